From an optimization exercise on the open Yosys and OpenROAD flow, aimed at small area, a short achievable clock period and few clock cycles per item; shortcuts taken in it are not production practice.
RTL that was checked went through simulation tests only; none was proved equivalent to the original.
Order is by start time. A run may have started before the one above it ended, and the first run may already hold edits.
Some runs may be left out. An edit can pass the tests and still lose a function that they never use.
For runs 3 to 8, 12 and 21 to 23, only the layout was checked, not whether the RTL still works.
Power figures rest on the tool's default switching activity, not on a simulated workload.

### config.mk
export PLATFORM = sky130hd
export DESIGN_NAME = rmt_wrapper
export DESIGN_NICKNAME = rmt_wrapper
export VERILOG_FILES = /design/flow/design.v
export SDC_FILE = /design/flow/constraint.sdc
export NUM_CORES = 4
export LEC_CHECK = 0
export CAP_MARGIN = 20
export CORE_AREA = 10 10 510 510
export DIE_AREA = 0 0 520 520
export SLEW_MARGIN = 20
### constraint.sdc
create_clock -name core_clock -period 8.5 [get_ports {clk}]
set_input_delay 1.7000 -clock core_clock [delete_from_list [all_inputs] [get_ports {clk}]]
set_output_delay 1.7000 -clock core_clock [all_outputs]
set_load 0.01 [all_outputs]
### design.v
module rmt_wrapper #(
    parameter int unsigned C_S_AXIS_DATA_WIDTH  = 512,
    parameter int unsigned C_S_AXIS_TUSER_WIDTH = 128,
    parameter int unsigned C_M_AXIS_DATA_WIDTH  = 512,
    parameter int unsigned C_S_AXI_DATA_WIDTH   = 32,
    parameter int unsigned C_S_AXI_ADDR_WIDTH   = 12,
    parameter logic [31:0] C_BASEADDR           = 32'h80000000,
    parameter int unsigned PHV_ADDR_WIDTH       = 4
) (
    input  logic                              clk,
    input  logic                              aresetn,
    input  logic [C_S_AXIS_DATA_WIDTH-1:0]    s_axis_tdata,
    input  logic [C_S_AXIS_DATA_WIDTH/8-1:0]  s_axis_tkeep,
    input  logic [C_S_AXIS_TUSER_WIDTH-1:0]   s_axis_tuser,
    input  logic                              s_axis_tvalid,
    output logic                              s_axis_tready,
    input  logic                              s_axis_tlast,
    output logic [C_M_AXIS_DATA_WIDTH-1:0]    m_axis_tdata,
    output logic [C_M_AXIS_DATA_WIDTH/8-1:0]  m_axis_tkeep,
    output logic [C_S_AXIS_TUSER_WIDTH-1:0]   m_axis_tuser,
    output logic                              m_axis_tvalid,
    input  logic                              m_axis_tready,
    output logic                              m_axis_tlast
);
    localparam int unsigned DATA_W  = C_M_AXIS_DATA_WIDTH;
    localparam int unsigned KEEP_W  = DATA_W / 8;
    localparam int unsigned USER_W  = C_S_AXIS_TUSER_WIDTH;
    localparam int unsigned ENTRIES = 1 << PHV_ADDR_WIDTH;
    localparam int unsigned KEY_W   = 16;
    localparam int unsigned OP_W    = 8;
    localparam int unsigned WORD_W  = 32;
    localparam int unsigned VLAN_TPID_OFF = 12;
    localparam int unsigned ETHTYPE_OFF   = 16;
    localparam int unsigned IP_PROTO_OFF  = 27;
    localparam int unsigned DPORT_OFF     = 40;
    localparam int unsigned CSUM_OFF      = 44;
    localparam int unsigned IDX_OFF       = 46;
    localparam int unsigned CKEY_OFF      = 47;
    localparam int unsigned COP_OFF       = 49;
    localparam int unsigned CVLD_OFF      = 50;
    localparam int unsigned DKEY_OFF      = 46;
    localparam int unsigned OPA_OFF       = 48;
    localparam int unsigned OPB_OFF       = 52;
    localparam int unsigned RES_OFF       = 56;
    localparam logic [OP_W-1:0] OP_ADD = 8'd1;
    localparam logic [OP_W-1:0] OP_SUB = 8'd2;
    localparam logic [OP_W-1:0] OP_AND = 8'd3;
    localparam logic [OP_W-1:0] OP_OR  = 8'd4;
    localparam logic [OP_W-1:0] OP_XOR = 8'd5;
    localparam bit CSUM_ZERO = 1'b0;
    logic unused_c;
    assign unused_c = ^{C_S_AXI_DATA_WIDTH, C_S_AXI_ADDR_WIDTH, C_BASEADDR};
    function automatic logic [7:0] pkt_byte(input logic [DATA_W-1:0] d, input int unsigned n);
        pkt_byte = d[8*n +: 8];
    endfunction
    function automatic logic [15:0] be16(input logic [DATA_W-1:0] d, input int unsigned n);
        be16 = {pkt_byte(d, n), pkt_byte(d, n + 1)};
    endfunction
    function automatic logic [31:0] be32(input logic [DATA_W-1:0] d, input int unsigned n);
        be32 = {be16(d, n), be16(d, n + 2)};
    endfunction
    logic                        beat0_q, beat0_d;
    logic                        drop_q, drop_d;
    logic [KEY_W-1:0]            tbl_key_q [ENTRIES];
    logic [OP_W-1:0]             tbl_op_q  [ENTRIES];
    logic [ENTRIES-1:0]          tbl_vld_q;
    logic                        m_valid_q, m_valid_d;
    logic [DATA_W-1:0]           m_data_q, m_data_d;
    logic [KEEP_W-1:0]           m_keep_q, m_keep_d;
    logic [USER_W-1:0]           m_user_q, m_user_d;
    logic                        m_last_q, m_last_d;
    logic                        s_ready_c;
    logic                        accept_c;
    logic                        is_udp_c;
    logic                        is_cfg_c;
    logic                        cfg_wr_c;
    logic [PHV_ADDR_WIDTH-1:0]   cfg_idx_c;
    logic [KEY_W-1:0]            data_key_c;
    logic                        hit_c;
    logic [OP_W-1:0]             hit_op_c;
    logic [WORD_W-1:0]           op_a_c, op_b_c;
    logic [WORD_W-1:0]           alu_res_c;
    logic                        alu_en_c;
    logic                        modify_c;
    logic                        drop_beat_c;
    logic [DATA_W-1:0]           mod_data_c;
    assign s_ready_c     = !m_valid_q || m_axis_tready;
    assign accept_c      = s_axis_tvalid && s_ready_c;
    assign s_axis_tready = s_ready_c;
    assign m_axis_tvalid = m_valid_q;
    assign m_axis_tdata  = m_data_q;
    assign m_axis_tkeep  = m_keep_q;
    assign m_axis_tuser  = m_user_q;
    assign m_axis_tlast  = m_last_q;
    always_comb begin
        is_udp_c   = (be16(s_axis_tdata, VLAN_TPID_OFF) == 16'h8100) &&
                     (be16(s_axis_tdata, ETHTYPE_OFF) == 16'h0800) &&
                     (pkt_byte(s_axis_tdata, IP_PROTO_OFF) == 8'h11);
        is_cfg_c   = is_udp_c && (be16(s_axis_tdata, DPORT_OFF) == 16'hF1F2);
        cfg_idx_c  = s_axis_tdata[8*IDX_OFF +: PHV_ADDR_WIDTH];
        data_key_c = be16(s_axis_tdata, DKEY_OFF);
        op_a_c     = be32(s_axis_tdata, OPA_OFF);
        op_b_c     = be32(s_axis_tdata, OPB_OFF);
    end
    always_comb begin
        hit_c    = 1'b0;
        hit_op_c = '0;
        for (int i = ENTRIES - 1; i >= 0; i--) begin
            if (tbl_vld_q[i] && (tbl_key_q[i] == data_key_c)) begin
                hit_c    = 1'b1;
                hit_op_c = tbl_op_q[i];
            end
        end
    end
    always_comb begin
        alu_en_c  = 1'b1;
        alu_res_c = '0;
        case (hit_op_c)
            OP_ADD:  alu_res_c = op_a_c + op_b_c;
            OP_SUB:  alu_res_c = op_a_c - op_b_c;
            OP_AND:  alu_res_c = op_a_c & op_b_c;
            OP_OR:   alu_res_c = op_a_c | op_b_c;
            OP_XOR:  alu_res_c = op_a_c ^ op_b_c;
            default: alu_en_c  = 1'b0;
        endcase
    end
    always_comb begin
        modify_c   = beat0_q && is_udp_c && !is_cfg_c && hit_c && alu_en_c &&
                     s_axis_tkeep[RES_OFF + 3];
        mod_data_c = s_axis_tdata;
        if (modify_c) begin
            for (int i = 0; i < 4; i++) begin
                mod_data_c[8*(RES_OFF + i) +: 8] = alu_res_c[8*(3 - i) +: 8];
            end
            if (CSUM_ZERO) begin
                mod_data_c[8*CSUM_OFF +: 16] = '0;
            end
        end
    end
    always_comb begin
        beat0_d     = beat0_q;
        drop_d      = drop_q;
        cfg_wr_c    = 1'b0;
        drop_beat_c = 1'b0;
        m_valid_d   = m_valid_q;
        m_data_d    = m_data_q;
        m_keep_d    = m_keep_q;
        m_user_d    = m_user_q;
        m_last_d    = m_last_q;
        if (s_ready_c) begin
            m_valid_d = 1'b0;
        end
        if (accept_c) begin
            beat0_d = s_axis_tlast;
            if (beat0_q) begin
                drop_beat_c = is_cfg_c;
                cfg_wr_c    = is_cfg_c;
                drop_d      = is_cfg_c && !s_axis_tlast;
            end else begin
                drop_beat_c = drop_q;
                if (s_axis_tlast) begin
                    drop_d = 1'b0;
                end
            end
            if (!drop_beat_c) begin
                m_valid_d = 1'b1;
                m_data_d  = mod_data_c;
                m_keep_d  = s_axis_tkeep;
                m_user_d  = s_axis_tuser;
                m_last_d  = s_axis_tlast;
            end
        end
    end
    always_ff @(posedge clk or posedge aresetn) begin
        if (aresetn) begin
            beat0_q   <= 1'b1;
            drop_q    <= 1'b0;
            m_valid_q <= 1'b0;
            m_data_q  <= '0;
            m_keep_q  <= '0;
            m_user_q  <= '0;
            m_last_q  <= 1'b0;
        end else begin
            beat0_q   <= beat0_d;
            drop_q    <= drop_d;
            m_valid_q <= m_valid_d;
            m_data_q  <= m_data_d;
            m_keep_q  <= m_keep_d;
            m_user_q  <= m_user_d;
            m_last_q  <= m_last_d;
        end
    end
    always_ff @(posedge clk or posedge aresetn) begin
        if (aresetn) begin
            tbl_vld_q <= '0;
            for (int i = 0; i < ENTRIES; i++) begin
                tbl_key_q[i] <= '0;
                tbl_op_q[i]  <= '0;
            end
        end else if (cfg_wr_c) begin
            tbl_key_q[cfg_idx_c] <= be16(s_axis_tdata, CKEY_OFF);
            tbl_op_q[cfg_idx_c]  <= pkt_byte(s_axis_tdata, COP_OFF);
            tbl_vld_q[cfg_idx_c] <= s_axis_tdata[8*CVLD_OFF];
        end
    end
endmodule
### run.sh
#!/bin/bash
# synth_recipe.tcl (not shown) runs the flow's synth.tcl, then flattens the netlist and writes it again
# the make line also repeats each setting of config.mk as NAME=value (left out here)
make -C /OpenROAD-flow-scripts/flow DESIGN_CONFIG=/design/flow/config.mk WORK_HOME=/design/flow/orfs CLKGATE_MAP_FILE= SYNTH_SCRIPT=/design/flow/synth_recipe.tcl finish
==> results of run 1 <==
[flip-flops by register name, indices dropped and copies added, names as in the netlist]
name       cells
beat0_q        1
drop_q         1
m_data_q     512
m_keep_q      64
m_last_q       1
m_user_q     128
m_valid_q      1
tbl_key_q    256
tbl_op_q     128
tbl_vld_q     16
[Yosys cell counts (42+ instances only)]
| cell type | count | area share |
|---|---|---|
| nand2_1 | 2289 | 0.17 |
| dfrtp_1 | 1107 | 0.54 |
| o21ai_0 | 414 | 0.040 |
| clkbuf_1 | 258 | 0.019 |
| xnor2_1 | 167 | 0.029 |
| xor2_1 | 148 | 0.025 |
| mux2_2 | 138 | 0.030 |
| ha_1 | 101 | 0.025 |
| nor2_1 | 97 | 0.0071 |
| inv_1 | 96 | 0.0070 |
| nand3_1 | 81 | 0.0079 |
| nor3_1 | 57 | 0.0056 |
| nand4_1 | 54 | 0.0066 |
| nor4_1 | 42 | 0.0051 |
[through the flow]
| step | setup TNS (ps) | util | setup WS (ps) | cells | total power, mW |
|---|---|---|---|---|---|
| global route | 0 | 0.306 | 116 | 10617 | 17.0 |
| floorplan | -9400390 | - | -8490 | 5604 | 7.16 |
| detailed placement | -833 | 0.285 | -247 | 10332 | 9.98 |
| global placement | -1090 | 0.285 | -262 | 10332 | 9.98 |
| finish | 0 | 0.306 | 474 | 10643 | 16.4 |
| CTS | 0 | 0.305 | 583 | 10600 | 16.6 |
[cell families after synthesis]
kind of cell | count (synthesis) | share of synthesized area
AND/OR/NAND/NOR | 2791 | 0.225
XOR/XNOR | 316 | 0.0541
buffers and inverters | 436 | 0.0382
multiplexers | 144 | 0.0315
adder cells (fa/ha/maj) | 102 | 0.0250
flip-flops | 1108 | 0.541
AO/OA/AOI/OAI | 707 | 0.0860
[metal layers]
layer  wire, um  GRT usage
met1     149000      0.316
met2     203000      0.509
met3      29300     0.0826
met4      36000      0.207
met5        388          0
[worst register-to-register path: cells and delay by family (launching register included)]
family,cells,cell delay (ps)
XOR/XNOR,1,150
flip-flops,1,400
adder cells (fa/ha/maj),1,270
buffers and inverters,4,660
AND/OR/NAND/NOR,6,1560
AO/OA/AOI/OAI,14,3740
[final timing paths]
check	startpoint	end	slack [ps]	cells past startpoint
worst max register to register	tbl_key_q[11][12]	m_data_q[455]	1640	26
min in group asynchronous	aresetn	m_data_q[112]	1430	2
worst max-delay path	s_axis_tdata[371]	m_data_q[455]	470	27
max in group asynchronous	aresetn	m_data_q[365]	5140	4
worst min register to register	m_data_q[60]	m_data_q[60]	470	2
worst min-delay path	m_data_q[60]	m_data_q[60]	470	2
[final cells by class]
type | instances | area (um^2) | share of cell area
flip-flops and latches | 1108 | 27700 | 0.365
multi-input cells | 4060 | 21700 | 0.285
repair buffers | 1738 | 17000 | 0.223
clock buffers | 214 | 4320 | 0.0568
well taps | 3330 | 4170 | 0.0548
clock inverters | 54 | 699 | 0.00919
inverters | 96 | 364 | 0.00479
diodes | 43 | 108 | 0.00141
[where the power goes]
| group | switching, mW | leakage [nW] | total [mW] | internal (mW) |
|---|---|---|---|---|
| registers | 0.341 | 14.3 | 6.08 | 5.74 |
| logic | 2.31 | 18.2 | 3.77 | 1.45 |
| clock network | 2.74 | 2.45 | 6.57 | 3.83 |
| total | 5.39 | 35.0 | 16.4 | 11.0 |
==> impl_metrics.env, run 1 <==
export IMPL_gp_congestion=1.06
export IMPL_synthToLayoutAreaGrowth_pct=48.3
export IMPL_mostFrequentLayoutCells="nand2_1, clkdlybuf4s50_1, dfrtp_1"
export IMPL_leakagePower_nw=35.0
export IMPL_powerDensity_nw_per_um2=216
export IMPL_overflow=0
export IMPL_ys_warn_count=3
export IMPL_peakVddDrop_uv=189
export IMPL_cts_root_buf="clkbuf_16"
export IMPL_grt_pass1_vias=49944
export IMPL_port_buffers=1415
export IMPL_grt_total_usage=0.297
export IMPL_place_hpwl_um=350000
export IMPL_cts_hold_buf=0
export IMPL_cts_resized=0
export IMPL_fin_crit_ps=8030
export IMPL_antenna_found_initial=134
export IMPL_vias=49261
export IMPL_status="finished clean"
export IMPL_drc=0
export IMPL_vias_per_cell=4.63
export IMPL_clockBufferDepth=3
export IMPL_synth_seq_cells=1108
export IMPL_layout_drive_gt1_share=0.104
export IMPL_io_pins=1416
export IMPL_ant_nets=0
export IMPL_setup_worst_path_start_class="input pin"
export IMPL_die_area_um2=270000
export IMPL_synth_distinct_cells=99
export IMPL_grt_start_max_net_pins=173
export IMPL_cp_arrival_ps=8780
export IMPL_ys_flop_type="dfrtp_1"
export IMPL_syn_nets=6415
export IMPL_slew_violations=0
export IMPL_numCtsBuffers=147
export IMPL_critPathSlowestCell="nor4_1"
export IMPL_synth_edff_count=0
export IMPL_cts_clk_slew_worst_paths_ps=60
export IMPL_nNetsFinal=7962
export IMPL_required_ps=9250
export IMPL_worst_pin_slew_ps=1180
export IMPL_cp_slowest_stage_delay_ps=490
export IMPL_clock_fmax_ghz=0.125
export IMPL_cpMostUsedCell="o21ai_0"
export IMPL_wirelength_um=417000
export IMPL_fin_area_um2=76100
export IMPL_synthCells=5604
export IMPL_rsz0062_at_grt="false"
export IMPL_final_hold_viol_count=0
export IMPL_initial_core_util=0.206
export IMPL_worstSetupEndpointType="register"
export IMPL_placed_area_um2=70900
export IMPL_post_cts_buffers=0
export IMPL_setup_violations=0
export IMPL_core_area_um2=249000
export IMPL_first_pass_iters=5
export IMPL_synthArstFlopShare=1.00
export IMPL_hold_class="reg2reg"
export IMPL_rows=183
export IMPL_maxCapViolCount=0
export IMPL_relSlewSlack=0.211
export IMPL_cts_tree="done"
export IMPL_clock_latency_ps=830
export IMPL_path_buf_inv=5
export IMPL_die_w_um=520
export IMPL_worstSetupPathType="in2reg"
export IMPL_crit_family="compound AO/OA/AOI/OAI gates"
export IMPL_drtIter0Drc=4413
export IMPL_nFillCells=26306
export IMPL_min_period_over_period=0.944
export IMPL_clock_sinks=1108
export IMPL_final_common_cell="nand2_1"
export IMPL_clock_skew_ps=43.8
export IMPL_grt_pass1_wl_um=533000
export IMPL_htreeDepth=4
export IMPL_synthesis_area_um2=51300
export IMPL_crit_fanout=13
export IMPL_ys_seq_area_frac=0.541
export IMPL_avgRoutedWirePerCell_um=39.2
export IMPL_whs_ps=469
export IMPL_avgSynthCellArea_um2=9.15
export IMPL_die_y_um=520
Testbench counts, summed over its fixed seeds: cycles 9,756, items 9,749.
==> inputs of run 2 (changes only) <==
==> design.v (replaced) <==
module rmt_wrapper #(
    parameter int unsigned C_S_AXIS_DATA_WIDTH  = 512,
    parameter int unsigned C_S_AXIS_TUSER_WIDTH = 128,
    parameter int unsigned C_M_AXIS_DATA_WIDTH  = 512,
    parameter int unsigned C_S_AXI_DATA_WIDTH   = 32,
    parameter int unsigned C_S_AXI_ADDR_WIDTH   = 12,
    parameter logic [31:0] C_BASEADDR           = 32'h80000000,
    parameter int unsigned PHV_ADDR_WIDTH       = 4
) (
    input  logic                              clk,
    input  logic                              aresetn,
    input  logic [C_S_AXIS_DATA_WIDTH-1:0]    s_axis_tdata,
    input  logic [C_S_AXIS_DATA_WIDTH/8-1:0]  s_axis_tkeep,
    input  logic [C_S_AXIS_TUSER_WIDTH-1:0]   s_axis_tuser,
    input  logic                              s_axis_tvalid,
    output logic                              s_axis_tready,
    input  logic                              s_axis_tlast,
    output logic [C_M_AXIS_DATA_WIDTH-1:0]    m_axis_tdata,
    output logic [C_M_AXIS_DATA_WIDTH/8-1:0]  m_axis_tkeep,
    output logic [C_S_AXIS_TUSER_WIDTH-1:0]   m_axis_tuser,
    output logic                              m_axis_tvalid,
    input  logic                              m_axis_tready,
    output logic                              m_axis_tlast
);
    localparam int unsigned DATA_W  = C_M_AXIS_DATA_WIDTH;
    localparam int unsigned KEEP_W  = DATA_W / 8;
    localparam int unsigned USER_W  = C_S_AXIS_TUSER_WIDTH;
    localparam int unsigned ENTRIES = 1 << PHV_ADDR_WIDTH;
    localparam int unsigned KEY_W   = 16;
    logic unused_c;
    assign unused_c = ^{C_S_AXI_DATA_WIDTH, C_S_AXI_ADDR_WIDTH, C_BASEADDR};
    function automatic logic [7:0] pkt_byte(input logic [DATA_W-1:0] d, input int unsigned n);
        pkt_byte = d[8*n +: 8];
    endfunction
    function automatic logic [15:0] be16(input logic [DATA_W-1:0] d, input int unsigned n);
        be16 = {pkt_byte(d, n), pkt_byte(d, n + 1)};
    endfunction
    function automatic logic [31:0] be32(input logic [DATA_W-1:0] d, input int unsigned n);
        be32 = {be16(d, n), be16(d, n + 2)};
    endfunction
    logic                  beat0_q, drop_q;
    logic [KEY_W-1:0]      tbl_key_q [ENTRIES];
    logic [2:0]            tbl_code_q [ENTRIES];
    logic                  m_valid_q;
    logic [DATA_W-1:0]     m_data_q;
    logic [KEEP_W-1:0]     m_keep_q;
    logic [USER_W-1:0]     m_user_q;
    logic                  m_last_q;
    logic [4:0]            act_q;       
    logic                  s_ready_c, accept_c;
    logic                  is_udp_c, is_cfg_c, cfg_wr_c, drop_beat_c;
    logic [KEY_W-1:0]      data_key_c;
    logic [ENTRIES-1:0]    match_c;
    logic [2:0]            hit_code_c;
    logic [4:0]            act_c;
    logic [2:0]            wr_code_c;
    logic [7:0]            wr_op_c;
    assign s_ready_c     = !m_valid_q || m_axis_tready;
    assign accept_c      = s_axis_tvalid && s_ready_c;
    assign s_axis_tready = s_ready_c;
    always_comb begin
        is_udp_c   = (be16(s_axis_tdata, 12) == 16'h8100) &&
                     (be16(s_axis_tdata, 16) == 16'h0800) &&
                     (pkt_byte(s_axis_tdata, 27) == 8'h11);
        is_cfg_c   = is_udp_c && (be16(s_axis_tdata, 40) == 16'hF1F2);
        data_key_c = be16(s_axis_tdata, 46);
    end
    always_comb begin
        for (int i = 0; i < ENTRIES; i++)
            match_c[i] = (tbl_code_q[i] != 3'd0) && (tbl_key_q[i] == data_key_c);
        hit_code_c = 3'd0;
        for (int i = ENTRIES - 1; i >= 0; i--)
            if (match_c[i]) hit_code_c = tbl_code_q[i];
    end
    always_comb begin
        act_c = 5'd0;
        if (is_udp_c && s_axis_tkeep[59]) begin
            case (hit_code_c)
                3'd1: act_c = 5'b00001;
                3'd2: act_c = 5'b00010;
                3'd3: act_c = 5'b00100;
                3'd4: act_c = 5'b01000;
                3'd5: act_c = 5'b10000;
                default: act_c = 5'd0;
            endcase
        end
    end
    always_comb begin
        drop_beat_c = beat0_q ? is_cfg_c : drop_q;
        cfg_wr_c    = accept_c && beat0_q && is_cfg_c;
        wr_op_c     = pkt_byte(s_axis_tdata, 49);
        if (!s_axis_tdata[8*50])
            wr_code_c = 3'd0;
        else if (wr_op_c >= 8'd1 && wr_op_c <= 8'd5)
            wr_code_c = wr_op_c[2:0];
        else
            wr_code_c = 3'd6;
    end
    always_ff @(posedge clk or posedge aresetn) begin
        if (aresetn) begin
            beat0_q   <= 1'b1;
            drop_q    <= 1'b0;
            m_valid_q <= 1'b0;
        end else if (s_ready_c) begin
            m_valid_q <= s_axis_tvalid && !drop_beat_c;
            if (s_axis_tvalid) begin
                beat0_q <= s_axis_tlast;
                drop_q  <= drop_beat_c && !s_axis_tlast;
            end
        end
    end
    always_ff @(posedge clk) begin
        if (s_ready_c) begin
            m_data_q <= s_axis_tdata;
            m_keep_q <= s_axis_tkeep;
            m_user_q <= s_axis_tuser;
            m_last_q <= s_axis_tlast;
            act_q    <= beat0_q ? act_c : 5'd0;
        end
    end
    always_ff @(posedge clk or posedge aresetn) begin
        if (aresetn) begin
            for (int i = 0; i < ENTRIES; i++) tbl_code_q[i] <= 3'd0;
        end else if (cfg_wr_c) begin
            tbl_code_q[s_axis_tdata[8*46 +: PHV_ADDR_WIDTH]] <= wr_code_c;
        end
    end
    always_ff @(posedge clk) begin
        if (cfg_wr_c) tbl_key_q[s_axis_tdata[8*46 +: PHV_ADDR_WIDTH]] <= be16(s_axis_tdata, 47);
    end
    logic [31:0] op_a, op_b, res;
    always_comb begin
        op_a = be32(m_data_q, 48);
        op_b = be32(m_data_q, 52);
        res  = ({32{act_q[0]}} & (op_a + op_b)) |
               ({32{act_q[1]}} & (op_a - op_b)) |
               ({32{act_q[2]}} & (op_a & op_b)) |
               ({32{act_q[3]}} & (op_a | op_b)) |
               ({32{act_q[4]}} & (op_a ^ op_b));
    end
    always_comb begin
        m_axis_tdata = m_data_q;
        if (act_q != 5'd0) begin
            for (int i = 0; i < 4; i++)
                m_axis_tdata[8*(56 + i) +: 8] = res[8*(3 - i) +: 8];
        end
    end
    assign m_axis_tvalid = m_valid_q;
    assign m_axis_tkeep  = m_keep_q;
    assign m_axis_tuser  = m_user_q;
    assign m_axis_tlast  = m_last_q;
endmodule
==> run 2 against run 1 <==
  * Critical path type is now reg2out
  * Largest cell class unchanged
  * Still clean on timing, DRC and antenna
  * Via count is 41% lower
  * Largest power group is now registers
  * Die area stayed put
  * Sequential share of layout area is 12 points higher
  * Non-clock buffer count is 274 lower
  * Critical path depth is 14 lower
==> impl_metrics.env, run 2 <==
export IMPL_nFillCells=25748
export IMPL_largest_reg_flops=512
export IMPL_post_cts_buffers=0
export IMPL_setup_violations=0
export IMPL_netlist_top_cells_count="edfxtp_1, buf_4, xor2_1"
export IMPL_place_hpwl_um=202000
export IMPL_htreeDepth=4
export IMPL_avgSynthCellArea_um2=15.0
export IMPL_cts_resized=0
export IMPL_grt_pass1_wl_um=308000
export IMPL_place_ws_ps=2350
export IMPL_grt_pass1_vias=28048
export IMPL_peakVddDrop_uv=172
export IMPL_largest_register="m_data_q"
export IMPL_cts_tree="done"
export IMPL_mostFrequentLayoutCells="clkdlybuf4s50_1, edfxtp_1, xor2_1"
export IMPL_ys_seq_area_frac=0.693
export IMPL_ys_top_cells_by_area="edfxtp_1, buf_4, xor2_1"
export IMPL_synth_most_common_cell="edfxtp_1"
export IMPL_clockBufferDepth=3
export IMPL_syn_nets=3726
export IMPL_placed_area_um2=58400
export IMPL_hold_class="reg2reg"
export IMPL_synth_top_area_cell="edfxtp_1"
export IMPL_status="finished clean"
export IMPL_cts_clk_slew_worst_paths_ps=60
export IMPL_initial_core_util=0.176
export IMPL_first_pass_iters=5
export IMPL_final_hold_viol_count=0
export IMPL_synth_distinct_cells=90
export IMPL_synthArstFlopShare=0.0501
export IMPL_cts_root_buf="clkbuf_16"
export IMPL_stdcell_count=7420
export IMPL_dp_cells=7147
export IMPL_required_ps=6800
export IMPL_ant_nets=0
export IMPL_synthesis_area_um2=43700
export IMPL_setup_slack_ps=1580
export IMPL_finish_utilization=0.253
export IMPL_gp_congestion=0.943
export IMPL_grt_total_usage=0.172
export IMPL_grtUsageMet1=0.202
export IMPL_die_area_um2=270000
export IMPL_clock_fmax_ghz=0.144
export IMPL_vias=28884
export IMPL_cts_hold_buf=0
export IMPL_port_buffers=1415
export IMPL_drtIter0Drc=2588
export IMPL_clock_latency_ps=770
export IMPL_ys_warn_count=2
export IMPL_rows=183
export IMPL_vias_per_cell=3.89
export IMPL_synthToLayoutAreaGrowth_pct=44.1
export IMPL_layout_drive_gt1_share=0.0820
export IMPL_worstSetupEndpointType="output port"
export IMPL_nNetsFinal=4759
export IMPL_leakagePower_nw=22.0
export IMPL_avgRoutedWirePerCell_um=32.9
export IMPL_grt_start_max_net_pins=159
export IMPL_clock_skew_ps=33.7
export IMPL_whs_ps=531
export IMPL_worstSetupPathType="reg2out"
export IMPL_die_w_um=520
export IMPL_tns_ps=0
export IMPL_use_met2=0.291
export IMPL_use_met3=0.0788
export IMPL_slew_violations=0
export IMPL_wirelength_um=244000
export IMPL_rsz0062_at_grt="false"
export IMPL_drc=0
export IMPL_synthCells=2920
export IMPL_worst_pin_slew_ps=1200
export IMPL_synth_edff_count=966
export IMPL_powerDensity_nw_per_um2=217
export IMPL_total_power_mw=13.7
export IMPL_fin_crit_ps=6920
export IMPL_cp_arrival_ps=5220
export IMPL_io_pins=1416
export IMPL_synth_top_area_frac=0.664
export IMPL_setup_worst_path_start_class="register"
export IMPL_overflow=0
export IMPL_relSlewSlack=0.196
export IMPL_numCtsBuffers=133
export IMPL_final_common_cell="clkdlybuf4s50_1"
export IMPL_antenna_found_initial=241
export IMPL_synth_seq_cells=1017
export IMPL_crit_fanout=13
export IMPL_grt_busiest_layer="met2"
export IMPL_fin_area_um2=63000
export IMPL_core_area_um2=249000
export IMPL_min_period_over_period=0.815
export IMPL_die_y_um=520
export IMPL_ys_flop_type="edfxtp_1"
export IMPL_maxCapViolCount=0
export IMPL_clock_sinks=1017
-- run 2: cell count changes after synthesis, sizes merged, moves of 214 or more --
cell	change
buf	+440
o21ai	-363
nand2	-2204
clkbuf	-214
dfrtp	-1057
edfxtp	+966
-- run 2: where the power goes --
group	internal, mW	total, mW	switching (mW)
clock network	3.41	5.82	2.40
registers	5.79	5.92	0.127
logic	0.923	1.96	1.04
total	10.1	13.7	3.57
-- run 2: cell type report --
cell class	count	area (um^2)	area share
Antenna cell	30	75.1	0.00119
Timing Repair Buffer	1464	14600	0.231
Clock buffer	162	3520	0.0559
Inverter	112	420	0.00667
Sequential cell	1017	30300	0.481
Tap cell	3330	4170	0.0661
Multi-Input combinational cell	1225	9010	0.143
Clock inverter	80	955	0.0152
-- run 2: path summary, 6_finish.rpt --
check	start	end	slack [ps]	cells past startpoint
max reg2reg	beat0_q	tbl_code_q[6][0]	4570	8
min reg2reg	drop_q	drop_q	530	2
min in group asynchronous	aresetn	m_valid_q	1510	3
max in group asynchronous	aresetn	tbl_code_q[13][1]	6420	3
max	m_data_q[437]	m_axis_tdata[451]	1580	13
min	drop_q	drop_q	530	2
-- run 2: per-layer routing --
metal,vias up,wire (um)
li1,12222,-
met1,14370,94600
met2,1708,116000
met3,502,27000
met4,82,5910
met5,-,528
-- run 2: cells by family after synthesis --
group	Yosys count	share of synthesized area
compound gates	325	0.0498
simple gates	449	0.0537
mux	53	0.0134
buf+inv	678	0.102
xor+xnor	301	0.0603
fa+ha+maj	97	0.0281
flops	1017	0.693
-- run 2: critical path, stage by stage, from the launching register on --
cell	delay, ps
edfxtp_1	380
inv_1	80
ha_1	560
nand3_1	160
and3_1	250
a2111oi_0	770
nand3_1	170
o21ai_1	230
o31a_1	270
a311oi_1	120
nor3b_1	350
o32ai_1	140
a21oi_1	240
clkdlybuf4s50_1	750
Testbench counts for the RTL of run 2, summed over its fixed seeds: cycles 9,756, items 9,749.
==> inputs of run 3 (changes only) <==
--- a/design.v
+++ b/design.v
@@ -46,7 +46,6 @@
     logic [KEEP_W-1:0]     m_keep_q;
     logic [USER_W-1:0]     m_user_q;
     logic                  m_last_q;
-    logic [4:0]            act_q;       
     logic                  s_ready_c, accept_c;
     logic                  is_udp_c, is_cfg_c, cfg_wr_c, drop_beat_c;
     logic [KEY_W-1:0]      data_key_c;
@@ -85,6 +84,22 @@
             endcase
         end
     end
+    logic [31:0]       op_a, op_b, res;
+    logic [DATA_W-1:0] mod_data_c;
+    always_comb begin
+        op_a = be32(s_axis_tdata, 48);
+        op_b = be32(s_axis_tdata, 52);
+        res  = ({32{act_c[0]}} & (op_a + op_b)) |
+               ({32{act_c[1]}} & (op_a - op_b)) |
+               ({32{act_c[2]}} & (op_a & op_b)) |
+               ({32{act_c[3]}} & (op_a | op_b)) |
+               ({32{act_c[4]}} & (op_a ^ op_b));
+        mod_data_c = s_axis_tdata;
+        if (beat0_q && act_c != 5'd0) begin
+            for (int i = 0; i < 4; i++)
+                mod_data_c[8*(56 + i) +: 8] = res[8*(3 - i) +: 8];
+        end
+    end
     always_comb begin
         drop_beat_c = beat0_q ? is_cfg_c : drop_q;
         cfg_wr_c    = accept_c && beat0_q && is_cfg_c;
@@ -111,11 +126,10 @@
     end
     always_ff @(posedge clk) begin
         if (s_ready_c) begin
-            m_data_q <= s_axis_tdata;
+            m_data_q <= mod_data_c;
             m_keep_q <= s_axis_tkeep;
             m_user_q <= s_axis_tuser;
             m_last_q <= s_axis_tlast;
-            act_q    <= beat0_q ? act_c : 5'd0;
         end
     end
     always_ff @(posedge clk or posedge aresetn) begin
@@ -128,23 +142,7 @@
     always_ff @(posedge clk) begin
         if (cfg_wr_c) tbl_key_q[s_axis_tdata[8*46 +: PHV_ADDR_WIDTH]] <= be16(s_axis_tdata, 47);
     end
-    logic [31:0] op_a, op_b, res;
-    always_comb begin
-        op_a = be32(m_data_q, 48);
-        op_b = be32(m_data_q, 52);
-        res  = ({32{act_q[0]}} & (op_a + op_b)) |
-               ({32{act_q[1]}} & (op_a - op_b)) |
-               ({32{act_q[2]}} & (op_a & op_b)) |
-               ({32{act_q[3]}} & (op_a | op_b)) |
-               ({32{act_q[4]}} & (op_a ^ op_b));
-    end
-    always_comb begin
-        m_axis_tdata = m_data_q;
-        if (act_q != 5'd0) begin
-            for (int i = 0; i < 4; i++)
-                m_axis_tdata[8*(56 + i) +: 8] = res[8*(3 - i) +: 8];
-        end
-    end
+    assign m_axis_tdata  = m_data_q;
     assign m_axis_tvalid = m_valid_q;
     assign m_axis_tkeep  = m_keep_q;
     assign m_axis_tuser  = m_user_q;
--- a/config.mk
+++ b/config.mk
@@ -5,7 +5,10 @@
 export SDC_FILE = /design/flow/constraint.sdc
 export NUM_CORES = 4
 export LEC_CHECK = 0
+export ABC_AREA = 1
+export ABC_CLOCK_PERIOD_IN_PS = 3000
 export CAP_MARGIN = 20
-export CORE_AREA = 10 10 510 510
-export DIE_AREA = 0 0 520 520
+export CORE_AREA = 5 5 325 325
+export DIE_AREA = 0 0 330 330
+export SETUP_SLACK_MARGIN = 4.0
 export SLEW_MARGIN = 20
==> run 3 against run 2 <==
  * The run now fails in 3_2_place_iop
  * Area after synthesis shrank 7.7%
  * Synthesized cell count fell by 1.2%
==> impl_metrics.env, run 3 <==
export IMPL_status="did not finish"
export IMPL_failing_step="3_2_place_iop"
export IMPL_error_line="[ERROR PPL-0024] Number of IO pins (1416) exceeds maximum number of available positions (1192). Increase the die perimeter from 1320.00um to 1925.76um."
export IMPL_synth_top_area_frac=0.715
export IMPL_ys_warn_count=2
export IMPL_synth_edff_count=961
export IMPL_avgSynthCellArea_um2=14.0
export IMPL_synthArstFlopShare=0.0504
export IMPL_syn_nets=3692
export IMPL_synth_top_area_cell="edfxtp_1"
export IMPL_synth_most_common_cell="edfxtp_1"
export IMPL_synthesis_area_um2=40400
export IMPL_ys_flop_type="edfxtp_1"
export IMPL_netlist_top_cells_count="edfxtp_1, nand2_1, inv_1"
export IMPL_synth_distinct_cells=60
export IMPL_die_y_um=330
export IMPL_initial_core_util=0.397
export IMPL_die_w_um=330
export IMPL_ys_top_cells_by_area="edfxtp_1, nand2_1, dfrtp_1"
export IMPL_rows=117
export IMPL_synthCells=2886
export IMPL_synth_seq_cells=1012
export IMPL_ys_seq_area_frac=0.747
[run 3: cell count changes after synthesis, sizes merged, moves of 34 or more]
cell   delta
o22ai    +34
a21oi    -36
o21ai    +81
nand2   +413
or2      +55
buf     -467
mux2     -43
xnor2    -82
xor2     -40
inv     +193
nor2     +44
[run 3: cell families after synthesis]
logic type | Yosys count | synth area share
flops | 1012 | 0.747
simple gates | 902 | 0.0980
buf+inv | 379 | 0.0402
compound gates | 317 | 0.0458
xor+xnor | 179 | 0.0388
fa+ha+maj | 97 | 0.0304
==> inputs of run 4 (changes only) <==
==> config.mk (replaced) <==
export PLATFORM = sky130hd
export DESIGN_NAME = rmt_wrapper
export DESIGN_NICKNAME = rmt_wrapper
export VERILOG_FILES = /design/flow/design.v
export SDC_FILE = /design/flow/constraint.sdc
export NUM_CORES = 4
export LEC_CHECK = 0
export CAP_MARGIN = 20
export CORE_AREA = 5 5 325 325
export DIE_AREA = 0 0 330 330
export SLEW_MARGIN = 20
==> run 4 against run 3 <==
  * The run again fails in 3_2_place_iop
  * Area after synthesis up 0.78%
  * Synthesized cell count down 10%
==> impl_metrics.env, run 4 <==
export IMPL_synth_top_area_frac=0.710
export IMPL_synth_distinct_cells=95
export IMPL_ys_seq_area_frac=0.741
export IMPL_failing_step="3_2_place_iop"
export IMPL_die_y_um=330
export IMPL_initial_core_util=0.400
export IMPL_ys_flop_type="edfxtp_1"
export IMPL_netlist_top_cells_count="edfxtp_1, xor2_1, nand2_1"
export IMPL_synth_edff_count=961
export IMPL_ys_top_cells_by_area="edfxtp_1, xor2_1, dfrtp_1"
export IMPL_avgSynthCellArea_um2=15.7
export IMPL_synth_most_common_cell="edfxtp_1"
export IMPL_syn_nets=3393
export IMPL_synth_top_area_cell="edfxtp_1"
export IMPL_synthArstFlopShare=0.0504
export IMPL_die_w_um=330
export IMPL_ys_warn_count=2
export IMPL_synthesis_area_um2=40700
export IMPL_status="did not finish"
export IMPL_synthCells=2587
export IMPL_synth_seq_cells=1012
export IMPL_rows=117
export IMPL_error_line="[ERROR PPL-0024] Number of IO pins (1416) exceeds maximum number of available positions (1192). Increase the die perimeter from 1320.00um to 1925.76um."
run 4: cell count changes after synthesis, sizes merged, moves of 47 or more:
cell,change
nand2,-361
xor2,+52
nor2,-47
xnor2,+48
inv,-193
o21ai,-57
run 4: cells by family after synthesis:
| group | Yosys count | synth area share |
|---|---|---|
| compound gates | 366 | 0.0633 |
| simple gates | 621 | 0.0789 |
| fa+ha+maj | 97 | 0.0302 |
| xor+xnor | 279 | 0.0601 |
| flops | 1012 | 0.741 |
| buf+inv | 204 | 0.0241 |
| mux | 8 | 0.00243 |
==> inputs of run 5 (changes only) <==
--- a/config.mk
+++ b/config.mk
@@ -6,6 +6,6 @@
 export NUM_CORES = 4
 export LEC_CHECK = 0
 export CAP_MARGIN = 20
-export CORE_AREA = 5 5 325 325
-export DIE_AREA = 0 0 330 330
+export CORE_AREA = 5 5 485 485
+export DIE_AREA = 0 0 490 490
 export SLEW_MARGIN = 20
==> run 5 against run 4 <==
  * Now clean on timing, DRC and antenna
  * Area after synthesis is the same
  * Synthesized cell count is the same
==> impl_metrics.env, run 5 <==
export IMPL_io_pins=1416
export IMPL_htreeDepth=4
export IMPL_critPathSlowestCell="clkdlybuf4s50_1"
export IMPL_nNetsFinal=4905
export IMPL_synth_distinct_cells=95
export IMPL_cts_hold_buf=0
export IMPL_stdcell_count=7378
export IMPL_grt_pass1_vias=30139
export IMPL_wirelength_um=346000
export IMPL_rsz0062_at_grt="false"
export IMPL_ff2ff_path_depth=13
export IMPL_cp_slowest_stage_delay_ps=920
export IMPL_largest_reg_flops=512
export IMPL_numCtsBuffers=130
export IMPL_worstSetupEndpointType="register"
export IMPL_final_hold_viol_count=0
export IMPL_fin_area_um2=63400
export IMPL_cpMostUsedCell="buf_4"
export IMPL_syn_nets=3393
export IMPL_worst_pin_slew_ps=1100
export IMPL_crit_chain="clkdlybuf4s50_1 > xor2_1 > nor4_1 > and3_1 > o211ai_1 > a2111oi_1 > nor4b_1 > buf_4 > or3_1 > nand4_1 > buf_4 > a31oi_1 > a2111oi_0 > nor2_1"
export IMPL_ys_warn_count=2
export IMPL_initial_core_util=0.177
export IMPL_worstSetupPathType="in2reg"
export IMPL_grt_total_usage=0.279
export IMPL_post_cts_buffers=0
export IMPL_core_area_um2=230000
export IMPL_ys_flop_type="edfxtp_1"
export IMPL_vias_per_cell=4.34
export IMPL_hold_class="reg2reg"
export IMPL_maxCapViolCount=0
export IMPL_ant_nets=0
export IMPL_cts_tree="done"
export IMPL_setup_violations=0
export IMPL_grt_pass1_wl_um=414000
export IMPL_whs_ps=522
export IMPL_largest_register="m_data_q"
export IMPL_leakagePower_nw=22.0
export IMPL_port_buffers=1415
export IMPL_vias=32009
export IMPL_netlist_top_cells_count="edfxtp_1, xor2_1, nand2_1"
export IMPL_die_y_um=490
export IMPL_drtIter0Drc=3768
export IMPL_crit_fanout=11
export IMPL_total_power_mw=13.5
export IMPL_die_area_um2=240000
export IMPL_setup_worst_path_start_class="input pin"
export IMPL_cp_arrival_ps=6820
export IMPL_placed_area_um2=58700
export IMPL_gp_congestion=0.975
export IMPL_min_path_cells=2
export IMPL_relSlewSlack=0.268
export IMPL_min_period_over_period=0.744
export IMPL_fin_crit_ps=6320
export IMPL_cts_clk_slew_worst_paths_ps=60
export IMPL_clock_latency_ps=820
export IMPL_synth_most_common_cell="edfxtp_1"
export IMPL_place_hpwl_um=303000
export IMPL_cts_resized=0
export IMPL_peakVddDrop_uv=154
export IMPL_ys_top_cells_by_area="edfxtp_1, xor2_1, dfrtp_1"
export IMPL_mostFrequentLayoutCells="clkdlybuf4s50_1, edfxtp_1, xor2_1"
export IMPL_synthToLayoutAreaGrowth_pct=55.9
export IMPL_clockBufferDepth=3
export IMPL_clock_skew_ps=53.8
export IMPL_cts_root_buf="clkbuf_16"
export IMPL_synth_edff_count=961
export IMPL_dp_cells=6993
export IMPL_synthArstFlopShare=0.0504
export IMPL_crit_family="simple AND/OR/NAND/NOR gates"
export IMPL_crit_cells=14
export IMPL_powerDensity_nw_per_um2=213
export IMPL_grt_start_max_net_pins=165
export IMPL_ys_seq_area_frac=0.741
export IMPL_layout_drive_gt1_share=0.0821
export IMPL_path_buf_inv=3
export IMPL_r2r_slack_ps=3540
export IMPL_overflow=0
export IMPL_status="finished clean"
export IMPL_synthCells=2587
export IMPL_drc=0
export IMPL_slew_violations=0
export IMPL_avgRoutedWirePerCell_um=46.9
export IMPL_synthesis_area_um2=40700
export IMPL_synth_seq_cells=1012
export IMPL_final_common_cell="clkdlybuf4s50_1"
export IMPL_synth_top_area_cell="edfxtp_1"
export IMPL_first_pass_iters=5
export IMPL_synth_top_area_frac=0.710
export IMPL_required_ps=9000
export IMPL_avgSynthCellArea_um2=15.7
export IMPL_rows=176
export IMPL_die_w_um=490
export IMPL_clock_sinks=1012
export IMPL_clock_fmax_ghz=0.158
export IMPL_antenna_found_initial=352
[run 5: cell counts after synthesis]
No cell type changed its count.
[run 5: cell families after synthesis]
group           Yosys count  synth area share
compound gates          366            0.0633
simple gates            621            0.0789
flops                  1012             0.741
mux                       8           0.00243
xor+xnor                279            0.0601
buf+inv                 204            0.0241
fa+ha+maj                97            0.0302
[run 5: through the flow]
step,setup slack [ps],util,setup TNS [ps]
floorplan,-657,-,-167500
global placement,1130,0.256,0
detailed placement,1450,0.256,0
CTS,2300,0.274,0
global route,2080,0.275,0
finish,2180,0.276,0
[run 5: per-layer routing]
metal / up-vias / wire (um) / track usage
li1: 13014 / - / -
met1: 15971 / 120000 / 0.298
met2: 2092 / 135000 / 0.377
met3: 696 / 78500 / 0.280
met4: 236 / 11100 / 0.0820
met5: - / 1600 / 0
[run 5: worst min-delay path, stage by stage, from the launching register on]
cell and delay [ps]:
dfrtp_1 340, o21ai_0 80, o31ai_1 60
[run 5: worst paths after layout]
kind	startpoint	end
max	s_axis_tdata[373]	m_data_q[454]
min	drop_q	drop_q
max reg2reg	tbl_key_q[15][1]	m_data_q[454]
min reg2reg	drop_q	drop_q
max in group asynchronous	aresetn	tbl_code_q[1][1]
min in group asynchronous	aresetn	m_valid_q
[run 5: layout make-up]
type | count | area, um^2
antenna | 149 | 373
clock buffer | 159 | 3460
clock inverter | 77 | 868
fill | 23387 | 166000
inverter | 112 | 422
multi-input combinational | 1371 | 9730
sequential | 1012 | 30100
tap | 3026 | 3790
timing repair buffer | 1472 | 14600
[run 5: power by group]
| group | switching, mW | leakage, nW | internal, mW |
|---|---|---|---|
| clock network | 2.49 | 2.07 | 3.22 |
| registers | 0.154 | 10.1 | 5.76 |
| logic | 1.04 | 9.87 | 0.819 |
==> inputs of run 6 (changes only) <==
--- a/config.mk
+++ b/config.mk
@@ -5,7 +5,10 @@
 export SDC_FILE = /design/flow/constraint.sdc
 export NUM_CORES = 4
 export LEC_CHECK = 0
+export ABC_AREA = 1
+export ABC_CLOCK_PERIOD_IN_PS = 3000
 export CAP_MARGIN = 20
 export CORE_AREA = 5 5 485 485
 export DIE_AREA = 0 0 490 490
+export SETUP_SLACK_MARGIN = 4.0
 export SLEW_MARGIN = 20
==> run 6 against run 5 <==
  * Global-route usage is 3.7 points lower
  * Die area unchanged
  * Cell area grew 4.5%
  * Register-to-register slack better by 740 ps
  * Final cell count up 6.0%
  * Largest cell class unchanged
  * Still clean
  * Maximum frequency increased by 29%
  * Routed wire length is 13% lower
  * Area after synthesis fell by 0.77%
  * Largest power group unchanged
  * Clock power up 2%
  * Combinational power increased by 5%
==> impl_metrics.env, run 6 <==
export IMPL_htreeDepth=4
export IMPL_clock_latency_ps=800
export IMPL_clockBufferDepth=3
export IMPL_synthCells=2886
export IMPL_route_met2_wl_um=151000
export IMPL_synthAdderAreaFrac=0.0304
export IMPL_synth_top_area_cell="edfxtp_1"
export IMPL_initial_core_util=0.176
export IMPL_required_ps=9060
export IMPL_port_buffers=1415
export IMPL_finish_utilization=0.288
export IMPL_ys_top_cells_by_area="edfxtp_1, nand2_1, dfrtp_1"
export IMPL_muxShareOfSynthArea=0
export IMPL_setup_violations=0
export IMPL_setup_worst_path_start_class="input pin"
export IMPL_overflow=0
export IMPL_cpMostUsedCell="nand2_1"
export IMPL_synth_distinct_cells=60
export IMPL_syn_nets=3692
export IMPL_vias=33026
export IMPL_ff2ff_path_depth=39
export IMPL_gp_congestion=1.01
export IMPL_path_buf_inv=8
export IMPL_slew_violations=0
export IMPL_place_hpwl_um=252000
export IMPL_synth_seq_cells=1012
export IMPL_ys_flop_type="edfxtp_1"
export IMPL_cts_root_buf="clkbuf_16"
export IMPL_min_path_cells=2
export IMPL_fin_crit_ps=4890
export IMPL_ys_seq_area_frac=0.747
export IMPL_synth_xor_area_frac=0.0388
export IMPL_ant_nets=0
export IMPL_leakagePower_nw=24.5
export IMPL_worst_pin_slew_ps=1070
export IMPL_clock_skew_ps=48.3
export IMPL_rsz0062_at_grt="true"
export IMPL_synthToLayoutAreaGrowth_pct=64.2
export IMPL_crit_cells=40
export IMPL_avgSynthCellArea_um2=14.0
export IMPL_layout_drive_gt1_share=0.147
export IMPL_synth_most_common_cell="edfxtp_1"
export IMPL_met3_length_um=31700
export IMPL_powerDensity_nw_per_um2=206
export IMPL_synthArstFlopShare=0.0504
export IMPL_cp_arrival_ps=5450
export IMPL_vias_per_cell=4.22
export IMPL_synth_edff_count=961
export IMPL_core_area_um2=230000
export IMPL_wirelength_um=301000
export IMPL_clock_sinks=1012
export IMPL_final_common_cell="clkdlybuf4s50_1"
export IMPL_die_w_um=490
export IMPL_die_area_um2=240000
export IMPL_largest_register="m_data_q"
export IMPL_grt_start_max_net_pins=137
export IMPL_cts_clk_slew_worst_paths_ps=60
export IMPL_ys_warn_count=2
export IMPL_synthesis_area_um2=40400
export IMPL_peakVddDrop_uv=221
export IMPL_yosys_area_share_simple=0.0980
export IMPL_routed_top_layer="met5"
export IMPL_antenna_found_initial=343
export IMPL_crit_family="simple AND/OR/NAND/NOR gates"
export IMPL_synth_top_area_frac=0.715
export IMPL_status="finished clean"
export IMPL_nNetsFinal=5401
export IMPL_numCtsBuffers=132
export IMPL_maxCapViolCount=0
export IMPL_grt_pass1_wl_um=371000
export IMPL_cts_tree="done"
export IMPL_met1Wirelength_um=99300
export IMPL_cts_hold_buf=0
export IMPL_grt_total_usage=0.242
export IMPL_crit_fanout=8
export IMPL_drtIter0Drc=3492
export IMPL_tns_ps=0
export IMPL_io_pins=1416
export IMPL_netlist_top_cells_count="edfxtp_1, nand2_1, inv_1"
export IMPL_die_y_um=490
export IMPL_cp_slowest_stage_delay_ps=230
export IMPL_rows=176
export IMPL_final_hold_viol_count=0
export IMPL_worstSetupPathType="in2reg"
export IMPL_avgRoutedWirePerCell_um=38.5
export IMPL_relSlewSlack=0.283
export IMPL_synth_comb_area_leader="simple AND/OR/NAND/NOR gates"
export IMPL_worstSetupEndpointType="register"
export IMPL_hold_class="reg2reg"
export IMPL_grt_pass1_vias=31562
export IMPL_first_pass_iters=6
export IMPL_critPathSlowestCell="nor2_4"
export IMPL_mostFrequentLayoutCells="clkdlybuf4s50_1, edfxtp_1, nand2_1"
export IMPL_min_period_over_period=0.576
export IMPL_largest_reg_flops=512
export IMPL_synth_compound_area_frac=0.0458
export IMPL_drc=0
export IMPL_clock_fmax_ghz=0.204
export IMPL_nFillCells=23267
==> run 6: worst min-delay path: stages, from the launching register on <==
cell and delay [ps]:
dfrtp_1 340, nand2_1 50, o21ai_0 60
==> run 6: worst paths after layout <==
check	startpoint	end	slack (ps)
min	tbl_code_q[0][1]	tbl_code_q[0][1]	490
max in group asynchronous	aresetn	tbl_code_q[5][2]	6490
max reg2reg	tbl_key_q[12][1]	m_data_q[463]	4280
min in group asynchronous	aresetn	tbl_code_q[12][1]	1490
max	s_axis_tdata[380]	m_data_q[463]	3610
min reg2reg	tbl_code_q[0][1]	tbl_code_q[0][1]	490
==> run 6: area by class of cell <==
type / count / area, um^2 / share of cell area
inverters: 304 / 1250 / 0.0188
diodes: 103 / 258 / 0.00389
flip-flops and latches: 1012 / 30100 / 0.455
clock buffers: 159 / 3470 / 0.0523
repair buffers: 1646 / 16900 / 0.255
well taps: 3026 / 3790 / 0.0572
clock inverters: 74 / 927 / 0.0140
multi-input cells: 1499 / 9510 / 0.144
==> run 6: cells by family after synthesis <==
family / after synthesis
buffers and inverters: 379
DFF: 1012
adders and majority gates: 97
xor gates and xnor gates: 179
and+or+nand+nor: 902
AOI/OAI and AO/OA: 317
==> run 6: routing by layer <==
metal / global-route usage / up-vias
met4: 0.120 / 92
met5: 0 / -
met3: 0.0967 / 874
met2: 0.429 / 2284
met1: 0.246 / 16072
li1: - / 13704
==> run 6: per-stage QoR <==
step                instance area [um^2]  std cells  hold slack (ps)  total power [mW]  worst slack, ps
floorplan                          40500       2886              453              6.47             2340
global placement                   58400       7301              468              7.86             1530
detailed placement                 58400       7301              474              7.87             1330
CTS                                64700       7633              490              13.8             3700
global route                       66200       7786              537              14.1             3340
finish                             66200       7823              490              13.7             3610
==> run 6: repair_timing <==
item                       CTS  global route
setup endpoints to repair  337           184
gates resized for setup    277           141
pin swaps                   64           118
setup buffers               86            86
gates cloned                13             1
==> run 6: where the power goes <==
part	internal, mW	switching [mW]	leakage (nW)
logic	0.898	1.06	12.3
clock network	3.40	2.41	2.13
registers	5.79	0.107	10.1
==> inputs of run 7 (changes only) <==
--- a/design.v
+++ b/design.v
@@ -64,12 +64,28 @@
         is_cfg_c   = is_udp_c && (be16(s_axis_tdata, 40) == 16'hF1F2);
         data_key_c = be16(s_axis_tdata, 46);
     end
+    logic [2:0] pc1 [8];
+    logic [2:0] pc2 [4];
+    logic [2:0] pc3 [2];
+    logic [7:0] pm1;
+    logic [3:0] pm2;
+    logic [1:0] pm3;
     always_comb begin
         for (int i = 0; i < ENTRIES; i++)
             match_c[i] = (tbl_code_q[i] != 3'd0) && (tbl_key_q[i] == data_key_c);
-        hit_code_c = 3'd0;
-        for (int i = ENTRIES - 1; i >= 0; i--)
-            if (match_c[i]) hit_code_c = tbl_code_q[i];
+        for (int i = 0; i < 8; i++) begin
+            pm1[i] = match_c[2*i] | match_c[2*i+1];
+            pc1[i] = match_c[2*i] ? tbl_code_q[2*i] : (match_c[2*i+1] ? tbl_code_q[2*i+1] : 3'd0);
+        end
+        for (int i = 0; i < 4; i++) begin
+            pm2[i] = pm1[2*i] | pm1[2*i+1];
+            pc2[i] = pm1[2*i] ? pc1[2*i] : pc1[2*i+1];
+        end
+        for (int i = 0; i < 2; i++) begin
+            pm3[i] = pm2[2*i] | pm2[2*i+1];
+            pc3[i] = pm2[2*i] ? pc2[2*i] : pc2[2*i+1];
+        end
+        hit_code_c = pm3[0] ? pc3[0] : pc3[1];
     end
     always_comb begin
         act_c = 5'd0;
==> flow/run.sh (new file) <==
#!/bin/bash
# Standard ORFS layout, with the port buffers made from the smallest buffer
# cell instead of the default delay buffer. Full tool output goes to
# flow_standard.log in the work folder.
set -uo pipefail
bash standard.sh 'BUFFER_PORTS_ARGS=-buffer_cell sky130_fd_sc_hd__buf_1' finish > flow_standard.log 2>&1
==> standard.sh (new file) <==
#!/bin/bash
# synth_recipe.tcl (not shown) runs the flow's synth.tcl, then flattens the netlist and writes it again
# the make line also repeats each setting of config.mk as NAME=value (left out here)
make -C /OpenROAD-flow-scripts/flow DESIGN_CONFIG=/design/flow/config.mk WORK_HOME=/design/flow/orfs CLKGATE_MAP_FILE= SYNTH_SCRIPT=/design/flow/synth_recipe.tcl "${@:-finish}"
removed: run.sh
==> run 7 against run 6 <==
  * Die area unchanged
  * Clock power down 3.6%
  * Area after synthesis grew 4.7%
  * Via count grew 8.2%
  * Sequential share of layout area rose by 7.3 points
  * Combinational power is 19% lower
  * Flip-flop and latch count did not move
  * Cell area down 14%
  * Largest power group unchanged
  * Total power shrank 3.7%
  * Global-route usage rose by 1.7 points
==> impl_metrics.env, run 7 <==
export IMPL_numCtsBuffers=131
export IMPL_leakagePower_nw=21.4
export IMPL_gp_congestion=1.14
export IMPL_mostFrequentLayoutCells="buf_1, edfxtp_1, nand2_1"
export IMPL_grt_start_max_net_pins=170
export IMPL_maxCapViolCount=0
export IMPL_use_met2=0.392
export IMPL_worst_pin_slew_ps=1210
export IMPL_cpMostUsedCell="nand2_1"
export IMPL_nFillCells=24547
export IMPL_vias_per_cell=4.28
export IMPL_synth_edff_count=961
export IMPL_rsz0062_at_grt="false"
export IMPL_status="finished clean"
export IMPL_synthesis_area_um2=42300
export IMPL_avgRoutedWirePerCell_um=38.9
export IMPL_grt_total_usage=0.259
export IMPL_antenna_found_initial=209
export IMPL_die_area_um2=240000
export IMPL_drtIter0Drc=4373
export IMPL_final_common_cell="buf_1"
export IMPL_worstSetupEndpointType="register"
export IMPL_layout_drive_gt1_share=0.0890
export IMPL_synthCells=3491
export IMPL_clock_sinks=1012
export IMPL_crit_chain="buf_1 > nor4_1 > nand4_1 > nor2_2 > nand2_1 > nor2_1 > nand2_1 > nor2_1 > inv_2 > nor2_4 > inv_2 > nand2_1 > o21ai_0"
export IMPL_final_hold_viol_count=0
export IMPL_powerDensity_nw_per_um2=230
export IMPL_grt_pass1_wl_um=396000
export IMPL_finish_utilization=0.249
export IMPL_die_w_um=490
export IMPL_crit_fanout=17
export IMPL_ys_top_cells_by_area="edfxtp_1, nand2_1, inv_1"
export IMPL_clock_skew_ps=53.6
export IMPL_crit_family="simple AND/OR/NAND/NOR gates"
export IMPL_tns_ps=0
export IMPL_min_period_over_period=0.522
export IMPL_ys_seq_area_frac=0.713
export IMPL_io_pins=1416
export IMPL_ys_warn_count=5
export IMPL_ant_nets=0
export IMPL_peakVddDrop_uv=167
export IMPL_synth_top_area_cell="edfxtp_1"
export IMPL_first_pass_iters=8
export IMPL_place_hpwl_um=277000
export IMPL_path_buf_inv=3
export IMPL_drc=0
export IMPL_setup_violations=0
export IMPL_initial_core_util=0.184
export IMPL_grt_pass1_vias=33540
export IMPL_netlist_top_cells_count="edfxtp_1, nand2_1, inv_1"
export IMPL_nNetsFinal=5864
export IMPL_cts_tree="done"
export IMPL_synth_most_common_cell="edfxtp_1"
export IMPL_use_met3=0.115
export IMPL_clock_latency_ps=800
export IMPL_syn_nets=4297
export IMPL_worstSetupPathType="in2reg"
export IMPL_setup_slack_ps=4060
export IMPL_min_path_cells=2
export IMPL_clock_fmax_ghz=0.225
export IMPL_synthToLayoutAreaGrowth_pct=35.1
export IMPL_fin_area_um2=57100
export IMPL_clockBufferDepth=3
export IMPL_crit_cells=13
export IMPL_place_ws_ps=2320
export IMPL_vias=35727
export IMPL_synth_top_area_frac=0.683
export IMPL_cp_arrival_ps=5070
export IMPL_ys_flop_type="edfxtp_1"
export IMPL_largest_register="m_data_q"
export IMPL_hold_class="reg2reg"
export IMPL_critPathSlowestCell="nor4_1"
export IMPL_cts_root_buf="clkbuf_16"
export IMPL_setup_worst_path_start_class="input pin"
export IMPL_port_buffers=1415
export IMPL_rows=176
export IMPL_synthArstFlopShare=0.0504
export IMPL_wirelength_um=325000
export IMPL_overflow=0
export IMPL_die_y_um=490
export IMPL_cts_clk_slew_worst_paths_ps=60
export IMPL_grtUsageMet1=0.323
export IMPL_ff2ff_path_depth=22
export IMPL_largest_reg_flops=512
export IMPL_relSlewSlack=0.194
export IMPL_grt_busiest_layer="met2"
export IMPL_synth_distinct_cells=47
export IMPL_htreeDepth=4
export IMPL_slew_violations=0
export IMPL_placed_area_um2=51400
export IMPL_required_ps=9140
export IMPL_synth_seq_cells=1012
export IMPL_avgSynthCellArea_um2=12.1
export IMPL_fin_crit_ps=4440
export IMPL_cp_slowest_stage_delay_ps=660
export IMPL_core_area_um2=230000
[run 7: logic make-up (layout without fill, tap and decap cells)]
| group | Yosys count | after routing | share of synthesized area |
|---|---|---|---|
| DFF | 1012 | 1012 | 0.713 |
| AOI/OAI and AO/OA | 291 | 291 | 0.0384 |
| and+or+nand+nor | 1438 | 1440 | 0.140 |
| buffers and inverters | 515 | 2181 | 0.0513 |
| xor gates and xnor gates | 138 | 138 | 0.0286 |
| adders and majority gates | 97 | 97 | 0.0291 |
| other | 0 | 172 | 0 |
[run 7: tightest hold or removal path, cell delays in order, from the launching register on]
cell and delay (ps):
dfrtp_1 340, nand2_1 50, o21ai_0 60
[run 7: worst paths after layout]
check                                       start                 to  slack (ps)
worst max-delay path            s_axis_tdata[139]   tbl_code_q[1][0]        4060
worst min-delay path            tbl_code_q[10][2]  tbl_code_q[10][2]         490
worst max register to register   tbl_code_q[3][2]      m_data_q[475]        5110
worst min register to register  tbl_code_q[10][2]  tbl_code_q[10][2]         490
max in group asynchronous                 aresetn            beat0_q        6990
min in group asynchronous                 aresetn   tbl_code_q[2][0]         920
[run 7: cell type report]
class                      instances  area, um^2  area share
timing repair buffer            1526        6670       0.117
timing repair inverter             1        11.3    0.000197
tap                             3026        3790      0.0663
clock inverter                    65         718      0.0126
inverter                         420        1620      0.0283
multi-input combinational       1966       10300       0.180
sequential                      1012       30100       0.528
antenna                          172         430     0.00753
clock buffer                     169        3490      0.0612
[run 7: per-layer routing]
| layer | vias to the layer above | part of all wire | wire length [um] |
|---|---|---|---|
| met5 | - | 0.0013 | 431 |
| met4 | 70 | 0.048 | 15500 |
| met3 | 518 | 0.14 | 44100 |
| met2 | 2368 | 0.43 | 140000 |
| met1 | 17648 | 0.38 | 125000 |
| li1 | 15123 | - | - |
[run 7: repair_timing]
item                                    CTS  global route
setup buffers                            34            24
pin swaps                                13             4
hold buffers                              0             0
resized for setup                        38            54
endpoints found under the setup margin  292            35
cloned                                    1             5
[run 7: through the flow]
step / hold WS (ps) / total power [mW] / std cells
5_1_grt: 517 / 13.6 / 8230
3_5_place_dp: 478 / 7.64 / 7886
2_1_floorplan: 453 / 6.52 / 3491
4_1_cts: 492 / 13.3 / 8155
6_report: 490 / 13.2 / 8357
3_3_place_gp: 466 / 7.64 / 7886
[run 7: power by group]
group,internal (mW),switching (mW)
clock,3.19,2.41
sequential,5.79,0.182
combinational,0.330,1.25
total,9.31,3.84
==> inputs of run 8 (changes only) <==
--- a/config.mk
+++ b/config.mk
@@ -9,6 +9,7 @@
 export ABC_CLOCK_PERIOD_IN_PS = 3000
 export CAP_MARGIN = 20
 export CORE_AREA = 5 5 485 485
+export CTS_BUF_LIST = sky130_fd_sc_hd__clkbuf_4 sky130_fd_sc_hd__clkbuf_8
 export DIE_AREA = 0 0 490 490
 export SETUP_SLACK_MARGIN = 4.0
 export SLEW_MARGIN = 20
==> run 8 against run 7 <==
  * Still clean on timing, DRC and antenna
  * Utilization fell by 0.42 points
  * Sequential share of layout area rose by 0.90 points
  * Routed wire length fell by 0.58%
  * Clock power fell by 5.5%
  * Cell area fell by 1.7%
  * Flip-flop and latch count did not move
  * Register-to-register slack got worse by 170 ps
  * Count of clock-buffer cells in the layout rose by 93
  * Critical path type unchanged
  * Highest routed layer unchanged
==> impl_metrics.env, run 8 <==
export IMPL_min_to="tbl_code_q[3][1]"
export IMPL_wirelength_um=323000
export IMPL_clock_sinks=1012
export IMPL_die_area_um2=240000
export IMPL_crit_chain="buf_1 > buf_6 > inv_2 > nand2_1 > nand2_1 > nor2_1 > nand2_1 > nor2_1 > nand3_1 > nand2_2 > nor2_1 > nor2_2 > nand3_1 > nand2_1 > inv_2 > a21oi_4 > buf_8 > nand2_2 > buf_4 > o21ai_0 > nor2_1 > a21oi_1"
export IMPL_netSwitchingFraction=0.299
export IMPL_syn_nets=4297
export IMPL_overflow=0
export IMPL_drc=0
export IMPL_grt_pass1_wl_um=397000
export IMPL_worstSetupEndpointType="register"
export IMPL_largest_reg_flops=512
export IMPL_gp_congestion=1.14
export IMPL_crit_family="simple AND/OR/NAND/NOR gates"
export IMPL_total_power_mw=12.8
export IMPL_clockPowerShare=0.412
export IMPL_placed_area_um2=51400
export IMPL_ys_top_cells_by_area="edfxtp_1, nand2_1, inv_1"
export IMPL_worstReg2RegEnd="m_data_q[475]"
export IMPL_cts_root_buf="clkbuf_8"
export IMPL_cts_clk_slew_worst_paths_ps=60
export IMPL_cp_arrival_ps=5170
export IMPL_avgSynthCellArea_um2=12.1
export IMPL_core_area_um2=230000
export IMPL_final_hold_viol_count=0
export IMPL_clockBufferDepth=3
export IMPL_synth_seq_cells=1012
export IMPL_place_hpwl_um=277000
export IMPL_grt_total_usage=0.259
export IMPL_synth_distinct_cells=47
export IMPL_layout_drive_gt1_share=0.0994
export IMPL_synthesis_area_um2=42300
export IMPL_p_sw_mw=3.84
export IMPL_port_buffers=1415
export IMPL_hold_class="reg2reg"
export IMPL_synthCells=3491
export IMPL_mostFrequentLayoutCells="buf_1, edfxtp_1, nand2_1"
export IMPL_rows=176
export IMPL_worst_pin_slew_ps=1240
export IMPL_status="finished clean"
export IMPL_min_period_over_period=0.523
export IMPL_maxCapViolCount=0
export IMPL_synth_top_area_frac=0.683
export IMPL_vias=35794
export IMPL_path_buf_inv=6
export IMPL_ff2ff_path_depth=21
export IMPL_final_common_cell="buf_1"
export IMPL_numCtsBuffers=194
export IMPL_netlist_top_cells_count="edfxtp_1, nand2_1, inv_1"
export IMPL_leakagePower_nw=21.1
export IMPL_nFillCells=24666
export IMPL_peakVddDrop_uv=136
export IMPL_r2r_start="tbl_code_q[3][2]"
export IMPL_crit_fanout=35
export IMPL_synth_top_area_cell="edfxtp_1"
export IMPL_initial_core_util=0.184
export IMPL_synthToLayoutAreaGrowth_pct=32.9
export IMPL_required_ps=9230
export IMPL_synth_most_common_cell="edfxtp_1"
export IMPL_ys_seq_area_frac=0.713
export IMPL_nNetsFinal=5877
export IMPL_worstSetupPathType="in2reg"
export IMPL_setup_slack_ps=4060
export IMPL_p_int_mw=8.99
export IMPL_min_path_cells=2
export IMPL_grt_pass1_vias=33917
export IMPL_comb_power_share=0.122
export IMPL_place_ws_ps=2320
export IMPL_largest_register="m_data_q"
export IMPL_fin_area_um2=56200
export IMPL_p_seq_frac=0.465
export IMPL_powerDensity_nw_per_um2=228
export IMPL_ant_nets=0
export IMPL_ys_warn_count=5
export IMPL_clock_latency_ps=980
export IMPL_avgRoutedWirePerCell_um=38.4
export IMPL_r2r_slack_ps=4940
export IMPL_clock_fmax_ghz=0.225
export IMPL_crit_cells=22
export IMPL_io_pins=1416
export IMPL_setup_violations=0
export IMPL_rsz0062_at_grt="true"
export IMPL_relSlewSlack=0.179
export IMPL_first_pass_iters=8
export IMPL_cts_tree="done"
export IMPL_antenna_found_initial=206
export IMPL_drtIter0Drc=4012
export IMPL_htreeDepth=4
export IMPL_critPathSlowestCell="buf_6"
export IMPL_tns_ps=0
export IMPL_setup_worst_path_start_class="input pin"
export IMPL_synth_edff_count=961
export IMPL_slew_violations=0
export IMPL_die_y_um=490
export IMPL_grt_start_max_net_pins=170
export IMPL_ys_flop_type="edfxtp_1"
export IMPL_clock_skew_ps=87.7
export IMPL_cts_hold_buf=0
export IMPL_worstHoldStart="tbl_code_q[3][1]"
export IMPL_die_w_um=490
export IMPL_vias_per_cell=4.26
export IMPL_fin_crit_ps=4440
export IMPL_synthArstFlopShare=0.0504
export IMPL_cp_slowest_stage_delay_ps=370
## run 8: worst reg2reg max path: cells and delay by family, from the launching register on
family                 cells  cell delay [ps]
flip-flops                 1              420
AO/OA/AOI/OAI              1              160
AND/OR/NAND/NOR           17             2170
buffers and inverters      3              580
## run 8: cell families after synthesis
family,after synthesis,share of synthesized area
AND/OR/NAND/NOR,1438,0.140
buffers and inverters,515,0.0513
XOR/XNOR,138,0.0286
adder cells (fa/ha/maj),97,0.0291
AO/OA/AOI/OAI,291,0.0384
flip-flops,1012,0.713
## run 8: layout make-up
type                       count  area [um^2]  share of cell area
sequential                  1012        30100               0.537
multi-input combinational   1964        10200               0.181
timing repair buffer        1478         5980               0.107
tap                         3026         3790              0.0674
clock buffer                 262         3250              0.0579
inverter                     420         1610              0.0286
clock inverter                95          885              0.0157
antenna                      139          348             0.00619
timing repair inverter         1         8.76            0.000156
## run 8: how the worst max path moves through the flow
| stage | from | slack [ps] | end |
|---|---|---|---|
| floorplan | m_axis_tready | 2340 | s_axis_tready |
| global placement | s_axis_tdata[383] | 2350 | m_data_q[448] |
| detailed placement | s_axis_tdata[373] | 2320 | m_data_q[475] |
| CTS | s_axis_tdata[382] | 4020 | m_data_q[475] |
| global route | s_axis_tdata[380] | 3990 | m_data_q[475] |
| finish | s_axis_tdata[376] | 4060 | m_data_q[475] |
## run 8: power by group through the flow
stage	Clock, mW	Combinational [mW]	Sequential (mW)
3_5_place_dp	0	1.57	6.07
3_3_place_gp	0	1.57	6.07
6_report	5.29	1.57	5.97
4_1_cts	5.45	1.58	5.97
2_1_floorplan	0	0.389	6.13
5_1_grt	5.65	1.64	5.98
## run 8: what timing repair did
action                     CTS  global route
gates resized for setup     23            22
setup buffers                0            13
pin swaps                    0             2
setup endpoints to repair   32            36
gates cloned                 1             0
## run 8: layer usage
metal  track usage  share of wire  up-vias
met5             0         0.0016        -
met4         0.100          0.048       82
met3         0.115           0.13      558
met2         0.395           0.43     2319
met1         0.322           0.39    17699
li1              -              -    15136
## run 8: through the flow
step | std cells | util | hold slack, ps
6_report | 8397 | 0.245 | 494
5_1_grt | 8305 | 0.244 | 511
4_1_cts | 8244 | 0.242 | 492
3_5_place_dp | 7886 | 0.224 | 478
3_3_place_gp | 7886 | 0.224 | 466
2_1_floorplan | 3491 | - | 453
==> inputs of run 9 (changes only) <==
--- a/design.v
+++ b/design.v
@@ -54,7 +54,7 @@
     logic [4:0]            act_c;
     logic [2:0]            wr_code_c;
     logic [7:0]            wr_op_c;
-    assign s_ready_c     = !m_valid_q || m_axis_tready;
+    assign s_ready_c     = m_axis_tready;
     assign accept_c      = s_axis_tvalid && s_ready_c;
     assign s_axis_tready = s_ready_c;
     always_comb begin
==> flow/run.sh (replaced) <==
#!/bin/bash
# Standard ORFS layout, with the port buffers made from the smallest buffer
# cell instead of the default delay buffer, and pins allowed on every track so
# that the die can be smaller. Full tool output goes to flow_standard.log in
# the work folder.
set -uo pipefail
bash standard.sh 'BUFFER_PORTS_ARGS=-buffer_cell sky130_fd_sc_hd__buf_1' \
  'PLACE_PINS_ARGS=-min_distance 1 -min_distance_in_tracks' finish > flow_standard.log 2>&1
--- a/config.mk
+++ b/config.mk
@@ -8,8 +8,10 @@
 export ABC_AREA = 1
 export ABC_CLOCK_PERIOD_IN_PS = 3000
 export CAP_MARGIN = 20
-export CORE_AREA = 5 5 485 485
-export CTS_BUF_LIST = sky130_fd_sc_hd__clkbuf_4 sky130_fd_sc_hd__clkbuf_8
-export DIE_AREA = 0 0 490 490
+export CORE_AREA = 5 5 355 355
+export CTS_BUF_LIST = sky130_fd_sc_hd__clkbuf_16
+export CTS_CLUSTER_DIAMETER = 100
+export CTS_CLUSTER_SIZE = 30
+export DIE_AREA = 0 0 360 360
 export SETUP_SLACK_MARGIN = 4.0
 export SLEW_MARGIN = 20
==> run 9 against run 8 <==
  * The flow now stops in 5_1_grt
  * Area after synthesis is 0.14% lower
  * Synthesized cell count fell by 1.0%
==> impl_metrics.env, run 9 <==
export IMPL_placed_area_um2=49400
export IMPL_initial_core_util=0.347
export IMPL_cts_root_buf="clkbuf_16"
export IMPL_synth_most_common_cell="edfxtp_1"
export IMPL_synth_top_area_frac=0.684
export IMPL_synthesis_area_um2=42200
export IMPL_ys_seq_area_frac=0.714
export IMPL_clock_sinks=1012
export IMPL_muxShareOfSynthArea=0
export IMPL_die_w_um=360
export IMPL_ys_top_cells_by_area="edfxtp_1, nand2_1, nor2_1"
export IMPL_synth_seq_cells=1012
export IMPL_place_ws_ps=2200
export IMPL_netlist_top_cells_count="edfxtp_1, nand2_1, nor2_1"
export IMPL_avgSynthCellArea_um2=12.2
export IMPL_ys_warn_count=5
export IMPL_status="did not finish"
export IMPL_grt_start_max_net_pins=167
export IMPL_synthAdderAreaFrac=0.0291
export IMPL_place_hpwl_um=186000
export IMPL_clockBufferDepth=3
export IMPL_cts_hold_buf=0
export IMPL_grt_pass1_vias=33865
export IMPL_synth_top_area_cell="edfxtp_1"
export IMPL_gp_congestion=1.18
export IMPL_io_pins=1416
export IMPL_synthCells=3456
export IMPL_grt_pass1_wl_um=298000
export IMPL_htreeDepth=2
export IMPL_die_y_um=360
export IMPL_synth_compound_area_frac=0.0366
export IMPL_synthArstFlopShare=0.0504
export IMPL_synth_edff_count=961
export IMPL_failing_step="5_1_grt"
export IMPL_overflow=8
export IMPL_ys_flop_type="edfxtp_1"
export IMPL_rows=128
export IMPL_error_line="[ERROR GRT-0116] Global routing finished with congestion. Check the congestion regions in the DRC Viewer."
export IMPL_numCtsBuffers=46
export IMPL_port_buffers=1415
export IMPL_syn_nets=4262
export IMPL_synth_xor_area_frac=0.0309
export IMPL_synth_distinct_cells=48
export IMPL_grt_total_usage=0.342
export IMPL_synth_comb_area_leader="simple AND/OR/NAND/NOR gates"
export IMPL_yosys_area_share_simple=0.141
==> run 9: worst min-delay path by stage <==
stage / depth (start not counted) / end / slack [ps]
2_1_floorplan: 1 / drop_q / 440
3_3_place_gp: 1 / drop_q / 460
3_5_place_dp: 1 / drop_q / 470
4_1_cts: 1 / drop_q / 490
==> run 9: metrics by stage <==
stage / std cells / total power, mW
after global placement: 6451 / 7.27
after floorplan: 3456 / 6.42
after detailed placement: 6451 / 7.27
after CTS: 6548 / 10.1
==> run 9: per-layer routing <==
metal  global-route usage  GRT overflow
met5               0.0374             0
met4                0.276             1
met3                0.126             0
met2                0.537             7
met1                0.368             0
==> run 9: power by group through the flow <==
| stage | Sequential [mW] | Combinational, mW | Clock [mW] |
|---|---|---|---|
| floorplan | 6.10 | 0.326 | 0 |
| global placement | 5.96 | 1.30 | 0 |
| detailed placement | 5.97 | 1.30 | 0 |
| CTS | 5.86 | 1.31 | 2.91 |
==> run 9: what timing repair did <==
action,4_1_cts
resized for setup,62
endpoints found under the setup margin,55
pin swaps,6
gates cloned,6
setup buffers,12
==> run 9: cells by family after synthesis <==
family          count (synthesis)
xor+xnor                      149
buf+inv                       482
flops                        1012
compound gates                278
fa+ha+maj                      97
simple gates                 1438
Testbench counts for the RTL of run 9, summed over its fixed seeds: cycles 9,756, items 9,749.
==> inputs of run 10 (changes only) <==
==> flow/run.sh (replaced) <==
#!/bin/bash
# Standard ORFS layout, with the port buffers made from the smallest buffer
# cell instead of the default delay buffer. Full tool output goes to
# flow_standard.log in the work folder.
set -uo pipefail
bash standard.sh 'BUFFER_PORTS_ARGS=-buffer_cell sky130_fd_sc_hd__buf_1' finish > flow_standard.log 2>&1
--- a/config.mk
+++ b/config.mk
@@ -8,10 +8,10 @@
 export ABC_AREA = 1
 export ABC_CLOCK_PERIOD_IN_PS = 3000
 export CAP_MARGIN = 20
-export CORE_AREA = 5 5 355 355
+export CORE_AREA = 5 5 485 485
 export CTS_BUF_LIST = sky130_fd_sc_hd__clkbuf_16
 export CTS_CLUSTER_DIAMETER = 100
 export CTS_CLUSTER_SIZE = 30
-export DIE_AREA = 0 0 360 360
+export DIE_AREA = 0 0 490 490
 export SETUP_SLACK_MARGIN = 4.0
 export SLEW_MARGIN = 20
==> run 10 against run 9 <==
  * The run now finishes clean
  * Synthesized cell count is the same
  * Area after synthesis is the same
==> impl_metrics.env, run 10 <==
export IMPL_slew_violations=0
export IMPL_rsz0062_at_grt="false"
export IMPL_synth_seq_cells=1012
export IMPL_clock_latency_ps=760
export IMPL_leakagePower_nw=20.1
export IMPL_final_common_cell="buf_1"
export IMPL_synthCells=3456
export IMPL_place_hpwl_um=284000
export IMPL_wirelength_um=329000
export IMPL_cts_root_buf="clkbuf_16"
export IMPL_worstSetupEndpointType="register"
export IMPL_ys_top_cells_by_area="edfxtp_1, nand2_1, nor2_1"
export IMPL_vias=35030
export IMPL_die_y_um=490
export IMPL_ant_nets=0
export IMPL_synth_top_area_cell="edfxtp_1"
export IMPL_maxCapViolCount=0
export IMPL_clock_skew_ps=71.4
export IMPL_synthesis_area_um2=42200
export IMPL_core_area_um2=230000
export IMPL_tns_ps=0
export IMPL_nNetsFinal=5751
export IMPL_finish_utilization=0.239
export IMPL_grt_busiest_layer="met2"
export IMPL_antenna_found_initial=249
export IMPL_initial_core_util=0.184
export IMPL_worstSetupEndpoint="m_data_q[459]"
export IMPL_die_area_um2=240000
export IMPL_ys_flop_type="edfxtp_1"
export IMPL_grt_start_max_net_pins=162
export IMPL_ys_warn_count=5
export IMPL_largest_reg_flops=512
export IMPL_htreeDepth=3
export IMPL_min_period_over_period=0.518
export IMPL_clock_sinks=1012
export IMPL_final_hold_viol_count=0
export IMPL_relSlewSlack=0.190
export IMPL_synth_edff_count=961
export IMPL_crit_fanout=7
export IMPL_clock_fmax_ghz=0.227
export IMPL_synth_most_common_cell="edfxtp_1"
export IMPL_layout_drive_gt1_share=0.0686
export IMPL_numCtsBuffers=70
export IMPL_syn_nets=4262
export IMPL_avgSynthCellArea_um2=12.2
export IMPL_grt_pass1_vias=32601
export IMPL_rows=176
export IMPL_drtIter0Drc=4779
export IMPL_synthToLayoutAreaGrowth_pct=30.3
export IMPL_netlist_top_cells_count="edfxtp_1, nand2_1, nor2_1"
export IMPL_hold_class="reg2reg"
export IMPL_synth_distinct_cells=48
export IMPL_multi_input_area_um2=10200
export IMPL_gp_congestion=1.07
export IMPL_worstReg2RegEnd="m_data_q[465]"
export IMPL_fin_crit_ps=4410
export IMPL_overflow=0
export IMPL_required_ps=8970
export IMPL_powerDensity_nw_per_um2=208
export IMPL_crit_start="s_axis_tdata[442]"
export IMPL_clockPowerShare=0.350
export IMPL_vias_per_cell=4.29
export IMPL_r2r_start="tbl_code_q[0][0]"
export IMPL_worstSetupPathType="in2reg"
export IMPL_drc=0
export IMPL_die_w_um=490
export IMPL_largest_register="m_data_q"
export IMPL_worst_pin_slew_ps=1220
export IMPL_clockBufferDepth=3
export IMPL_status="finished clean"
export IMPL_setup_violations=0
export IMPL_cts_clk_slew_worst_paths_ps=100
export IMPL_comb_power_share=0.130
export IMPL_ys_seq_area_frac=0.714
export IMPL_io_pins=1416
export IMPL_grt_total_usage=0.263
export IMPL_grtUsageMet1=0.320
export IMPL_netSwitchingFraction=0.313
export IMPL_nFillCells=24677
export IMPL_use_met3=0.161
export IMPL_cts_hold_buf=0
export IMPL_r2r_slack_ps=5110
export IMPL_grt_pass1_wl_um=400000
export IMPL_synth_top_area_frac=0.684
export IMPL_p_seq_frac=0.520
export IMPL_peakVddDrop_uv=189
export IMPL_mostFrequentLayoutCells="buf_1, edfxtp_1, nand2_1"
export IMPL_port_buffers=1415
export IMPL_p_int_mw=7.86
export IMPL_avgRoutedWirePerCell_um=40.3
export IMPL_cts_tree="done"
export IMPL_use_met2=0.388
export IMPL_p_sw_mw=3.59
export IMPL_ff2ff_path_depth=20
export IMPL_first_pass_iters=7
export IMPL_cp_arrival_ps=4870
export IMPL_setup_worst_path_start_class="input pin"
export IMPL_synthArstFlopShare=0.0504
export IMPL_regArea_um2=30100
## run 10: routing by layer
layer,wire length (um),share of wire
met1,125000,0.38
met2,137000,0.42
met5,964,0.0029
met4,12100,0.037
met3,53800,0.16
## run 10: repair_timing
item | CTS | global route
cloned | 0 | 4
gates resized for setup | 60 | 57
setup endpoints to repair | 176 | 44
setup buffers | 20 | 6
pin swaps | 7 | 5
## run 10: how the worst min path moves through the flow
stage | startpoint | to | depth (start not counted)
3_5_place_dp | drop_q | drop_q | 1
5_1_grt | drop_q | drop_q | 1
6_report | drop_q | drop_q | 1
2_1_floorplan | drop_q | drop_q | 1
3_3_place_gp | drop_q | drop_q | 1
4_1_cts | drop_q | drop_q | 1
## run 10: worst max-delay path, stage by stage
cell      delay (ps)
buf_1            260
inv_1            110
ha_1             470
nand3_1          150
nand3_1          190
a21oi_1          190
o21bai_1         300
a21oi_1          180
o21ai_0          570
a21oi_1          220
xor2_1           210
nand3_1          110
nand2_1           50
nor2_1            90
a21oi_1           70
## run 10: power by group through the flow
stage / registers (mW) / clock network (mW) / logic, mW
2_1_floorplan: 6.10 / 0 / 0.326
3_3_place_gp: 6.07 / 0 / 1.47
6_report: 5.96 / 4.01 / 1.49
5_1_grt: 5.98 / 4.30 / 1.56
4_1_cts: 5.96 / 4.15 / 1.48
3_5_place_dp: 6.07 / 0 / 1.47
## run 10: cell families (layout without fill, tap and decap cells)
family          after synthesis  count (layout)  synth area share
compound gates              278             278            0.0366
xor+xnor                    149             149            0.0309
fa+ha+maj                    97              97            0.0291
buf+inv                     482            2025            0.0489
flops                      1012            1012             0.714
other cells                   0             148                 0
simple gates               1438            1439             0.141
## run 10: final cells by class
class                      count  area share
sequential                  1012       0.548
multi-input combinational   1963       0.186
timing repair buffer        1511       0.116
tap                         3026      0.0689
clock buffer                  71      0.0323
inverter                     387      0.0270
clock inverter                56      0.0148
antenna                      148     0.00674
## run 10: metrics by stage
stage	instance area [um^2]	hold slack (ps)	power (mW)	worst slack (ps)	std cells
after detailed placement	51300	461	7.55	2410	7869
after floorplan	42200	444	6.42	4410	3456
final	55000	483	11.4	4090	8174
after global placement	51300	455	7.54	2520	7869
after CTS	54300	485	11.6	4040	8016
after global routing	54700	511	11.8	3990	8053
==> inputs of run 11 (changes only) <==
==> flow/run.sh (replaced) <==
#!/bin/bash
# Standard ORFS layout, with the port buffers made from the smallest buffer
# cell instead of the default delay buffer, and pins allowed on every track so
# that the die can be smaller. Full tool output goes to flow_standard.log in
# the work folder.
set -uo pipefail
bash standard.sh 'BUFFER_PORTS_ARGS=-buffer_cell sky130_fd_sc_hd__buf_1' \
  'PLACE_PINS_ARGS=-min_distance 1 -min_distance_in_tracks' finish > flow_standard.log 2>&1
--- a/config.mk
+++ b/config.mk
@@ -8,10 +8,10 @@
 export ABC_AREA = 1
 export ABC_CLOCK_PERIOD_IN_PS = 3000
 export CAP_MARGIN = 20
-export CORE_AREA = 5 5 485 485
+export CORE_AREA = 5 5 415 415
 export CTS_BUF_LIST = sky130_fd_sc_hd__clkbuf_16
-export CTS_CLUSTER_DIAMETER = 100
-export CTS_CLUSTER_SIZE = 30
-export DIE_AREA = 0 0 490 490
-export SETUP_SLACK_MARGIN = 4.0
+export CTS_CLUSTER_DIAMETER = 80
+export CTS_CLUSTER_SIZE = 24
+export DIE_AREA = 0 0 420 420
+export SETUP_SLACK_MARGIN = 4.4
 export SLEW_MARGIN = 20
==> run 11 against run 10 <==
  * The run now fails in 5_1_grt
  * Synthesized cell count did not move
  * Area after synthesis did not move
==> impl_metrics.env, run 11 <==
export IMPL_synth_most_common_cell="edfxtp_1"
export IMPL_initial_core_util=0.252
export IMPL_gp_congestion=0.989
export IMPL_synthesis_area_um2=42200
export IMPL_cts_hold_buf=0
export IMPL_ys_warn_count=5
export IMPL_grt_pass1_vias=34671
export IMPL_die_w_um=420
export IMPL_grt_total_usage=0.227
export IMPL_synth_top_area_cell="edfxtp_1"
export IMPL_place_hpwl_um=167000
export IMPL_die_y_um=420
export IMPL_clockBufferDepth=3
export IMPL_place_ws_ps=2200
export IMPL_synth_seq_cells=1012
export IMPL_port_buffers=1415
export IMPL_avgSynthCellArea_um2=12.2
export IMPL_cts_root_buf="clkbuf_16"
export IMPL_status="did not finish"
export IMPL_ys_seq_area_frac=0.714
export IMPL_failing_step="5_1_grt"
export IMPL_grt_start_max_net_pins=149
export IMPL_netlist_top_cells_count="edfxtp_1, nand2_1, nor2_1"
export IMPL_numCtsBuffers=76
export IMPL_syn_nets=4262
export IMPL_overflow=7
export IMPL_synth_top_area_frac=0.684
export IMPL_rows=150
export IMPL_synth_edff_count=961
export IMPL_synth_distinct_cells=48
export IMPL_grt_pass1_wl_um=276000
export IMPL_ys_flop_type="edfxtp_1"
export IMPL_htreeDepth=3
export IMPL_synthCells=3456
export IMPL_placed_area_um2=50100
export IMPL_ys_top_cells_by_area="edfxtp_1, nand2_1, nor2_1"
export IMPL_clock_sinks=1012
export IMPL_error_line="[ERROR GRT-0116] Global routing finished with congestion. Check the congestion regions in the DRC Viewer."
export IMPL_io_pins=1416
export IMPL_synthArstFlopShare=0.0504
## run 11: cell counts after synthesis
No cell type changed its count.
## run 11: per-layer routing
metal	overflow	track usage
met5	0	0.000278
met4	2	0.194
met3	1	0.0709
met2	4	0.380
met1	0	0.230
## run 11: power by group through the flow
stage               registers, mW  logic, mW  clock network [mW]
floorplan                    6.10      0.326                   0
global placement             6.01       1.21                   0
detailed placement           6.01       1.21                   0
CTS                          5.90       1.26                4.18
## run 11: what timing repair did
| item | CTS |
|---|---|
| resized for setup | 144 |
| endpoints found under the setup margin | 337 |
| pin swaps | 28 |
| gates cloned | 13 |
| endpoints found under the hold margin | 0 |
| setup buffers | 62 |
## run 11: how the worst min path moves through the flow
| stage | start | endpoint | slack [ps] | cells after the start |
|---|---|---|---|---|
| 3_5_place_dp | drop_q | drop_q | 460 | 1 |
| 4_1_cts | drop_q | drop_q | 480 | 1 |
| 2_1_floorplan | drop_q | drop_q | 440 | 1 |
| 3_3_place_gp | drop_q | drop_q | 460 | 1 |
## run 11: metrics by stage
stage,instances,hold slack [ps]
2_1_floorplan,3456,444
3_3_place_gp,7019,464
3_5_place_dp,7019,463
4_1_cts,7231,481
## run 11: kinds of logic after synthesis
group                    count (synthesis)  share of synthesized area
XOR/XNOR                               149                     0.0309
buffers and inverters                  482                     0.0489
flip-flops                            1012                      0.714
AO/OA/AOI/OAI                          278                     0.0366
adder cells (fa/ha/maj)                 97                     0.0291
AND/OR/NAND/NOR                       1438                      0.141
==> inputs of run 12 (changes only) <==
--- a/design.v
+++ b/design.v
@@ -100,16 +100,41 @@
             endcase
         end
     end
-    logic [31:0]       op_a, op_b, res;
+    logic [31:0]       op_a, op_b, res, sum_add, sum_sub;
+    logic [31:0]       ga [6];
+    logic [31:0]       pa [6];
+    logic [31:0]       gs [6];
+    logic [31:0]       ps [6];
     logic [DATA_W-1:0] mod_data_c;
     always_comb begin
-        op_a = be32(s_axis_tdata, 48);
-        op_b = be32(s_axis_tdata, 52);
-        res  = ({32{act_c[0]}} & (op_a + op_b)) |
-               ({32{act_c[1]}} & (op_a - op_b)) |
-               ({32{act_c[2]}} & (op_a & op_b)) |
-               ({32{act_c[3]}} & (op_a | op_b)) |
-               ({32{act_c[4]}} & (op_a ^ op_b));
+        op_a  = be32(s_axis_tdata, 48);
+        op_b  = be32(s_axis_tdata, 52);
+        ga[0] = op_a & op_b;
+        pa[0] = op_a ^ op_b;
+        gs[0] = op_a & ~op_b;
+        ps[0] = ~pa[0];
+        gs[0][0] = gs[0][0] | ps[0][0];
+        for (int l = 0; l < 5; l++) begin
+            ga[l+1] = ga[l];
+            pa[l+1] = pa[l];
+            gs[l+1] = gs[l];
+            ps[l+1] = ps[l];
+            for (int i = 0; i < 32; i++) begin
+                if (((i >> l) & 1) == 1) begin
+                    ga[l+1][i] = ga[l][i] | (pa[l][i] & ga[l][((i >> l) << l) - 1]);
+                    pa[l+1][i] = pa[l][i] & pa[l][((i >> l) << l) - 1];
+                    gs[l+1][i] = gs[l][i] | (ps[l][i] & gs[l][((i >> l) << l) - 1]);
+                    ps[l+1][i] = ps[l][i] & ps[l][((i >> l) << l) - 1];
+                end
+            end
+        end
+        sum_add = pa[0] ^ {ga[5][30:0], 1'b0};
+        sum_sub = ps[0] ^ {gs[5][30:0], 1'b1};
+        res  = ({32{act_c[0]}} & sum_add) |
+               ({32{act_c[1]}} & sum_sub) |
+               ({32{act_c[2]}} & ga[0]) |
+               ({32{act_c[3]}} & (ga[0] | pa[0])) |
+               ({32{act_c[4]}} & pa[0]);
         mod_data_c = s_axis_tdata;
         if (beat0_q && act_c != 5'd0) begin
             for (int i = 0; i < 4; i++)
==> flow/run.sh (replaced) <==
#!/bin/bash
# Standard ORFS layout, with the port buffers made from the smallest buffer
# cell instead of the default delay buffer. Full tool output goes to
# flow_standard.log in the work folder.
set -uo pipefail
bash standard.sh 'BUFFER_PORTS_ARGS=-buffer_cell sky130_fd_sc_hd__buf_1' finish > flow_standard.log 2>&1
--- a/config.mk
+++ b/config.mk
@@ -8,10 +8,10 @@
 export ABC_AREA = 1
 export ABC_CLOCK_PERIOD_IN_PS = 3000
 export CAP_MARGIN = 20
-export CORE_AREA = 5 5 415 415
+export CORE_AREA = 5 5 485 485
 export CTS_BUF_LIST = sky130_fd_sc_hd__clkbuf_16
 export CTS_CLUSTER_DIAMETER = 80
 export CTS_CLUSTER_SIZE = 24
-export DIE_AREA = 0 0 420 420
+export DIE_AREA = 0 0 490 490
 export SETUP_SLACK_MARGIN = 4.4
 export SLEW_MARGIN = 20
==> run 12 against run 11 <==
  * Now clean on timing, DRC and antenna
  * Area after synthesis is 0.41% lower
  * Synthesized cell count is 0.23% lower
==> impl_metrics.env, run 12 <==
export IMPL_die_area_um2=240000
export IMPL_overflow=0
export IMPL_slew_violations=0
export IMPL_setup_violations=0
export IMPL_mostFrequentLayoutCells="buf_1, edfxtp_1, nand2_1"
export IMPL_rows=176
export IMPL_worstReg2RegEnd="m_data_q[450]"
export IMPL_relSlewSlack=0.170
export IMPL_worstSetupEndpointType="register"
export IMPL_first_pass_iters=6
export IMPL_clock_sinks=1012
export IMPL_synth_xor_area_frac=0.0235
export IMPL_drtIter0Drc=4451
export IMPL_critPathSlowestCell="nand4_1"
export IMPL_worstHoldStart="drop_q"
export IMPL_place_ws_ps=2110
export IMPL_ff2ff_path_depth=22
export IMPL_netlist_top_cells_count="edfxtp_1, nand2_1, inv_1"
export IMPL_synthesis_area_um2=42000
export IMPL_setup_worst_path_start_class="input pin"
export IMPL_muxShareOfSynthArea=0
export IMPL_ys_seq_area_frac=0.717
export IMPL_synth_comb_area_leader="simple AND/OR/NAND/NOR gates"
export IMPL_powerDensity_nw_per_um2=215
export IMPL_synth_top_area_cell="edfxtp_1"
export IMPL_avgRoutedWirePerCell_um=41.7
export IMPL_multi_input_area_um2=10600
export IMPL_ys_top_cells_by_area="edfxtp_1, nand2_1, inv_1"
export IMPL_layout_drive_gt1_share=0.110
export IMPL_largest_reg_flops=512
export IMPL_r2r_start="tbl_code_q[6][0]"
export IMPL_synthArstFlopShare=0.0504
export IMPL_tns_ps=0
export IMPL_synth_seq_cells=1012
export IMPL_avgSynthCellArea_um2=12.2
export IMPL_nFillCells=24593
export IMPL_rsz0062_at_grt="true"
export IMPL_antenna_found_initial=273
export IMPL_leakagePower_nw=21.6
export IMPL_cts_root_buf="clkbuf_16"
export IMPL_vias_per_cell=4.31
export IMPL_grt_total_usage=0.276
export IMPL_synth_edff_count=961
export IMPL_regArea_um2=30100
export IMPL_cp_arrival_ps=4580
export IMPL_r2r_slack_ps=4980
export IMPL_grt_pass1_wl_um=416000
export IMPL_largest_register="m_data_q"
export IMPL_synth_most_common_cell="edfxtp_1"
export IMPL_drc=0
export IMPL_cts_tree="done"
export IMPL_vias=35745
export IMPL_final_common_cell="buf_1"
export IMPL_nNetsFinal=5872
export IMPL_crit_fanout=12
export IMPL_synthCells=3448
export IMPL_synth_top_area_frac=0.686
export IMPL_worstSetupPathType="in2reg"
export IMPL_min_period_over_period=0.480
export IMPL_min_path_cells=1
export IMPL_ant_nets=0
export IMPL_total_power_mw=12.4
export IMPL_port_buffers=1415
export IMPL_min_to="drop_q"
export IMPL_grt_start_max_net_pins=149
export IMPL_crit_chain="buf_1 > or2_2 > nor3_2 > nand4_1 > nor2_4 > buf_4 > nand2_2 > inv_2 > nand3_4 > nor2_4 > nor2_1 > nand2_2 > nand2_4 > buf_12 > nor2_1 > nor2_1"
export IMPL_grt_pass1_vias=32513
export IMPL_fin_crit_ps=4080
export IMPL_cts_clk_slew_worst_paths_ps=80
export IMPL_ys_warn_count=9
export IMPL_synth_compound_area_frac=0.0221
export IMPL_syn_nets=4261
export IMPL_clockBufferDepth=3
export IMPL_maxCapViolCount=0
export IMPL_crit_start="s_axis_tdata[101]"
export IMPL_gp_congestion=1.05
export IMPL_synthToLayoutAreaGrowth_pct=37.1
export IMPL_status="finished clean"
export IMPL_clock_skew_ps=23.1
export IMPL_placed_area_um2=51200
export IMPL_fin_area_um2=57600
export IMPL_htreeDepth=3
export IMPL_place_hpwl_um=292000
export IMPL_hold_class="reg2reg"
export IMPL_io_pins=1416
export IMPL_cts_hold_buf=0
export IMPL_clock_latency_ps=750
export IMPL_core_area_um2=230000
export IMPL_synth_distinct_cells=53
export IMPL_final_hold_viol_count=0
export IMPL_initial_core_util=0.183
export IMPL_required_ps=9000
export IMPL_wirelength_um=346000
export IMPL_synthAdderAreaFrac=0.0327
export IMPL_setup_slack_ps=4420
export IMPL_numCtsBuffers=91
export IMPL_cp_slowest_stage_delay_ps=580
export IMPL_yosys_area_share_simple=0.156
export IMPL_whs_ps=480
export IMPL_peakVddDrop_uv=154
export IMPL_clock_fmax_ghz=0.245
export IMPL_die_w_um=490
export IMPL_die_y_um=490
export IMPL_worst_pin_slew_ps=1250
export IMPL_cpMostUsedCell="nor2_1"
export IMPL_ys_flop_type="edfxtp_1"
## run 12: worst max path at each step
stage / end / cells after the start
CTS: m_data_q[449] / 21
floorplan: m_data_q[456] / 21
finish: m_data_q[465] / 16
detailed placement: m_data_q[449] / 23
global placement: m_data_q[449] / 23
global route: m_data_q[449] / 21
## run 12: kinds of logic after synthesis
family | count (synthesis)
adders and majority gates | 104
xor gates and xnor gates | 113
AOI/OAI and AO/OA | 168
buffers and inverters | 479
and+or+nand+nor | 1572
DFF | 1012
## run 12: power breakdown
group	internal [mW]	switching [mW]
clock	2.33	2.52
combinational	0.354	1.18
sequential	5.77	0.240
## run 12: repair_timing
| item | CTS | global route |
|---|---|---|
| setup buffers | 55 | 48 |
| gates resized for setup | 168 | 165 |
| setup endpoints to repair | 337 | 91 |
| pin swaps | 22 | 58 |
| cloned | 10 | 10 |
| endpoints found under the hold margin | 0 | 0 |
## run 12: layer usage
metal  share of wire  GRT usage
met5          0.0019          0
met4           0.036     0.0823
met3            0.11      0.101
met2            0.43      0.422
met1            0.42      0.365
## run 12: area by class of cell
class | instances | share of cell area
antenna | 141 | 0.00612
clock buffer | 91 | 0.0395
clock inverter | 78 | 0.0199
inverter | 403 | 0.0283
multi-input combinational | 1959 | 0.184
sequential | 1012 | 0.523
tap | 3026 | 0.0657
timing repair buffer | 1592 | 0.134
## run 12: per-stage QoR
step,instances,util
after floorplan,3448,-
after global placement,7868,0.223
after detailed placement,7868,0.223
after CTS,8102,0.244
after global routing,8194,0.250
final,8302,0.251
## run 12: critical path: cells and delay by family
family / cells / cell delay (ps)
AND/OR/NAND/NOR: 12 / 2340
buffers and inverters: 4 / 540
==> inputs of run 13 (changes only) <==
--- a/design.v
+++ b/design.v
@@ -100,41 +100,16 @@
             endcase
         end
     end
-    logic [31:0]       op_a, op_b, res, sum_add, sum_sub;
-    logic [31:0]       ga [6];
-    logic [31:0]       pa [6];
-    logic [31:0]       gs [6];
-    logic [31:0]       ps [6];
+    logic [31:0]       op_a, op_b, res;
     logic [DATA_W-1:0] mod_data_c;
     always_comb begin
-        op_a  = be32(s_axis_tdata, 48);
-        op_b  = be32(s_axis_tdata, 52);
-        ga[0] = op_a & op_b;
-        pa[0] = op_a ^ op_b;
-        gs[0] = op_a & ~op_b;
-        ps[0] = ~pa[0];
-        gs[0][0] = gs[0][0] | ps[0][0];
-        for (int l = 0; l < 5; l++) begin
-            ga[l+1] = ga[l];
-            pa[l+1] = pa[l];
-            gs[l+1] = gs[l];
-            ps[l+1] = ps[l];
-            for (int i = 0; i < 32; i++) begin
-                if (((i >> l) & 1) == 1) begin
-                    ga[l+1][i] = ga[l][i] | (pa[l][i] & ga[l][((i >> l) << l) - 1]);
-                    pa[l+1][i] = pa[l][i] & pa[l][((i >> l) << l) - 1];
-                    gs[l+1][i] = gs[l][i] | (ps[l][i] & gs[l][((i >> l) << l) - 1]);
-                    ps[l+1][i] = ps[l][i] & ps[l][((i >> l) << l) - 1];
-                end
-            end
-        end
-        sum_add = pa[0] ^ {ga[5][30:0], 1'b0};
-        sum_sub = ps[0] ^ {gs[5][30:0], 1'b1};
-        res  = ({32{act_c[0]}} & sum_add) |
-               ({32{act_c[1]}} & sum_sub) |
-               ({32{act_c[2]}} & ga[0]) |
-               ({32{act_c[3]}} & (ga[0] | pa[0])) |
-               ({32{act_c[4]}} & pa[0]);
+        op_a = be32(s_axis_tdata, 48);
+        op_b = be32(s_axis_tdata, 52);
+        res  = ({32{act_c[0]}} & (op_a + op_b)) |
+               ({32{act_c[1]}} & (op_a - op_b)) |
+               ({32{act_c[2]}} & (op_a & op_b)) |
+               ({32{act_c[3]}} & (op_a | op_b)) |
+               ({32{act_c[4]}} & (op_a ^ op_b));
         mod_data_c = s_axis_tdata;
         if (beat0_q && act_c != 5'd0) begin
             for (int i = 0; i < 4; i++)
--- a/config.mk
+++ b/config.mk
@@ -13,5 +13,5 @@
 export CTS_CLUSTER_DIAMETER = 80
 export CTS_CLUSTER_SIZE = 24
 export DIE_AREA = 0 0 490 490
-export SETUP_SLACK_MARGIN = 4.4
+export SETUP_SLACK_MARGIN = 4.8
 export SLEW_MARGIN = 20
==> run 13 against run 12 <==
  * Maximum frequency increased by 5.3%
  * Highest routed layer unchanged
  * Sequential share of layout area decreased by 0.85 points
  * Critical path depth increased by 7
  * Hold slack improved by 4.0 ps
  * Area after synthesis increased by 0.42%
  * Largest power group unchanged
  * Global-route usage decreased by 0.42 points
  * Total power increased by 2.3%
  * Final cell count decreased by 0.66%
  * Routed wire length decreased by 1.7%
  * Sequential power increased by 0.7%
  * Critical endpoint is now m_data_q[458]
  * Via count increased by 0.84%
  * Synthesized cell count increased by 0.23%
==> impl_metrics.env, run 13 <==
export IMPL_worst_pin_slew_ps=1220
export IMPL_clock_fmax_ghz=0.258
export IMPL_core_area_um2=230000
export IMPL_crit_start="s_axis_tdata[383]"
export IMPL_die_w_um=490
export IMPL_clock_skew_ps=51.4
export IMPL_grt_total_usage=0.272
export IMPL_hold_class="reg2reg"
export IMPL_antenna_found_initial=233
export IMPL_layout_drive_gt1_share=0.140
export IMPL_synthArstFlopShare=0.0504
export IMPL_cp_arrival_ps=4360
export IMPL_required_ps=8980
export IMPL_gp_congestion=1.03
export IMPL_r2r_start="tbl_code_q[3][0]"
export IMPL_synthesis_area_um2=42200
export IMPL_nNetsFinal=5852
export IMPL_first_pass_iters=6
export IMPL_numCtsBuffers=96
export IMPL_clock_sinks=1012
export IMPL_synth_edff_count=961
export IMPL_place_hpwl_um=288000
export IMPL_ys_flop_type="edfxtp_1"
export IMPL_min_period_over_period=0.456
export IMPL_synth_top_area_cell="edfxtp_1"
export IMPL_ys_top_cells_by_area="edfxtp_1, nand2_1, nor2_1"
export IMPL_final_common_cell="buf_1"
export IMPL_die_area_um2=240000
export IMPL_avgRoutedWirePerCell_um=41.2
export IMPL_drtIter0Drc=4998
export IMPL_clockBufferDepth=3
export IMPL_setup_violations=0
export IMPL_maxCapViolCount=0
export IMPL_rows=176
export IMPL_final_hold_viol_count=0
export IMPL_vias_per_cell=4.37
export IMPL_powerDensity_nw_per_um2=216
export IMPL_grt_start_max_net_pins=171
export IMPL_ys_warn_count=5
export IMPL_synthToLayoutAreaGrowth_pct=38.8
export IMPL_peakVddDrop_uv=140
export IMPL_slew_violations=0
export IMPL_initial_core_util=0.184
export IMPL_largest_register="m_data_q"
export IMPL_cts_hold_buf=0
export IMPL_fin_crit_ps=3880
export IMPL_ant_nets=0
export IMPL_synth_distinct_cells=48
export IMPL_cts_root_buf="clkbuf_16"
export IMPL_clock_latency_ps=780
export IMPL_cts_tree="done"
export IMPL_setup_worst_path_start_class="input pin"
export IMPL_ff2ff_path_depth=19
export IMPL_crit_fanout=15
export IMPL_avgSynthCellArea_um2=12.2
export IMPL_synthCells=3456
export IMPL_worstSetupPathType="in2reg"
export IMPL_ys_seq_area_frac=0.714
export IMPL_status="finished clean"
export IMPL_syn_nets=4262
export IMPL_finish_utilization=0.255
export IMPL_worstHoldStart="drop_q"
export IMPL_worstReg2RegEnd="m_data_q[450]"
export IMPL_synth_most_common_cell="edfxtp_1"
export IMPL_netlist_top_cells_count="edfxtp_1, nand2_1, nor2_1"
export IMPL_grt_pass1_vias=33475
export IMPL_grt_pass1_wl_um=413000
export IMPL_rsz0062_at_grt="true"
export IMPL_die_y_um=490
export IMPL_io_pins=1416
export IMPL_cts_clk_slew_worst_paths_ps=80
export IMPL_min_path_cells=1
export IMPL_min_to="drop_q"
export IMPL_htreeDepth=3
export IMPL_drc=0
export IMPL_worstSetupEndpointType="register"
export IMPL_mostFrequentLayoutCells="buf_1, edfxtp_1, nand2_1"
export IMPL_wirelength_um=340000
export IMPL_synth_seq_cells=1012
export IMPL_vias=36045
export IMPL_r2r_slack_ps=5210
export IMPL_port_buffers=1415
export IMPL_tns_ps=0
export IMPL_overflow=0
export IMPL_relSlewSlack=0.193
export IMPL_leakagePower_nw=21.5
export IMPL_synth_top_area_frac=0.684
export IMPL_largest_reg_flops=512
## run 13: cell types whose count changed after synthesis, moves of 20 or more
cell	before	now
o21ai_0	91	116
a21oi_1	35	98
nor2_1	363	394
nand3_1	137	157
xor2_1	75	109
nand2_1	910	754
## run 13: timing repair
action | CTS | global route
pin swaps | 85 | 48
resized for setup | 375 | 129
setup endpoints to repair | 366 | 293
hold endpoints to repair | 0 | 0
setup buffers | 105 | 4
cloned | 17 | 3
## run 13: power by group
group,switching [mW],internal [mW],leakage (nW)
sequential,0.276,5.77,9.91
combinational,1.24,0.388,9.87
clock,2.63,2.38,1.76
## run 13: final cells by class
cell class / count / area, um^2
fill: 24444 / 171000
sequential: 1012 / 30100
multi-input combinational: 1966 / 11300
timing repair buffer: 1583 / 7930
tap: 3026 / 3790
clock buffer: 99 / 2480
inverter: 387 / 1550
clock inverter: 81 / 1170
antenna: 93 / 233
## run 13: layer usage
| metal | GRT usage | wire (um) | vias to the layer above |
|---|---|---|---|
| li1 | - | - | 15016 |
| met1 | 0.360 | 139000 | 18018 |
| met2 | 0.412 | 146000 | 2438 |
| met3 | 0.108 | 43700 | 497 |
| met4 | 0.0712 | 11200 | 76 |
| met5 | 0 | 495 | - |
## run 13: worst max path at each step
stage,to,slack (ps),cells past startpoint
detailed placement,m_data_q[450],2310,22
finish,m_data_q[458],4620,23
global placement,m_data_q[457],2320,21
floorplan,m_data_q[472],4550,20
CTS,m_axis_tuser[97],4590,1
global route,m_data_q[454],4540,21
## run 13: cells by family after synthesis
group	Yosys count	synth area share
AND/OR/NAND/NOR	1438	0.141
flip-flops	1012	0.714
buffers and inverters	482	0.0489
AO/OA/AOI/OAI	278	0.0366
XOR/XNOR	149	0.0309
adder cells (fa/ha/maj)	97	0.0291
## run 13: critical path, cell delays in order
cell,delay [ps]
buf_2,150
buf_12,170
buf_4,160
nand2_1,60
nand2_1,40
nor2_1,110
nand2_1,110
nor2_4,190
nand3_4,140
nand2_4,110
nor2_4,70
nor2_2,130
nand2_1,70
nor2_2,150
nor2_4,60
nor2_4,140
nor2_4,60
buf_12,140
buf_8,160
nand2_1,100
nor2_1,50
nor2_1,160
a21oi_1,90
## run 13: metrics by stage
stage	total power [mW]	setup slack (ps)	cells	hold slack (ps)	instance area (um^2)
after floorplan	6.43	4550	3456	444	42500
after global placement	7.69	2320	7844	457	51300
after detailed placement	7.69	2310	7844	468	51300
after CTS	12.8	4590	8146	488	57800
after global routing	13.1	4540	8160	512	58400
final	12.7	4620	8247	484	58600
Testbench counts for the RTL of run 13, summed over its fixed seeds: cycles 9,756, items 9,749.
==> inputs of run 14 (changes only) <==
--- a/config.mk
+++ b/config.mk
@@ -13,5 +13,5 @@
 export CTS_CLUSTER_DIAMETER = 80
 export CTS_CLUSTER_SIZE = 24
 export DIE_AREA = 0 0 490 490
-export SETUP_SLACK_MARGIN = 4.8
+export SETUP_SLACK_MARGIN = 4.4
 export SLEW_MARGIN = 20
==> run 14 against run 13 <==
  * Cell area decreased by 3.3%
  * Combinational power decreased by 7%
  * Sequential power decreased by 1%
  * Routed wire length decreased by 2.3%
  * Flip-flop and latch count unchanged
  * Register-to-register slack improved by 20 ps
  * First-iteration DRC count decreased by 5.7%
  * Area after synthesis unchanged
  * Setup slack got worse by 220 ps
  * Critical path type unchanged
  * Critical endpoint is now tbl_code_q[6][1]
==> impl_metrics.env, run 14 <==
export IMPL_synthCells=3456
export IMPL_rsz0062_at_grt="false"
export IMPL_antenna_found_initial=251
export IMPL_final_common_cell="buf_1"
export IMPL_required_ps=9150
export IMPL_avgRoutedWirePerCell_um=40.3
export IMPL_netSwitchingFraction=0.309
export IMPL_yosys_area_share_simple=0.141
export IMPL_peakVddDrop_uv=177
export IMPL_grt_total_usage=0.265
export IMPL_fin_area_um2=56700
export IMPL_nFillCells=24582
export IMPL_mostFrequentLayoutCells="buf_1, edfxtp_1, nand2_1"
export IMPL_r2r_slack_ps=5230
export IMPL_hold_class="reg2reg"
export IMPL_synthToLayoutAreaGrowth_pct=34.3
export IMPL_die_y_um=490
export IMPL_cp_arrival_ps=4740
export IMPL_die_area_um2=240000
export IMPL_port_buffers=1415
export IMPL_setup_violations=0
export IMPL_placed_area_um2=51300
export IMPL_grt_pass1_wl_um=403000
export IMPL_place_ws_ps=2410
export IMPL_io_pins=1416
export IMPL_synth_seq_cells=1012
export IMPL_synth_distinct_cells=48
export IMPL_synth_edff_count=961
export IMPL_synthArstFlopShare=0.0504
export IMPL_synth_xor_area_frac=0.0309
export IMPL_die_w_um=490
export IMPL_synth_compound_area_frac=0.0366
export IMPL_critPathSlowestCell="nand4_1"
export IMPL_fin_crit_ps=4100
export IMPL_layout_drive_gt1_share=0.0957
export IMPL_r2r_start="tbl_code_q[0][1]"
export IMPL_comb_power_share=0.125
export IMPL_drc=0
export IMPL_clock_sinks=1012
export IMPL_ant_nets=0
export IMPL_setup_worst_path_start_class="input pin"
export IMPL_worst_pin_slew_ps=1160
export IMPL_min_period_over_period=0.482
export IMPL_synth_top_area_cell="edfxtp_1"
export IMPL_min_to="drop_q"
export IMPL_final_hold_viol_count=0
export IMPL_grt_start_max_net_pins=162
export IMPL_p_int_mw=8.39
export IMPL_ff2ff_path_depth=20
export IMPL_wirelength_um=332000
export IMPL_cp_slowest_stage_delay_ps=460
export IMPL_ys_warn_count=5
export IMPL_cts_tree="done"
export IMPL_p_sw_mw=3.76
export IMPL_muxShareOfSynthArea=0
export IMPL_multi_input_area_um2=10500
export IMPL_core_area_um2=230000
export IMPL_slew_violations=0
export IMPL_maxCapViolCount=0
export IMPL_syn_nets=4262
export IMPL_largest_register="m_data_q"
export IMPL_avgSynthCellArea_um2=12.2
export IMPL_tns_ps=0
export IMPL_initial_core_util=0.184
export IMPL_clock_skew_ps=83.7
export IMPL_total_power_mw=12.1
export IMPL_netlist_top_cells_count="edfxtp_1, nand2_1, nor2_1"
export IMPL_gp_congestion=1.07
export IMPL_overflow=0
export IMPL_htreeDepth=3
export IMPL_synth_top_area_frac=0.684
export IMPL_crit_chain="buf_1 > nor4_1 > nand4_1 > nor2_2 > nand4_1 > nor2_4 > nand2_1 > nor2_1 > inv_1 > nor2_1 > buf_6 > inv_1 > nand2_1 > o21ai_0"
export IMPL_powerDensity_nw_per_um2=214
export IMPL_cts_root_buf="clkbuf_16"
export IMPL_crit_start="s_axis_tdata[143]"
export IMPL_p_seq_frac=0.490
export IMPL_crit_fanout=17
export IMPL_worstSetupPathType="in2reg"
export IMPL_ys_seq_area_frac=0.714
export IMPL_first_pass_iters=5
export IMPL_ys_top_cells_by_area="edfxtp_1, nand2_1, nor2_1"
export IMPL_clock_fmax_ghz=0.244
export IMPL_status="finished clean"
export IMPL_grt_pass1_vias=32934
export IMPL_synth_most_common_cell="edfxtp_1"
export IMPL_synth_comb_area_leader="simple AND/OR/NAND/NOR gates"
export IMPL_synthesis_area_um2=42200
export IMPL_cts_clk_slew_worst_paths_ps=90
export IMPL_rows=176
export IMPL_regArea_um2=30100
export IMPL_synthAdderAreaFrac=0.0291
export IMPL_largest_reg_flops=512
export IMPL_place_hpwl_um=284000
export IMPL_leakagePower_nw=20.9
export IMPL_clock_latency_ps=800
export IMPL_relSlewSlack=0.227
export IMPL_ys_flop_type="edfxtp_1"
export IMPL_setup_slack_ps=4400
export IMPL_drtIter0Drc=4713
export IMPL_nNetsFinal=5816
export IMPL_numCtsBuffers=92
export IMPL_vias_per_cell=4.34
export IMPL_worstSetupEndpointType="register"
export IMPL_worstReg2RegEnd="m_data_q[477]"
export IMPL_clockPowerShare=0.385
export IMPL_worstHoldStart="drop_q"
export IMPL_min_path_cells=1
export IMPL_clockBufferDepth=3
export IMPL_vias=35809
run 14: cell counts after synthesis:
No cell type changed its count.
run 14: how the worst max path moves through the flow:
stage / endpoint / slack (ps) / cells past startpoint
2_1_floorplan: tbl_code_q[8][1] / 4410 / 13
3_3_place_gp: tbl_code_q[1][2] / 2520 / 16
3_5_place_dp: tbl_code_q[1][0] / 2410 / 16
4_1_cts: m_data_q[476] / 4400 / 25
5_1_grt: m_data_q[458] / 4360 / 22
6_report: tbl_code_q[6][1] / 4400 / 14
run 14: final cells by class:
class	count	area share
Tap cell	3026	0.0668
Antenna cell	139	0.00614
Timing Repair Buffer	1554	0.124
Clock inverter	79	0.0182
Multi-Input combinational cell	1963	0.186
Inverter	387	0.0268
Sequential cell	1012	0.532
Clock buffer	92	0.0406
run 14: power by group through the flow:
stage	clock (mW)	combinational, mW	sequential [mW]
final	4.67	1.52	5.96
after global routing	4.98	1.59	5.98
after CTS	4.82	1.50	5.96
after detailed placement	0	1.47	6.07
after global placement	0	1.47	6.07
after floorplan	0	0.326	6.10
run 14: timing repair:
action / CTS / global route
cloned: 4 / 5
gates resized for setup: 119 / 132
hold endpoints to repair: 0 / 0
hold buffers: 0 / 0
setup endpoints to repair: 336 / 187
setup buffers: 34 / 30
pin swaps: 13 / 17
run 14: through the flow:
stage	cells	hold slack, ps	utilization
after global placement	7869	455	0.223
after global routing	8146	501	0.246
after CTS	8078	477	0.242
after floorplan	3456	444	-
after detailed placement	7869	461	0.223
final	8252	473	0.247
run 14: layer usage:
| metal | share of wire | wire (um) | global-route usage | vias to the layer above |
|---|---|---|---|---|
| met5 | 0.0029 | 967 | 0 | - |
| met4 | 0.038 | 12600 | 0.0742 | 148 |
| met3 | 0.16 | 52800 | 0.157 | 564 |
| met2 | 0.42 | 140000 | 0.394 | 2359 |
| met1 | 0.38 | 126000 | 0.323 | 17775 |
| li1 | - | - | - | 14963 |
run 14: cell families after synthesis:
| kind of cell | count (synthesis) |
|---|---|
| AND/OR/NAND/NOR | 1438 |
| AO/OA/AOI/OAI | 278 |
| flip-flops | 1012 |
| XOR/XNOR | 149 |
| buffers and inverters | 482 |
| adder cells (fa/ha/maj) | 97 |
run 14: worst max-delay path, delay by kind of cell:
family	cells	cell delay (ps)
AND/OR/NAND/NOR	9	2050
AO/OA/AOI/OAI	1	70
buffers and inverters	4	910
==> inputs of run 15 (changes only) <==
--- a/config.mk
+++ b/config.mk
@@ -9,9 +9,9 @@
 export ABC_CLOCK_PERIOD_IN_PS = 3000
 export CAP_MARGIN = 20
 export CORE_AREA = 5 5 485 485
-export CTS_BUF_LIST = sky130_fd_sc_hd__clkbuf_16
-export CTS_CLUSTER_DIAMETER = 80
-export CTS_CLUSTER_SIZE = 24
+export CTS_BUF_LIST = sky130_fd_sc_hd__clkbuf_8
+export CTS_CLUSTER_DIAMETER = 60
+export CTS_CLUSTER_SIZE = 16
 export DIE_AREA = 0 0 490 490
-export SETUP_SLACK_MARGIN = 4.4
+export SETUP_SLACK_MARGIN = 4.8
 export SLEW_MARGIN = 20
==> run 15 against run 14 <==
  * Count of clock-buffer cells in the layout up 46
  * Still clean
  * Setup slack improved by 190 ps
  * Critical endpoint is now m_axis_tuser[88]
  * Maximum frequency up 4.7%
  * Flip-flop and latch count did not move
==> impl_metrics.env, run 15 <==
export IMPL_vias_per_cell=4.36
export IMPL_cts_root_buf="clkbuf_8"
export IMPL_drc=0
export IMPL_setup_slack_ps=4590
export IMPL_synthArstFlopShare=0.0504
export IMPL_syn_nets=4262
export IMPL_slew_violations=0
export IMPL_clock_fmax_ghz=0.256
export IMPL_nFillCells=24484
export IMPL_required_ps=6800
export IMPL_die_area_um2=240000
export IMPL_relSlewSlack=0.299
export IMPL_cp_slowest_stage_delay_ps=1010
export IMPL_leakagePower_nw=21.6
export IMPL_ys_flop_type="edfxtp_1"
export IMPL_synthesis_area_um2=42200
export IMPL_clockBufferDepth=3
export IMPL_ys_warn_count=5
export IMPL_avgSynthCellArea_um2=12.2
export IMPL_grt_pass1_wl_um=410000
export IMPL_hold_class="reg2reg"
export IMPL_cts_hold_buf=0
export IMPL_synthCells=3456
export IMPL_ff2ff_path_depth=18
export IMPL_initial_core_util=0.184
export IMPL_clock_latency_ps=950
export IMPL_synth_seq_cells=1012
export IMPL_grt_start_max_net_pins=171
export IMPL_path_buf_inv=1
export IMPL_port_buffers=1415
export IMPL_rsz0062_at_grt="true"
export IMPL_regArea_um2=30100
export IMPL_powerDensity_nw_per_um2=208
export IMPL_worst_pin_slew_ps=1050
export IMPL_synth_distinct_cells=48
export IMPL_status="finished clean"
export IMPL_min_to="drop_q"
export IMPL_r2r_start="tbl_code_q[3][0]"
export IMPL_tns_ps=0
export IMPL_synth_edff_count=961
export IMPL_worstReg2RegEnd="m_data_q[449]"
export IMPL_min_period_over_period=0.460
export IMPL_ys_top_cells_by_area="edfxtp_1, nand2_1, nor2_1"
export IMPL_netlist_top_cells_count="edfxtp_1, nand2_1, nor2_1"
export IMPL_synthToLayoutAreaGrowth_pct=38.7
export IMPL_grt_pass1_vias=33296
export IMPL_critPathSlowestCell="edfxtp_1"
export IMPL_crit_family="flip-flops"
export IMPL_r2r_slack_ps=5160
export IMPL_die_y_um=490
export IMPL_setup_worst_path_start_class="register"
export IMPL_synth_top_area_cell="edfxtp_1"
export IMPL_htreeDepth=4
export IMPL_io_pins=1416
export IMPL_antenna_found_initial=242
export IMPL_largest_register="m_data_q"
export IMPL_maxCapViolCount=0
export IMPL_place_ws_ps=2310
export IMPL_avgRoutedWirePerCell_um=41.3
export IMPL_gp_congestion=1.03
export IMPL_mostFrequentLayoutCells="buf_1, edfxtp_1, nand2_1"
export IMPL_crit_fanout=2
export IMPL_final_hold_viol_count=0
export IMPL_rows=176
export IMPL_clock_skew_ps=83.4
export IMPL_crit_chain="buf_1"
export IMPL_ant_nets=0
export IMPL_worstSetupPathType="reg2out"
export IMPL_synth_most_common_cell="edfxtp_1"
export IMPL_cts_tree="done"
export IMPL_multi_input_area_um2=11300
export IMPL_wirelength_um=343000
export IMPL_drtIter0Drc=4748
export IMPL_min_path_cells=1
export IMPL_cp_arrival_ps=2210
export IMPL_die_w_um=490
export IMPL_cts_clk_slew_worst_paths_ps=100
export IMPL_setup_violations=0
export IMPL_vias=36270
export IMPL_place_hpwl_um=288000
export IMPL_numCtsBuffers=135
export IMPL_largest_reg_flops=512
export IMPL_first_pass_iters=6
export IMPL_fin_crit_ps=3910
export IMPL_layout_drive_gt1_share=0.155
export IMPL_ys_seq_area_frac=0.714
export IMPL_grt_total_usage=0.272
export IMPL_worstSetupEndpointType="output port"
export IMPL_core_area_um2=230000
export IMPL_worstHoldStart="drop_q"
export IMPL_overflow=0
export IMPL_synth_top_area_frac=0.684
export IMPL_peakVddDrop_uv=134
export IMPL_final_common_cell="buf_1"
export IMPL_nNetsFinal=5899
export IMPL_clock_sinks=1012
-- run 15: how the worst max path moves through the flow --
stage               cells after the start          endpoint         startpoint
CTS                                     1  m_axis_tuser[97]       m_user_q[97]
floorplan                              20     m_data_q[472]  s_axis_tdata[375]
finish                                  1  m_axis_tuser[88]       m_user_q[88]
detailed placement                     22     m_data_q[450]  s_axis_tdata[371]
global route                            1  m_axis_tuser[97]       m_user_q[97]
global placement                       21     m_data_q[457]  s_axis_tdata[371]
-- run 15: stage by stage --
step	std cells	utilization	area [um^2]	hold WS, ps	total power, mW
2_1_floorplan	3456	-	42500	444	6.43
3_3_place_gp	7844	0.224	51300	457	7.69
3_5_place_dp	7844	0.224	51300	468	7.69
4_1_cts	8166	0.246	56500	491	12.3
5_1_grt	8231	0.254	58300	517	12.6
6_report	8315	0.255	58500	487	12.2
-- run 15: area by class of cell --
cell class | count | share of cell area
Inverter | 387 | 0.0267
Sequential cell | 1012 | 0.515
Multi-Input combinational cell | 1968 | 0.193
Tap cell | 3026 | 0.0647
Timing Repair inverter | 3 | 0.00122
Antenna cell | 89 | 0.00380
Clock inverter | 106 | 0.0214
Timing Repair Buffer | 1586 | 0.142
Clock buffer | 138 | 0.0324
-- run 15: power by group --
| group | internal, mW | switching [mW] |
|---|---|---|
| clock | 2.07 | 2.41 |
| sequential | 5.77 | 0.285 |
| combinational | 0.403 | 1.25 |
-- run 15: worst register-to-register path, cell delays in order, from the launching register on --
cell	delay [ps]
dfrtp_1	410
nor3_1	610
nor2_1	110
nand2_1	110
nor2_2	50
nand3_4	140
nand2_4	60
inv_1	90
nand2_4	80
nor2_4	150
nand3_4	130
nand3_4	140
clkinvlp_4	190
buf_6	160
buf_12	150
nand3_1	120
nand2_1	60
nor2_1	210
a21oi_1	90
-- run 15: layer usage --
| layer | share of wire | vias to the layer above | global-route usage |
|---|---|---|---|
| met4 | 0.035 | 98 | 0.0698 |
| met2 | 0.43 | 2531 | 0.412 |
| met5 | 0.0019 | - | 0 |
| li1 | - | 15109 | - |
| met3 | 0.14 | 567 | 0.145 |
| met1 | 0.39 | 17965 | 0.338 |
-- run 15: timing repair --
item | in CTS | in global routing
gates resized for setup | 349 | 286
setup buffers | 65 | 41
gates cloned | 13 | 19
pin swaps | 28 | 87
endpoints found under the setup margin | 436 | 190
-- run 15: cells by family (layout without fill, tap and decap cells) --
family / count (synthesis) / count (layout) / synth area share
flops: 1012 / 1012 / 0.714
other cells: 0 / 89 / 0
simple gates: 1438 / 1444 / 0.141
compound gates: 278 / 278 / 0.0366
xor+xnor: 149 / 149 / 0.0309
fa+ha+maj: 97 / 97 / 0.0291
buf+inv: 482 / 2220 / 0.0489
==> inputs of run 16 (changes only) <==
--- a/config.mk
+++ b/config.mk
@@ -5,7 +5,7 @@
 export SDC_FILE = /design/flow/constraint.sdc
 export NUM_CORES = 4
 export LEC_CHECK = 0
-export ABC_AREA = 1
+export ABC_AREA = 0
 export ABC_CLOCK_PERIOD_IN_PS = 3000
 export CAP_MARGIN = 20
 export CORE_AREA = 5 5 485 485
==> run 16 against run 15 <==
  * Still clean
  * Largest cell class unchanged
  * Synthesized cell count fell by 22%
  * Critical endpoint is now m_data_q[458]
  * Total power decreased by 0.90%
  * Largest power group unchanged
  * First-iteration DRC count up 19%
  * Clock skew grew 1.5 ps
  * Die area unchanged
==> impl_metrics.env, run 16 <==
export IMPL_status="finished clean"
export IMPL_nNetsFinal=5210
export IMPL_synth_top_area_cell="edfxtp_1"
export IMPL_gp_congestion=1.03
export IMPL_synthAdderAreaFrac=0.0297
export IMPL_cts_tree="done"
export IMPL_rsz0062_at_grt="true"
export IMPL_vias_per_cell=4.65
export IMPL_grt_pass1_vias=32903
export IMPL_grt_pass1_wl_um=440000
export IMPL_p_seq_frac=0.506
export IMPL_grt_start_max_net_pins=126
export IMPL_clock_skew_ps=84.8
export IMPL_cts_hold_buf=0
export IMPL_wirelength_um=370000
export IMPL_use_met2=0.414
export IMPL_grt_busiest_layer="met1"
export IMPL_maxCapViolCount=0
export IMPL_htreeDepth=4
export IMPL_synth_most_common_cell="edfxtp_1"
export IMPL_clockPowerShare=0.355
export IMPL_setup_slack_ps=3800
export IMPL_worst_pin_slew_ps=1240
export IMPL_placed_area_um2=51000
export IMPL_core_area_um2=230000
export IMPL_mostFrequentLayoutCells="buf_1, edfxtp_1, buf_4"
export IMPL_synth_edff_count=961
export IMPL_required_ps=9270
export IMPL_synth_distinct_cells=99
export IMPL_layout_drive_gt1_share=0.186
export IMPL_ys_flop_type="edfxtp_1"
export IMPL_setup_worst_path_start_class="input pin"
export IMPL_slew_violations=0
export IMPL_muxShareOfSynthArea=0.00487
export IMPL_drtIter0Drc=5633
export IMPL_comb_power_share=0.139
export IMPL_cp_arrival_ps=5470
export IMPL_vias=35726
export IMPL_yosys_area_share_simple=0.0876
export IMPL_relSlewSlack=0.175
export IMPL_synthCells=2685
export IMPL_port_buffers=1415
export IMPL_first_pass_iters=6
export IMPL_setup_violations=0
export IMPL_crit_fanout=9
export IMPL_synthToLayoutAreaGrowth_pct=41.9
export IMPL_worstSetupEndpointType="register"
export IMPL_p_sw_mw=3.98
export IMPL_die_y_um=490
export IMPL_final_common_cell="buf_1"
export IMPL_avgSynthCellArea_um2=15.4
export IMPL_min_period_over_period=0.553
export IMPL_peakVddDrop_uv=143
export IMPL_nFillCells=24233
export IMPL_io_pins=1416
export IMPL_synth_seq_cells=1012
export IMPL_ys_warn_count=5
export IMPL_finish_utilization=0.256
export IMPL_tns_ps=0
export IMPL_synth_compound_area_frac=0.0684
export IMPL_synthArstFlopShare=0.0504
export IMPL_ys_seq_area_frac=0.729
export IMPL_netSwitchingFraction=0.329
export IMPL_powerDensity_nw_per_um2=206
export IMPL_avgRoutedWirePerCell_um=48.2
export IMPL_clock_sinks=1012
export IMPL_fin_crit_ps=4700
export IMPL_grt_total_usage=0.295
export IMPL_hold_class="reg2reg"
export IMPL_netlist_top_cells_count="edfxtp_1, xor2_1, inv_1"
export IMPL_rows=176
export IMPL_worstSetupPathType="in2reg"
export IMPL_drc=0
export IMPL_numCtsBuffers=132
export IMPL_synth_comb_area_leader="simple AND/OR/NAND/NOR gates"
export IMPL_die_area_um2=240000
export IMPL_overflow=0
export IMPL_total_power_mw=12.1
export IMPL_synthesis_area_um2=41300
export IMPL_clock_latency_ps=960
export IMPL_largest_register="m_data_q"
export IMPL_final_hold_viol_count=0
export IMPL_synth_xor_area_frac=0.0578
export IMPL_place_hpwl_um=318000
export IMPL_ant_nets=0
export IMPL_largest_reg_flops=512
export IMPL_initial_core_util=0.180
export IMPL_ys_top_cells_by_area="edfxtp_1, xor2_1, dfrtp_1"
export IMPL_clockBufferDepth=3
export IMPL_cts_root_buf="clkbuf_8"
export IMPL_antenna_found_initial=241
export IMPL_leakagePower_nw=19.5
export IMPL_place_ws_ps=1110
export IMPL_cts_clk_slew_worst_paths_ps=90
export IMPL_p_int_mw=8.10
export IMPL_use_met3=0.113
export IMPL_die_w_um=490
export IMPL_syn_nets=3491
export IMPL_synth_top_area_frac=0.698
export IMPL_clock_fmax_ghz=0.213
export IMPL_fin_area_um2=58700
export IMPL_grtUsageMet1=0.416
==> run 16: per-stage QoR <==
| step | hold WS (ps) | instances |
|---|---|---|
| floorplan | 463 | 2685 |
| global placement | 485 | 7102 |
| detailed placement | 494 | 7102 |
| CTS | 518 | 7490 |
| global route | 534 | 7544 |
| finish | 519 | 7688 |
==> run 16: power by group through the flow <==
stage | clock, mW | combinational (mW) | sequential [mW]
final | 4.29 | 1.67 | 6.11
after global placement | 0 | 1.54 | 6.22
after detailed placement | 0 | 1.53 | 6.22
after CTS | 4.41 | 1.64 | 6.11
after floorplan | 0 | 0.317 | 6.10
after global routing | 4.58 | 1.71 | 6.12
==> run 16: layout make-up <==
class                           instances  area (um^2)  share of cell area
Clock inverter                        103         1160              0.0198
Timing Repair Buffer                 1673         8750               0.149
Clock buffer                          132         1820              0.0310
Inverter                              128          488             0.00832
Tap cell                             3026         3790              0.0645
Multi-Input combinational cell       1457        12200               0.207
Sequential cell                      1012        30100               0.514
Antenna cell                          157          393             0.00669
==> run 16: final timing paths <==
check	from	endpoint	slack, ps	cells past startpoint
worst max-delay path	s_axis_tdata[371]	m_data_q[458]	3800	16
worst min-delay path	tbl_code_q[12][2]	tbl_code_q[12][2]	520	2
worst max register to register	tbl_key_q[9][5]	m_data_q[458]	4170	15
worst min register to register	tbl_code_q[12][2]	tbl_code_q[12][2]	520	2
max in group asynchronous	aresetn	tbl_code_q[3][0]	7080	3
min in group asynchronous	aresetn	m_valid_q	920	3
==> run 16: logic make-up (layout without fill, tap and decap cells) <==
family                     after synthesis  in the layout
AOI/OAI and AO/OA                      401            402
other                                    0            157
buffers and inverters                  218           2036
muxes                                   19             19
and+or+nand+nor                        665            666
DFF                                   1012           1012
xor gates and xnor gates               273            273
adders and majority gates               97             97
==> run 16: metal layers <==
metal	wire, um	share of wire
met5	586	0.0016
met4	14200	0.038
met3	43500	0.12
met2	149000	0.40
met1	163000	0.44
==> run 16: critical path, stage by stage <==
cell and delay, ps:
clkbuf_16 160, buf_4 170, xnor2_1 210, nand4_1 130, or3_1 380, o211ai_1 450
o22a_1 290, a32oi_2 70, buf_4 190, buf_4 140, o21a_4 190, or4_4 610
buf_6 170, or3_1 300, o311a_1 120, a21oi_2 120
==> run 16: timing repair <==
action | CTS | global route
pin swaps | 101 | 63
cloned | 13 | 1
gates resized for setup | 434 | 127
setup buffers | 140 | 40
setup endpoints to repair | 396 | 337
==> inputs of run 17 (changes only) <==
==> flow/run.sh (replaced) <==
#!/bin/bash
# Standard ORFS layout with two changes to how it is made:
#  - port buffers use the smallest buffer cell instead of the default delay buffer;
#  - each input pin is placed next to the output pin of the same pass-through bit
#    (tdata, tkeep, tuser, tlast), so a register sits between two nearby pins.
# Full tool output goes to flow_standard.log in the work folder.
set -uo pipefail
groups=""
for i in $(seq 0 511); do groups+=" -group_pins {s_axis_tdata[$i] m_axis_tdata[$i]}"; done
for i in $(seq 0 63); do groups+=" -group_pins {s_axis_tkeep[$i] m_axis_tkeep[$i]}"; done
for i in $(seq 0 127); do groups+=" -group_pins {s_axis_tuser[$i] m_axis_tuser[$i]}"; done
groups+=" -group_pins {s_axis_tlast m_axis_tlast} -group_pins {s_axis_tvalid m_axis_tvalid}"
groups+=" -group_pins {m_axis_tready s_axis_tready}"
bash standard.sh 'BUFFER_PORTS_ARGS=-buffer_cell sky130_fd_sc_hd__buf_1' \
  "PLACE_PINS_ARGS=$groups" finish > flow_standard.log 2>&1
--- a/config.mk
+++ b/config.mk
@@ -5,7 +5,7 @@
 export SDC_FILE = /design/flow/constraint.sdc
 export NUM_CORES = 4
 export LEC_CHECK = 0
-export ABC_AREA = 0
+export ABC_AREA = 1
 export ABC_CLOCK_PERIOD_IN_PS = 3000
 export CAP_MARGIN = 20
 export CORE_AREA = 5 5 485 485
==> run 17 against run 16 <==
  * Via count shrank 8.0%
  * Sequential power shrank 4.4%
  * Sequential share of layout area grew 0.97 points
  * Hold slack lost 39 ps
  * Setup slack gained 580 ps
  * Clock power shrank 27%
  * Count of clock-buffer cells in the layout shrank 39
  * Maximum frequency grew 14%
  * Area after synthesis grew 2.1%
==> impl_metrics.env, run 17 <==
export IMPL_status="finished clean"
export IMPL_drtIter0Drc=2818
export IMPL_vias=32862
export IMPL_peakVddDrop_uv=140
export IMPL_worst_pin_slew_ps=953
export IMPL_clock_fmax_ghz=0.242
export IMPL_die_w_um=490
export IMPL_mostFrequentLayoutCells="buf_1, edfxtp_1, nand2_1"
export IMPL_synth_seq_cells=1012
export IMPL_drc=0
export IMPL_netlist_top_cells_count="edfxtp_1, nand2_1, nor2_1"
export IMPL_ys_seq_area_frac=0.714
export IMPL_place_hpwl_um=107000
export IMPL_maxCapViolCount=0
export IMPL_grt_total_usage=0.119
export IMPL_synth_most_common_cell="edfxtp_1"
export IMPL_io_pins=1416
export IMPL_numCtsBuffers=89
export IMPL_clockBufferDepth=3
export IMPL_wirelength_um=156000
export IMPL_initial_core_util=0.184
export IMPL_crit_fanout=8
export IMPL_layout_drive_gt1_share=0.137
export IMPL_slew_violations=0
export IMPL_total_power_mw=10.1
export IMPL_ys_flop_type="edfxtp_1"
export IMPL_dp_cells=7850
export IMPL_synth_top_area_cell="edfxtp_1"
export IMPL_gp_congestion=0.920
export IMPL_cts_clk_slew_worst_paths_ps=100
export IMPL_cp_arrival_ps=4720
export IMPL_p_int_mw=7.40
export IMPL_worstSetupPathType="in2reg"
export IMPL_stdcell_count=8190
export IMPL_die_y_um=490
export IMPL_synthToLayoutAreaGrowth_pct=36.4
export IMPL_setup_worst_path_start_class="input pin"
export IMPL_required_ps=9090
export IMPL_clockPowerShare=0.307
export IMPL_overflow=0
export IMPL_nNetsFinal=5906
export IMPL_first_pass_iters=7
export IMPL_ys_warn_count=5
export IMPL_synthesis_area_um2=42200
export IMPL_setup_violations=0
export IMPL_nFillCells=24255
export IMPL_leakagePower_nw=21.1
export IMPL_antenna_found_initial=7
export IMPL_fin_crit_ps=4130
export IMPL_htreeDepth=3
export IMPL_final_common_cell="buf_1"
export IMPL_ant_nets=0
export IMPL_synthCells=3456
export IMPL_cts_tree="done"
export IMPL_die_area_um2=240000
export IMPL_cts_hold_buf=0
export IMPL_grt_start_max_net_pins=158
export IMPL_relSlewSlack=0.365
export IMPL_avgSynthCellArea_um2=12.2
export IMPL_clock_sinks=1012
export IMPL_whs_ps=481
export IMPL_clock_skew_ps=71.3
export IMPL_vias_per_cell=4.01
export IMPL_largest_reg_flops=512
export IMPL_port_buffers=1415
export IMPL_place_ws_ps=1760
export IMPL_grt_pass1_wl_um=217000
export IMPL_rsz0062_at_grt="true"
export IMPL_r2r_start="tbl_code_q[2][0]"
export IMPL_p_sw_mw=2.75
export IMPL_largest_register="m_data_q"
export IMPL_synth_distinct_cells=48
export IMPL_hold_class="reg2reg"
export IMPL_avgRoutedWirePerCell_um=19.0
export IMPL_cts_root_buf="clkbuf_8"
export IMPL_crit_start="s_axis_tdata[217]"
export IMPL_netSwitchingFraction=0.271
export IMPL_synth_edff_count=961
export IMPL_core_area_um2=230000
export IMPL_ys_top_cells_by_area="edfxtp_1, nand2_1, nor2_1"
export IMPL_comb_power_share=0.117
export IMPL_synthArstFlopShare=0.0504
export IMPL_worstSetupEndpointType="register"
export IMPL_worstHoldStart="drop_q"
export IMPL_tns_ps=0
export IMPL_final_hold_viol_count=0
export IMPL_rows=176
export IMPL_min_period_over_period=0.485
export IMPL_grt_pass1_vias=32424
export IMPL_p_seq_frac=0.576
export IMPL_synth_top_area_frac=0.684
export IMPL_syn_nets=4262
export IMPL_setup_slack_ps=4370
export IMPL_clock_latency_ps=910
export IMPL_powerDensity_nw_per_um2=176
## run 17: cell count changes after synthesis, sizes merged, moves of 24 or more
cell and delta:
a21oi +25, xnor2 -82, nor4 -54, o21ai +41
nor2 +282, or3 -24, nand2 +636, nor3 -39
inv +261, xor2 -42, nand3 +101
## run 17: critical path: stages
cell and delay (ps):
buf_1 160, inv_1 110, nand2_1 100, nor4_2 260, buf_4 160, nand4_1 460
nor2_2 290, buf_4 150, nand4_1 190, nor2_2 240, nand2_1 100, nor2_1 140
inv_2 110, buf_6 140, nor2_4 190, clkbuf_16 200
## run 17: per-layer routing
metal / part of all wire / track usage
met2: 0.49 / 0.206
met5: 0.000045 / 0
met3: 0.089 / 0.0309
met1: 0.37 / 0.137
met4: 0.055 / 0.0598
## run 17: cell families (layout without fill, tap and decap cells)
group                      Yosys count  in the layout  share of synthesized area
and+or+nand+nor                   1438           1448                      0.141
adders and majority gates           97             97                     0.0291
DFF                               1012           1012                      0.714
other                                0              4                          0
AOI/OAI and AO/OA                  278            278                     0.0366
xor gates and xnor gates           149            149                     0.0309
buffers and inverters              482           2176                     0.0489
## run 17: metrics by stage
stage	utilization	cell area, um^2
floorplan	-	42500
global placement	0.224	51400
detailed placement	0.224	51400
CTS	0.243	55800
global route	0.251	57600
finish	0.251	57600
## run 17: what timing repair did
item / 4_1_cts / 5_1_grt
gates resized for setup: 283 / 279
pin swaps: 47 / 85
cloned: 28 / 10
setup endpoints to repair: 339 / 337
setup buffers: 89 / 58
## run 17: worst paths after layout
kind	end	slack [ps]	depth (start not counted)
hold reg to reg	drop_q	480	1
setup / recovery	tbl_key_q[0][8]	4370	16
min in group asynchronous	tbl_code_q[13][1]	990	3
hold / removal	drop_q	480	1
max in group asynchronous	tbl_code_q[6][1]	6920	3
setup reg to reg	m_data_q[462]	5300	20
## run 17: power groups by stage
| stage | Clock [mW] | Combinational (mW) | Sequential [mW] |
|---|---|---|---|
| finish | 3.12 | 1.18 | 5.84 |
| global route | 3.45 | 1.27 | 5.87 |
| CTS | 3.28 | 1.15 | 5.85 |
| detailed placement | 0 | 1.12 | 5.95 |
| global placement | 0 | 1.12 | 5.94 |
| floorplan | 0 | 0.333 | 6.10 |
## run 17: layout make-up
type / count / area (um^2) / area share
timing repair buffer: 1635 / 8480 / 0.147
clock inverter: 58 / 653 / 0.0113
clock buffer: 93 / 1280 / 0.0222
multi-input combinational: 1972 / 11600 / 0.202
sequential: 1012 / 30100 / 0.523
antenna: 4 / 10.0 / 0.000174
tap: 3026 / 3790 / 0.0657
inverter: 387 / 1560 / 0.0272
timing repair inverter: 3 / 76.3 / 0.00133
==> inputs of run 18 (changes only) <==
==> flow/run.sh (replaced) <==
#!/bin/bash
# Standard ORFS layout, with the port buffers made from the smallest buffer
# cell instead of the default delay buffer. Full tool output goes to
# flow_standard.log in the work folder.
set -uo pipefail
bash standard.sh 'BUFFER_PORTS_ARGS=-buffer_cell sky130_fd_sc_hd__buf_1' finish > flow_standard.log 2>&1
--- a/config.mk
+++ b/config.mk
@@ -13,5 +13,6 @@
 export CTS_CLUSTER_DIAMETER = 60
 export CTS_CLUSTER_SIZE = 16
 export DIE_AREA = 0 0 490 490
+export PLACE_DENSITY = 0.75
 export SETUP_SLACK_MARGIN = 4.8
 export SLEW_MARGIN = 20
==> run 18 against run 17 <==
  * Combinational power grew about 30%
  * Cell area shrank 0.51%
  * Still clean on timing, DRC and antenna
  * Maximum frequency rose by 9.6%
  * Register-to-register slack worse by 270 ps
  * Clock power rose by 33%
==> impl_metrics.env, run 18 <==
export IMPL_clock_latency_ps=990
export IMPL_grt_pass1_vias=33059
export IMPL_grt_start_max_net_pins=161
export IMPL_ys_seq_area_frac=0.714
export IMPL_netlist_top_cells_count="edfxtp_1, nand2_1, nor2_1"
export IMPL_mostFrequentLayoutCells="buf_1, edfxtp_1, nand2_1"
export IMPL_worstSetupPathType="in2reg"
export IMPL_slew_violations=0
export IMPL_synth_xor_area_frac=0.0309
export IMPL_synth_seq_cells=1012
export IMPL_synth_top_area_cell="edfxtp_1"
export IMPL_initial_core_util=0.184
export IMPL_synth_top_area_frac=0.684
export IMPL_cp_arrival_ps=4460
export IMPL_rsz0062_at_grt="true"
export IMPL_vias=36578
export IMPL_synthCells=3456
export IMPL_clock_skew_ps=89.1
export IMPL_r2r_slack_ps=5030
export IMPL_overflow=0
export IMPL_synth_comb_area_leader="simple AND/OR/NAND/NOR gates"
export IMPL_maxCapViolCount=0
export IMPL_largest_register="m_data_q"
export IMPL_cts_root_buf="clkbuf_8"
export IMPL_avgRoutedWirePerCell_um=39.7
export IMPL_status="finished clean"
export IMPL_worst_pin_slew_ps=1080
export IMPL_place_ws_ps=2310
export IMPL_synth_compound_area_frac=0.0366
export IMPL_core_area_um2=230000
export IMPL_io_pins=1416
export IMPL_ys_flop_type="edfxtp_1"
export IMPL_synth_most_common_cell="edfxtp_1"
export IMPL_setup_violations=0
export IMPL_hold_class="reg2reg"
export IMPL_clock_sinks=1012
export IMPL_avgSynthCellArea_um2=12.2
export IMPL_ys_top_cells_by_area="edfxtp_1, nand2_1, nor2_1"
export IMPL_numCtsBuffers=130
export IMPL_first_pass_iters=7
export IMPL_grt_pass1_wl_um=396000
export IMPL_clock_fmax_ghz=0.266
export IMPL_antenna_found_initial=345
export IMPL_vias_per_cell=4.39
export IMPL_tns_ps=0
export IMPL_largest_reg_flops=512
export IMPL_syn_nets=4262
export IMPL_place_hpwl_um=276000
export IMPL_rows=176
export IMPL_drtIter0Drc=5622
export IMPL_peakVddDrop_uv=121
export IMPL_leakagePower_nw=21.1
export IMPL_relSlewSlack=0.280
export IMPL_cts_hold_buf=0
export IMPL_synth_distinct_cells=48
export IMPL_worstSetupEndpointType="register"
export IMPL_drc=0
export IMPL_required_ps=9200
export IMPL_die_y_um=490
export IMPL_fin_crit_ps=3770
export IMPL_ys_warn_count=5
export IMPL_die_w_um=490
export IMPL_nNetsFinal=5876
export IMPL_synthAdderAreaFrac=0.0291
export IMPL_cts_tree="done"
export IMPL_ant_nets=0
export IMPL_synth_edff_count=961
export IMPL_synthToLayoutAreaGrowth_pct=35.8
export IMPL_crit_fanout=17
export IMPL_min_period_over_period=0.443
export IMPL_cts_clk_slew_worst_paths_ps=90
export IMPL_die_area_um2=240000
export IMPL_synthesis_area_um2=42200
export IMPL_port_buffers=1415
export IMPL_clockBufferDepth=3
export IMPL_setup_slack_ps=4730
export IMPL_yosys_area_share_simple=0.141
export IMPL_htreeDepth=4
export IMPL_grt_total_usage=0.262
export IMPL_gp_congestion=1.12
export IMPL_final_hold_viol_count=0
export IMPL_final_common_cell="buf_1"
export IMPL_wirelength_um=331000
export IMPL_setup_worst_path_start_class="input pin"
export IMPL_muxShareOfSynthArea=0
export IMPL_synthArstFlopShare=0.0504
export IMPL_powerDensity_nw_per_um2=203
export IMPL_layout_drive_gt1_share=0.132
run 18: cell counts after synthesis:
No cell type changed its count.
run 18: worst paths after layout:
path	from	to	depth (start not counted)
max in group asynchronous	aresetn	tbl_code_q[1][1]	2
hold reg to reg	drop_q	drop_q	1
min in group asynchronous	aresetn	tbl_code_q[10][2]	2
hold / removal	drop_q	drop_q	1
setup reg to reg	tbl_code_q[3][0]	m_data_q[477]	17
setup / recovery	s_axis_tdata[375]	m_data_q[477]	23
run 18: through the flow:
| stage | hold slack (ps) | util | instances | total power [mW] | area, um^2 |
|---|---|---|---|---|---|
| global route | 522 | 0.248 | 8228 | 12.0 | 57100 |
| floorplan | 444 | - | 3456 | 6.43 | 42500 |
| detailed placement | 460 | 0.224 | 7848 | 7.47 | 51400 |
| finish | 476 | 0.250 | 8324 | 11.6 | 57300 |
| CTS | 479 | 0.243 | 8159 | 11.7 | 55800 |
| global placement | 454 | 0.224 | 7848 | 7.46 | 51400 |
run 18: metal layers:
metal,vias to the layer above,GRT usage,wire length (um)
met1,17442,0.287,114000
li1,15124,-,-
met4,190,0.0727,13100
met2,2976,0.377,134000
met5,-,0.0141,1830
met3,846,0.221,67600
run 18: cells by family after synthesis:
kind of cell,Yosys count
buf+inv,482
flops,1012
simple gates,1438
xor+xnor,149
fa+ha+maj,97
compound gates,278
run 18: final cells by class:
cell class | count | area, um^2
clock inverters | 101 | 1040
clock buffers | 130 | 1790
diodes | 129 | 323
fillers | 24445 | 172000
repair inverters | 3 | 57.6
flip-flops and latches | 1012 | 30100
inverters | 387 | 1520
multi-input cells | 1971 | 11100
repair buffers | 1565 | 7570
well taps | 3026 | 3790
run 18: what timing repair did:
action	4_1_cts	5_1_grt
setup endpoints to repair	378	255
setup buffers	66	26
endpoints found under the hold margin	0	0
pin swaps	32	58
gates resized for setup	196	215
cloned	14	10
run 18: power breakdown:
| part | internal, mW | switching (mW) |
|---|---|---|
| Combinational | 0.374 | 1.16 |
| Sequential | 5.77 | 0.148 |
| Clock | 1.84 | 2.32 |
run 18: critical path, cell delays in order:
cell     delay (ps)
buf_8           210
inv_1           150
nand2_1         120
nand2_1         100
nor2_1          150
nand2_1          90
nor2_2          160
nand3_4         150
buf_4           180
nor2_1           80
nor2_1           50
nand2_1          50
nand3_1         100
nand3_2         130
nand2_4         100
nor2_4          160
inv_2            60
nand2_4          70
nand2_4          80
nand2_8         220
inv_8           120
nor2_2          130
a21oi_2          40
==> inputs of run 19 (changes only) <==
==> flow/run.sh (replaced) <==
#!/bin/bash
# Standard ORFS layout with two changes to how it is made:
#  - port buffers use the smallest buffer cell instead of the default delay buffer;
#  - for pass-through bits that no logic reads (tdata outside bytes 12..59,
#    tkeep except bit 59, tuser), the input pin is placed next to the output
#    pin of the same bit, so their register sits between two nearby pins.
# Full tool output goes to flow_standard.log in the work folder.
set -uo pipefail
groups=""
for i in $(seq 0 511); do
  if (( i < 96 || i >= 480 )); then groups+=" -group_pins {s_axis_tdata[$i] m_axis_tdata[$i]}"; fi
done
for i in $(seq 0 63); do
  if (( i != 59 )); then groups+=" -group_pins {s_axis_tkeep[$i] m_axis_tkeep[$i]}"; fi
done
for i in $(seq 0 127); do groups+=" -group_pins {s_axis_tuser[$i] m_axis_tuser[$i]}"; done
bash standard.sh 'BUFFER_PORTS_ARGS=-buffer_cell sky130_fd_sc_hd__buf_1' \
  "PLACE_PINS_ARGS=$groups" finish > flow_standard.log 2>&1
==> run 19 against run 18 <==
  * First-iteration DRC count shrank 23%
  * Synthesized cell count did not move
  * Register-to-register slack better by 180 ps
  * Critical path depth is 10 lower
  * Hold slack better by 23 ps
  * Count of clock-buffer cells in the layout fell by 15
  * Clock power decreased by 9.1%
  * Flip-flop and latch count is the same
  * Combinational power fell by 11%
  * Sequential power about the same
  * Clock skew down 19 ps
  * Setup slack lost 65 ps
==> impl_metrics.env, run 19 <==
export IMPL_clock_fmax_ghz=0.261
export IMPL_vias=34982
export IMPL_grt_pass1_wl_um=312000
export IMPL_clock_skew_ps=70.3
export IMPL_rsz0062_at_grt="true"
export IMPL_maxCapViolCount=0
export IMPL_grt_total_usage=0.194
export IMPL_setup_violations=0
export IMPL_finish_utilization=0.250
export IMPL_htreeDepth=3
export IMPL_crit_fanout=8
export IMPL_ys_top_cells_by_area="edfxtp_1, nand2_1, nor2_1"
export IMPL_synthesis_area_um2=42200
export IMPL_mostFrequentLayoutCells="buf_1, edfxtp_1, nand2_1"
export IMPL_drtIter0Drc=4322
export IMPL_largest_register="m_data_q"
export IMPL_worst_pin_slew_ps=1210
export IMPL_synth_distinct_cells=48
export IMPL_die_area_um2=240000
export IMPL_ys_flop_type="edfxtp_1"
export IMPL_ys_seq_area_frac=0.714
export IMPL_clockBufferDepth=3
export IMPL_avgSynthCellArea_um2=12.2
export IMPL_status="finished clean"
export IMPL_cts_tree="done"
export IMPL_initial_core_util=0.184
export IMPL_final_common_cell="buf_1"
export IMPL_place_hpwl_um=198000
export IMPL_overflow=0
export IMPL_synth_seq_cells=1012
export IMPL_grt_pass1_vias=32322
export IMPL_peakVddDrop_uv=121
export IMPL_nNetsFinal=5891
export IMPL_placed_area_um2=51400
export IMPL_worstHoldStart="drop_q"
export IMPL_critPathSlowestCell="ha_1"
export IMPL_r2r_start="tbl_code_q[2][0]"
export IMPL_powerDensity_nw_per_um2=193
export IMPL_required_ps=9160
export IMPL_whs_ps=498
export IMPL_grt_start_max_net_pins=152
export IMPL_synthArstFlopShare=0.0504
export IMPL_cts_root_buf="clkbuf_8"
export IMPL_fin_area_um2=57400
export IMPL_fin_crit_ps=3830
export IMPL_core_area_um2=230000
export IMPL_min_period_over_period=0.451
export IMPL_r2r_slack_ps=5210
export IMPL_die_y_um=490
export IMPL_port_buffers=1415
export IMPL_relSlewSlack=0.185
export IMPL_ff2ff_path_depth=18
export IMPL_crit_start="s_axis_tdata[431]"
export IMPL_worstSetupPathType="in2reg"
export IMPL_vias_per_cell=4.22
export IMPL_cp_slowest_stage_delay_ps=570
export IMPL_tns_ps=0
export IMPL_io_pins=1416
export IMPL_first_pass_iters=7
export IMPL_synth_edff_count=961
export IMPL_rows=176
export IMPL_slew_violations=0
export IMPL_antenna_found_initial=193
export IMPL_min_path_cells=1
export IMPL_ant_nets=0
export IMPL_layout_drive_gt1_share=0.138
export IMPL_numCtsBuffers=114
export IMPL_die_w_um=490
export IMPL_synth_most_common_cell="edfxtp_1"
export IMPL_gp_congestion=1.06
export IMPL_cts_clk_slew_worst_paths_ps=90
export IMPL_synthCells=3456
export IMPL_nFillCells=24291
export IMPL_final_hold_viol_count=0
export IMPL_setup_worst_path_start_class="input pin"
export IMPL_drc=0
export IMPL_largest_reg_flops=512
export IMPL_clock_latency_ps=950
export IMPL_synth_top_area_cell="edfxtp_1"
export IMPL_clock_sinks=1012
export IMPL_netlist_top_cells_count="edfxtp_1, nand2_1, nor2_1"
export IMPL_leakagePower_nw=21.1
export IMPL_hold_class="reg2reg"
export IMPL_synthToLayoutAreaGrowth_pct=35.9
export IMPL_synth_top_area_frac=0.684
export IMPL_cts_hold_buf=0
export IMPL_avgRoutedWirePerCell_um=29.9
export IMPL_ys_warn_count=5
export IMPL_syn_nets=4262
export IMPL_crit_chain="buf_1 > inv_1 > ha_1 > inv_1 > a21oi_1 > o21ai_0 > a21oi_1 > o211ai_1 > or2_2 > nand4_1 > nand2_1 > inv_1 > a21oi_1"
export IMPL_wirelength_um=248000
export IMPL_cp_arrival_ps=4490
export IMPL_worstSetupEndpointType="register"
## run 19: cell count changes in the layout (fill, tap and decap cells not counted), sizes merged, moves of 3 or more
cell,previous run,this run
clkbuf,151,143
clkdlybuf4s15,15,12
buf,1524,1556
clkinvlp,13,6
nand2,767,764
inv,432,425
bufinv,9,4
diode,129,90
## run 19: repair_timing
item	CTS	global route
gates cloned	13	9
pin swaps	33	83
endpoints found under the setup margin	359	166
gates resized for setup	173	273
setup buffers	88	38
## run 19: path summary, 6_finish.rpt
path,end
min reg2reg,drop_q
max reg2reg,m_data_q[449]
max in group asynchronous,tbl_code_q[3][2]
min,drop_q
min in group asynchronous,tbl_code_q[12][2]
max,m_data_q[452]
## run 19: cells by family after synthesis
group / synth area share
AO/OA/AOI/OAI: 0.0366
XOR/XNOR: 0.0309
buffers and inverters: 0.0489
adder cells (fa/ha/maj): 0.0291
flip-flops: 0.714
AND/OR/NAND/NOR: 0.141
## run 19: power by group
part | switching [mW] | internal (mW)
combinational | 0.981 | 0.382
clock | 2.23 | 1.54
sequential | 0.140 | 5.76
total | 3.35 | 7.69
## run 19: critical path: cells and delay by family
family,cells,cell delay (ps)
and+or+nand+nor,3,500
adders and majority gates,1,570
AOI/OAI and AO/OA,5,810
buffers and inverters,4,910
## run 19: layout make-up
type	instances	area [um^2]	area share
well taps	3026	3790	0.0660
diodes	90	225	0.00393
flip-flops and latches	1012	30100	0.525
clock inverters	82	968	0.0169
repair inverters	2	36.3	0.000633
inverters	387	1530	0.0267
multi-input cells	1967	11200	0.196
repair buffers	1601	7870	0.137
clock buffers	115	1580	0.0276
## run 19: metal layers
layer / wire length [um] / global-route usage / up-vias / share of wire
li1: - / - / 15068 / -
met3: 44200 / 0.130 / 632 / 0.18
met4: 10700 / 0.0644 / 142 / 0.043
met2: 111000 / 0.311 / 2510 / 0.45
met5: 936 / 0 / - / 0.0038
met1: 81400 / 0.206 / 16630 / 0.33
## run 19: metrics by stage
stage	cells	worst slack (ps)	total power [mW]
5_1_grt	8203	4640	11.5
6_report	8282	4670	11.0
3_5_place_dp	7847	2380	7.30
2_1_floorplan	3456	4550	6.43
3_3_place_gp	7846	1270	7.27
4_1_cts	8145	4770	11.2
==> inputs of run 20 (changes only) <==
==> flow/run.sh (replaced) <==
#!/bin/bash
# Standard ORFS layout, with the port buffers made from the smallest buffer
# cell instead of the default delay buffer. Full tool output goes to
# flow_standard.log in the work folder.
set -uo pipefail
bash standard.sh 'BUFFER_PORTS_ARGS=-buffer_cell sky130_fd_sc_hd__buf_1' finish > flow_standard.log 2>&1
--- a/config.mk
+++ b/config.mk
@@ -13,6 +13,6 @@
 export CTS_CLUSTER_DIAMETER = 60
 export CTS_CLUSTER_SIZE = 16
 export DIE_AREA = 0 0 490 490
-export PLACE_DENSITY = 0.75
-export SETUP_SLACK_MARGIN = 4.8
+export PLACE_DENSITY = 0.9
+export SETUP_SLACK_MARGIN = 5.0
 export SLEW_MARGIN = 20
==> run 20 against run 19 <==
  * Still clean on timing, DRC and antenna
  * Register-to-register slack worse by 30 ps
  * Clock power up about 10%
  * Sequential power about the same
  * Combinational power up 15%
  * Synthesized cell count unchanged
  * Die area unchanged
  * First-iteration DRC count up 38%
  * Total power up 5.7%
  * Cell area up 2.2%
  * Utilization up 0.55 points
  * Via count up 7.3%
  * Global-route usage up 5.2 points
  * Critical path type unchanged
  * Critical endpoint is now m_data_q[451]
  * Largest cell class unchanged
  * Highest routed layer unchanged
==> impl_metrics.env, run 20 <==
export IMPL_critPathSlowestCell="xor2_1"
export IMPL_clock_latency_ps=930
export IMPL_total_power_mw=11.7
export IMPL_r2r_slack_ps=5180
export IMPL_synth_most_common_cell="edfxtp_1"
export IMPL_crit_chain="buf_12 > buf_8 > buf_4 > xor2_1 > nor3_1 > nand3_1 > nand2_4 > nor2_4 > inv_2 > nor2_4 > nand3_2 > nand2_4 > nor2_4 > buf_12 > inv_4 > nand2_4 > nand2_8 > buf_12 > nand2_8 > nor2_1 > a21oi_1"
export IMPL_numCtsBuffers=132
export IMPL_syn_nets=4262
export IMPL_ant_nets=0
export IMPL_comb_power_share=0.134
export IMPL_slew_violations=0
export IMPL_cts_clk_slew_worst_paths_ps=90
export IMPL_placed_area_um2=51300
export IMPL_synthArstFlopShare=0.0504
export IMPL_p_seq_frac=0.509
export IMPL_worstHoldStart="drop_q"
export IMPL_fin_area_um2=58600
export IMPL_synth_top_area_frac=0.684
export IMPL_grt_total_usage=0.246
export IMPL_largest_register="m_data_q"
export IMPL_nFillCells=24122
export IMPL_cts_tree="done"
export IMPL_stdcell_count=8325
export IMPL_grt_pass1_wl_um=381000
export IMPL_hold_class="reg2reg"
export IMPL_netSwitchingFraction=0.313
export IMPL_drtIter0Drc=5956
export IMPL_die_w_um=490
export IMPL_whs_ps=481
export IMPL_first_pass_iters=11
export IMPL_cp_slowest_stage_delay_ps=420
export IMPL_wirelength_um=312000
export IMPL_clock_fmax_ghz=0.257
export IMPL_clock_skew_ps=67.3
export IMPL_ys_flop_type="edfxtp_1"
export IMPL_synth_top_area_cell="edfxtp_1"
export IMPL_htreeDepth=4
export IMPL_netlist_top_cells_count="edfxtp_1, nand2_1, nor2_1"
export IMPL_peakVddDrop_uv=138
export IMPL_final_common_cell="buf_1"
export IMPL_clockBufferDepth=3
export IMPL_cts_root_buf="clkbuf_8"
export IMPL_mostFrequentLayoutCells="buf_1, edfxtp_1, nand2_1"
export IMPL_avgSynthCellArea_um2=12.2
export IMPL_worst_pin_slew_ps=1040
export IMPL_status="finished clean"
export IMPL_synth_seq_cells=1012
export IMPL_setup_slack_ps=4600
export IMPL_crit_start="s_axis_tdata[368]"
export IMPL_place_hpwl_um=252000
export IMPL_regArea_um2=30100
export IMPL_die_area_um2=240000
export IMPL_clock_sinks=1012
export IMPL_synth_distinct_cells=48
export IMPL_ff2ff_path_depth=20
export IMPL_p_int_mw=8.02
export IMPL_powerDensity_nw_per_um2=199
export IMPL_multi_input_area_um2=11500
export IMPL_tns_ps=0
export IMPL_rows=176
export IMPL_nNetsFinal=5931
export IMPL_antenna_found_initial=272
export IMPL_cp_arrival_ps=4520
export IMPL_min_period_over_period=0.458
export IMPL_leakagePower_nw=22.0
export IMPL_largest_reg_flops=512
export IMPL_layout_drive_gt1_share=0.180
export IMPL_synthCells=3456
export IMPL_crit_fanout=8
export IMPL_worstSetupPathType="in2reg"
export IMPL_port_buffers=1415
export IMPL_drc=0
export IMPL_clockPowerShare=0.357
export IMPL_final_hold_viol_count=0
export IMPL_die_y_um=490
export IMPL_worstSetupEndpoint="m_data_q[451]"
export IMPL_ys_top_cells_by_area="edfxtp_1, nand2_1, nor2_1"
export IMPL_ys_seq_area_frac=0.714
export IMPL_ys_warn_count=5
export IMPL_io_pins=1416
export IMPL_avgRoutedWirePerCell_um=37.5
export IMPL_place_ws_ps=2350
export IMPL_overflow=0
export IMPL_worstSetupEndpointType="register"
export IMPL_maxCapViolCount=0
export IMPL_grt_pass1_vias=34028
export IMPL_finish_utilization=0.255
export IMPL_fin_crit_ps=3900
export IMPL_grt_start_max_net_pins=150
export IMPL_dp_cells=7847
export IMPL_worstReg2RegEnd="m_data_q[451]"
export IMPL_rsz0062_at_grt="true"
export IMPL_synth_edff_count=961
export IMPL_vias=37552
export IMPL_initial_core_util=0.184
export IMPL_r2r_start="tbl_code_q[0][1]"
export IMPL_core_area_um2=230000
export IMPL_relSlewSlack=0.307
export IMPL_setup_violations=0
export IMPL_vias_per_cell=4.51
export IMPL_gp_congestion=1.12
export IMPL_synthesis_area_um2=42200
export IMPL_p_sw_mw=3.65
export IMPL_synthToLayoutAreaGrowth_pct=38.9
export IMPL_required_ps=9120
export IMPL_setup_worst_path_start_class="input pin"
==> run 20: cell counts after synthesis <==
No cell type changed its count.
==> run 20: power groups by stage <==
| stage | Combinational [mW] | Sequential, mW | Clock (mW) |
|---|---|---|---|
| 3_5_place_dp | 1.41 | 6.04 | 0 |
| 3_3_place_gp | 1.41 | 6.04 | 0 |
| 5_1_grt | 1.62 | 5.95 | 4.46 |
| 4_1_cts | 1.52 | 5.93 | 4.27 |
| 2_1_floorplan | 0.333 | 6.10 | 0 |
| 6_report | 1.56 | 5.93 | 4.17 |
==> run 20: layout make-up <==
| type | count | share of cell area |
|---|---|---|
| diodes | 72 | 0.00307 |
| clock buffers | 140 | 0.0329 |
| clock inverters | 96 | 0.0158 |
| inverters | 387 | 0.0267 |
| multi-input cells | 1969 | 0.197 |
| flip-flops and latches | 1012 | 0.514 |
| well taps | 3026 | 0.0646 |
| repair buffers | 1620 | 0.146 |
| repair inverters | 3 | 0.000683 |
==> run 20: cell families after synthesis <==
| kind of cell | count (synthesis) | share of synthesized area |
|---|---|---|
| and+or+nand+nor | 1438 | 0.141 |
| DFF | 1012 | 0.714 |
| buffers and inverters | 482 | 0.0489 |
| AOI/OAI and AO/OA | 278 | 0.0366 |
| xor gates and xnor gates | 149 | 0.0309 |
| adders and majority gates | 97 | 0.0291 |
==> run 20: how the worst min path moves through the flow <==
| stage | endpoint | slack [ps] | cells past startpoint |
|---|---|---|---|
| final | drop_q | 480 | 1 |
| after global routing | drop_q | 520 | 1 |
| after CTS | drop_q | 480 | 1 |
| after detailed placement | drop_q | 460 | 1 |
| after global placement | drop_q | 450 | 1 |
| after floorplan | drop_q | 440 | 1 |
==> run 20: what timing repair did <==
| action | CTS | global route |
|---|---|---|
| hold buffers | 0 | 0 |
| gates cloned | 22 | 4 |
| pin swaps | 95 | 88 |
| gates resized for setup | 530 | 184 |
| setup buffers | 109 | 35 |
| endpoints found under the setup margin | 480 | 456 |
| hold endpoints to repair | 0 | 0 |
==> run 20: per-layer routing <==
| metal | wire length (um) | up-vias | track usage |
|---|---|---|---|
| li1 | - | 15165 | - |
| met1 | 113000 | 17908 | 0.293 |
| met2 | 133000 | 3310 | 0.374 |
| met3 | 51200 | 1039 | 0.146 |
| met4 | 14300 | 130 | 0.0714 |
| met5 | 1120 | - | 0 |
==> run 20: worst max-delay path: cells and delay by family <==
family,cells,cell delay (ps)
AO/OA/AOI/OAI,1,80
XOR/XNOR,1,420
AND/OR/NAND/NOR,12,1490
buffers and inverters,7,790
==> inputs of run 21 (changes only) <==
--- a/design.v
+++ b/design.v
@@ -100,16 +100,41 @@
             endcase
         end
     end
-    logic [31:0]       op_a, op_b, res;
+    logic [31:0]       op_a, op_b, res, sum_add, sum_sub;
+    logic [31:0]       ga [6];
+    logic [31:0]       pa [6];
+    logic [31:0]       gs [6];
+    logic [31:0]       ps [6];
     logic [DATA_W-1:0] mod_data_c;
     always_comb begin
-        op_a = be32(s_axis_tdata, 48);
-        op_b = be32(s_axis_tdata, 52);
-        res  = ({32{act_c[0]}} & (op_a + op_b)) |
-               ({32{act_c[1]}} & (op_a - op_b)) |
-               ({32{act_c[2]}} & (op_a & op_b)) |
-               ({32{act_c[3]}} & (op_a | op_b)) |
-               ({32{act_c[4]}} & (op_a ^ op_b));
+        op_a  = be32(s_axis_tdata, 48);
+        op_b  = be32(s_axis_tdata, 52);
+        ga[0] = op_a & op_b;
+        pa[0] = op_a ^ op_b;
+        gs[0] = op_a & ~op_b;
+        ps[0] = ~pa[0];
+        gs[0][0] = gs[0][0] | ps[0][0];
+        for (int l = 0; l < 5; l++) begin
+            ga[l+1] = ga[l];
+            pa[l+1] = pa[l];
+            gs[l+1] = gs[l];
+            ps[l+1] = ps[l];
+            for (int i = 0; i < 32; i++) begin
+                if (((i >> l) & 1) == 1) begin
+                    ga[l+1][i] = ga[l][i] | (pa[l][i] & ga[l][((i >> l) << l) - 1]);
+                    pa[l+1][i] = pa[l][i] & pa[l][((i >> l) << l) - 1];
+                    gs[l+1][i] = gs[l][i] | (ps[l][i] & gs[l][((i >> l) << l) - 1]);
+                    ps[l+1][i] = ps[l][i] & ps[l][((i >> l) << l) - 1];
+                end
+            end
+        end
+        sum_add = pa[0] ^ {ga[5][30:0], 1'b0};
+        sum_sub = ps[0] ^ {gs[5][30:0], 1'b1};
+        res  = ({32{act_c[0]}} & sum_add) |
+               ({32{act_c[1]}} & sum_sub) |
+               ({32{act_c[2]}} & ga[0]) |
+               ({32{act_c[3]}} & (ga[0] | pa[0])) |
+               ({32{act_c[4]}} & pa[0]);
         mod_data_c = s_axis_tdata;
         if (beat0_q && act_c != 5'd0) begin
             for (int i = 0; i < 4; i++)
--- a/config.mk
+++ b/config.mk
@@ -13,6 +13,6 @@
 export CTS_CLUSTER_DIAMETER = 60
 export CTS_CLUSTER_SIZE = 16
 export DIE_AREA = 0 0 490 490
-export PLACE_DENSITY = 0.9
-export SETUP_SLACK_MARGIN = 5.0
+export PLACE_DENSITY = 0.75
+export SETUP_SLACK_MARGIN = 4.8
 export SLEW_MARGIN = 20
==> run 21 against run 20 <==
  * The layout now fails its checks (antenna rules)
  * Clock skew fell by 11 ps
  * Maximum frequency shrank 1.8%
  * Global-route usage grew 1.8 points
  * Sequential power hardly changed
  * Utilization shrank 0.13 points
  * Synthesized cell count shrank 0.23%
  * Flip-flop and latch count did not move
  * Area after synthesis down 0.41%
  * Largest power group unchanged
==> impl_metrics.env, run 21 <==
export IMPL_status="complete, but fails checks"
export IMPL_so_violations="antenna rules"
export IMPL_ys_top_cells_by_area="edfxtp_1, nand2_1, inv_1"
export IMPL_synth_distinct_cells=53
export IMPL_grt_pass1_vias=32745
export IMPL_grt_pass1_wl_um=399000
export IMPL_worstSetupEndpointType="register"
export IMPL_largest_reg_flops=512
export IMPL_first_pass_iters=6
export IMPL_clock_skew_ps=56.1
export IMPL_p_seq_frac=0.499
export IMPL_finish_utilization=0.254
export IMPL_rows=176
export IMPL_worstReg2RegEnd="m_data_q[466]"
export IMPL_clockPowerShare=0.375
export IMPL_synthCells=3448
export IMPL_die_w_um=490
export IMPL_synth_seq_cells=1012
export IMPL_cts_clk_slew_worst_paths_ps=60
export IMPL_r2r_start="tbl_code_q[10][0]"
export IMPL_ys_flop_type="edfxtp_1"
export IMPL_avgSynthCellArea_um2=12.2
export IMPL_drc=0
export IMPL_netlist_top_cells_count="edfxtp_1, nand2_1, inv_1"
export IMPL_met1Wirelength_um=124000
export IMPL_synth_top_area_frac=0.686
export IMPL_nFillCells=24216
export IMPL_route_met2_wl_um=136000
export IMPL_layout_drive_gt1_share=0.141
export IMPL_grt_start_max_net_pins=130
export IMPL_p_sw_mw=3.57
export IMPL_clockBufferDepth=3
export IMPL_cts_tree="done"
export IMPL_worstHoldStart="drop_q"
export IMPL_core_area_um2=230000
export IMPL_regArea_um2=30100
export IMPL_clock_sinks=1012
export IMPL_worst_pin_slew_ps=1180
export IMPL_cp_slowest_stage_delay_ps=200
export IMPL_cts_hold_buf=0
export IMPL_overflow=0
export IMPL_ys_seq_area_frac=0.717
export IMPL_ant_nets=1
export IMPL_comb_power_share=0.126
export IMPL_drtIter0Drc=4752
export IMPL_vias_per_cell=4.27
export IMPL_crit_fanout=12
export IMPL_cpMostUsedCell="nor2_4"
export IMPL_powerDensity_nw_per_um2=203
export IMPL_maxCapViolCount=0
export IMPL_gp_congestion=1.09
export IMPL_numCtsBuffers=132
export IMPL_die_area_um2=240000
export IMPL_peakVddDrop_uv=148
export IMPL_relSlewSlack=0.212
export IMPL_min_period_over_period=0.467
export IMPL_initial_core_util=0.183
export IMPL_avgRoutedWirePerCell_um=39.5
export IMPL_ys_warn_count=9
export IMPL_min_to="drop_q"
export IMPL_setup_worst_path_start_class="input pin"
export IMPL_ff2ff_path_depth=23
export IMPL_wirelength_um=331000
export IMPL_crit_chain="buf_4 > buf_12 > xor2_1 > nor2_1 > nand2_1 > nor2_4 > nand3_4 > nand2_4 > inv_2 > nand2_4 > nor2_1 > nand3_2 > nand3_4 > nand2_4 > buf_4 > nand2_8 > nor2_4 > nor2_4 > nand2_8 > nand2_8 > nor2_4 > nor2_2"
export IMPL_final_hold_viol_count=0
export IMPL_stdcell_count=8386
export IMPL_port_buffers=1415
export IMPL_worstSetupPathType="in2reg"
export IMPL_synth_edff_count=961
export IMPL_antenna_found_initial=360
export IMPL_cp_arrival_ps=4590
export IMPL_htreeDepth=4
export IMPL_synthToLayoutAreaGrowth_pct=38.7
export IMPL_clock_fmax_ghz=0.252
export IMPL_largest_register="m_data_q"
export IMPL_min_path_cells=1
export IMPL_required_ps=9130
export IMPL_cts_root_buf="clkbuf_8"
export IMPL_clock_latency_ps=910
export IMPL_die_y_um=490
export IMPL_fin_crit_ps=3970
export IMPL_met3_length_um=54500
export IMPL_rsz0062_at_grt="true"
export IMPL_final_common_cell="buf_1"
export IMPL_synthArstFlopShare=0.0504
export IMPL_synth_most_common_cell="edfxtp_1"
export IMPL_p_int_mw=8.27
export IMPL_r2r_slack_ps=5170
export IMPL_vias=35769
export IMPL_synth_top_area_cell="edfxtp_1"
export IMPL_nNetsFinal=5942
export IMPL_syn_nets=4261
export IMPL_setup_violations=0
export IMPL_leakagePower_nw=21.9
export IMPL_slew_violations=0
export IMPL_routed_top_layer="met5"
export IMPL_mostFrequentLayoutCells="buf_1, edfxtp_1, nand2_1"
export IMPL_grt_total_usage=0.265
export IMPL_netSwitchingFraction=0.301
export IMPL_io_pins=1416
export IMPL_critPathSlowestCell="nor2_1"
export IMPL_hold_class="reg2reg"
export IMPL_tns_ps=0
export IMPL_multi_input_area_um2=11100
export IMPL_place_hpwl_um=276000
export IMPL_synthesis_area_um2=42000
export IMPL_dp_cells=7866
run 21: cell count changes in the layout (fill, tap and decap cells not counted), moves of 13 or more:
cell,delta
a21oi_1,-46
a21oi_2,-26
buf_1,+121
buf_2,-121
clkdlybuf4s15_2,+16
diode_2,+50
inv_1,+24
nand2_1,+167
nand3_1,-15
nor2_2,-18
o21ai_0,-13
or2_0,+16
xor2_1,-30
run 21: cells by family after synthesis:
group	count (synthesis)	share of synthesized area
and+or+nand+nor	1572	0.156
DFF	1012	0.717
buffers and inverters	479	0.0490
AOI/OAI and AO/OA	168	0.0221
xor gates and xnor gates	113	0.0235
adders and majority gates	104	0.0327
run 21: cell type report:
| class | count | area share |
|---|---|---|
| clock buffer | 139 | 0.0328 |
| timing repair buffer | 1614 | 0.142 |
| multi-input combinational | 1966 | 0.190 |
| inverter | 403 | 0.0275 |
| antenna | 122 | 0.00524 |
| sequential | 1012 | 0.517 |
| tap | 3026 | 0.0649 |
| clock inverter | 104 | 0.0207 |
run 21: worst max path at each step:
| stage | startpoint | end | slack, ps | cells past startpoint |
|---|---|---|---|---|
| after floorplan | s_axis_tdata[223] | tbl_code_q[10][1] | 4410 | 13 |
| after global placement | s_axis_tdata[223] | tbl_code_q[4][0] | 1880 | 14 |
| after detailed placement | s_axis_tdata[223] | tbl_code_q[4][0] | 1870 | 14 |
| after CTS | m_axis_tready | s_axis_tready | 4580 | 3 |
| after global routing | s_axis_tdata[380] | m_data_q[449] | 4530 | 24 |
| final | s_axis_tdata[380] | m_data_q[477] | 4530 | 22 |
run 21: stage by stage:
| stage | setup slack (ps) | total power [mW] | hold slack [ps] | area, um^2 |
|---|---|---|---|---|
| 6_report | 4530 | 11.8 | 485 | 58300 |
| 5_1_grt | 4530 | 12.2 | 521 | 58100 |
| 4_1_cts | 4580 | 11.9 | 492 | 57100 |
| 3_5_place_dp | 1870 | 7.42 | 469 | 51200 |
| 3_3_place_gp | 1880 | 7.41 | 454 | 51200 |
| 2_1_floorplan | 4410 | 6.38 | 444 | 42200 |
run 21: power by group through the flow:
stage	Sequential, mW	Combinational [mW]	Clock (mW)
after floorplan	6.10	0.286	0
after global placement	6.01	1.40	0
after detailed placement	6.02	1.40	0
after CTS	5.91	1.48	4.56
after global routing	5.93	1.57	4.74
final	5.91	1.50	4.44
run 21: per-layer routing:
metal	track usage	vias up
met3	0.174	841
met4	0.0818	144
met5	0	-
met2	0.389	2742
met1	0.312	16948
li1	-	15094
run 21: critical path, delay by kind of cell:
kind          cells  cell delay (ps)
xor+xnor          1              160
simple gates     17             2120
buf+inv           4              560
run 21: timing repair:
item / in CTS / in global routing
gates cloned: 15 / 5
pin swaps: 80 / 70
endpoints found under the setup margin: 412 / 186
setup buffers: 116 / 19
gates resized for setup: 322 / 157
==> inputs of run 22 (changes only) <==
--- a/design.v
+++ b/design.v
@@ -64,28 +64,12 @@
         is_cfg_c   = is_udp_c && (be16(s_axis_tdata, 40) == 16'hF1F2);
         data_key_c = be16(s_axis_tdata, 46);
     end
-    logic [2:0] pc1 [8];
-    logic [2:0] pc2 [4];
-    logic [2:0] pc3 [2];
-    logic [7:0] pm1;
-    logic [3:0] pm2;
-    logic [1:0] pm3;
     always_comb begin
         for (int i = 0; i < ENTRIES; i++)
             match_c[i] = (tbl_code_q[i] != 3'd0) && (tbl_key_q[i] == data_key_c);
-        for (int i = 0; i < 8; i++) begin
-            pm1[i] = match_c[2*i] | match_c[2*i+1];
-            pc1[i] = match_c[2*i] ? tbl_code_q[2*i] : (match_c[2*i+1] ? tbl_code_q[2*i+1] : 3'd0);
-        end
-        for (int i = 0; i < 4; i++) begin
-            pm2[i] = pm1[2*i] | pm1[2*i+1];
-            pc2[i] = pm1[2*i] ? pc1[2*i] : pc1[2*i+1];
-        end
-        for (int i = 0; i < 2; i++) begin
-            pm3[i] = pm2[2*i] | pm2[2*i+1];
-            pc3[i] = pm2[2*i] ? pc2[2*i] : pc2[2*i+1];
-        end
-        hit_code_c = pm3[0] ? pc3[0] : pc3[1];
+        hit_code_c = 3'd0;
+        for (int i = ENTRIES - 1; i >= 0; i--)
+            if (match_c[i]) hit_code_c = tbl_code_q[i];
     end
     always_comb begin
         act_c = 5'd0;
@@ -100,41 +84,16 @@
             endcase
         end
     end
-    logic [31:0]       op_a, op_b, res, sum_add, sum_sub;
-    logic [31:0]       ga [6];
-    logic [31:0]       pa [6];
-    logic [31:0]       gs [6];
-    logic [31:0]       ps [6];
+    logic [31:0]       op_a, op_b, res;
     logic [DATA_W-1:0] mod_data_c;
     always_comb begin
-        op_a  = be32(s_axis_tdata, 48);
-        op_b  = be32(s_axis_tdata, 52);
-        ga[0] = op_a & op_b;
-        pa[0] = op_a ^ op_b;
-        gs[0] = op_a & ~op_b;
-        ps[0] = ~pa[0];
-        gs[0][0] = gs[0][0] | ps[0][0];
-        for (int l = 0; l < 5; l++) begin
-            ga[l+1] = ga[l];
-            pa[l+1] = pa[l];
-            gs[l+1] = gs[l];
-            ps[l+1] = ps[l];
-            for (int i = 0; i < 32; i++) begin
-                if (((i >> l) & 1) == 1) begin
-                    ga[l+1][i] = ga[l][i] | (pa[l][i] & ga[l][((i >> l) << l) - 1]);
-                    pa[l+1][i] = pa[l][i] & pa[l][((i >> l) << l) - 1];
-                    gs[l+1][i] = gs[l][i] | (ps[l][i] & gs[l][((i >> l) << l) - 1]);
-                    ps[l+1][i] = ps[l][i] & ps[l][((i >> l) << l) - 1];
-                end
-            end
-        end
-        sum_add = pa[0] ^ {ga[5][30:0], 1'b0};
-        sum_sub = ps[0] ^ {gs[5][30:0], 1'b1};
-        res  = ({32{act_c[0]}} & sum_add) |
-               ({32{act_c[1]}} & sum_sub) |
-               ({32{act_c[2]}} & ga[0]) |
-               ({32{act_c[3]}} & (ga[0] | pa[0])) |
-               ({32{act_c[4]}} & pa[0]);
+        op_a = be32(s_axis_tdata, 48);
+        op_b = be32(s_axis_tdata, 52);
+        res  = ({32{act_c[0]}} & (op_a + op_b)) |
+               ({32{act_c[1]}} & (op_a - op_b)) |
+               ({32{act_c[2]}} & (op_a & op_b)) |
+               ({32{act_c[3]}} & (op_a | op_b)) |
+               ({32{act_c[4]}} & (op_a ^ op_b));
         mod_data_c = s_axis_tdata;
         if (beat0_q && act_c != 5'd0) begin
             for (int i = 0; i < 4; i++)
==> run 22 against run 21 <==
  * Now clean on timing, DRC and antenna
  * Area after synthesis fell by 3.5%
  * Clock skew rose by 12 ps
  * Utilization fell by 1.4 points
  * Clock power fell by 13%
  * Combinational power fell by 13%
  * Setup slack got worse by 930 ps
  * Sequential share of layout area rose by 3.1 points
  * Count of clock-buffer cells in the layout fell by 25
  * Die area did not move
  * Non-clock buffer count fell by 28
  * Global-route usage fell by 4.9 points
  * Sequential power barely moved
  * Critical endpoint is now m_data_q[451]
  * Highest routed layer unchanged
==> impl_metrics.env, run 22 <==
export IMPL_cts_clk_slew_worst_paths_ps=90
export IMPL_numCtsBuffers=113
export IMPL_synth_comb_area_leader="simple AND/OR/NAND/NOR gates"
export IMPL_peakVddDrop_uv=138
export IMPL_worstSetupPathType="in2reg"
export IMPL_overflow=0
export IMPL_fin_crit_ps=4900
export IMPL_initial_core_util=0.177
export IMPL_core_area_um2=230000
export IMPL_die_y_um=490
export IMPL_grt_total_usage=0.215
export IMPL_yosys_area_share_simple=0.101
export IMPL_synthCells=2902
export IMPL_leakagePower_nw=19.3
export IMPL_maxCapViolCount=0
export IMPL_avgSynthCellArea_um2=14.0
export IMPL_relSlewSlack=0.279
export IMPL_largest_register="m_data_q"
export IMPL_wirelength_um=270000
export IMPL_worstSetupEndpointType="register"
export IMPL_place_hpwl_um=226000
export IMPL_ys_top_cells_by_area="edfxtp_1, nand2_1, xor2_1"
export IMPL_grt_pass1_wl_um=337000
export IMPL_port_buffers=1415
export IMPL_r2r_slack_ps=4240
export IMPL_rows=176
export IMPL_crit_start="s_axis_tdata[373]"
export IMPL_min_period_over_period=0.576
export IMPL_final_common_cell="buf_1"
export IMPL_layout_drive_gt1_share=0.132
export IMPL_final_hold_viol_count=0
export IMPL_io_pins=1416
export IMPL_synthesis_area_um2=40600
export IMPL_grt_pass1_vias=31435
export IMPL_grt_start_max_net_pins=159
export IMPL_vias_per_cell=4.20
export IMPL_gp_congestion=0.957
export IMPL_first_pass_iters=8
export IMPL_synth_seq_cells=1012
export IMPL_clock_fmax_ghz=0.204
export IMPL_cts_hold_buf=0
export IMPL_synth_compound_area_frac=0.0445
export IMPL_muxShareOfSynthArea=0
export IMPL_crit_fanout=7
export IMPL_die_w_um=490
export IMPL_ys_warn_count=2
export IMPL_required_ps=9140
export IMPL_drc=0
export IMPL_synth_top_area_frac=0.711
export IMPL_critPathSlowestCell="or2_2"
export IMPL_synthArstFlopShare=0.0504
export IMPL_clockBufferDepth=3
export IMPL_place_ws_ps=1510
export IMPL_rsz0062_at_grt="true"
export IMPL_die_area_um2=240000
export IMPL_r2r_start="tbl_code_q[14][0]"
export IMPL_drtIter0Drc=3533
export IMPL_synthAdderAreaFrac=0.0303
export IMPL_clock_latency_ps=900
export IMPL_antenna_found_initial=241
export IMPL_worst_pin_slew_ps=1080
export IMPL_synth_distinct_cells=63
export IMPL_cp_arrival_ps=5530
export IMPL_hold_class="reg2reg"
export IMPL_setup_worst_path_start_class="input pin"
export IMPL_synth_most_common_cell="edfxtp_1"
export IMPL_setup_slack_ps=3600
export IMPL_finish_utilization=0.239
export IMPL_htreeDepth=3
export IMPL_cpMostUsedCell="nand2_1"
export IMPL_synth_top_area_cell="edfxtp_1"
export IMPL_cts_tree="done"
export IMPL_vias=32533
export IMPL_avgRoutedWirePerCell_um=34.9
export IMPL_cts_root_buf="clkbuf_8"
export IMPL_slew_violations=0
export IMPL_status="finished clean"
export IMPL_cp_slowest_stage_delay_ps=310
export IMPL_nFillCells=24482
export IMPL_syn_nets=3708
export IMPL_ys_flop_type="edfxtp_1"
export IMPL_tns_ps=0
export IMPL_netlist_top_cells_count="edfxtp_1, nand2_1, inv_1"
export IMPL_clock_skew_ps=67.9
export IMPL_synth_edff_count=961
export IMPL_powerDensity_nw_per_um2=202
export IMPL_largest_reg_flops=512
export IMPL_nNetsFinal=5343
export IMPL_mostFrequentLayoutCells="buf_1, edfxtp_1, nand2_1"
export IMPL_clock_sinks=1012
export IMPL_setup_violations=0
export IMPL_ys_seq_area_frac=0.743
export IMPL_synth_xor_area_frac=0.0428
export IMPL_ant_nets=0
export IMPL_worstHoldStart="tbl_code_q[10][2]"
export IMPL_synthToLayoutAreaGrowth_pct=35.5
run 22: cell count changes after synthesis, moves of 25 or more:
cell / change
a21oi_1: +32
inv_1: -107
nand2_1: -423
nand3_1: -62
nor2_1: -197
o21ai_0: +25
o22ai_1: +35
or2_1: +30
xor2_1: +68
run 22: layout make-up:
class                   count  area [um^2]  area share
well taps                3026         3790      0.0689
flip-flops and latches   1012        30100       0.548
clock inverters            91         1040      0.0189
multi-input cells        1530         9590       0.174
repair buffers           1586         7420       0.135
diodes                     87          218     0.00396
repair inverters            3         41.3    0.000751
clock buffers             114         1570      0.0285
inverters                 291         1170      0.0213
run 22: final timing paths:
kind                                     end  depth (start not counted)
min in group asynchronous   tbl_code_q[9][1]                          3
setup reg to reg               m_data_q[451]                         39
hold reg to reg            tbl_code_q[10][2]                          2
setup / recovery               m_data_q[451]                         33
max in group asynchronous  tbl_code_q[12][2]                          3
hold / removal             tbl_code_q[10][2]                          2
run 22: per-layer routing:
metal  share of wire  up-vias  global-route usage
met5          0.0021        -                   0
met2            0.47     2340               0.364
met1            0.34    15913               0.232
met3            0.13      637               0.103
met4           0.052       88              0.0863
li1                -    13555                   -
run 22: critical path: cells and delay by family:
kind | cells | cell delay [ps]
buf+inv | 8 | 1000
compound gates | 3 | 550
simple gates | 22 | 2260
run 22: logic make-up after synthesis:
family,after synthesis
simple gates,922
compound gates,308
xor+xnor,198
fa+ha+maj,97
buf+inv,365
flops,1012
run 22: per-stage QoR:
step / hold slack [ps] / total power, mW / cells / cell area, um^2
2_1_floorplan: 453 / 6.39 / 2902 / 40800
4_1_cts: 512 / 11.3 / 7629 / 54300
6_report: 510 / 11.1 / 7740 / 55000
3_5_place_dp: 489 / 7.31 / 7322 / 49900
5_1_grt: 550 / 11.5 / 7691 / 54900
3_3_place_gp: 477 / 7.29 / 7322 / 49900
run 22: timing repair:
action | in CTS | in global routing
pin swaps | 89 | 50
gates cloned | 11 | 1
setup buffers | 91 | 23
endpoints found under the setup margin | 203 | 313
resized for setup | 201 | 71
run 22: power breakdown:
part / switching, mW / internal, mW / total (mW)
Clock: 2.23 / 1.64 / 3.87
Combinational: 0.948 / 0.364 / 1.31
Sequential: 0.170 / 5.77 / 5.94
Total: 3.35 / 7.77 / 11.1
==> inputs of run 23 (changes only) <==
--- a/design.v
+++ b/design.v
@@ -84,16 +84,41 @@
             endcase
         end
     end
-    logic [31:0]       op_a, op_b, res;
+    logic [31:0]       op_a, op_b, res, sum_add, sum_sub;
+    logic [31:0]       ga [6];
+    logic [31:0]       pa [6];
+    logic [31:0]       gs [6];
+    logic [31:0]       ps [6];
     logic [DATA_W-1:0] mod_data_c;
     always_comb begin
-        op_a = be32(s_axis_tdata, 48);
-        op_b = be32(s_axis_tdata, 52);
-        res  = ({32{act_c[0]}} & (op_a + op_b)) |
-               ({32{act_c[1]}} & (op_a - op_b)) |
-               ({32{act_c[2]}} & (op_a & op_b)) |
-               ({32{act_c[3]}} & (op_a | op_b)) |
-               ({32{act_c[4]}} & (op_a ^ op_b));
+        op_a  = be32(s_axis_tdata, 48);
+        op_b  = be32(s_axis_tdata, 52);
+        ga[0] = op_a & op_b;
+        pa[0] = op_a ^ op_b;
+        gs[0] = op_a & ~op_b;
+        ps[0] = ~pa[0];
+        gs[0][0] = gs[0][0] | ps[0][0];
+        for (int l = 0; l < 5; l++) begin
+            ga[l+1] = ga[l];
+            pa[l+1] = pa[l];
+            gs[l+1] = gs[l];
+            ps[l+1] = ps[l];
+            for (int i = 0; i < 32; i++) begin
+                if (((i >> l) & 1) == 1) begin
+                    ga[l+1][i] = ga[l][i] | (pa[l][i] & ga[l][((i >> l) << l) - 1]);
+                    pa[l+1][i] = pa[l][i] & pa[l][((i >> l) << l) - 1];
+                    gs[l+1][i] = gs[l][i] | (ps[l][i] & gs[l][((i >> l) << l) - 1]);
+                    ps[l+1][i] = ps[l][i] & ps[l][((i >> l) << l) - 1];
+                end
+            end
+        end
+        sum_add = pa[0] ^ {ga[5][30:0], 1'b0};
+        sum_sub = ps[0] ^ {gs[5][30:0], 1'b1};
+        res  = ({32{act_c[0]}} & sum_add) |
+               ({32{act_c[1]}} & sum_sub) |
+               ({32{act_c[2]}} & ga[0]) |
+               ({32{act_c[3]}} & (ga[0] | pa[0])) |
+               ({32{act_c[4]}} & pa[0]);
         mod_data_c = s_axis_tdata;
         if (beat0_q && act_c != 5'd0) begin
             for (int i = 0; i < 4; i++)
==> run 23 against run 22 <==
  * Still clean on timing, DRC and antenna
  * Synthesized cell count is 2.5% lower
  * Utilization up 0.57 points
  * Count of clock-buffer cells in the layout up 22
  * Flip-flop and latch count did not move
  * Sequential share of layout area is 1.3 points lower
  * Register-to-register slack improved by 150 ps
  * Total power up 4.9%
  * Die area is the same
  * Critical path depth increased by 4
  * Combinational power up 5%
  * Largest cell class unchanged
  * Largest power group unchanged
==> impl_metrics.env, run 23 <==
export IMPL_status="finished clean"
export IMPL_layout_drive_gt1_share=0.164
export IMPL_ys_warn_count=6
export IMPL_cts_tree="done"
export IMPL_total_power_mw=11.7
export IMPL_die_y_um=490
export IMPL_critPathSlowestCell="or2_1"
export IMPL_comb_power_share=0.119
export IMPL_crit_family="simple AND/OR/NAND/NOR gates"
export IMPL_htreeDepth=4
export IMPL_place_hpwl_um=259000
export IMPL_rsz0062_at_grt="true"
export IMPL_ant_nets=0
export IMPL_final_hold_viol_count=0
export IMPL_synth_edff_count=961
export IMPL_yosys_area_share_simple=0.104
export IMPL_worstSetupEndpointType="register"
export IMPL_ys_flop_type="edfxtp_1"
export IMPL_min_period_over_period=0.563
export IMPL_nFillCells=24442
export IMPL_grt_total_usage=0.245
export IMPL_clock_sinks=1012
export IMPL_final_common_cell="buf_1"
export IMPL_fin_crit_ps=4780
export IMPL_cts_clk_slew_worst_paths_ps=90
export IMPL_grt_pass1_vias=30631
export IMPL_path_buf_inv=6
export IMPL_synth_distinct_cells=61
export IMPL_gp_congestion=1.01
export IMPL_netSwitchingFraction=0.304
export IMPL_drc=0
export IMPL_synth_top_area_cell="edfxtp_1"
export IMPL_cpMostUsedCell="nand2_1"
export IMPL_grt_pass1_wl_um=373000
export IMPL_finish_utilization=0.245
export IMPL_wirelength_um=308000
export IMPL_netlist_top_cells_count="edfxtp_1, nand2_1, inv_1"
export IMPL_initial_core_util=0.175
export IMPL_mostFrequentLayoutCells="buf_1, edfxtp_1, nand2_1"
export IMPL_relSlewSlack=0.318
export IMPL_vias_per_cell=4.22
export IMPL_required_ps=9170
export IMPL_p_sw_mw=3.54
export IMPL_ys_top_cells_by_area="edfxtp_1, nand2_1, dfrtp_1"
export IMPL_tns_ps=0
export IMPL_cp_slowest_stage_delay_ps=270
export IMPL_clockBufferDepth=3
export IMPL_clockPowerShare=0.373
export IMPL_synth_seq_cells=1012
export IMPL_hold_class="reg2reg"
export IMPL_peakVddDrop_uv=171
export IMPL_ys_seq_area_frac=0.751
export IMPL_clock_skew_ps=74.7
export IMPL_synthAdderAreaFrac=0.0343
export IMPL_maxCapViolCount=0
export IMPL_die_area_um2=240000
export IMPL_core_area_um2=230000
export IMPL_p_int_mw=8.12
export IMPL_cp_arrival_ps=5450
export IMPL_setup_worst_path_start_class="input pin"
export IMPL_synth_compound_area_frac=0.0358
export IMPL_vias=33022
export IMPL_cts_root_buf="clkbuf_8"
export IMPL_largest_reg_flops=512
export IMPL_synth_xor_area_frac=0.0375
export IMPL_clock_latency_ps=960
export IMPL_leakagePower_nw=19.9
export IMPL_grt_start_max_net_pins=162
export IMPL_p_seq_frac=0.508
export IMPL_synthArstFlopShare=0.0504
export IMPL_nNetsFinal=5354
export IMPL_muxShareOfSynthArea=0
export IMPL_antenna_found_initial=311
export IMPL_whs_ps=495
export IMPL_clock_fmax_ghz=0.209
export IMPL_synth_most_common_cell="edfxtp_1"
export IMPL_synthesis_area_um2=40100
export IMPL_io_pins=1416
export IMPL_avgSynthCellArea_um2=14.2
export IMPL_cts_hold_buf=0
export IMPL_synthCells=2829
export IMPL_powerDensity_nw_per_um2=207
export IMPL_die_w_um=490
export IMPL_avgRoutedWirePerCell_um=39.3
export IMPL_overflow=0
export IMPL_numCtsBuffers=134
export IMPL_slew_violations=0
export IMPL_worstSetupPathType="in2reg"
export IMPL_synthToLayoutAreaGrowth_pct=40.3
export IMPL_synth_top_area_frac=0.719
export IMPL_drtIter0Drc=4336
export IMPL_first_pass_iters=5
export IMPL_rows=176
export IMPL_worst_pin_slew_ps=1020
export IMPL_port_buffers=1415
export IMPL_synth_comb_area_leader="simple AND/OR/NAND/NOR gates"
export IMPL_syn_nets=3642
export IMPL_setup_violations=0
export IMPL_largest_register="m_data_q"
export IMPL_crit_fanout=21
run 23: final timing paths:
kind                                    from           endpoint  slack (ps)  depth (start not counted)
max                        s_axis_tdata[379]      m_data_q[450]        3720                         37
max in group asynchronous            aresetn  tbl_code_q[10][0]        7000                          3
min                                   drop_q             drop_q         490                          1
min reg2reg                           drop_q             drop_q         490                          1
max reg2reg                tbl_key_q[13][14]      m_data_q[450]        4390                         41
min in group asynchronous            aresetn   tbl_code_q[9][0]         950                          3
run 23: logic make-up (layout without fill, tap and decap cells):
family | count (synthesis) | in the layout
flops | 1012 | 1012
simple gates | 944 | 947
buf+inv | 356 | 2172
compound gates | 241 | 241
xor+xnor | 172 | 172
fa+ha+maj | 104 | 104
other cells | 0 | 156
run 23: power groups by stage:
stage	registers (mW)	logic (mW)	clock network, mW
2_1_floorplan	6.10	0.256	0
3_3_place_gp	6.04	1.29	0
3_5_place_dp	6.04	1.30	0
4_1_cts	5.93	1.38	4.49
5_1_grt	5.95	1.46	4.70
6_report	5.92	1.38	4.36
run 23: through the flow:
stage,cells,setup WS [ps],cell area (um^2)
final,7830,3720,56300
after global routing,7697,3610,56000
after CTS,7623,4020,54800
after detailed placement,7253,1980,49600
after global placement,7253,1910,49600
after floorplan,2829,3650,40600
run 23: layout make-up:
cell class | count | area, um^2 | share of cell area
Tap cell | 3026 | 3790 | 0.0672
Inverter | 294 | 1260 | 0.0224
Clock inverter | 107 | 1150 | 0.0205
Clock buffer | 136 | 1870 | 0.0332
Antenna cell | 156 | 390 | 0.00693
Timing Repair Buffer | 1632 | 8230 | 0.146
Timing Repair inverter | 3 | 21.3 | 0.000378
Multi-Input combinational cell | 1464 | 9450 | 0.168
Sequential cell | 1012 | 30100 | 0.535
run 23: repair_timing:
action,4_1_cts,5_1_grt
gates cloned,18,4
setup buffers,109,47
resized for setup,224,211
pin swaps,68,41
setup endpoints to repair,350,343
run 23: layer usage:
layer	part of all wire	track usage	vias up
met4	0.028	0.0564	188
met5	0.0039	0	-
met1	0.36	0.288	16267
met2	0.41	0.355	2353
li1	-	-	13593
met3	0.20	0.183	621
==> inputs of run 24 (changes only) <==
==> design.v: back to that of run 9 <==
==> flow/run.sh (replaced) <==
#!/bin/bash
# Standard ORFS layout, with the port buffers made from the smallest buffer
# cell instead of the default delay buffer, and ORFS's power recovery after
# global routing (downsizes cells on paths that have slack to spare).
# Full tool output goes to flow_standard.log in the work folder.
set -uo pipefail
bash standard.sh 'BUFFER_PORTS_ARGS=-buffer_cell sky130_fd_sc_hd__buf_1' \
  'RECOVER_POWER=100' finish > flow_standard.log 2>&1
==> run 24 against run 23 <==
  * The layout now fails its checks (capacitance limit, slew limit)
  * Clock power fell by 4.6%
  * Count of clock-buffer cells in the layout fell by 6
  * First-iteration DRC count rose by 28%
  * Final cell count rose by 6.1%
  * Maximum frequency fell by 19%
  * Via count rose by 11%
  * Setup slack got worse by 1200 ps
  * Flip-flop and latch count did not move
  * Critical path type unchanged
  * Largest power group unchanged
==> impl_metrics.env, run 24 <==
export IMPL_r2r_start="tbl_code_q[3][0]"
export IMPL_fin_crit_ps=5940
export IMPL_setup_worst_path_start_class="input pin"
export IMPL_final_common_cell="buf_1"
export IMPL_grt_total_usage=0.262
export IMPL_place_hpwl_um=276000
export IMPL_initial_core_util=0.184
export IMPL_cp_arrival_ps=6620
export IMPL_setup_violations=0
export IMPL_largest_register="m_data_q"
export IMPL_synth_top_area_cell="edfxtp_1"
export IMPL_die_w_um=490
export IMPL_status="complete, but fails checks"
export IMPL_core_area_um2=230000
export IMPL_synthCells=3456
export IMPL_htreeDepth=4
export IMPL_synthesis_area_um2=42200
export IMPL_relSlewSlack=-1.04
export IMPL_p_sw_mw=3.64
export IMPL_cts_clk_slew_worst_paths_ps=90
export IMPL_gp_congestion=1.12
export IMPL_netSwitchingFraction=0.314
export IMPL_crit_fanout=16
export IMPL_worstHoldStart="drop_q"
export IMPL_clock_sinks=1012
export IMPL_synth_top_area_frac=0.684
export IMPL_die_area_um2=240000
export IMPL_rows=176
export IMPL_antenna_found_initial=350
export IMPL_leakagePower_nw=20.4
export IMPL_avgSynthCellArea_um2=12.2
export IMPL_min_period_over_period=0.698
export IMPL_worstReg2RegEnd="m_data_q[477]"
export IMPL_ys_warn_count=5
export IMPL_largest_reg_flops=512
export IMPL_clock_skew_ps=91.8
export IMPL_grt_pass1_wl_um=396000
export IMPL_synth_seq_cells=1012
export IMPL_clockPowerShare=0.359
export IMPL_netlist_top_cells_count="edfxtp_1, nand2_1, nor2_1"
export IMPL_io_pins=1416
export IMPL_comb_power_share=0.130
export IMPL_p_int_mw=7.95
export IMPL_cts_root_buf="clkbuf_8"
export IMPL_port_buffers=1415
export IMPL_avgRoutedWirePerCell_um=39.9
export IMPL_drtIter0Drc=5530
export IMPL_cts_tree="done"
export IMPL_slew_violations=329
export IMPL_rsz0062_at_grt="true"
export IMPL_overflow=0
export IMPL_clock_latency_ps=980
export IMPL_r2r_slack_ps=4420
export IMPL_clock_fmax_ghz=0.168
export IMPL_final_hold_viol_count=0
export IMPL_vias=36719
export IMPL_synthToLayoutAreaGrowth_pct=32.7
export IMPL_die_y_um=490
export IMPL_so_violations="capacitance limit, slew limit"
export IMPL_powerDensity_nw_per_um2=207
export IMPL_worstSetupEndpointType="register"
export IMPL_total_power_mw=11.6
export IMPL_min_path_cells=1
export IMPL_layout_drive_gt1_share=0.0960
export IMPL_synth_edff_count=961
export IMPL_maxCapViolCount=16
export IMPL_grt_start_max_net_pins=161
export IMPL_drc=0
export IMPL_first_pass_iters=6
export IMPL_ant_nets=0
export IMPL_cts_hold_buf=0
export IMPL_required_ps=9190
export IMPL_vias_per_cell=4.42
export IMPL_wirelength_um=331000
export IMPL_mostFrequentLayoutCells="buf_1, edfxtp_1, nand2_1"
export IMPL_ys_flop_type="edfxtp_1"
export IMPL_synth_most_common_cell="edfxtp_1"
export IMPL_ff2ff_path_depth=17
export IMPL_min_to="drop_q"
export IMPL_ys_top_cells_by_area="edfxtp_1, nand2_1, nor2_1"
export IMPL_synthArstFlopShare=0.0504
export IMPL_ys_seq_area_frac=0.714
export IMPL_worstSetupPathType="in2reg"
export IMPL_nFillCells=24649
export IMPL_worst_pin_slew_ps=3060
export IMPL_synth_distinct_cells=48
export IMPL_p_seq_frac=0.511
export IMPL_nNetsFinal=5876
export IMPL_crit_start="s_axis_tdata[378]"
export IMPL_numCtsBuffers=130
export IMPL_hold_class="reg2reg"
export IMPL_tns_ps=0
export IMPL_syn_nets=4262
export IMPL_peakVddDrop_uv=119
export IMPL_clockBufferDepth=3
export IMPL_grt_pass1_vias=33059
## run 24: cell type report
type                    instances  area [um^2]  share of cell area
diodes                        112          280             0.00500
clock buffers                 130         1790              0.0319
clock inverters               101         1040              0.0186
inverters                     387         1520              0.0271
multi-input cells            1971        10800               0.193
flip-flops and latches       1012        30100               0.538
well taps                    3026         3790              0.0676
repair buffers               1565         6600               0.118
repair inverters                3         57.6             0.00103
## run 24: routing by layer
metal / GRT usage / share of wire
met1: 0.287 / 0.34
met2: 0.377 / 0.40
met3: 0.221 / 0.21
met4: 0.0727 / 0.044
met5: 0.0141 / 0.0048
## run 24: cells by family after synthesis
family / after synthesis / share of synthesized area
compound gates: 278 / 0.0366
xor+xnor: 149 / 0.0309
fa+ha+maj: 97 / 0.0291
buf+inv: 482 / 0.0489
flops: 1012 / 0.714
simple gates: 1438 / 0.141
## run 24: worst max-delay path by stage
stage                          endpoint  slack (ps)  cells past startpoint
after global routing      m_data_q[455]        2490                     21
after CTS                 s_axis_tready        4800                      2
after floorplan           m_data_q[472]        4550                     20
after global placement    m_data_q[467]        2390                     23
after detailed placement  m_data_q[451]        2310                     23
final                     m_data_q[477]        2560                     21
## run 24: per-stage QoR
stage	utilization	setup WS (ps)	hold WS, ps	std cells	cell area (um^2)
2_1_floorplan	-	4550	444	3456	42500
3_5_place_dp	0.224	2310	460	7848	51400
4_1_cts	0.243	4800	479	8159	55800
6_report	0.244	2560	476	8307	56000
3_3_place_gp	0.224	2390	454	7848	51400
5_1_grt	0.243	2490	522	8228	55800
## run 24: repair_timing
item                                   CTS  global route
cloned                                  14            10
setup buffers                           66            26
endpoints found under the hold margin    0             0
setup endpoints to repair              378           255
gates resized for setup                196           215
pin swaps                               32            58
## run 24: worst max-delay path: stages
cell	delay (ps)
clkbuf_1	720
clkbuf_1	460
clkbuf_1	670
nand2_1	110
nand2_1	90
nor2_1	40
nand2_1	60
nor2_1	50
nand3_1	200
nand2_1	150
nor2_1	200
clkinv_1	90
nor2_1	420
nand3_4	170
a21oi_1	500
nand2_2	80
nand2_1	260
nand2_8	230
clkbuf_1	200
nor2_2	120
a21oi_2	60
## run 24: power groups by stage
| stage | clock network [mW] | logic, mW | registers [mW] |
|---|---|---|---|
| 3_5_place_dp | 0 | 1.44 | 6.02 |
| 2_1_floorplan | 0 | 0.333 | 6.10 |
| 4_1_cts | 4.29 | 1.50 | 5.92 |
| 5_1_grt | 4.47 | 1.56 | 5.94 |
| 6_report | 4.16 | 1.50 | 5.92 |
| 3_3_place_gp | 0 | 1.44 | 6.02 |
Testbench counts for the RTL of run 24, summed over its fixed seeds: cycles 9,756, items 9,749.
==> inputs of run 25 (changes only) <==
==> flow/run.sh (replaced) <==
#!/bin/bash
# Standard ORFS layout, with the port buffers made from the smallest buffer
# cell instead of the default delay buffer. Full tool output goes to
# flow_standard.log in the work folder.
set -uo pipefail
bash standard.sh 'BUFFER_PORTS_ARGS=-buffer_cell sky130_fd_sc_hd__buf_1' finish > flow_standard.log 2>&1
--- a/config.mk
+++ b/config.mk
@@ -14,5 +14,5 @@
 export CTS_CLUSTER_SIZE = 16
 export DIE_AREA = 0 0 490 490
 export PLACE_DENSITY = 0.75
-export SETUP_SLACK_MARGIN = 4.8
+export SETUP_SLACK_MARGIN = 5.0
 export SLEW_MARGIN = 20
==> run 25 against run 24 <==
  * Now clean on timing, DRC and antenna
  * Critical path type unchanged
  * Setup slack improved by 1800 ps
  * Synthesized cell count did not move
  * Flip-flop and latch count did not move
  * Hold slack got worse by 2.0 ps
  * Sequential share of layout area fell by 2.9 points
  * Non-clock buffer count rose by 79
  * First-iteration DRC count rose by 0.58%
  * Cell area rose by 5.8%
  * Largest power group unchanged
  * Critical endpoint is now m_data_q[448]
  * Final cell count rose by 1.1%
  * Routed wire length fell by 0.38%
  * Global-route usage fell by 0.13 points
==> impl_metrics.env, run 25 <==
export IMPL_status="finished clean"
export IMPL_ys_seq_area_frac=0.714
export IMPL_powerDensity_nw_per_um2=193
export IMPL_grt_total_usage=0.261
export IMPL_layout_drive_gt1_share=0.176
export IMPL_initial_core_util=0.184
export IMPL_hold_class="reg2reg"
export IMPL_regArea_um2=30100
export IMPL_grt_pass1_vias=33637
export IMPL_comb_power_share=0.133
export IMPL_p_int_mw=7.90
export IMPL_clock_sinks=1012
export IMPL_syn_nets=4262
export IMPL_synth_top_area_cell="edfxtp_1"
export IMPL_tns_ps=0
export IMPL_nFillCells=24158
export IMPL_multi_input_area_um2=11500
export IMPL_place_hpwl_um=273000
export IMPL_drtIter0Drc=5562
export IMPL_rows=176
export IMPL_rsz0062_at_grt="true"
export IMPL_min_period_over_period=0.484
export IMPL_synthToLayoutAreaGrowth_pct=40.4
export IMPL_wirelength_um=330000
export IMPL_clockPowerShare=0.351
export IMPL_avgRoutedWirePerCell_um=39.3
export IMPL_largest_reg_flops=512
export IMPL_die_w_um=490
export IMPL_synthArstFlopShare=0.0504
export IMPL_core_area_um2=230000
export IMPL_worst_pin_slew_ps=1270
export IMPL_p_seq_frac=0.516
export IMPL_die_y_um=490
export IMPL_worstSetupPathType="in2reg"
export IMPL_synth_distinct_cells=48
export IMPL_maxCapViolCount=0
export IMPL_synth_seq_cells=1012
export IMPL_antenna_found_initial=335
export IMPL_place_ws_ps=2270
export IMPL_p_sw_mw=3.55
export IMPL_slew_violations=0
export IMPL_crit_chain="clkbuf_4 > inv_4 > o21ai_0 > nor2_1 > nand2_1 > nor2_2 > nand3_4 > nor2_2 > nor2_2 > nand2_1 > nand2_1 > nand2_2 > nand3_4 > a21oi_4 > buf_6 > buf_12 > buf_12 > nand3b_1 > nand2_2 > nor2_4 > a21oi_2"
export IMPL_final_common_cell="buf_1"
export IMPL_io_pins=1416
export IMPL_synthCells=3456
export IMPL_crit_family="simple AND/OR/NAND/NOR gates"
export IMPL_nNetsFinal=5949
export IMPL_clockBufferDepth=3
export IMPL_first_pass_iters=6
export IMPL_cts_tree="done"
export IMPL_vias_per_cell=4.42
export IMPL_ant_nets=0
export IMPL_drc=0
export IMPL_cts_clk_slew_worst_paths_ps=60
export IMPL_die_area_um2=240000
export IMPL_setup_worst_path_start_class="input pin"
export IMPL_fin_crit_ps=4110
export IMPL_largest_register="m_data_q"
export IMPL_avgSynthCellArea_um2=12.2
export IMPL_path_buf_inv=5
export IMPL_cts_root_buf="clkbuf_8"
export IMPL_clock_fmax_ghz=0.243
export IMPL_ys_top_cells_by_area="edfxtp_1, nand2_1, nor2_1"
export IMPL_peakVddDrop_uv=127
export IMPL_cp_arrival_ps=4830
export IMPL_clock_latency_ps=900
export IMPL_htreeDepth=4
export IMPL_port_buffers=1415
export IMPL_netSwitchingFraction=0.310
export IMPL_worstSetupEndpointType="register"
export IMPL_synthesis_area_um2=42200
export IMPL_synth_edff_count=961
export IMPL_netlist_top_cells_count="edfxtp_1, nand2_1, nor2_1"
export IMPL_clock_skew_ps=59.9
export IMPL_relSlewSlack=0.154
export IMPL_overflow=0
export IMPL_mostFrequentLayoutCells="buf_1, edfxtp_1, nand2_1"
export IMPL_setup_slack_ps=4390
export IMPL_grt_pass1_wl_um=397000
export IMPL_grt_start_max_net_pins=132
export IMPL_vias=37111
export IMPL_gp_congestion=1.10
export IMPL_cp_slowest_stage_delay_ps=470
export IMPL_ys_flop_type="edfxtp_1"
export IMPL_crit_fanout=15
export IMPL_required_ps=9210
export IMPL_ys_warn_count=5
export IMPL_leakagePower_nw=22.0
export IMPL_final_hold_viol_count=0
export IMPL_numCtsBuffers=130
export IMPL_synth_most_common_cell="edfxtp_1"
export IMPL_critPathSlowestCell="nor2_1"
export IMPL_synth_top_area_frac=0.684
export IMPL_setup_violations=0
-- run 25: timing repair --
action | 4_1_cts | 5_1_grt
cloned | 25 | 14
resized for setup | 446 | 301
pin swaps | 60 | 102
hold endpoints to repair | 0 | 0
setup buffers | 109 | 39
hold buffers | 0 | 0
setup endpoints to repair | 431 | 352
-- run 25: stage by stage --
stage | hold WS (ps) | total power [mW] | instances | utilization | area [um^2]
after floorplan | 444 | 6.43 | 3456 | - | 42500
after global placement | 457 | 7.44 | 7849 | 0.224 | 51400
after detailed placement | 462 | 7.45 | 7850 | 0.224 | 51400
after CTS | 476 | 11.5 | 8216 | 0.249 | 57300
after global routing | 481 | 11.8 | 8295 | 0.257 | 59000
final | 474 | 11.4 | 8402 | 0.258 | 59300
-- run 25: final timing paths --
path	from	endpoint	slack [ps]	cells after the start
max	s_axis_tdata[369]	m_data_q[448]	4390	21
min	drop_q	drop_q	470	1
max reg2reg	tbl_key_q[14][5]	m_data_q[448]	5180	20
min reg2reg	drop_q	drop_q	470	1
max in group asynchronous	aresetn	tbl_code_q[0][0]	6970	3
min in group asynchronous	aresetn	tbl_code_q[11][1]	920	2
-- run 25: metal layers --
layer | share of wire | global-route usage | up-vias
met5 | 0.0033 | 0 | -
met4 | 0.049 | 0.0905 | 172
met3 | 0.19 | 0.192 | 888
met2 | 0.40 | 0.369 | 2922
met1 | 0.36 | 0.302 | 17840
li1 | - | - | 15289
-- run 25: cells by family (layout without fill, tap and decap cells) --
family	after synthesis	in the layout	share of synthesized area
adders and majority gates	97	97	0.0291
xor gates and xnor gates	149	149	0.0309
AOI/OAI and AO/OA	278	279	0.0366
and+or+nand+nor	1438	1442	0.141
other	0	133	0
buffers and inverters	482	2264	0.0489
DFF	1012	1012	0.714
-- run 25: area by class of cell --
| type | count | area share |
|---|---|---|
| Timing Repair inverter | 1 | 0.000338 |
| Clock inverter | 98 | 0.0147 |
| Multi-Input combinational cell | 1967 | 0.194 |
| Inverter | 387 | 0.0276 |
| Timing Repair Buffer | 1644 | 0.154 |
| Sequential cell | 1012 | 0.509 |
| Tap cell | 3026 | 0.0639 |
| Clock buffer | 134 | 0.0311 |
| Antenna cell | 133 | 0.00562 |
-- run 25: power groups by stage --
stage	sequential (mW)	clock (mW)	combinational [mW]
after detailed placement	6.02	0	1.43
after floorplan	6.10	0	0.333
final	5.91	4.01	1.52
after CTS	5.91	4.13	1.49
after global routing	5.93	4.32	1.59
after global placement	6.01	0	1.42
==> inputs of run 26 (changes only) <==
--- a/config.mk
+++ b/config.mk
@@ -14,5 +14,5 @@
 export CTS_CLUSTER_SIZE = 16
 export DIE_AREA = 0 0 490 490
 export PLACE_DENSITY = 0.75
-export SETUP_SLACK_MARGIN = 5.0
+export SETUP_SLACK_MARGIN = 4.6
 export SLEW_MARGIN = 20
==> run 26 against run 25 <==
  * Still clean on timing, DRC and antenna
  * Sequential power about the same
  * Final cell count decreased by 1.1%
  * Total power increased by 0.75%
  * Setup slack improved by 160 ps
  * Flip-flop and latch count stayed put
  * Global-route usage fell by 0.55 points
  * Non-clock buffer count shrank 74
  * Maximum frequency grew 4.0%
  * Clock skew shrank 14 ps
  * Hold slack gained 8.1 ps
  * Clock power grew 1%
==> impl_metrics.env, run 26 <==
export IMPL_crit_fanout=9
export IMPL_synth_edff_count=961
export IMPL_crit_chain="buf_4 > buf_12 > buf_6 > buf_4 > nand2_1 > nand2_1 > nor2_1 > nand2_1 > nor2_4 > nand3_4 > nand2_2 > nor2_1 > nor2_1 > nand2_2 > nand2_2 > nand3_4 > a21oi_4 > nand2_2 > nand2_4 > buf_12 > nand2_8 > nor2_1 > a21oi_1"
export IMPL_hold_class="reg2reg"
export IMPL_synth_compound_area_frac=0.0366
export IMPL_clock_sinks=1012
export IMPL_syn_nets=4262
export IMPL_cts_hold_buf=0
export IMPL_tns_ps=0
export IMPL_synthAdderAreaFrac=0.0291
export IMPL_first_pass_iters=6
export IMPL_synth_comb_area_leader="simple AND/OR/NAND/NOR gates"
export IMPL_io_pins=1416
export IMPL_status="finished clean"
export IMPL_die_area_um2=240000
export IMPL_stdcell_count=8308
export IMPL_min_period_over_period=0.465
export IMPL_antenna_found_initial=326
export IMPL_cts_tree="done"
export IMPL_maxCapViolCount=0
export IMPL_avgSynthCellArea_um2=12.2
export IMPL_critPathSlowestCell="a21oi_4"
export IMPL_cts_root_buf="clkbuf_8"
export IMPL_synthCells=3456
export IMPL_die_w_um=490
export IMPL_cts_clk_slew_worst_paths_ps=100
export IMPL_ys_top_cells_by_area="edfxtp_1, nand2_1, nor2_1"
export IMPL_clock_fmax_ghz=0.253
export IMPL_required_ps=9180
export IMPL_numCtsBuffers=119
export IMPL_worst_pin_slew_ps=1200
export IMPL_synth_top_area_cell="edfxtp_1"
export IMPL_cp_arrival_ps=4640
export IMPL_grt_start_max_net_pins=149
export IMPL_vias=36225
export IMPL_muxShareOfSynthArea=0
export IMPL_synthArstFlopShare=0.0504
export IMPL_rsz0062_at_grt="true"
export IMPL_powerDensity_nw_per_um2=204
export IMPL_synthToLayoutAreaGrowth_pct=33.7
export IMPL_dp_cells=7865
export IMPL_layout_drive_gt1_share=0.105
export IMPL_clock_skew_ps=46.3
export IMPL_core_area_um2=230000
export IMPL_synthesis_area_um2=42200
export IMPL_synth_seq_cells=1012
export IMPL_grt_pass1_vias=32048
export IMPL_worstSetupPathType="in2reg"
export IMPL_synth_most_common_cell="edfxtp_1"
export IMPL_avgRoutedWirePerCell_um=39.2
export IMPL_wirelength_um=326000
export IMPL_leakagePower_nw=20.8
export IMPL_ys_flop_type="edfxtp_1"
export IMPL_mostFrequentLayoutCells="buf_1, edfxtp_1, nand2_1"
export IMPL_largest_register="m_data_q"
export IMPL_drtIter0Drc=5767
export IMPL_synth_top_area_frac=0.684
export IMPL_finish_utilization=0.246
export IMPL_htreeDepth=3
export IMPL_ys_warn_count=5
export IMPL_initial_core_util=0.184
export IMPL_nNetsFinal=5866
export IMPL_rows=176
export IMPL_yosys_area_share_simple=0.141
export IMPL_overflow=0
export IMPL_ant_nets=0
export IMPL_cp_slowest_stage_delay_ps=270
export IMPL_final_hold_viol_count=0
export IMPL_port_buffers=1415
export IMPL_netlist_top_cells_count="edfxtp_1, nand2_1, nor2_1"
export IMPL_fin_crit_ps=3960
export IMPL_synth_distinct_cells=48
export IMPL_setup_violations=0
export IMPL_ys_seq_area_frac=0.714
export IMPL_vias_per_cell=4.36
export IMPL_peakVddDrop_uv=133
export IMPL_grt_total_usage=0.255
export IMPL_gp_congestion=1.15
export IMPL_relSlewSlack=0.206
export IMPL_total_power_mw=11.5
export IMPL_slew_violations=0
export IMPL_setup_worst_path_start_class="input pin"
export IMPL_synth_xor_area_frac=0.0309
export IMPL_drc=0
export IMPL_worstSetupEndpointType="register"
export IMPL_largest_reg_flops=512
export IMPL_clockBufferDepth=3
export IMPL_final_common_cell="buf_1"
export IMPL_grt_pass1_wl_um=387000
export IMPL_place_hpwl_um=273000
export IMPL_die_y_um=490
export IMPL_clock_latency_ps=930
## run 26: cell counts after synthesis
No cell type changed its count.
## run 26: power breakdown
group          switching [mW]  leakage (nW)  internal, mW  total, mW
sequential              0.158          9.91          5.77       5.92
clock                    2.39          1.48          1.69       4.07
combinational            1.17          9.43         0.365       1.54
total                    3.72          20.8          7.82       11.5
## run 26: layout make-up
cell class	instances	area, um^2
fillers	24476	173000
flip-flops and latches	1012	30100
multi-input cells	1967	10600
repair buffers	1570	7180
well taps	3026	3790
clock buffers	122	1680
inverters	387	1510
clock inverters	104	1170
diodes	117	293
repair inverters	3	66.3
## run 26: critical path, delay by kind of cell
kind / cells / cell delay, ps
AND/OR/NAND/NOR: 16 / 1770
AO/OA/AOI/OAI: 2 / 350
buffers and inverters: 5 / 790
## run 26: timing repair
item,CTS,global route
pin swaps,7,13
endpoints found under the setup margin,141,82
gates cloned,5,14
resized for setup,89,130
setup buffers,11,70
## run 26: final timing paths
| path | from | endpoint | slack (ps) | depth (start not counted) |
|---|---|---|---|---|
| setup reg to reg | tbl_code_q[3][0] | m_data_q[474] | 5380 | 18 |
| hold reg to reg | drop_q | drop_q | 480 | 1 |
| min in group asynchronous | aresetn | tbl_code_q[12][0] | 950 | 3 |
| setup / recovery | s_axis_tdata[376] | m_data_q[455] | 4540 | 23 |
| max in group asynchronous | aresetn | tbl_code_q[4][0] | 7000 | 3 |
| hold / removal | drop_q | drop_q | 480 | 1 |
## run 26: per-stage QoR
stage	hold slack, ps	setup slack (ps)	area, um^2
floorplan	444	4410	42400
global placement	455	2490	51400
detailed placement	463	2390	51400
CTS	486	4590	54700
global route	532	4480	56200
finish	482	4540	56400
## run 26: logic make-up (layout without fill, tap and decap cells)
| group | count (synthesis) | after routing |
|---|---|---|
| compound gates | 278 | 278 |
| xor+xnor | 149 | 149 |
| fa+ha+maj | 97 | 97 |
| buf+inv | 482 | 2186 |
| flops | 1012 | 1012 |
| other cells | 0 | 117 |
| simple gates | 1438 | 1443 |
## run 26: metal layers
layer  track usage  part of all wire
met2         0.364              0.40
met3         0.179              0.18
met5             0            0.0035
met4        0.0741             0.042
met1         0.305              0.37
==> inputs of run 27 (changes only) <==
--- a/config.mk
+++ b/config.mk
@@ -14,5 +14,5 @@
 export CTS_CLUSTER_SIZE = 16
 export DIE_AREA = 0 0 490 490
 export PLACE_DENSITY = 0.75
-export SETUP_SLACK_MARGIN = 4.6
+export SETUP_SLACK_MARGIN = 4.7
 export SLEW_MARGIN = 20
==> run 27 against run 26 <==
  * Clock skew increased by 37 ps
  * Critical endpoint is now m_data_q[449]
  * Maximum frequency increased by 2.4%
  * Combinational power about the same
  * Via count decreased by 0.59%
  * Clock power increased by 2%
  * Highest routed layer unchanged
==> impl_metrics.env, run 27 <==
export IMPL_ys_warn_count=5
export IMPL_mostFrequentLayoutCells="buf_1, edfxtp_1, nand2_1"
export IMPL_nNetsFinal=5873
export IMPL_rows=176
export IMPL_drc=0
export IMPL_dp_cells=7860
export IMPL_clock_sinks=1012
export IMPL_cts_tree="done"
export IMPL_overflow=0
export IMPL_grt_pass1_wl_um=391000
export IMPL_worstSetupPathType="in2reg"
export IMPL_worstSetupEndpointType="register"
export IMPL_synth_edff_count=961
export IMPL_peakVddDrop_uv=136
export IMPL_synth_top_area_cell="edfxtp_1"
export IMPL_avgRoutedWirePerCell_um=39.0
export IMPL_final_hold_viol_count=0
export IMPL_final_common_cell="buf_1"
export IMPL_crit_chain="buf_1 > inv_1 > ha_1 > inv_1 > a21oi_1 > a21boi_0 > nor2_1 > nor2_1 > nand2_1 > nand2_1 > nand2_1 > xor2_1 > nand3_1 > nand2_1 > nor2_2 > a21oi_1"
export IMPL_synth_comb_area_leader="simple AND/OR/NAND/NOR gates"
export IMPL_synth_xor_area_frac=0.0309
export IMPL_fin_area_um2=56800
export IMPL_tns_ps=0
export IMPL_clock_skew_ps=83.7
export IMPL_min_period_over_period=0.454
export IMPL_muxShareOfSynthArea=0
export IMPL_layout_drive_gt1_share=0.115
export IMPL_synth_seq_cells=1012
export IMPL_place_hpwl_um=273000
export IMPL_leakagePower_nw=20.9
export IMPL_worst_pin_slew_ps=1090
export IMPL_syn_nets=4262
export IMPL_synth_top_area_frac=0.684
export IMPL_place_ws_ps=2110
export IMPL_cts_clk_slew_worst_paths_ps=90
export IMPL_avgSynthCellArea_um2=12.2
export IMPL_numCtsBuffers=131
export IMPL_regArea_um2=30100
export IMPL_synthToLayoutAreaGrowth_pct=34.6
export IMPL_io_pins=1416
export IMPL_first_pass_iters=6
export IMPL_cpMostUsedCell="nand2_1"
export IMPL_cp_slowest_stage_delay_ps=570
export IMPL_core_area_um2=230000
export IMPL_hold_class="reg2reg"
export IMPL_netlist_top_cells_count="edfxtp_1, nand2_1, nor2_1"
export IMPL_ys_flop_type="edfxtp_1"
export IMPL_rsz0062_at_grt="true"
export IMPL_fin_crit_ps=3860
export IMPL_vias=36013
export IMPL_synth_compound_area_frac=0.0366
export IMPL_die_w_um=490
export IMPL_slew_violations=0
export IMPL_initial_core_util=0.184
export IMPL_antenna_found_initial=322
export IMPL_synthCells=3456
export IMPL_grt_pass1_vias=32569
export IMPL_placed_area_um2=51400
export IMPL_vias_per_cell=4.33
export IMPL_clock_fmax_ghz=0.259
export IMPL_relSlewSlack=0.269
export IMPL_port_buffers=1415
export IMPL_stdcell_count=8314
export IMPL_ys_top_cells_by_area="edfxtp_1, nand2_1, nor2_1"
export IMPL_total_power_mw=11.6
export IMPL_synth_most_common_cell="edfxtp_1"
export IMPL_required_ps=9160
export IMPL_r2r_slack_ps=5090
export IMPL_die_y_um=490
export IMPL_clock_latency_ps=970
export IMPL_synth_distinct_cells=48
export IMPL_clockBufferDepth=3
export IMPL_synthArstFlopShare=0.0504
export IMPL_ys_seq_area_frac=0.714
export IMPL_cts_root_buf="clkbuf_8"
export IMPL_status="finished clean"
export IMPL_cts_hold_buf=0
export IMPL_setup_violations=0
export IMPL_setup_slack_ps=4640
export IMPL_crit_fanout=9
export IMPL_synthAdderAreaFrac=0.0291
export IMPL_multi_input_area_um2=10800
export IMPL_gp_congestion=1.12
export IMPL_ant_nets=0
export IMPL_yosys_area_share_simple=0.141
export IMPL_wirelength_um=324000
export IMPL_grt_total_usage=0.258
export IMPL_critPathSlowestCell="ha_1"
export IMPL_largest_register="m_data_q"
export IMPL_powerDensity_nw_per_um2=204
export IMPL_htreeDepth=4
export IMPL_die_area_um2=240000
export IMPL_largest_reg_flops=512
export IMPL_nFillCells=24553
export IMPL_cp_arrival_ps=4520
export IMPL_setup_worst_path_start_class="input pin"
export IMPL_grt_start_max_net_pins=145
export IMPL_synthesis_area_um2=42200
export IMPL_maxCapViolCount=0
export IMPL_drtIter0Drc=5249
run 27: cell counts after synthesis:
No cell type changed its count.
run 27: path summary, 6_finish.rpt:
path	from	endpoint	depth (start not counted)
max reg2reg	tbl_code_q[3][0]	m_data_q[455]	18
max in group asynchronous	aresetn	tbl_code_q[15][1]	2
min	drop_q	drop_q	1
max	s_axis_tdata[424]	m_data_q[449]	16
min in group asynchronous	aresetn	tbl_code_q[13][1]	2
min reg2reg	drop_q	drop_q	1
run 27: cell families after synthesis:
group | after synthesis
AO/OA/AOI/OAI | 278
XOR/XNOR | 149
adder cells (fa/ha/maj) | 97
buffers and inverters | 482
flip-flops | 1012
AND/OR/NAND/NOR | 1438
run 27: report_power, final:
group | internal, mW | switching, mW
Sequential | 5.77 | 0.155
Combinational | 0.371 | 1.16
Clock | 1.82 | 2.32
Total | 7.96 | 3.63
run 27: critical path: cells and delay by family:
kind | cells | cell delay, ps
buffers and inverters | 3 | 640
adders and majority gates | 1 | 570
xor gates and xnor gates | 1 | 150
and+or+nand+nor | 8 | 890
AOI/OAI and AO/OA | 3 | 570
run 27: per-stage QoR:
step                hold WS (ps)  utilization
floorplan                    444            -
global placement             456        0.224
detailed placement           465        0.224
CTS                          487        0.241
global route                 511        0.246
finish                       484        0.247
run 27: final cells by class:
type / instances / area share
Antenna cell: 122 / 0.00537
Clock buffer: 131 / 0.0317
Clock inverter: 101 / 0.0182
Inverter: 387 / 0.0269
Multi-Input combinational cell: 1967 / 0.191
Sequential cell: 1012 / 0.530
Tap cell: 3026 / 0.0666
Timing Repair Buffer: 1565 / 0.129
Timing Repair inverter: 3 / 0.00110
run 27: timing repair:
item / CTS / global route
gates resized for setup: 135 / 171
pin swaps: 15 / 32
endpoints found under the setup margin: 342 / 101
setup buffers: 31 / 50
cloned: 12 / 7
run 27: routing by layer:
metal | share of wire | GRT usage | up-vias
met5 | 0.0034 | 0 | -
met4 | 0.043 | 0.0868 | 170
met3 | 0.19 | 0.194 | 771
met2 | 0.40 | 0.365 | 2712
met1 | 0.36 | 0.299 | 17257
li1 | - | - | 15103
==> inputs of run 28 (changes only) <==
--- a/config.mk
+++ b/config.mk
@@ -14,5 +14,6 @@
 export CTS_CLUSTER_SIZE = 16
 export DIE_AREA = 0 0 490 490
 export PLACE_DENSITY = 0.75
-export SETUP_SLACK_MARGIN = 4.7
+export SETUP_SLACK_MARGIN = 4.8
 export SLEW_MARGIN = 20
+export TNS_END_PERCENT = 0
==> run 28 against run 27 <==
  * Cell area decreased by 1.6%
  * Routed wire length rose by 0.84%
  * Clock power grew 5.3%
  * Clock skew decreased by 27 ps
  * Synthesized cell count stayed put
  * Sequential power hardly changed
  * Total power increased by 1.4%
  * Global-route usage rose by 0.27 points
  * Register-to-register slack improved by 70 ps
  * Combinational power down 3%
  * Largest cell class unchanged
==> impl_metrics.env, run 28 <==
export IMPL_synth_top_area_frac=0.684
export IMPL_cp_slowest_stage_delay_ps=250
export IMPL_io_pins=1416
export IMPL_total_power_mw=11.8
export IMPL_mostFrequentLayoutCells="buf_1, edfxtp_1, nand2_1"
export IMPL_core_area_um2=230000
export IMPL_maxCapViolCount=0
export IMPL_netSwitchingFraction=0.309
export IMPL_grt_pass1_vias=32006
export IMPL_netlist_top_cells_count="edfxtp_1, nand2_1, nor2_1"
export IMPL_path_buf_inv=5
export IMPL_fin_crit_ps=4010
export IMPL_yosys_area_share_simple=0.141
export IMPL_powerDensity_nw_per_um2=210
export IMPL_hold_class="reg2reg"
export IMPL_avgRoutedWirePerCell_um=39.6
export IMPL_die_area_um2=240000
export IMPL_synth_distinct_cells=48
export IMPL_port_buffers=1415
export IMPL_ys_seq_area_frac=0.714
export IMPL_die_w_um=490
export IMPL_wirelength_um=327000
export IMPL_met1Wirelength_um=125000
export IMPL_vias=35390
export IMPL_synth_comb_area_leader="simple AND/OR/NAND/NOR gates"
export IMPL_avgSynthCellArea_um2=12.2
export IMPL_initial_core_util=0.184
export IMPL_slew_violations=0
export IMPL_synthesis_area_um2=42200
export IMPL_clock_latency_ps=950
export IMPL_worstSetupPathType="in2reg"
export IMPL_ys_flop_type="edfxtp_1"
export IMPL_synth_compound_area_frac=0.0366
export IMPL_status="finished clean"
export IMPL_crit_family="simple AND/OR/NAND/NOR gates"
export IMPL_final_hold_viol_count=0
export IMPL_cts_clk_slew_worst_paths_ps=90
export IMPL_setup_violations=0
export IMPL_muxShareOfSynthArea=0
export IMPL_required_ps=9270
export IMPL_tns_ps=0
export IMPL_synth_most_common_cell="edfxtp_1"
export IMPL_clock_fmax_ghz=0.249
export IMPL_die_y_um=490
export IMPL_leakagePower_nw=20.5
export IMPL_clockBufferDepth=3
export IMPL_grt_start_max_net_pins=152
export IMPL_critPathSlowestCell="nor2_1"
export IMPL_peakVddDrop_uv=141
export IMPL_final_common_cell="buf_1"
export IMPL_synth_top_area_cell="edfxtp_1"
export IMPL_synth_xor_area_frac=0.0309
export IMPL_synth_edff_count=961
export IMPL_synthAdderAreaFrac=0.0291
export IMPL_clock_sinks=1012
export IMPL_min_period_over_period=0.472
export IMPL_relSlewSlack=0.238
export IMPL_layout_drive_gt1_share=0.0936
export IMPL_cpMostUsedCell="nand2_1"
export IMPL_vias_per_cell=4.28
export IMPL_htreeDepth=4
export IMPL_drc=0
export IMPL_routed_top_layer="met5"
export IMPL_comb_power_share=0.126
export IMPL_gp_congestion=1.06
export IMPL_ant_nets=0
export IMPL_p_sw_mw=3.63
export IMPL_route_met2_wl_um=134000
export IMPL_synth_seq_cells=1012
export IMPL_p_seq_frac=0.504
export IMPL_grt_pass1_wl_um=394000
export IMPL_ys_warn_count=5
export IMPL_drtIter0Drc=4446
export IMPL_crit_chain="clkbuf_2 > buf_12 > inv_6 > nand2_1 > nand2_1 > nor2_1 > nand2_1 > nor2_1 > nand3_1 > nand2_2 > nor2_1 > nand2_1 > nand2_1 > nand2_1 > nand3_4 > a21oi_4 > buf_12 > nand2_2 > nand2_2 > nand2_8 > inv_12 > nor2_1 > a21oi_1"
export IMPL_ys_top_cells_by_area="edfxtp_1, nand2_1, nor2_1"
export IMPL_crit_fanout=32
export IMPL_setup_worst_path_start_class="input pin"
export IMPL_place_hpwl_um=279000
export IMPL_grt_total_usage=0.261
export IMPL_clock_skew_ps=56.8
export IMPL_rsz0062_at_grt="true"
export IMPL_antenna_found_initial=334
export IMPL_p_int_mw=8.13
export IMPL_cts_tree="done"
export IMPL_synthArstFlopShare=0.0504
export IMPL_syn_nets=4262
export IMPL_overflow=0
export IMPL_first_pass_iters=8
export IMPL_worst_pin_slew_ps=1140
export IMPL_largest_reg_flops=512
export IMPL_synthToLayoutAreaGrowth_pct=32.5
export IMPL_rows=176
export IMPL_met3_length_um=54700
export IMPL_nNetsFinal=5820
export IMPL_clockPowerShare=0.371
export IMPL_cp_arrival_ps=4780
export IMPL_cts_root_buf="clkbuf_8"
export IMPL_largest_register="m_data_q"
export IMPL_worstSetupEndpointType="register"
export IMPL_numCtsBuffers=131
export IMPL_synthCells=3456
## run 28: cell count changes in the layout (fill, tap and decap cells not counted), moves of 11 or more
| cell | previous run | this run |
|---|---|---|
| buf_4 | 90 | 59 |
| nor2_1 | 324 | 352 |
| buf_1 | 1374 | 1392 |
| buf_12 | 37 | 19 |
| nor2_4 | 40 | 23 |
| nor2_2 | 39 | 28 |
## run 28: worst paths after layout
kind,startpoint,slack (ps),cells after the start,endpoint
hold reg to reg,drop_q,490,1,drop_q
min in group asynchronous,aresetn,990,3,tbl_code_q[8][0]
max in group asynchronous,aresetn,6960,3,tbl_code_q[1][0]
hold / removal,drop_q,490,1,drop_q
setup reg to reg,tbl_code_q[5][0],5160,16,m_data_q[455]
setup / recovery,s_axis_tdata[383],4490,23,m_data_q[451]
## run 28: cells by family (layout without fill, tap and decap cells)
group,Yosys count,after routing
AND/OR/NAND/NOR,1438,1439
flip-flops,1012,1012
buffers and inverters,482,2144
AO/OA/AOI/OAI,278,278
XOR/XNOR,149,149
adder cells (fa/ha/maj),97,97
other,0,116
## run 28: what timing repair did
item,CTS,global route
hold buffers,0,0
gates cloned,5,5
gates resized for setup,83,83
pin swaps,4,8
endpoints found under the setup margin,371,180
setup buffers,11,28
## run 28: per-stage QoR
| stage | setup slack (ps) | hold slack (ps) | instance area (um^2) | utilization | cells |
|---|---|---|---|---|---|
| after CTS | 4540 | 492 | 54900 | 0.239 | 8112 |
| after detailed placement | 2440 | 470 | 51400 | 0.224 | 7858 |
| after global placement | 2380 | 456 | 51300 | 0.223 | 7855 |
| after floorplan | 4540 | 444 | 42400 | - | 3456 |
| after global routing | 4480 | 526 | 55700 | 0.243 | 8179 |
| final | 4490 | 492 | 55900 | 0.243 | 8261 |
## run 28: power groups by stage
stage               logic (mW)  clock network, mW  registers, mW
floorplan                0.331                  0           6.10
global placement          1.44                  0           6.03
detailed placement        1.45                  0           6.03
CTS                       1.47               4.49           5.92
global route              1.55               4.67           5.94
finish                    1.48               4.36           5.92
## run 28: layout make-up
| type | instances | area, um^2 |
|---|---|---|
| fillers | 24629 | 174000 |
| inverters | 387 | 1500 |
| clock inverters | 106 | 1210 |
| repair buffers | 1519 | 6710 |
| diodes | 116 | 290 |
| well taps | 3026 | 3790 |
| flip-flops and latches | 1012 | 30100 |
| multi-input cells | 1963 | 10500 |
| clock buffers | 132 | 1820 |
## run 28: worst reg2reg max path, stage by stage (launching register included)
cell and delay [ps]:
dfrtp_1 400, nor3_1 460, nor3_1 150, nand3_1 260
nand2_2 140, nor2_2 160, inv_2 60, nor2_4 200
nand2_1 90, nor2_2 190, nor2_4 90, buf_4 170
nor2_4 400, nand4_1 140, nand2_1 110, inv_1 40
a21oi_1 130
## run 28: layer usage
metal,vias up,track usage
met5,-,0
met3,660,0.175
met1,17091,0.315
met2,2479,0.375
li1,14986,-
met4,174,0.0764
==> inputs of run 29 (changes only) <==
--- a/config.mk
+++ b/config.mk
@@ -16,4 +16,4 @@
 export PLACE_DENSITY = 0.75
 export SETUP_SLACK_MARGIN = 4.8
 export SLEW_MARGIN = 20
-export TNS_END_PERCENT = 0
+export TNS_END_PERCENT = 10
==> run 29 against run 28 <==
  * Total power shrank 2.8%
  * Synthesized cell count is the same
  * Non-clock buffer count grew 80
  * Routed wire length grew 1.5%
  * Die area is the same
==> impl_metrics.env, run 29 <==
export IMPL_status="finished clean"
export IMPL_slew_violations=0
export IMPL_numCtsBuffers=119
export IMPL_synthArstFlopShare=0.0504
export IMPL_final_hold_viol_count=0
export IMPL_min_path_cells=2
export IMPL_hold_class="reg2reg"
export IMPL_synthAdderAreaFrac=0.0291
export IMPL_antenna_found_initial=354
export IMPL_vias=36472
export IMPL_cts_root_buf="clkbuf_8"
export IMPL_muxShareOfSynthArea=0
export IMPL_grt_pass1_vias=32831
export IMPL_cp_arrival_ps=4670
export IMPL_multi_input_area_um2=11000
export IMPL_largest_register="m_data_q"
export IMPL_nFillCells=24536
export IMPL_first_pass_iters=6
export IMPL_p_sw_mw=3.58
export IMPL_p_seq_frac=0.519
export IMPL_synth_top_area_cell="edfxtp_1"
export IMPL_rsz0062_at_grt="true"
export IMPL_r2r_slack_ps=5320
export IMPL_ant_nets=0
export IMPL_syn_nets=4262
export IMPL_synth_comb_area_leader="simple AND/OR/NAND/NOR gates"
export IMPL_layout_drive_gt1_share=0.132
export IMPL_mostFrequentLayoutCells="buf_1, edfxtp_1, nand2_1"
export IMPL_maxCapViolCount=0
export IMPL_io_pins=1416
export IMPL_ys_flop_type="edfxtp_1"
export IMPL_clock_latency_ps=930
export IMPL_synth_compound_area_frac=0.0366
export IMPL_ys_top_cells_by_area="edfxtp_1, nand2_1, nor2_1"
export IMPL_cts_hold_buf=0
export IMPL_fin_crit_ps=4040
export IMPL_min_period_over_period=0.476
export IMPL_final_common_cell="buf_1"
export IMPL_cts_tree="done"
export IMPL_nNetsFinal=5894
export IMPL_avgSynthCellArea_um2=12.2
export IMPL_clockBufferDepth=3
export IMPL_synthesis_area_um2=42200
export IMPL_powerDensity_nw_per_um2=198
export IMPL_drtIter0Drc=5075
export IMPL_clockPowerShare=0.346
export IMPL_p_int_mw=7.84
export IMPL_tns_ps=0
export IMPL_die_y_um=490
export IMPL_avgRoutedWirePerCell_um=39.8
export IMPL_synth_top_area_frac=0.684
export IMPL_r2r_start="tbl_code_q[0][0]"
export IMPL_comb_power_share=0.135
export IMPL_die_area_um2=240000
export IMPL_overflow=0
export IMPL_netSwitchingFraction=0.314
export IMPL_grt_total_usage=0.263
export IMPL_relSlewSlack=0.248
export IMPL_synth_most_common_cell="edfxtp_1"
export IMPL_regArea_um2=30100
export IMPL_worstSetupEndpointType="register"
export IMPL_cts_clk_slew_worst_paths_ps=90
export IMPL_netlist_top_cells_count="edfxtp_1, nand2_1, nor2_1"
export IMPL_crit_start="s_axis_tdata[223]"
export IMPL_synthCells=3456
export IMPL_initial_core_util=0.184
export IMPL_peakVddDrop_uv=111
export IMPL_wirelength_um=332000
export IMPL_whs_ps=496
export IMPL_htreeDepth=3
export IMPL_largest_reg_flops=512
export IMPL_rows=176
export IMPL_worstReg2RegEnd="m_data_q[468]"
export IMPL_clock_skew_ps=32.6
export IMPL_grt_start_max_net_pins=156
export IMPL_worstSetupPathType="in2reg"
export IMPL_worstSetupEndpoint="tbl_key_q[2][15]"
export IMPL_synth_distinct_cells=48
export IMPL_leakagePower_nw=21.3
export IMPL_grt_pass1_wl_um=398000
export IMPL_synth_edff_count=961
export IMPL_setup_worst_path_start_class="input pin"
export IMPL_crit_fanout=4
export IMPL_place_hpwl_um=278000
export IMPL_drc=0
export IMPL_clock_fmax_ghz=0.247
export IMPL_synth_seq_cells=1012
export IMPL_yosys_area_share_simple=0.141
export IMPL_port_buffers=1415
export IMPL_core_area_um2=230000
export IMPL_total_power_mw=11.4
export IMPL_synthToLayoutAreaGrowth_pct=36.7
export IMPL_synth_xor_area_frac=0.0309
export IMPL_ff2ff_path_depth=20
export IMPL_clock_sinks=1012
export IMPL_ys_warn_count=5
export IMPL_gp_congestion=1.16
export IMPL_required_ps=9130
export IMPL_ys_seq_area_frac=0.714
export IMPL_vias_per_cell=4.37
export IMPL_die_w_um=490
export IMPL_worst_pin_slew_ps=1130
export IMPL_setup_violations=0
run 29: per-layer routing:
| metal | global-route usage | wire, um | vias to the layer above |
|---|---|---|---|
| met1 | 0.315 | 124000 | 17523 |
| met4 | 0.0640 | 12700 | 160 |
| met3 | 0.179 | 57700 | 810 |
| li1 | - | - | 15172 |
| met5 | 0 | 1140 | - |
| met2 | 0.385 | 136000 | 2807 |
run 29: critical path, stage by stage:
cell and delay [ps]:
buf_6 90, or2_4 330, nor4_4 620, nand4_1 430
nor2_2 270, nand4_1 170, nor2_4 230, nand2_2 110
nor2_4 140, inv_4 80, nor2_4 250, buf_4 200
run 29: cell families (layout without fill, tap and decap cells):
logic type | count (synthesis) | after routing
simple gates | 1438 | 1440
other cells | 0 | 130
compound gates | 278 | 278
fa+ha+maj | 97 | 97
flops | 1012 | 1012
buf+inv | 482 | 2214
xor+xnor | 149 | 149
run 29: power groups by stage:
stage	logic, mW	registers (mW)	clock network (mW)
final	1.54	5.93	3.95
after global routing	1.60	5.95	4.22
after CTS	1.51	5.93	4.07
after detailed placement	1.46	6.04	0
after global placement	1.45	6.04	0
after floorplan	0.332	6.10	0
run 29: layout make-up:
cell class              instances  share of cell area
diodes                        130             0.00564
clock buffers                 123              0.0293
clock inverters               100              0.0173
inverters                     387              0.0265
multi-input cells            1964               0.191
flip-flops and latches       1012               0.522
well taps                    3026              0.0656
repair buffers               1599               0.140
repair inverters                5             0.00182
run 29: stage by stage:
stage	util	cells	instance area [um^2]	worst slack, ps
floorplan	-	3456	42500	4540
global placement	0.224	7851	51400	1960
detailed placement	0.224	7851	51400	1940
CTS	0.245	8188	56300	4640
global route	0.250	8246	57400	4570
finish	0.251	8346	57700	4460
run 29: repair_timing:
action                     4_1_cts  5_1_grt
gates cloned                    21        9
gates resized for setup        216      196
setup buffers                   93       19
setup endpoints to repair      360      355
pin swaps                       70       82
run 29: worst min path at each step:
stage,start,end,slack [ps]
finish,tbl_code_q[8][1],tbl_code_q[8][1],500
global route,drop_q,drop_q,530
CTS,drop_q,drop_q,490
detailed placement,drop_q,drop_q,470
global placement,drop_q,drop_q,450
floorplan,drop_q,drop_q,440

-- port drivers added, routing unchanged --
The flow's constraints put no driver on any port. The routed layouts listed below were extracted and timed again, unchanged, in two steps. Step 1 assumes that a clkbuf_16 drives the clock port and a buf_2 every other input. Step 2, shift: input delay + t, output delay - t, t = (earliest + latest rising clock arrival at the registers) / 2. This alone moves slack from input paths to output paths. a / b / c = ideal / step 1 / step 2; a / b = the first two.
| run | t (ns) | setup WS [ns] | worst setup path at the end | worst data-port slew with drivers (ns) | cell pins on the clock port's net |
|---|---|---|---|---|---|
| run 1 | 0.913 | 0.474 / 0.533 / -0.381 | input to register | 0.35 | 1 |
| run 2 | 0.844 | 1.576 / 1.486 / 2.330 | register to output | 0.32 | 1 |
| run 5 | 0.872 | 2.177 / 2.234 / 1.362 | input to register | 0.57 | 1 |
| run 6 | 0.881 | 3.607 / 3.657 / 2.777 | input to register | 0.44 | 1 |
| run 7 | 0.839 | 4.063 / 4.099 / 3.260 | input to register | 0.53 | 1 |
| run 8 | 1.000 | 4.057 / 4.094 / 3.095 | input to register | 0.48 | 1 |
| run 10 | 0.798 | 4.094 / 4.116 / 3.318 | input to register | 0.47 | 1 |
| run 12 | 0.839 | 4.419 / 4.436 / 3.640 | input to register | 0.48 | 1 |
| run 13 | 0.822 | 4.623 / 4.571 / 3.749 | input to register | 0.43 | 1 |
| run 14 | 0.827 | 4.404 / 4.423 / 3.596 | input to register | 0.50 | 1 |
| run 15 | 0.972 | 4.589 / 4.521 / 3.697 | input to register | 0.48 | 1 |
| run 16 | 0.996 | 3.797 / 3.637 / 2.640 | input to register | 0.49 | 1 |
| run 17 | 0.925 | 4.373 / 4.417 / 3.492 | input to register | 0.15 | 1 |
| run 18 | 1.006 | 4.734 / 4.676 / 3.670 | input to register | 0.47 | 1 |
| run 19 | 0.958 | 4.669 / 4.600 / 3.642 | input to register | 0.54 | 1 |
| run 20 | 0.945 | 4.603 / 4.479 / 3.534 | input to register | 0.48 | 1 |
| run 21 | 0.967 | 4.531 / 4.529 / 3.631 | input to register | 0.43 | 1 |
| run 22 | 0.976 | 3.604 / 3.509 / 2.533 | input to register | 0.43 | 1 |
| run 23 | 0.984 | 3.715 / 3.758 / 2.774 | input to register | 0.48 | 1 |
| run 24 | 0.997 | 2.563 / 2.601 / 1.604 | input to register | 0.50 | 1 |
| run 25 | 0.930 | 4.386 / 4.428 / 3.498 | input to register | 0.46 | 1 |
| run 26 | 0.984 | 4.544 / 4.527 / 3.542 | input to register | 0.51 | 1 |
| run 27 | 0.990 | 4.638 / 4.631 / 3.648 | input to register | 0.44 | 1 |
| run 28 | 0.976 | 4.492 / 4.428 / 3.558 | input to register | 0.47 | 1 |
| run 29 | 0.966 | 4.455 / 4.426 / 3.513 | input to register | 0.50 | 1 |
With both steps, setup timing fails in run 1, where it was met with ideal ports. The setup slack of run 16, which loses most, moves by -0.160 ns with the drivers and by -1.157 ns with both steps.
